This is an optimization exercise on Yosys and OpenROAD, whose aim is a short achievable clock period and few clock cycles, not a production implementation. RTL that was checked went through simulation tests only; none was proved equivalent to the original. Runs are listed by start time; runs that overlapped did not see each other's results, and the first one shown may already differ from the original design. Not every run is shown, and edits may drop behaviour that the tests do not exercise. For runs 2, 4, 6 and 7, only the layout was checked, not whether the RTL still works.

--- run.sh ---
#!/bin/bash
# synth_recipe.tcl (not shown) runs the flow's synth.tcl, then flattens the netlist and writes it again
# the make line also repeats each setting of config.mk as NAME=value (left out here)
make -C /OpenROAD-flow-scripts/flow DESIGN_CONFIG=/design/flow/config.mk WORK_HOME=/design/flow/orfs CLKGATE_MAP_FILE= SYNTH_SCRIPT=/design/flow/synth_recipe.tcl finish
--- config.mk ---
export PLATFORM = sky130hd
export DESIGN_NAME = p_cache
export DESIGN_NICKNAME = p_cache
export VERILOG_FILES = /design/flow/design.v
export SDC_FILE = /design/flow/constraint.sdc
export NUM_CORES = 4
export LEC_CHECK = 0
export CAP_MARGIN = 20
export CELL_PAD_IN_SITES_DETAIL_PLACEMENT = 1
export CELL_PAD_IN_SITES_GLOBAL_PLACEMENT = 2
export CORE_MARGIN = 2
export CORE_UTILIZATION = 25
export PLACE_DENSITY = 0.35
export SLEW_MARGIN = 20
--- constraint.sdc ---
create_clock -name core_clock -period 11.0 [get_ports {clk}]
set_input_delay 2.2000 -clock core_clock [delete_from_list [all_inputs] [get_ports {clk}]]
set_output_delay 2.2000 -clock core_clock [all_outputs]
set_load 0.01 [all_outputs]
--- design.v ---
package pcache_pkg;
    localparam int unsigned ADDR_W         = 32;
    localparam int unsigned DATA_W         = 16;
    localparam int unsigned LINES_DEF      = 32;
    localparam int unsigned LINE_WORDS_DEF = 8;
    localparam int unsigned INDEX_W_DEF    = $clog2(LINES_DEF);
    localparam int unsigned OFFSET_W_DEF   = $clog2(LINE_WORDS_DEF);
    localparam int unsigned TAG_W_DEF      = ADDR_W - INDEX_W_DEF - OFFSET_W_DEF;
    localparam logic [31:0] STAT_MAX       = 32'hFFFF_FFFF;
    typedef enum logic [1:0] {
        IDLE = 2'd0,
        REQ  = 2'd1,
        FILL = 2'd2,
        DONE = 2'd3
    } pcache_state_e;
    function automatic logic [31:0] sat_inc(input logic [31:0] value);
        sat_inc = (value == STAT_MAX) ? value : value + 32'd1;
    endfunction
endpackage
module pcache_data_ram #(
    parameter int unsigned DEPTH = 256,
    parameter int unsigned AW    = 8,
    parameter int unsigned DW    = 16
) (
    input  logic          clk,
    input  logic          we,
    input  logic [AW-1:0] waddr,
    input  logic [DW-1:0] wdata,
    input  logic [AW-1:0] raddr,
    output logic [DW-1:0] rdata
);
    logic [DW-1:0] mem [DEPTH];
    always_ff @(posedge clk) begin
        if (we) begin
            mem[waddr] <= wdata;
        end
        rdata <= mem[raddr];
    end
endmodule
import pcache_pkg::*;
module p_cache #(
    parameter int unsigned LINES      = LINES_DEF,
    parameter int unsigned LINE_WORDS = LINE_WORDS_DEF
) (
    input  logic        clk,
    input  logic        rst_n,
    input  logic [31:0] prg_address,
    input  logic        flush,
    output logic [15:0] instruction,
    output logic        p_cache_miss,
    output logic        mem_req,
    output logic [31:0] mem_addr,
    input  logic        mem_ack,
    input  logic        mem_valid,
    input  logic [15:0] mem_data
);
    localparam int unsigned INDEX_W  = $clog2(LINES);
    localparam int unsigned OFFSET_W = $clog2(LINE_WORDS);
    localparam int unsigned TAG_W    = ADDR_W - INDEX_W - OFFSET_W;
    localparam int unsigned RAM_AW   = INDEX_W + OFFSET_W;
    localparam logic [OFFSET_W-1:0] LAST_BEAT = OFFSET_W'(LINE_WORDS - 1);
    pcache_pkg::pcache_state_e state_q, state_d;
    logic [31:0]         addr_q, addr_d;
    logic                lookup_q, lookup_d;
    logic [OFFSET_W-1:0] beat_q, beat_d;
    logic [31:0]         mem_addr_q, mem_addr_d;
    logic                flush_pend_q, flush_pend_d;
    logic [LINES-1:0]    valid_q;
    logic [TAG_W-1:0]    tag_q [LINES];
    logic [INDEX_W-1:0]  idx;
    logic [TAG_W-1:0]    tag_in;
    logic                hit;
    logic                ram_we;
    logic                set_valid;
    assign idx    = addr_q[OFFSET_W +: INDEX_W];
    assign tag_in = addr_q[ADDR_W-1 -: TAG_W];
    assign hit    = valid_q[idx] && (tag_q[idx] == tag_in);
    assign p_cache_miss = (state_q == IDLE) ? ~hit : 1'b1;
    assign mem_req      = (state_q == REQ);
    assign mem_addr     = mem_addr_q;
    always_comb begin
        state_d      = state_q;
        addr_d       = addr_q;
        lookup_d     = lookup_q;
        beat_d       = beat_q;
        mem_addr_d   = mem_addr_q;
        flush_pend_d = flush_pend_q;
        ram_we       = 1'b0;
        set_valid    = 1'b0;
        unique case (state_q)
            IDLE: begin
                flush_pend_d = 1'b0;
                if (lookup_q && !hit) begin
                    state_d    = REQ;
                    mem_addr_d = {addr_q[ADDR_W-1:OFFSET_W], {OFFSET_W{1'b0}}};
                end else begin
                    addr_d   = prg_address;
                    lookup_d = 1'b1;
                end
            end
            REQ: begin
                if (mem_ack) begin
                    state_d = FILL;
                    beat_d  = '0;
                end
            end
            FILL: begin
                if (mem_valid) begin
                    ram_we = 1'b1;
                    beat_d = beat_q + OFFSET_W'(1);
                    if (beat_q == LAST_BEAT) begin
                        state_d = DONE;
                    end
                end
            end
            DONE: begin
                state_d   = IDLE;
                set_valid = ~(flush | flush_pend_q);
            end
            default: begin
                state_d = IDLE;
            end
        endcase
        if (flush && (state_q != IDLE)) begin
            flush_pend_d = 1'b1;
        end
    end
    always_ff @(posedge clk or negedge rst_n) begin
        if (!rst_n) begin
            state_q      <= IDLE;
            addr_q       <= '0;
            lookup_q     <= 1'b0;
            beat_q       <= '0;
            mem_addr_q   <= '0;
            flush_pend_q <= 1'b0;
        end else begin
            state_q      <= state_d;
            addr_q       <= addr_d;
            lookup_q     <= lookup_d;
            beat_q       <= beat_d;
            mem_addr_q   <= mem_addr_d;
            flush_pend_q <= flush_pend_d;
        end
    end
    always_ff @(posedge clk or negedge rst_n) begin
        if (!rst_n) begin
            valid_q <= '0;
        end else if (flush) begin
            valid_q <= '0;
        end else if (set_valid) begin
            valid_q[idx] <= 1'b1;
        end
    end
    always_ff @(posedge clk) begin
        if (state_q == DONE) begin
            tag_q[idx] <= tag_in;
        end
    end
    pcache_data_ram #(
        .DEPTH (LINES * LINE_WORDS),
        .AW    (RAM_AW),
        .DW    (DATA_W)
    ) u_data_ram (
        .clk   (clk),
        .we    (ram_we),
        .waddr ({idx, beat_q}),
        .wdata (mem_data),
        .raddr (addr_d[RAM_AW-1:0]),
        .rdata (instruction)
    );
endmodule
==> impl_results.html, run 1 <==
<table>
<tr><th>Metric</th><th>Value</th></tr>
<tr><th colspan="2">Critical path</th></tr>
<tr><td>Worst path cell trace</td><td>buf_12, buf_4, mux2i_1, a22oi_1, a21oi_1, nor4_1, xor2_1, a2111oi_0, o2111ai_1, nand4bb_1, a22oi_4, buf_12, nand2_8, buf_12, buf_4, buf_4, o221ai_1, o22ai_1, a22oi_1, buf_4, o311a_1, o311a_1</td></tr>
<tr><td>Critical Path End Type</td><td>flip-flop</td></tr>
<tr><td>Arrival time worst endpoint</td><td>approximately 11 ns</td></tr>
<tr><td>Top cell by count, worst path</td><td>sky130_fd_sc_hd__buf_4</td></tr>
<tr><td>Number of buffer and inverter stages on the critical path</td><td>7</td></tr>
<tr><td>Kind of critical path</td><td>reg -&gt; reg</td></tr>
<tr><td>Worst endpoint required time</td><td>12.05 ns</td></tr>
<tr><td>CP peak stage delay</td><td>0.85 ns</td></tr>
<tr><td>Maximum fanout count along the critical path</td><td>93</td></tr>
<tr><td>CP Depth</td><td>22</td></tr>
<tr><td>Number of cells on the worst reg-to-reg path</td><td>22</td></tr>
<tr><td>Critical path's slowest cell</td><td>sky130_fd_sc_hd__a22oi_1</td></tr>
<tr><td>Worst path top cell family by delay</td><td>compound AO/OA/AOI/OAI gates</td></tr>
<tr><td>Sort of element at the start of the critical path</td><td>flip-flop</td></tr>
<tr><th colspan="2">Floorplanning</th></tr>
<tr><td>I/O Pins</td><td>103</td></tr>
<tr><td>Starting utilization of the core area</td><td>between 20% and 30%</td></tr>
<tr><td>Row count</td><td>334</td></tr>
<tr><td>Core footprint</td><td>0.8258 mm2</td></tr>
<tr><td>Overall die area</td><td>0.8349 mm2</td></tr>
<tr><td>Die W</td><td>between 900 and 1000 um</td></tr>
<tr><td>Floorplan die height</td><td>913.7 um</td></tr>
<tr><th colspan="2">Global routing</th></tr>
<tr><td>Final global-route overflow total</td><td>0</td></tr>
<tr><td>Global-route usage over all layers</td><td>about 24%</td></tr>
<tr><td>Wire length of the first global-routing pass</td><td>~1400000 um</td></tr>
<tr><td>Initial antenna violation count</td><td>approximately 90</td></tr>
<tr><td>Via count of the first global-routing pass</td><td>140828</td></tr>
<tr><td>Largest net degree at the start of global routing</td><td>142</td></tr>
<tr><th colspan="2">STA</th></tr>
<tr><td>Worst-Margin Slew</td><td>roughly 1.4 ns</td></tr>
<tr><td>Remaining max-slew budget at the tightest pin</td><td>9.221%</td></tr>
<tr><td>Maximum clock rate</td><td>99.30 MHz</td></tr>
<tr><td>Min cycle time layout</td><td>10.07 ns</td></tr>
<tr><td>Period utilization</td><td>91.55%</td></tr>
<tr><td>Final-report max-slew violation count</td><td>0</td></tr>
<tr><td>Accumulated negative setup slack</td><td>0 ns</td></tr>
<tr><td>Total count of hold-check failures in the final report</td><td>0</td></tr>
<tr><td>Worst setup skew after layout</td><td>0.03159 ns</td></tr>
<tr><td>Number of endpoints failing setup at the final stage</td><td>0</td></tr>
<tr><td>RSZ-0062 raised after global routing</td><td>no</td></tr>
<tr><th colspan="2">Final layout</th></tr>
<tr><td>Leading cell types in the layout, fill and taps excluded</td><td>sky130_fd_sc_hd__edfxtp_1 (4864), sky130_fd_sc_hd__nand2_1 (2404), sky130_fd_sc_hd__mux2i_1 (1585)</td></tr>
<tr><td>Net count, final</td><td>14941</td></tr>
<tr><td>Most common cell after layout, fill and taps aside</td><td>sky130_fd_sc_hd__edfxtp_1</td></tr>
<tr><td>Layout filler cell count</td><td>approximately 86000</td></tr>
<tr><td>Footprint of the multi-input gates</td><td>~0.055 mm2</td></tr>
<tr><td>Area growth from synthesis to layout</td><td>18.68%</td></tr>
<tr><td>Layout cell share with drive strength beyond 1</td><td>14.29%</td></tr>
<tr><td>Footprint of the flip-flops and latches</td><td>0.1489 mm2</td></tr>
<tr><th colspan="2">Min path</th></tr>
<tr><td>Hold path cells</td><td>2</td></tr>
<tr><td>Type of the worst min-delay path</td><td>reg -&gt; reg</td></tr>
<tr><th colspan="2">Logic synthesis</th></tr>
<tr><td>Register bit total from synthesis</td><td>between 4000 and 5000</td></tr>
<tr><td>Fraction of registers with async set or reset after synthesis</td><td>2.008%</td></tr>
<tr><td>Cells after synthesis</td><td>14359</td></tr>
<tr><td>Share of the yosys chip area belonging to registers</td><td>71.96%</td></tr>
<tr><td>Synthesized area per cell</td><td>14.41 um2</td></tr>
<tr><td>Count of synthesis-stage warnings from yosys</td><td>2</td></tr>
<tr><td>Cell Area, Synth</td><td>0.2069 mm2</td></tr>
<tr><td>Distinct cell type count after synthesis</td><td>roughly 100</td></tr>
<tr><td>Post-synth EDFFs</td><td>between 4000 and 5000</td></tr>
<tr><td>Leading cell types by total area after synthesis</td><td>sky130_fd_sc_hd__edfxtp_1 (71%), sky130_fd_sc_hd__mux2i_1 (7.7%), sky130_fd_sc_hd__nand2_1 (4.4%)</td></tr>
<tr><td>Top_reg_cell synth</td><td>sky130_fd_sc_hd__edfxtp_1</td></tr>
<tr><td>Top-area cell type share of the netlist area</td><td>70.60%</td></tr>
<tr><td>Dominant cell type by area after synthesis</td><td>sky130_fd_sc_hd__edfxtp_1</td></tr>
<tr><th colspan="2">Placed design</th></tr>
<tr><td>Final GP Congestion</td><td>0.7590</td></tr>
<tr><td>HPWL Detailed</td><td>639200 um</td></tr>
<tr><td>Count of input and output buffers</td><td>between 90 and 100</td></tr>
<tr><th colspan="2">Clock tree</th></tr>
<tr><td>Level count of the clock H-tree</td><td>6</td></tr>
<tr><td>Inserted Clock Buffers</td><td>635</td></tr>
<tr><td>Number of gates resized after CTS</td><td>0</td></tr>
<tr><td>Clock root buffer</td><td>sky130_fd_sc_hd__clkbuf_16</td></tr>
<tr><td>Maximum number of buffers from clock root to sink</td><td>4</td></tr>
<tr><td>Setup bufs post-CTS</td><td>0</td></tr>
<tr><td>Clock net sink count</td><td>4980</td></tr>
<tr><td># hold bufs at CTS</td><td>0</td></tr>
<tr><td>Insertion delay to the later sink of the worst-skew pair</td><td>~1.1 ns</td></tr>
<tr><td>CTS tree</td><td>done</td></tr>
<tr><td>Clock input transition at the sequential cells of the worst setup and hold paths</td><td>roughly 0.06 ns</td></tr>
<tr><th colspan="2">Flow run</th></tr>
<tr><td>Max-cap check violation count</td><td>0</td></tr>
<tr><th colspan="2">Route</th></tr>
<tr><td>Residual DRC count</td><td>0</td></tr>
<tr><td>Vias/cell</td><td>between 5 and 6</td></tr>
<tr><td>Vias after detailed routing</td><td>135091</td></tr>
<tr><td>Wire length reported by the detailed router</td><td>around 1000000 um</td></tr>
<tr><td>Length of the first detailed-routing pass in iterations</td><td>7</td></tr>
<tr><td>Remaining number of nets flagged by the antenna check after routing</td><td>0</td></tr>
<tr><td>Iteration-0 DRC Markers</td><td>10678</td></tr>
<tr><td>Wire length per cell</td><td>39.28 um</td></tr>
<tr><th colspan="2">Run status</th></tr>
<tr><td>Outcome</td><td>finished clean</td></tr>
</table>
## cells in the mapped netlist (51+ instances only)
cell type and n:
sky130_fd_sc_hd__buf_1 86, sky130_fd_sc_hd__a22oi_1 172, sky130_fd_sc_hd__mux4_2 51, sky130_fd_sc_hd__nor3_1 85
sky130_fd_sc_hd__a311oi_1 84, sky130_fd_sc_hd__nand4_1 67, sky130_fd_sc_hd__and3_1 99, sky130_fd_sc_hd__nor2_1 416
sky130_fd_sc_hd__buf_2 459, sky130_fd_sc_hd__nand3_1 1037, sky130_fd_sc_hd__a221oi_1 323, sky130_fd_sc_hd__mux2_2 57
sky130_fd_sc_hd__buf_4 110, sky130_fd_sc_hd__a31oi_1 165, sky130_fd_sc_hd__nand2_1 2426, sky130_fd_sc_hd__mux2i_1 1591
sky130_fd_sc_hd__a21oi_1 410, sky130_fd_sc_hd__clkbuf_1 332, sky130_fd_sc_hd__o22ai_1 498, sky130_fd_sc_hd__edfxtp_1 4864
sky130_fd_sc_hd__dfrtp_1 100, sky130_fd_sc_hd__o221ai_1 235, sky130_fd_sc_hd__o21ai_0 155
## cells by family (layout without fill, tap and decap cells)
kind of cell / after synthesis / after routing / share of synthesized area (%)
DFF: 4980 / 4980 / 71.96
and+or+nand+nor: 4265 / 4265 / 8.838
AOI/OAI and AO/OA: 2318 / 2318 / 7.867
muxes: 1702 / 1702 / 8.580
buffers and inverters: 1057 / 2074 / 2.573
xor gates and xnor gates: 21 / 21 / 0.08890
adders and majority gates: 15 / 15 / 0.09071
other: 1 / 46 / 0.001813
## sequential cells by signal (all words and copies together) (netlist names)
signal,cells
addr_q,32
beat_q,3
lookup_q,1
tag_q,768
mem_addr_q,29
flush_pend_q,1
valid_q,32
u_data_ram.mem,4096
state_q,2
u_data_ram.rdata,16
## worst reg2reg max path, delay by kind of cell (launching register included)
kind                      cells  cell delay, ns
muxes                         1            0.16
and+or+nand+nor               3            1.43
DFF                           1            0.82
xor gates and xnor gates      1            0.32
buffers and inverters         7            2.83
AOI/OAI and AO/OA            10            4.46
## cell type report
class	instances	share of cell area, %
multi-input cells	8324	22.38
repair buffers	909	3.449
well taps	10920	5.564
diodes	43	0.04382
clock buffers	866	7.038
clock inverters	276	0.8178
flip-flops and latches	4980	60.64
inverters	23	0.05911
## layer usage
| metal | part of all wire [%] | wire length, um | up-vias | global-route usage (%) |
|---|---|---|---|---|
| li1 | - | - | 57186 | - |
| met1 | 46 | 475800 | 74243 | 33.28 |
| met2 | 49 | 506500 | 2789 | 41.43 |
| met3 | 3.2 | 33490 | 867 | 2.284 |
| met4 | 1.8 | 18900 | 6 | 4.026 |
| met5 | 0.0035 | 36 | - | 0 |
## metrics by stage
stage               setup slack [ns]  utilization, %  hold WS, ns  cells  instance area, um2
floorplan                      5.414               -       0.4573  14361              206900
global placement              0.8659           27.34       0.4736  25139              225700
detailed placement             1.127           27.38       0.4885  25154              226100
CTS                            1.101           29.72       0.4994  26296              245400
global route                  0.7714           29.72       0.5278  26305              245500
finish                        0.9294           29.74       0.4992  26341              245500
## path summary, 6_finish.rpt
check	startpoint	end	slack (ns)
worst max-delay path	addr_q[5]	u_data_ram.rdata[4]	0.93
worst min-delay path	valid_q[31]	valid_q[31]	0.50
worst max register to register	addr_q[5]	u_data_ram.rdata[4]	0.93
worst min register to register	valid_q[31]	valid_q[31]	0.50
max in group asynchronous	rst_n	addr_q[9]	8.86
min in group asynchronous	rst_n	mem_addr_q[25]	1.04
Testbench counts, summed over its fixed seeds: cycles 334,035.
Power of run 1 is not shown: the default activity estimate is doubtful for this run.
==> inputs of run 2 (changes only) <==
==> design.v (replaced) <==
package pcache_pkg;
    localparam int unsigned ADDR_W         = 32;
    localparam int unsigned DATA_W         = 16;
    localparam int unsigned LINES_DEF      = 32;
    localparam int unsigned LINE_WORDS_DEF = 8;
    localparam int unsigned INDEX_W_DEF    = $clog2(LINES_DEF);
    localparam int unsigned OFFSET_W_DEF   = $clog2(LINE_WORDS_DEF);
    localparam int unsigned TAG_W_DEF      = ADDR_W - INDEX_W_DEF - OFFSET_W_DEF;
    localparam logic [31:0] STAT_MAX       = 32'hFFFF_FFFF;
    typedef enum logic [1:0] {
        IDLE = 2'd0,
        REQ  = 2'd1,
        FILL = 2'd2,
        DONE = 2'd3
    } pcache_state_e;
    function automatic logic [31:0] sat_inc(input logic [31:0] value);
        sat_inc = (value == STAT_MAX) ? value : value + 32'd1;
    endfunction
endpackage
module pcache_data_ram #(
    parameter int unsigned DEPTH = 256,
    parameter int unsigned AW    = 8,
    parameter int unsigned DW    = 16
) (
    input  logic          clk,
    input  logic          we,
    input  logic [AW-1:0] waddr,
    input  logic [DW-1:0] wdata,
    input  logic [AW-1:0] raddr,
    output logic [DW-1:0] rdata
);
    logic [DW-1:0] mem [DEPTH];
    always_ff @(posedge clk) begin
        if (we) begin
            mem[waddr] <= wdata;
        end
        rdata <= mem[raddr];
    end
endmodule
import pcache_pkg::*;
module p_cache #(
    parameter int unsigned LINES      = LINES_DEF,
    parameter int unsigned LINE_WORDS = LINE_WORDS_DEF
) (
    input  logic        clk,
    input  logic        rst_n,
    input  logic [31:0] prg_address,
    input  logic        flush,
    output logic [15:0] instruction,
    output logic        p_cache_miss,
    output logic        mem_req,
    output logic [31:0] mem_addr,
    input  logic        mem_ack,
    input  logic        mem_valid,
    input  logic [15:0] mem_data
);
    localparam int unsigned INDEX_W  = $clog2(LINES);
    localparam int unsigned OFFSET_W = $clog2(LINE_WORDS);
    localparam int unsigned TAG_W    = ADDR_W - INDEX_W - OFFSET_W;
    localparam int unsigned LINE_W   = ADDR_W - OFFSET_W;
    localparam int unsigned LBITS    = LINE_WORDS * DATA_W;
    logic [LINES-1:0][LBITS-1:0] dat_q;
    logic [LINES-1:0][TAG_W-1:0] tag_q;
    logic [LINES-1:0]            valid_q;
    logic                first_q;     
    logic                look_q;      
    logic [ADDR_W-1:0]   a_q;         
    logic                req_q;       
    logic                wb_q;        
    logic                dlv_q;       
    logic                fa_q;        
    logic [LINE_W-1:0]   fl_q;        
    logic [OFFSET_W-1:0] bc_q;        
    logic [LINE_WORDS-1:0] mask_q;    
    logic [LINES-1:0]    hv_q;        
    logic [LBITS-1:0]    line_q;      
    logic [OFFSET_W-1:0] off_q;       
    logic                fh_q;        
    logic                byp_q;       
    logic                tc_q;        
    logic [DATA_W-1:0]   bdata_q;     
    logic [INDEX_W-1:0]  n_idx;
    logic [OFFSET_W-1:0] n_off;
    logic [TAG_W-1:0]    n_tag;
    logic [LINES-1:0]    hv_d;
    logic                n_lm, n_arr;
    assign n_idx = prg_address[OFFSET_W +: INDEX_W];
    assign n_off = prg_address[OFFSET_W-1:0];
    assign n_tag = prg_address[ADDR_W-1 -: TAG_W];
    always_comb begin
        for (int i = 0; i < LINES; i++) begin
            hv_d[i] = valid_q[i] && !flush && (n_idx == INDEX_W'(i)) && (tag_q[i] == n_tag);
        end
    end
    logic n_lastok;
    assign n_lastok = !(mem_valid && (bc_q == OFFSET_W'(LINE_WORDS - 1))) ||
                      ((&mask_q[LINE_WORDS-2:0]) && !flush);
    assign n_lm  = fa_q && (fl_q == prg_address[ADDR_W-1:OFFSET_W]);
    assign n_arr = mem_valid && (bc_q == n_off);
    always_ff @(posedge clk) begin
        hv_q    <= hv_d;
        line_q  <= dat_q[n_idx];
        off_q   <= n_off;
        fh_q    <= n_lm && n_lastok && ((mask_q[n_off] && !flush) || n_arr);
        byp_q   <= n_lm && n_lastok && n_arr;
        tc_q    <= n_lm && ((n_off > bc_q) || ((n_off == bc_q) && !mem_valid));
        bdata_q <= mem_data;
    end
    logic hit, deliver, accept, need_req, wb_eff, dlv_d, ack, beat, last_beat;
    assign hit      = (|hv_q) || fh_q;
    assign deliver  = (look_q && hit) || dlv_q;
    assign accept   = first_q || deliver;
    assign need_req = look_q && !hit && !tc_q;
    assign p_cache_miss = !deliver;
    assign instruction  = (byp_q || dlv_q) ? bdata_q : line_q[off_q*DATA_W +: DATA_W];
    assign mem_req      = need_req || req_q;
    assign mem_addr     = {a_q[ADDR_W-1:OFFSET_W], {OFFSET_W{1'b0}}};
    assign ack       = mem_req && mem_ack;
    assign wb_eff    = wb_q || (look_q && !hit && tc_q);
    assign dlv_d     = wb_eff && mem_valid && (bc_q == a_q[OFFSET_W-1:0]);
    assign beat      = fa_q && mem_valid;
    assign last_beat = beat && (bc_q == OFFSET_W'(LINE_WORDS - 1));
    always_ff @(posedge clk or negedge rst_n) begin
        if (!rst_n) begin
            first_q <= 1'b1;
            look_q  <= 1'b0;
            req_q   <= 1'b0;
            wb_q    <= 1'b0;
            dlv_q   <= 1'b0;
            fa_q    <= 1'b0;
            bc_q    <= '0;
            mask_q  <= '0;
        end else begin
            first_q <= 1'b0;
            look_q  <= accept;
            req_q   <= mem_req && !mem_ack;
            wb_q    <= (wb_eff || ack) && !dlv_d;
            dlv_q   <= dlv_d;
            if (ack) begin
                fa_q   <= 1'b1;
                bc_q   <= '0;
                mask_q <= '0;
            end else begin
                if (last_beat) fa_q <= 1'b0;
                if (beat) bc_q <= bc_q + OFFSET_W'(1);
                mask_q <= (flush ? '0 : mask_q) |
                          (beat ? (LINE_WORDS'(1) << bc_q) : '0);
            end
        end
    end
    always_ff @(posedge clk) begin
        if (accept) a_q <= prg_address;
        if (ack) fl_q <= a_q[ADDR_W-1:OFFSET_W];
    end
    logic [INDEX_W-1:0] a_idx, f_idx;
    assign a_idx = a_q[OFFSET_W +: INDEX_W];
    assign f_idx = fl_q[INDEX_W-1:0];
    always_ff @(posedge clk or negedge rst_n) begin
        if (!rst_n) begin
            valid_q <= '0;
        end else if (flush) begin
            valid_q <= '0;
        end else begin
            for (int i = 0; i < LINES; i++) begin
                if (ack && (a_idx == INDEX_W'(i)))
                    valid_q[i] <= 1'b0;
                else if (last_beat && (f_idx == INDEX_W'(i)) && (&mask_q[LINE_WORDS-2:0]))
                    valid_q[i] <= 1'b1;
            end
        end
    end
    always_ff @(posedge clk) begin
        for (int i = 0; i < LINES; i++) begin
            if (ack && (a_idx == INDEX_W'(i)))
                tag_q[i] <= a_q[ADDR_W-1 -: TAG_W];
        end
    end
    always_ff @(posedge clk) begin
        for (int i = 0; i < LINES; i++) begin
            for (int w = 0; w < LINE_WORDS; w++) begin
                if (beat && (f_idx == INDEX_W'(i)) && (bc_q == OFFSET_W'(w)))
                    dat_q[i][w*DATA_W +: DATA_W] <= mem_data;
            end
        end
    end
endmodule
==> run 2 against run 1 <==
Effect of this change: still clean; first-iteration DRC count shrank 23%; fmax grew 57%; synthesized cell count shrank 32%; sequential share of layout area grew 4.1 points; non-clock buffer count shrank 318; core utilization shrank 0.10 points; sequential cell count grew 176; area after synthesis shrank 3.5%; global-route usage shrank 5.0 points; cell area shrank 3.9%; count of clock-buffer cells in the layout grew 16.
==> impl_results.html, run 2 <==
<table>
<tr><th>Metric</th><th>Value</th></tr>
<tr><th colspan="2">Critical path</th></tr>
<tr><td>Kind of critical path</td><td>reg -&gt; out</td></tr>
<tr><td>Launching point of the worst reg2reg path</td><td>hv_q[5]</td></tr>
<tr><td>Terminus of the critical flop-to-flop path</td><td>tag_q[247]</td></tr>
<tr><td>Number of cells on the worst reg-to-reg path</td><td>6</td></tr>
<tr><td>Reg2Reg Setup Slack</td><td>about 5.7 ns</td></tr>
<tr><td>Critical Path End Type</td><td>output pin</td></tr>
<tr><td>Worst endpoint required time</td><td>8.80 ns</td></tr>
<tr><td>Maximum fanout count along the critical path</td><td>4</td></tr>
<tr><td>Arrival time worst endpoint</td><td>4.23 ns</td></tr>
<tr><td>Worst path cell trace</td><td>nor4_1, nand4_1, nor3_1, nor2b_1, nor2_1, clkdlybuf4s50_1</td></tr>
<tr><td>Sort of element at the start of the critical path</td><td>flip-flop</td></tr>
<tr><td>Number of buffer and inverter stages on the critical path</td><td>1</td></tr>
<tr><td>Worst path top cell family by delay</td><td>simple AND/OR/NAND/NOR gates</td></tr>
<tr><td>Critical path's slowest cell</td><td>sky130_fd_sc_hd__nor4_1</td></tr>
<tr><td>CP peak stage delay</td><td>0.82 ns</td></tr>
<tr><th colspan="2">Global routing</th></tr>
<tr><td>Met2 GRT Util</td><td>32.40%</td></tr>
<tr><td>Wire length of the first global-routing pass</td><td>1041000 um</td></tr>
<tr><td>Initial antenna violation count</td><td>124</td></tr>
<tr><td>Largest net degree at the start of global routing</td><td>129</td></tr>
<tr><td>Layer carrying the most global-route usage</td><td>met2</td></tr>
<tr><td>Via count of the first global-routing pass</td><td>107789</td></tr>
<tr><td>Global-route usage over all layers</td><td>19.00%</td></tr>
<tr><td>Routing usage on met3</td><td>2.013%</td></tr>
<tr><td>Final global-route overflow total</td><td>0</td></tr>
<tr><td>Global routing usage on met1</td><td>26.56%</td></tr>
<tr><th colspan="2">Logic synthesis</th></tr>
<tr><td>Cell Area, Synth</td><td>0.1996 mm2</td></tr>
<tr><td>Register bit total from synthesis</td><td>between 5000 and 6000</td></tr>
<tr><td>Dominant cell type by area after synthesis</td><td>sky130_fd_sc_hd__edfxtp_1</td></tr>
<tr><td>Share of the yosys chip area belonging to registers</td><td>76.55%</td></tr>
<tr><td>Post-synth EDFFs</td><td>4925</td></tr>
<tr><td>Synthesized-area fraction occupied by and/or/nand/nor cells</td><td>under 10%</td></tr>
<tr><td>Share of the synthesized netlist area taken by xor and xnor gates</td><td>3.515%</td></tr>
<tr><td>Synthesized area per cell</td><td>between 20 and 25 um2</td></tr>
<tr><td>Post-synthesis compound-gate area fraction</td><td>under 10%</td></tr>
<tr><td>Cells after synthesis</td><td>slightly below 10000</td></tr>
<tr><td>Synthesized-area fraction occupied by adder cells</td><td>0.05643%</td></tr>
<tr><td>Top_reg_cell synth</td><td>sky130_fd_sc_hd__edfxtp_1</td></tr>
<tr><td>Top-area cell type share of the netlist area</td><td>roughly 74%</td></tr>
<tr><td>Cell with the most instances after synthesis</td><td>sky130_fd_sc_hd__edfxtp_1</td></tr>
<tr><td>Fraction of registers with async set or reset after synthesis</td><td>less than 1%</td></tr>
<tr><td>Mux contribution to synthesized area</td><td>13.41%</td></tr>
<tr><td>Leading post-synthesis cells by instance count</td><td>sky130_fd_sc_hd__edfxtp_1 (4925), sky130_fd_sc_hd__mux4_2 (857), sky130_fd_sc_hd__mux2i_1 (616)</td></tr>
<tr><td>Count of synthesis-stage warnings from yosys</td><td>1</td></tr>
<tr><td>Distinct cell type count after synthesis</td><td>57</td></tr>
<tr><td>Main combinational cell family by area after synthesis</td><td>multiplexers</td></tr>
<tr><td>Leading cell types by total area after synthesis</td><td>sky130_fd_sc_hd__edfxtp_1 (74%), sky130_fd_sc_hd__mux4_2 (9.7%), sky130_fd_sc_hd__mux2i_1 (3.1%)</td></tr>
<tr><th colspan="2">Placed design</th></tr>
<tr><td>Final GP Congestion</td><td>0.7210</td></tr>
<tr><td>HPWL Detailed</td><td>465800 um</td></tr>
<tr><td>Dpl cells</td><td>20339</td></tr>
<tr><td>Count of input and output buffers</td><td>99</td></tr>
<tr><th colspan="2">STA</th></tr>
<tr><td>Remaining max-slew budget at the tightest pin</td><td>24.86%</td></tr>
<tr><td>Min cycle time layout</td><td>6.430 ns</td></tr>
<tr><td>Period utilization</td><td>just under 60%</td></tr>
<tr><td>Total count of hold-check failures in the final report</td><td>0</td></tr>
<tr><td>RSZ-0062 raised after global routing</td><td>no</td></tr>
<tr><td>Number of endpoints failing setup at the final stage</td><td>0</td></tr>
<tr><td>Worst-Margin Slew</td><td>1.127 ns</td></tr>
<tr><td>Tightest hold margin</td><td>0.5108 ns</td></tr>
<tr><td>Worst setup skew after layout</td><td>0.04772 ns</td></tr>
<tr><td>Accumulated negative setup slack</td><td>0 ns</td></tr>
<tr><td>Maximum clock rate</td><td>155.5 MHz</td></tr>
<tr><td>Final-report max-slew violation count</td><td>0</td></tr>
<tr><th colspan="2">Min path</th></tr>
<tr><td>Hold Crit Start</td><td>a_q[27]</td></tr>
<tr><td>Hold path cells</td><td>0</td></tr>
<tr><td>Type of the worst min-delay path</td><td>reg -&gt; reg</td></tr>
<tr><td>End of the worst hold path</td><td>tag_q[667]</td></tr>
<tr><th colspan="2">Clock tree</th></tr>
<tr><td>Clock root buffer</td><td>sky130_fd_sc_hd__clkbuf_16</td></tr>
<tr><td>Number of gates resized after CTS</td><td>0</td></tr>
<tr><td>Level count of the clock H-tree</td><td>6</td></tr>
<tr><td>Insertion delay to the later sink of the worst-skew pair</td><td>1.11 ns</td></tr>
<tr><td>Maximum number of buffers from clock root to sink</td><td>4</td></tr>
<tr><td>Inserted Clock Buffers</td><td>638</td></tr>
<tr><td># hold bufs at CTS</td><td>0</td></tr>
<tr><td>Setup bufs post-CTS</td><td>0</td></tr>
<tr><td>CTS tree</td><td>done</td></tr>
<tr><td>Clock net sink count</td><td>5156</td></tr>
<tr><td>Clock input transition at the sequential cells of the worst setup and hold paths</td><td>0.05 ns</td></tr>
<tr><th colspan="2">Route</th></tr>
<tr><td>Wire length reported by the detailed router</td><td>785000 um</td></tr>
<tr><td>Vias after detailed routing</td><td>100368</td></tr>
<tr><td>Remaining number of nets flagged by the antenna check after routing</td><td>0</td></tr>
<tr><td>Iteration-0 DRC Markers</td><td>just over 8000</td></tr>
<tr><td>Vias/cell</td><td>4.659</td></tr>
<tr><td>Residual DRC count</td><td>0</td></tr>
<tr><td>Length of the first detailed-routing pass in iterations</td><td>6</td></tr>
<tr><td>Wire length per cell</td><td>about 36 um</td></tr>
<tr><th colspan="2">Final layout</th></tr>
<tr><td>Net count, final</td><td>about 10000</td></tr>
<tr><td>Leading cell types in the layout, fill and taps excluded</td><td>sky130_fd_sc_hd__edfxtp_1 (4925), sky130_fd_sc_hd__mux4_2 (857), sky130_fd_sc_hd__clkbuf_16 (650)</td></tr>
<tr><td>Most common cell after layout, fill and taps aside</td><td>sky130_fd_sc_hd__edfxtp_1</td></tr>
<tr><td>Regs by FF count</td><td>dat_q (4096), tag_q (768), line_q (128)</td></tr>
<tr><td>Footprint of the flip-flops and latches</td><td>0.1528 mm2</td></tr>
<tr><td>Layout cell share with drive strength beyond 1</td><td>24.29%</td></tr>
<tr><td>Area growth from synthesis to layout</td><td>18.27%</td></tr>
<tr><td>Layout filler cell count</td><td>approximately 80000</td></tr>
<tr><td>Final Non-Filler Cells</td><td>21545</td></tr>
<tr><td>Register with the most flip-flops</td><td>dat_q</td></tr>
<tr><td>Footprint of the multi-input gates</td><td>0.04505 mm2</td></tr>
<tr><td>Final core utilization</td><td>between 20 and 30%</td></tr>
<tr><td>Max reg flops</td><td>4096</td></tr>
<tr><th colspan="2">Floorplanning</th></tr>
<tr><td>I/O Pins</td><td>between 100 and 150</td></tr>
<tr><td>Die W</td><td>897.5 um</td></tr>
<tr><td>Starting utilization of the core area</td><td>25.05%</td></tr>
<tr><td>Overall die area</td><td>0.8054 mm2</td></tr>
<tr><td>Row count</td><td>between 300 and 400</td></tr>
<tr><td>Core footprint</td><td>approximately 0.80 mm2</td></tr>
<tr><td>Floorplan die height</td><td>897.5 um</td></tr>
<tr><th colspan="2">Flow run</th></tr>
<tr><td>Max-cap check violation count</td><td>0</td></tr>
<tr><th colspan="2">Run status</th></tr>
<tr><td>Outcome</td><td>finished clean</td></tr>
</table>
-- run 2: changes by cell type after synthesis, sizes merged, moves of 169 or more --
cell    previous run  this run
mux2i           1592       616
xnor2              9       373
buf              702       319
nand3           1037        21
a21oi            410        18
o221ai           235         0
mux4              51       857
xor2              12       428
a22oi            173         4
nand2           2429       132
o22ai            498         0
-- run 2: layout make-up --
class                           count  share of cell area (%)
Sequential cell                  5156                   64.72
Multi-Input combinational cell   4029                   19.09
Clock buffer                      882                   7.421
Tap cell                        10560                   5.598
Timing Repair Buffer              591                   2.176
Clock inverter                    285                  0.9489
Antenna cell                       36                 0.03817
Inverter                            6                0.009542
-- run 2: logic make-up after synthesis --
logic type,after synthesis
flip-flops,5156
XOR/XNOR,801
multiplexers,1588
AND/OR/NAND/NOR,868
buffers and inverters,621
adder cells (fa/ha/maj),9
other,1
AO/OA/AOI/OAI,759
-- run 2: through the flow --
stage	cell area, um2	setup slack (ns)
final	236000	4.570
after global routing	236000	4.390
after CTS	235900	4.212
after detailed placement	216100	4.937
after global placement	215700	4.121
after floorplan	199600	7.012
-- run 2: worst reg2reg max path, cell delays in order, from the launching register on --
cell,delay (ns)
sky130_fd_sc_hd__dfxtp_1,0.39
sky130_fd_sc_hd__nor4_1,0.82
sky130_fd_sc_hd__nand4_1,0.41
sky130_fd_sc_hd__nor3_1,0.70
sky130_fd_sc_hd__a41o_4,0.81
sky130_fd_sc_hd__buf_4,0.79
sky130_fd_sc_hd__and3_1,1.00
-- run 2: worst max path at each step --
stage,startpoint,end,depth (start not counted)
after floorplan,mem_valid,dat_q[208],5
after global placement,prg_address[5],hv_q[28],8
after detailed placement,prg_address[3],line_q[53],6
after CTS,hv_q[5],p_cache_miss,6
after global routing,hv_q[5],p_cache_miss,6
final,hv_q[5],p_cache_miss,6
-- run 2: metal layers --
layer,wire [um],up-vias
li1,-,41444
met3,27070,780
met4,14270,10
met2,384300,2162
met1,359300,55972
met5,61,-
Power of run 2 is not shown: the default activity estimate is doubtful for this run.
==> inputs of run 3 (changes only) <==
==> design.v (replaced) <==
package pcache_pkg;
    localparam int unsigned ADDR_W         = 32;
    localparam int unsigned DATA_W         = 16;
    localparam int unsigned LINES_DEF      = 32;
    localparam int unsigned LINE_WORDS_DEF = 8;
    localparam int unsigned INDEX_W_DEF    = $clog2(LINES_DEF);
    localparam int unsigned OFFSET_W_DEF   = $clog2(LINE_WORDS_DEF);
    localparam int unsigned TAG_W_DEF      = ADDR_W - INDEX_W_DEF - OFFSET_W_DEF;
    localparam logic [31:0] STAT_MAX       = 32'hFFFF_FFFF;
    typedef enum logic [1:0] {
        IDLE = 2'd0,
        REQ  = 2'd1,
        FILL = 2'd2,
        DONE = 2'd3
    } pcache_state_e;
    function automatic logic [31:0] sat_inc(input logic [31:0] value);
        sat_inc = (value == STAT_MAX) ? value : value + 32'd1;
    endfunction
endpackage
module pcache_data_ram #(
    parameter int unsigned DEPTH = 256,
    parameter int unsigned AW    = 8,
    parameter int unsigned DW    = 16
) (
    input  logic          clk,
    input  logic          we,
    input  logic [AW-1:0] waddr,
    input  logic [DW-1:0] wdata,
    input  logic [AW-1:0] raddr,
    output logic [DW-1:0] rdata
);
    logic [DW-1:0] mem [DEPTH];
    always_ff @(posedge clk) begin
        if (we) begin
            mem[waddr] <= wdata;
        end
        rdata <= mem[raddr];
    end
endmodule
import pcache_pkg::*;
module p_cache #(
    parameter int unsigned LINES      = LINES_DEF,
    parameter int unsigned LINE_WORDS = LINE_WORDS_DEF
) (
    input  logic        clk,
    input  logic        rst_n,
    input  logic [31:0] prg_address,
    input  logic        flush,
    output logic [15:0] instruction,
    output logic        p_cache_miss,
    output logic        mem_req,
    output logic [31:0] mem_addr,
    input  logic        mem_ack,
    input  logic        mem_valid,
    input  logic [15:0] mem_data
);
    localparam int unsigned INDEX_W  = $clog2(LINES);
    localparam int unsigned OFFSET_W = $clog2(LINE_WORDS);
    localparam int unsigned TAG_W    = ADDR_W - INDEX_W - OFFSET_W;
    localparam int unsigned LINE_W   = ADDR_W - OFFSET_W;
    localparam logic [OFFSET_W-1:0] LAST_BEAT = OFFSET_W'(LINE_WORDS - 1);
    logic [LINES-1:0][LINE_WORDS-1:0][DATA_W-1:0] dat_q;
    logic [LINES-1:0][TAG_W-1:0]                  tag_q;
    logic [LINES-1:0]                             valid_q;
    logic                  first_q;   
    logic                  miss_q;    
    logic [DATA_W-1:0]     instr_q;   
    logic [ADDR_W-1:0]     a_q;       
    logic                  req_q;     
    logic                  wb_q;      
    logic                  ack_q;     
    logic                  fa_q;      
    logic [LINE_W-1:0]     fl_q;      
    logic [OFFSET_W-1:0]   bc_q;      
    logic [LINE_WORDS-1:0] mask_q;    
    logic [INDEX_W-1:0]  n_idx;
    logic [OFFSET_W-1:0] n_off;
    logic [TAG_W-1:0]    n_tag;
    logic                n_arr_hit, n_lm, n_beat, n_lastok;
    logic                n_fh, n_byp, n_tc, n_hit;
    assign n_idx = prg_address[OFFSET_W +: INDEX_W];
    assign n_off = prg_address[OFFSET_W-1:0];
    assign n_tag = prg_address[ADDR_W-1 -: TAG_W];
    always_comb begin
        n_arr_hit = 1'b0;
        for (int i = 0; i < LINES; i++) begin
            n_arr_hit = n_arr_hit |
                        (valid_q[i] && (n_idx == INDEX_W'(i)) && (tag_q[i] == n_tag));
        end
    end
    assign n_lastok = !(mem_valid && (bc_q == LAST_BEAT)) ||
                      ((&mask_q[LINE_WORDS-2:0]) && !flush);
    assign n_lm   = fa_q && (fl_q == prg_address[ADDR_W-1:OFFSET_W]);
    assign n_beat = mem_valid && (bc_q == n_off);
    assign n_fh   = n_lm && n_lastok && ((mask_q[n_off] && !flush) || n_beat);
    assign n_byp  = n_lm && n_lastok && n_beat;
    assign n_tc   = n_lm && ((n_off > bc_q) || ((n_off == bc_q) && !mem_valid));
    assign n_hit  = (n_arr_hit && !flush) || n_fh;
    logic accept, ack, dlv, beat, last_beat;
    assign accept    = first_q || !miss_q;
    assign ack       = req_q && mem_ack;
    assign dlv       = wb_q && mem_valid && (bc_q == a_q[OFFSET_W-1:0]);
    assign beat      = fa_q && mem_valid;
    assign last_beat = beat && (bc_q == LAST_BEAT);
    assign p_cache_miss = miss_q;
    assign instruction  = instr_q;
    assign mem_req      = req_q;
    assign mem_addr     = {a_q[ADDR_W-1:OFFSET_W], {OFFSET_W{1'b0}}};
    always_ff @(posedge clk) begin
        instr_q <= (n_byp || dlv) ? mem_data : dat_q[n_idx][n_off];
    end
    always_ff @(posedge clk or negedge rst_n) begin
        if (!rst_n) begin
            first_q <= 1'b1;
            miss_q  <= 1'b1;
            a_q     <= '0;
            req_q   <= 1'b0;
            wb_q    <= 1'b0;
            ack_q   <= 1'b0;
            fa_q    <= 1'b0;
            bc_q    <= '0;
            mask_q  <= '0;
        end else begin
            first_q <= 1'b0;
            miss_q  <= !((accept && n_hit) || dlv);
            if (accept) a_q <= prg_address;
            req_q   <= (accept && !n_hit && !n_tc) || (req_q && !mem_ack);
            wb_q    <= (accept && !n_hit && n_tc) || ack || (wb_q && !dlv);
            ack_q   <= ack;
            if (ack) begin
                fa_q   <= 1'b1;
                bc_q   <= '0;
                mask_q <= '0;
            end else begin
                if (last_beat) fa_q <= 1'b0;
                if (beat) bc_q <= bc_q + OFFSET_W'(1);
                mask_q <= (flush ? '0 : mask_q) |
                          (beat ? (LINE_WORDS'(1) << bc_q) : '0);
            end
        end
    end
    always_ff @(posedge clk) begin
        if (ack) fl_q <= a_q[ADDR_W-1:OFFSET_W];
    end
    logic [INDEX_W-1:0] a_idx, f_idx;
    assign a_idx = a_q[OFFSET_W +: INDEX_W];
    assign f_idx = fl_q[INDEX_W-1:0];
    always_ff @(posedge clk or negedge rst_n) begin
        if (!rst_n) begin
            valid_q <= '0;
        end else if (flush) begin
            valid_q <= '0;
        end else begin
            for (int i = 0; i < LINES; i++) begin
                if (ack_q && (a_idx == INDEX_W'(i)))
                    valid_q[i] <= 1'b0;
                else if (last_beat && (f_idx == INDEX_W'(i)) && (&mask_q[LINE_WORDS-2:0]))
                    valid_q[i] <= 1'b1;
            end
        end
    end
    always_ff @(posedge clk) begin
        for (int i = 0; i < LINES; i++) begin
            if (ack_q && (a_idx == INDEX_W'(i)))
                tag_q[i] <= a_q[ADDR_W-1 -: TAG_W];
        end
    end
    always_ff @(posedge clk) begin
        for (int i = 0; i < LINES; i++) begin
            for (int w = 0; w < LINE_WORDS; w++) begin
                if (fa_q && (f_idx == INDEX_W'(i)) && (bc_q == OFFSET_W'(w)))
                    dat_q[i][w] <= mem_data;
            end
        end
    end
endmodule
==> flow/run.sh (new file) <==
#!/bin/bash
# Own flow: the standard layout, with timing repair asked to reach a
# larger setup slack than the default of zero, so that the achieved period
# shrinks. Everything else (synthesis, constraints, steps) is standard.
set -euo pipefail
bash standard.sh SETUP_SLACK_MARGIN=8 finish > standard_finish.log 2>&1
==> standard.sh (new file) <==
#!/bin/bash
# synth_recipe.tcl (not shown) runs the flow's synth.tcl, then flattens the netlist and writes it again
# the make line also repeats each setting of config.mk as NAME=value (left out here)
make -C /OpenROAD-flow-scripts/flow DESIGN_CONFIG=/design/flow/config.mk WORK_HOME=/design/flow/orfs CLKGATE_MAP_FILE= SYNTH_SCRIPT=/design/flow/synth_recipe.tcl "${@:-finish}"
--- a/config.mk
+++ b/config.mk
@@ -6,9 +6,10 @@
 export NUM_CORES = 4
 export LEC_CHECK = 0
+export ABC_CLOCK_PERIOD_IN_PS = 3000
 export CAP_MARGIN = 20
 export CELL_PAD_IN_SITES_DETAIL_PLACEMENT = 1
 export CELL_PAD_IN_SITES_GLOBAL_PLACEMENT = 2
 export CORE_MARGIN = 2
-export CORE_UTILIZATION = 25
-export PLACE_DENSITY = 0.35
+export CORE_UTILIZATION = 40
+export PLACE_DENSITY = 0.6
 export SLEW_MARGIN = 20
removed: run.sh
==> run 3 against run 2 <==
Effect of this change: hold slack lost 0.011 ns; critical endpoint is now instr_q[2]; synthesized cell count rose by 8.0%; cell area up 1.4%; setup slack improved by 2.2 ns; sequential share of layout area decreased by 2.3 points; critical path depth up 5; still clean; area after synthesis is 0.25% lower.
==> impl_results.html, run 3 <==
<table>
<tr><th>Metric</th><th>Value</th></tr>
<tr><th colspan="2">Placed design</th></tr>
<tr><td>HPWL Detailed</td><td>413100 um</td></tr>
<tr><td>Count of input and output buffers</td><td>between 90 and 100</td></tr>
<tr><td>Final GP Congestion</td><td>0.8203</td></tr>
<tr><th colspan="2">STA</th></tr>
<tr><td>Min cycle time layout</td><td>4.278 ns</td></tr>
<tr><td>Total count of hold-check failures in the final report</td><td>0</td></tr>
<tr><td>RSZ-0062 raised after global routing</td><td>yes</td></tr>
<tr><td>Period utilization</td><td>38.89%</td></tr>
<tr><td>Remaining max-slew budget at the tightest pin</td><td>12.93%</td></tr>
<tr><td>Number of endpoints failing setup at the final stage</td><td>0</td></tr>
<tr><td>Final-report max-slew violation count</td><td>0</td></tr>
<tr><td>Accumulated negative setup slack</td><td>0 ns</td></tr>
<tr><td>Maximum clock rate</td><td>approximately 230 MHz</td></tr>
<tr><td>Worst-Margin Slew</td><td>1.300 ns</td></tr>
<tr><td>Worst setup skew after layout</td><td>between 0.05 and 0.06 ns</td></tr>
<tr><th colspan="2">Floorplanning</th></tr>
<tr><td>I/O Pins</td><td>103</td></tr>
<tr><td>Overall die area</td><td>0.5033 mm2</td></tr>
<tr><td>Die W</td><td>709.5 um</td></tr>
<tr><td>Core footprint</td><td>0.4965 mm2</td></tr>
<tr><td>Row count</td><td>about 260</td></tr>
<tr><td>Starting utilization of the core area</td><td>40.10%</td></tr>
<tr><td>Floorplan die height</td><td>709.5 um</td></tr>
<tr><th colspan="2">Critical path</th></tr>
<tr><td>Worst path cell trace</td><td>buf_16, buf_16, nor2b_4, buf_12, buf_12, a22oi_2, a22oi_2, o211ai_1, nor2_4, a211o_1, o41ai_2</td></tr>
<tr><td>Worst path top cell family by delay</td><td>compound AO/OA/AOI/OAI gates</td></tr>
<tr><td>Launching point of the worst reg2reg path</td><td>bc_q[2]</td></tr>
<tr><td>Number of buffer and inverter stages on the critical path</td><td>4</td></tr>
<tr><td>Maximum fanout count along the critical path</td><td>21</td></tr>
<tr><td>Number of cells on the worst reg-to-reg path</td><td>7</td></tr>
<tr><td>Worst endpoint required time</td><td>~12 ns</td></tr>
<tr><td>Reg2Reg Setup Slack</td><td>7.91 ns</td></tr>
<tr><td>CP peak stage delay</td><td>just over 1 ns</td></tr>
<tr><td>Kind of critical path</td><td>in -&gt; reg</td></tr>
<tr><td>Terminus of the critical flop-to-flop path</td><td>dat_q[1981]</td></tr>
<tr><td>Critical Path End Type</td><td>flip-flop</td></tr>
<tr><td>Arrival time worst endpoint</td><td>5.23 ns</td></tr>
<tr><td>Critical path's slowest cell</td><td>sky130_fd_sc_hd__o211ai_1</td></tr>
<tr><td>Sort of element at the start of the critical path</td><td>input pin</td></tr>
<tr><th colspan="2">Min path</th></tr>
<tr><td>Hold Crit Start</td><td>a_q[1]</td></tr>
<tr><td>Hold path cells</td><td>2</td></tr>
<tr><td>End of the worst hold path</td><td>a_q[1]</td></tr>
<tr><td>Type of the worst min-delay path</td><td>reg -&gt; reg</td></tr>
<tr><th colspan="2">Clock tree</th></tr>
<tr><td>Insertion delay to the later sink of the worst-skew pair</td><td>approximately 1.1 ns</td></tr>
<tr><td>CTS tree</td><td>done</td></tr>
<tr><td>Inserted Clock Buffers</td><td>557</td></tr>
<tr><td>Maximum number of buffers from clock root to sink</td><td>4</td></tr>
<tr><td>Clock root buffer</td><td>sky130_fd_sc_hd__clkbuf_16</td></tr>
<tr><td>Level count of the clock H-tree</td><td>6</td></tr>
<tr><td>Clock net sink count</td><td>between 4000 and 5000</td></tr>
<tr><td>Clock input transition at the sequential cells of the worst setup and hold paths</td><td>0.06 ns</td></tr>
<tr><td># hold bufs at CTS</td><td>0</td></tr>
<tr><th colspan="2">Logic synthesis</th></tr>
<tr><td>Fraction of registers with async set or reset after synthesis</td><td>1.623%</td></tr>
<tr><td>Post-synth EDFFs</td><td>4893</td></tr>
<tr><td>Leading cell types by total area after synthesis</td><td>sky130_fd_sc_hd__edfxtp_1 (74%), sky130_fd_sc_hd__mux4_2 (6.3%), sky130_fd_sc_hd__mux2i_1 (4.0%)</td></tr>
<tr><td>Cell with the most instances after synthesis</td><td>sky130_fd_sc_hd__edfxtp_1</td></tr>
<tr><td>Distinct cell type count after synthesis</td><td>92</td></tr>
<tr><td>Dominant cell type by area after synthesis</td><td>sky130_fd_sc_hd__edfxtp_1</td></tr>
<tr><td>Top-area cell type share of the netlist area</td><td>73.81%</td></tr>
<tr><td>Cell Area, Synth</td><td>0.1991 mm2</td></tr>
<tr><td>Cells after synthesis</td><td>around 11000</td></tr>
<tr><td>Share of the yosys chip area belonging to registers</td><td>roughly three quarters</td></tr>
<tr><td>Top_reg_cell synth</td><td>sky130_fd_sc_hd__edfxtp_1</td></tr>
<tr><td>Count of synthesis-stage warnings from yosys</td><td>1</td></tr>
<tr><td>Synthesized area per cell</td><td>18.81 um2</td></tr>
<tr><td>Register bit total from synthesis</td><td>4990</td></tr>
<tr><td>Leading post-synthesis cells by instance count</td><td>sky130_fd_sc_hd__edfxtp_1 (4893), sky130_fd_sc_hd__mux2i_1 (797), sky130_fd_sc_hd__xor2_1 (601)</td></tr>
<tr><th colspan="2">Final layout</th></tr>
<tr><td>Footprint of the multi-input gates</td><td>0.04886 mm2</td></tr>
<tr><td>Leading cell types in the layout, fill and taps excluded</td><td>sky130_fd_sc_hd__edfxtp_1 (4893), sky130_fd_sc_hd__mux2i_1 (785), sky130_fd_sc_hd__xor2_1 (600), sky130_fd_sc_hd__clkbuf_16 (600), sky130_fd_sc_hd__mux4_2 (561)</td></tr>
<tr><td>Regs by FF count</td><td>dat_q (4096), tag_q (768)</td></tr>
<tr><td>Layout filler cell count</td><td>45306</td></tr>
<tr><td>Footprint of the flip-flops and latches</td><td>0.1494 mm2</td></tr>
<tr><td>Layout cell share with drive strength beyond 1</td><td>26.14%</td></tr>
<tr><td>Max reg flops</td><td>4096</td></tr>
<tr><td>Area growth from synthesis to layout</td><td>20.23%</td></tr>
<tr><td>Most common cell after layout, fill and taps aside</td><td>sky130_fd_sc_hd__edfxtp_1</td></tr>
<tr><td>Net count, final</td><td>11669</td></tr>
<tr><td>Register with the most flip-flops</td><td>dat_q</td></tr>
<tr><th colspan="2">Route</th></tr>
<tr><td>Vias after detailed routing</td><td>114430</td></tr>
<tr><td>Residual DRC count</td><td>0</td></tr>
<tr><td>Remaining number of nets flagged by the antenna check after routing</td><td>0</td></tr>
<tr><td>Iteration-0 DRC Markers</td><td>roughly 16000</td></tr>
<tr><td>Wire length reported by the detailed router</td><td>776200 um</td></tr>
<tr><td>Length of the first detailed-routing pass in iterations</td><td>6</td></tr>
<tr><td>Vias/cell</td><td>6.116</td></tr>
<tr><td>Wire length per cell</td><td>slightly above 40 um</td></tr>
<tr><th colspan="2">Run status</th></tr>
<tr><td>Outcome</td><td>finished clean</td></tr>
<tr><th colspan="2">Global routing</th></tr>
<tr><td>Wire length of the first global-routing pass</td><td>1029000 um</td></tr>
<tr><td>Initial antenna violation count</td><td>72</td></tr>
<tr><td>Final global-route overflow total</td><td>0</td></tr>
<tr><td>Largest net degree at the start of global routing</td><td>between 150 and 200</td></tr>
<tr><td>Global-route usage over all layers</td><td>30.13%</td></tr>
<tr><td>Via count of the first global-routing pass</td><td>113752</td></tr>
<tr><th colspan="2">Flow run</th></tr>
<tr><td>Max-cap check violation count</td><td>0</td></tr>
</table>
-- run 3: worst max path at each step --
stage / start / to / cells after the start / slack [ns]
6_report: prg_address[1] / instr_q[2] / 11 / 6.72
3_5_place_dp: prg_address[0] / instr_q[9] / 10 / 3.60
3_3_place_gp: prg_address[0] / instr_q[7] / 11 / 3.44
5_1_grt: prg_address[0] / instr_q[7] / 11 / 6.83
2_1_floorplan: prg_address[0] / instr_q[15] / 15 / 6.76
4_1_cts: miss_q / p_cache_miss / 1 / 6.87
-- run 3: through the flow --
step | instances | hold slack, ns | setup slack (ns) | area, um2 | utilization (%)
floorplan | 10586 | 0.4635 | 6.760 | 199300 | -
global placement | 17196 | 0.4838 | 3.443 | 208100 | 41.93
detailed placement | 17204 | 0.4854 | 3.598 | 208400 | 41.97
CTS | 18557 | 0.5005 | 6.867 | 236500 | 47.63
global route | 18687 | 0.5438 | 6.830 | 239300 | 48.20
finish | 18710 | 0.4996 | 6.722 | 239400 | 48.21
-- run 3: what timing repair did --
item	in CTS	in global routing
gates cloned	110	24
resized for setup	1345	267
pin swaps	143	134
setup buffers	261	104
endpoints found under the setup margin	2842	1377
-- run 3: area by class of cell --
class | count | area share, %
Sequential cell | 4990 | 62.41
Multi-Input combinational cell | 4936 | 20.41
Timing Repair Buffer | 1103 | 6.399
Clock buffer | 714 | 6.268
Tap cell | 6655 | 3.479
Clock inverter | 268 | 0.9342
Inverter | 17 | 0.05280
Antenna cell | 25 | 0.02614
Timing Repair inverter | 2 | 0.01359
-- run 3: per-layer routing --
metal	global-route usage (%)	vias up	part of all wire (%)
li1	-	44773	-
met1	41.49	63024	40
met2	48.82	5608	48
met3	4.970	1019	8.2
met4	10.16	6	3.6
met5	0	-	0.0053
-- run 3: cells by family after synthesis --
kind of cell / share of synthesized area, %
adders and majority gates: 0.05657
buffers and inverters: 2.485
xor gates and xnor gates: 3.507
DFF: 74.99
other: 0.001884
muxes: 11.49
AOI/OAI and AO/OA: 3.659
and+or+nand+nor: 3.813
-- run 3: tightest hold or removal path: stages, from the launching register on --
cell and delay [ns]:
sky130_fd_sc_hd__dfrtp_1 0.36, sky130_fd_sc_hd__nand2_1 0.06, sky130_fd_sc_hd__nand2_1 0.05
Testbench counts for the RTL of run 3, summed over its fixed seeds: cycles 280,561.
Power of run 3 is not shown: the default activity estimate is doubtful for this run.
==> inputs of run 4 (changes only) <==
--- a/design.v
+++ b/design.v
@@ -18,22 +18,33 @@
     endfunction
 endpackage
-module pcache_data_ram #(
-    parameter int unsigned DEPTH = 256,
-    parameter int unsigned AW    = 8,
+module pcache_onehot #(
+    parameter int unsigned AW = 3
+) (
+    input  logic [AW-1:0]      a,
+    output logic [(1<<AW)-1:0] y
+);
+    always_comb begin
+        for (int k = 0; k < (1 << AW); k++) begin
+            y[k] = (a == AW'(k));
+        end
+    end
+endmodule
+module pcache_rd #(
+    parameter int unsigned LINES = 32,
+    parameter int unsigned WORDS = 8,
     parameter int unsigned DW    = 16
 ) (
-    input  logic          clk,
-    input  logic          we,
-    input  logic [AW-1:0] waddr,
-    input  logic [DW-1:0] wdata,
-    input  logic [AW-1:0] raddr,
-    output logic [DW-1:0] rdata
+    input  logic [LINES-1:0]                  lsel,
+    input  logic [WORDS-1:0]                  wsel,
+    input  logic [LINES-1:0][WORDS-1:0][DW-1:0] d,
+    output logic [DW-1:0]                     y
 );
-    logic [DW-1:0] mem [DEPTH];
-    always_ff @(posedge clk) begin
-        if (we) begin
-            mem[waddr] <= wdata;
-        end
-        rdata <= mem[raddr];
+    always_comb begin
+        y = '0;
+        for (int i = 0; i < LINES; i++) begin
+            for (int w = 0; w < WORDS; w++) begin
+                y = y | ({DW{lsel[i] & wsel[w]}} & d[i][w]);
+            end
+        end
     end
 endmodule
@@ -64,5 +75,5 @@
     logic [LINES-1:0]                             valid_q;
     logic                  first_q;   
-    logic                  miss_q;    
+    logic                  dlvr_q;    
     logic [DATA_W-1:0]     instr_q;   
     logic [ADDR_W-1:0]     a_q;       
@@ -98,21 +109,35 @@
     assign n_hit  = (n_arr_hit && !flush) || n_fh;
     logic accept, ack, dlv, beat, last_beat;
-    assign accept    = first_q || !miss_q;
+    assign accept    = first_q || dlvr_q;
     assign ack       = req_q && mem_ack;
     assign dlv       = wb_q && mem_valid && (bc_q == a_q[OFFSET_W-1:0]);
     assign beat      = fa_q && mem_valid;
     assign last_beat = beat && (bc_q == LAST_BEAT);
-    assign p_cache_miss = miss_q;
+    assign p_cache_miss = !dlvr_q;
     assign instruction  = instr_q;
     assign mem_req      = req_q;
     assign mem_addr     = {a_q[ADDR_W-1:OFFSET_W], {OFFSET_W{1'b0}}};
-    always_ff @(posedge clk) begin
-        instr_q <= (n_byp || dlv) ? mem_data : dat_q[n_idx][n_off];
+    logic [LINES-1:0]      n_lsel;
+    logic [LINE_WORDS-1:0] n_wsel;
+    logic [DATA_W-1:0]     n_word;
+    pcache_onehot #(.AW(INDEX_W))  u_ldec (.a(n_idx), .y(n_lsel));
+    pcache_onehot #(.AW(OFFSET_W)) u_wdec (.a(n_off), .y(n_wsel));
+    pcache_rd #(
+        .LINES (LINES),
+        .WORDS (LINE_WORDS),
+        .DW    (DATA_W)
+    ) u_rd (
+        .lsel (n_lsel),
+        .wsel (n_wsel),
+        .d    (dat_q),
+        .y    (n_word)
+    );
+    always_ff @(posedge clk) begin
+        instr_q <= (n_byp || dlv) ? mem_data : n_word;
     end
     always_ff @(posedge clk or negedge rst_n) begin
         if (!rst_n) begin
             first_q <= 1'b1;
-            miss_q  <= 1'b1;
-            a_q     <= '0;
+            dlvr_q  <= 1'b0;
             req_q   <= 1'b0;
             wb_q    <= 1'b0;
@@ -123,6 +148,5 @@
         end else begin
             first_q <= 1'b0;
-            miss_q  <= !((accept && n_hit) || dlv);
-            if (accept) a_q <= prg_address;
+            dlvr_q  <= (accept && n_hit) || dlv;
             req_q   <= (accept && !n_hit && !n_tc) || (req_q && !mem_ack);
             wb_q    <= (accept && !n_hit && n_tc) || ack || (wb_q && !dlv);
@@ -141,4 +165,5 @@
     end
     always_ff @(posedge clk) begin
+        if (accept) a_q <= prg_address;
         if (ack) fl_q <= a_q[ADDR_W-1:OFFSET_W];
     end
--- a/config.mk
+++ b/config.mk
@@ -14,2 +14,3 @@
 export PLACE_DENSITY = 0.6
 export SLEW_MARGIN = 20
+export SYNTH_HIERARCHICAL = 1
==> run 4 against run 3 <==
Effect of this change: cell area fell by 4.2%; global-route usage up 3.7 points; setup slack lost 1.2 ns; die area shrank 5.4%; fmax shrank 21%.
==> impl_results.html, run 4 <==
<table>
<tr><th>Metric</th><th>Value</th></tr>
<tr><th colspan="2">STA</th></tr>
<tr><td>Worst setup skew after layout</td><td>roughly 0.084 ns</td></tr>
<tr><td>Worst-Margin Slew</td><td>1.359 ns</td></tr>
<tr><td>Smallest setup slack after layout</td><td>5.559 ns</td></tr>
<tr><td>Maximum clock rate</td><td>183.8 MHz</td></tr>
<tr><td>RSZ-0062 raised after global routing</td><td>yes</td></tr>
<tr><td>Min cycle time layout</td><td>5.441 ns</td></tr>
<tr><td>Remaining max-slew budget at the tightest pin</td><td>9.423%</td></tr>
<tr><td>Number of endpoints failing setup at the final stage</td><td>0</td></tr>
<tr><td>Total count of hold-check failures in the final report</td><td>0</td></tr>
<tr><td>Period utilization</td><td>between 40 and 50%</td></tr>
<tr><td>Accumulated negative setup slack</td><td>0 ns</td></tr>
<tr><td>Final-report max-slew violation count</td><td>0</td></tr>
<tr><th colspan="2">Logic synthesis</th></tr>
<tr><td>Synthesized-area fraction occupied by adder cells</td><td>0.05979%</td></tr>
<tr><td>Cell with the most instances after synthesis</td><td>sky130_fd_sc_hd__edfxtp_1</td></tr>
<tr><td>Cell Area, Synth</td><td>~0.19 mm2</td></tr>
<tr><td>Leading cell types by total area after synthesis</td><td>sky130_fd_sc_hd__edfxtp_1 (79%), sky130_fd_sc_hd__a22oi_1 (3.8%), sky130_fd_sc_hd__xor2_1 (3.0%)</td></tr>
<tr><td>Register bit total from synthesis</td><td>between 4000 and 5000</td></tr>
<tr><td>Fraction of registers with async set or reset after synthesis</td><td>less than 1%</td></tr>
<tr><td>Synthesized-area fraction occupied by and/or/nand/nor cells</td><td>5.761%</td></tr>
<tr><td>Post-synthesis compound-gate area fraction</td><td>9.111%</td></tr>
<tr><td>Main combinational cell family by area after synthesis</td><td>compound AO/OA/AOI/OAI gates</td></tr>
<tr><td>Share of the synthesized netlist area taken by xor and xnor gates</td><td>under 10%</td></tr>
<tr><td>Post-synth EDFFs</td><td>4925</td></tr>
<tr><td>Count of synthesis-stage warnings from yosys</td><td>10</td></tr>
<tr><td>Share of the yosys chip area belonging to registers</td><td>around four fifths</td></tr>
<tr><td>Top-area cell type share of the netlist area</td><td>slightly below 80%</td></tr>
<tr><td>Mux contribution to synthesized area</td><td>0.1249%</td></tr>
<tr><td>Cells after synthesis</td><td>10753</td></tr>
<tr><td>Top_reg_cell synth</td><td>sky130_fd_sc_hd__edfxtp_1</td></tr>
<tr><td>Leading post-synthesis cells by instance count</td><td>sky130_fd_sc_hd__edfxtp_1 (4925), sky130_fd_sc_hd__a22oi_1 (944), sky130_fd_sc_hd__xor2_1 (653)</td></tr>
<tr><td>Synthesized area per cell</td><td>17.52 um2</td></tr>
<tr><td>Dominant cell type by area after synthesis</td><td>sky130_fd_sc_hd__edfxtp_1</td></tr>
<tr><td>Distinct cell type count after synthesis</td><td>71</td></tr>
<tr><th colspan="2">Clock tree</th></tr>
<tr><td>Clock input transition at the sequential cells of the worst setup and hold paths</td><td>0.06 ns</td></tr>
<tr><td># hold bufs at CTS</td><td>0</td></tr>
<tr><td>CTS tree</td><td>done</td></tr>
<tr><td>Inserted Clock Buffers</td><td>550</td></tr>
<tr><td>Maximum number of buffers from clock root to sink</td><td>4</td></tr>
<tr><td>Clock root buffer</td><td>sky130_fd_sc_hd__clkbuf_16</td></tr>
<tr><td>Level count of the clock H-tree</td><td>6</td></tr>
<tr><td>Clock net sink count</td><td>4990</td></tr>
<tr><td>Insertion delay to the later sink of the worst-skew pair</td><td>1.13 ns</td></tr>
<tr><th colspan="2">Critical path</th></tr>
<tr><td>Launching point of the worst reg2reg path</td><td>dat_q[1962]</td></tr>
<tr><td>Arrival time worst endpoint</td><td>between 6 and 7 ns</td></tr>
<tr><td>Worst path cell trace</td><td>buf_12, buf_12, or3b_4, nor2_4, buf_12, buf_16, buf_8, and2_4, buf_4, buf_12, a22oi_2, nand4_1, nor4_4, nand4_1, or4_1, mux2_4</td></tr>
<tr><td>Critical path's slowest cell</td><td>sky130_fd_sc_hd__or4_1</td></tr>
<tr><td>Number of cells on the worst reg-to-reg path</td><td>7</td></tr>
<tr><td>CP peak stage delay</td><td>0.75 ns</td></tr>
<tr><td>Reg2Reg Setup Slack</td><td>7.29 ns</td></tr>
<tr><td>Sort of element at the start of the critical path</td><td>input pin</td></tr>
<tr><td>Top cell by count, worst path</td><td>sky130_fd_sc_hd__buf_12</td></tr>
<tr><td>Worst endpoint required time</td><td>around 12 ns</td></tr>
<tr><td>Maximum fanout count along the critical path</td><td>23</td></tr>
<tr><td>Terminus of the critical flop-to-flop path</td><td>instr_q[10]</td></tr>
<tr><td>Critical Path End Type</td><td>flip-flop</td></tr>
<tr><td>Number of buffer and inverter stages on the critical path</td><td>7</td></tr>
<tr><td>Kind of critical path</td><td>in -&gt; reg</td></tr>
<tr><td>Worst path top cell family by delay</td><td>simple AND/OR/NAND/NOR gates</td></tr>
<tr><th colspan="2">Global routing</th></tr>
<tr><td>Layer carrying the most global-route usage</td><td>met2</td></tr>
<tr><td>Largest net degree at the start of global routing</td><td>161</td></tr>
<tr><td>Global routing usage on met1</td><td>between 40% and 50%</td></tr>
<tr><td>Global-route usage over all layers</td><td>33.85%</td></tr>
<tr><td>Via count of the first global-routing pass</td><td>117339</td></tr>
<tr><td>Wire length of the first global-routing pass</td><td>between 1000000 and 1500000 um</td></tr>
<tr><td>Met2 GRT Util</td><td>52.97%</td></tr>
<tr><td>Final global-route overflow total</td><td>0</td></tr>
<tr><td>Routing usage on met3</td><td>9.174%</td></tr>
<tr><td>Initial antenna violation count</td><td>90</td></tr>
<tr><th colspan="2">Route</th></tr>
<tr><td>Wire length per cell</td><td>45.14 um</td></tr>
<tr><td>Length of the first detailed-routing pass in iterations</td><td>9</td></tr>
<tr><td>Remaining number of nets flagged by the antenna check after routing</td><td>0</td></tr>
<tr><td>Vias/cell</td><td>6.508</td></tr>
<tr><td>Residual DRC count</td><td>0</td></tr>
<tr><td>Vias after detailed routing</td><td>about 120k</td></tr>
<tr><td>Wire length reported by the detailed router</td><td>832200 um</td></tr>
<tr><td>Iteration-0 DRC Markers</td><td>19028</td></tr>
<tr><th colspan="2">Final layout</th></tr>
<tr><td>Regs by FF count</td><td>dat_q (4096), tag_q (768)</td></tr>
<tr><td>Layout cell share with drive strength beyond 1</td><td>21.93%</td></tr>
<tr><td>Final Non-Filler Cells</td><td>18436</td></tr>
<tr><td>Leading cell types in the layout, fill and taps excluded</td><td>sky130_fd_sc_hd__edfxtp_1 (4925), sky130_fd_sc_hd__a22oi_1 (882), sky130_fd_sc_hd__xor2_1 (653)</td></tr>
<tr><td>Register with the most flip-flops</td><td>dat_q</td></tr>
<tr><td>Most common cell after layout, fill and taps aside</td><td>sky130_fd_sc_hd__edfxtp_1</td></tr>
<tr><td>Max reg flops</td><td>4096</td></tr>
<tr><td>Area growth from synthesis to layout</td><td>21.74%</td></tr>
<tr><td>Net count, final</td><td>11778</td></tr>
<tr><th colspan="2">Floorplanning</th></tr>
<tr><td>I/O Pins</td><td>just over 100</td></tr>
<tr><td>Overall die area</td><td>0.4764 mm2</td></tr>
<tr><td>Starting utilization of the core area</td><td>40.06%</td></tr>
<tr><td>Die W</td><td>690.2 um</td></tr>
<tr><td>Core footprint</td><td>approximately 0.47 mm2</td></tr>
<tr><td>Row count</td><td>252</td></tr>
<tr><td>Floorplan die height</td><td>690.2 um</td></tr>
<tr><th colspan="2">Min path</th></tr>
<tr><td>End of the worst hold path</td><td>wb_q</td></tr>
<tr><td>Type of the worst min-delay path</td><td>reg -&gt; reg</td></tr>
<tr><td>Hold Crit Start</td><td>wb_q</td></tr>
<tr><td>Hold path cells</td><td>2</td></tr>
<tr><th colspan="2">Run status</th></tr>
<tr><td>Outcome</td><td>finished clean</td></tr>
<tr><th colspan="2">Placed design</th></tr>
<tr><td>Dpl cells</td><td>16819</td></tr>
<tr><td>HPWL Detailed</td><td>462300 um</td></tr>
<tr><td>Count of input and output buffers</td><td>99</td></tr>
<tr><td>Place WS</td><td>2.533 ns</td></tr>
<tr><td>Final GP Congestion</td><td>0.9665</td></tr>
<tr><th colspan="2">Flow run</th></tr>
<tr><td>Max-cap check violation count</td><td>0</td></tr>
</table>
run 4: layout make-up:
cell class | count | area, um2
clock buffers | 713 | 14770
clock inverters | 257 | 2276
diodes | 79 | 197.7
well taps | 6223 | 7786
inverters | 30 | 121.4
flip-flops and latches | 4990 | 149500
fillers | 43130 | 240800
multi-input cells | 4956 | 39330
repair buffers | 1188 | 15310
run 4: cell families (layout without fill, tap and decap cells):
| family | count (synthesis) | count (layout) |
|---|---|---|
| fa+ha+maj | 9 | 9 |
| flops | 4990 | 4990 |
| compound gates | 2110 | 2110 |
| buf+inv | 816 | 2188 |
| mux | 19 | 19 |
| simple gates | 2009 | 2015 |
| other cells | 1 | 83 |
| xor+xnor | 799 | 799 |
run 4: worst register-to-register path: stages (launching register included):
cell and delay [ns]:
sky130_fd_sc_hd__edfxtp_1 0.36, sky130_fd_sc_hd__a22o_1 0.24, sky130_fd_sc_hd__a222oi_1 0.50, sky130_fd_sc_hd__inv_2 0.22
sky130_fd_sc_hd__nor4_4 0.49, sky130_fd_sc_hd__nand4_1 0.75, sky130_fd_sc_hd__or4_1 0.76, sky130_fd_sc_hd__mux2_4 0.30
run 4: routing by layer:
metal	vias up	wire (um)
met5	-	598
met4	36	60350
met3	1961	88290
met2	7913	379500
met1	63928	303500
li1	46141	-
run 4: worst max-delay path by stage:
stage,from,to,depth (start not counted)
finish,prg_address[4],instr_q[10],16
global route,prg_address[4],instr_q[10],16
CTS,prg_address[4],instr_q[5],14
detailed placement,prg_address[7],instr_q[5],14
global placement,prg_address[7],instr_q[9],14
floorplan,prg_address[3],instr_q[11],12
run 4: timing repair:
| item | 4_1_cts | 5_1_grt |
|---|---|---|
| setup buffers | 362 | 103 |
| pin swaps | 311 | 150 |
| gates resized for setup | 1255 | 185 |
| endpoints found under the setup margin | 3315 | 1083 |
| gates cloned | 95 | 8 |
run 4: stage by stage:
step	hold slack [ns]	area, um2	utilization [%]
finish	0.5145	229300	48.77
global route	0.5365	229200	48.75
global placement	0.4377	199200	42.38
CTS	0.5210	227300	48.35
detailed placement	0.4412	199600	42.45
floorplan	0.4646	189200	-
Power of run 4 is not shown: the default activity estimate is doubtful for this run.
==> inputs of run 5 (changes only) <==
--- a/design.v
+++ b/design.v
@@ -18,33 +18,22 @@
     endfunction
 endpackage
-module pcache_onehot #(
-    parameter int unsigned AW = 3
-) (
-    input  logic [AW-1:0]      a,
-    output logic [(1<<AW)-1:0] y
-);
-    always_comb begin
-        for (int k = 0; k < (1 << AW); k++) begin
-            y[k] = (a == AW'(k));
-        end
-    end
-endmodule
-module pcache_rd #(
-    parameter int unsigned LINES = 32,
-    parameter int unsigned WORDS = 8,
+module pcache_data_ram #(
+    parameter int unsigned DEPTH = 256,
+    parameter int unsigned AW    = 8,
     parameter int unsigned DW    = 16
 ) (
-    input  logic [LINES-1:0]                  lsel,
-    input  logic [WORDS-1:0]                  wsel,
-    input  logic [LINES-1:0][WORDS-1:0][DW-1:0] d,
-    output logic [DW-1:0]                     y
+    input  logic          clk,
+    input  logic          we,
+    input  logic [AW-1:0] waddr,
+    input  logic [DW-1:0] wdata,
+    input  logic [AW-1:0] raddr,
+    output logic [DW-1:0] rdata
 );
-    always_comb begin
-        y = '0;
-        for (int i = 0; i < LINES; i++) begin
-            for (int w = 0; w < WORDS; w++) begin
-                y = y | ({DW{lsel[i] & wsel[w]}} & d[i][w]);
-            end
+    logic [DW-1:0] mem [DEPTH];
+    always_ff @(posedge clk) begin
+        if (we) begin
+            mem[waddr] <= wdata;
         end
+        rdata <= mem[raddr];
     end
 endmodule
@@ -118,21 +107,6 @@
     assign mem_req      = req_q;
     assign mem_addr     = {a_q[ADDR_W-1:OFFSET_W], {OFFSET_W{1'b0}}};
-    logic [LINES-1:0]      n_lsel;
-    logic [LINE_WORDS-1:0] n_wsel;
-    logic [DATA_W-1:0]     n_word;
-    pcache_onehot #(.AW(INDEX_W))  u_ldec (.a(n_idx), .y(n_lsel));
-    pcache_onehot #(.AW(OFFSET_W)) u_wdec (.a(n_off), .y(n_wsel));
-    pcache_rd #(
-        .LINES (LINES),
-        .WORDS (LINE_WORDS),
-        .DW    (DATA_W)
-    ) u_rd (
-        .lsel (n_lsel),
-        .wsel (n_wsel),
-        .d    (dat_q),
-        .y    (n_word)
-    );
     always_ff @(posedge clk) begin
-        instr_q <= (n_byp || dlv) ? mem_data : n_word;
+        instr_q <= (n_byp || dlv) ? mem_data : dat_q[n_idx][n_off];
     end
     always_ff @(posedge clk or negedge rst_n) begin
--- a/config.mk
+++ b/config.mk
@@ -14,3 +14,2 @@
 export PLACE_DENSITY = 0.6
 export SLEW_MARGIN = 20
-export SYNTH_HIERARCHICAL = 1
==> run 5 against run 4 <==
Effect of this change: final cell count up 0.72%; still clean; area after synthesis is 5.3% higher; highest routed layer unchanged; cell area up 4.6%; via count shrank 4.1%; count of clock-buffer cells in the layout increased by 13.
==> impl_results.html, run 5 <==
<table>
<tr><th>Metric</th><th>Value</th></tr>
<tr><th colspan="2">Run status</th></tr>
<tr><td>Outcome</td><td>finished clean</td></tr>
<tr><th colspan="2">Floorplanning</th></tr>
<tr><td>Overall die area</td><td>0.5016 mm2</td></tr>
<tr><td>Die W</td><td>708.2 um</td></tr>
<tr><td>Row count</td><td>258</td></tr>
<tr><td>Core footprint</td><td>0.4939 mm2</td></tr>
<tr><td>I/O Pins</td><td>103</td></tr>
<tr><td>Starting utilization of the core area</td><td>40.16%</td></tr>
<tr><td>Floorplan die height</td><td>708.2 um</td></tr>
<tr><th colspan="2">Critical path</th></tr>
<tr><td>Number of cells on the worst reg-to-reg path</td><td>4</td></tr>
<tr><td>Arrival time worst endpoint</td><td>5.29 ns</td></tr>
<tr><td>Critical path's slowest cell</td><td>sky130_fd_sc_hd__mux4_2</td></tr>
<tr><td>Sort of element at the start of the critical path</td><td>input pin</td></tr>
<tr><td>CP peak stage delay</td><td>0.56 ns</td></tr>
<tr><td>Worst endpoint required time</td><td>11.93 ns</td></tr>
<tr><td>Maximum fanout count along the critical path</td><td>6</td></tr>
<tr><td>Worst path cell trace</td><td>buf_16, buf_12, buf_4, buf_16, buf_16, mux4_2, a221oi_4, buf_6, a31o_4, nand4_1, a31oi_4, o31ai_1</td></tr>
<tr><td>Top cell by count, worst path</td><td>sky130_fd_sc_hd__buf_16</td></tr>
<tr><td>Worst path top cell family by delay</td><td>compound AO/OA/AOI/OAI gates</td></tr>
<tr><td>Number of buffer and inverter stages on the critical path</td><td>6</td></tr>
<tr><td>Kind of critical path</td><td>in -&gt; reg</td></tr>
<tr><td>Critical Path End Type</td><td>flip-flop</td></tr>
<tr><td>CP Depth</td><td>12</td></tr>
<tr><th colspan="2">Logic synthesis</th></tr>
<tr><td>Post-synthesis compound-gate area fraction</td><td>3.713%</td></tr>
<tr><td>Synthesized-area fraction occupied by adder cells</td><td>0.05677%</td></tr>
<tr><td>Main combinational cell family by area after synthesis</td><td>multiplexers</td></tr>
<tr><td>Cell Area, Synth</td><td>a little under 0.2 mm2</td></tr>
<tr><td>Cells after synthesis</td><td>around 10000</td></tr>
<tr><td>Mux contribution to synthesized area</td><td>11.36%</td></tr>
<tr><td>Top-area cell type share of the netlist area</td><td>74.55%</td></tr>
<tr><td>Leading cell types by total area after synthesis</td><td>sky130_fd_sc_hd__edfxtp_1 (75%), sky130_fd_sc_hd__mux4_2 (6.8%), sky130_fd_sc_hd__mux2i_1 (3.9%)</td></tr>
<tr><td>Top_reg_cell synth</td><td>sky130_fd_sc_hd__edfxtp_1</td></tr>
<tr><td>Cell with the most instances after synthesis</td><td>sky130_fd_sc_hd__edfxtp_1</td></tr>
<tr><td>Leading post-synthesis cells by instance count</td><td>sky130_fd_sc_hd__edfxtp_1 (4925), sky130_fd_sc_hd__mux2i_1 (768), sky130_fd_sc_hd__xor2_1 (744)</td></tr>
<tr><td>Register bit total from synthesis</td><td>4990</td></tr>
<tr><td>Share of the synthesized netlist area taken by xor and xnor gates</td><td>3.537%</td></tr>
<tr><td>Distinct cell type count after synthesis</td><td>between 80 and 90</td></tr>
<tr><td>Synthesized-area fraction occupied by and/or/nand/nor cells</td><td>3.685%</td></tr>
<tr><td>Dominant cell type by area after synthesis</td><td>sky130_fd_sc_hd__edfxtp_1</td></tr>
<tr><td>Synthesized area per cell</td><td>18.92 um2</td></tr>
<tr><td>Count of synthesis-stage warnings from yosys</td><td>1</td></tr>
<tr><td>Share of the yosys chip area belonging to registers</td><td>between 70% and 80%</td></tr>
<tr><td>Post-synth EDFFs</td><td>4925</td></tr>
<tr><td>Fraction of registers with async set or reset after synthesis</td><td>0.9820%</td></tr>
<tr><th colspan="2">Final layout</th></tr>
<tr><td>Leading cell types in the layout, fill and taps excluded</td><td>sky130_fd_sc_hd__edfxtp_1 (4925), sky130_fd_sc_hd__xor2_1 (742), sky130_fd_sc_hd__mux2i_1 (739)</td></tr>
<tr><td>Net count, final</td><td>11660</td></tr>
<tr><td>Regs by FF count</td><td>dat_q (4096), tag_q (768)</td></tr>
<tr><td>Final Non-Filler Cells</td><td>18569</td></tr>
<tr><td>Area growth from synthesis to layout</td><td>20.88%</td></tr>
<tr><td>Layout cell share with drive strength beyond 1</td><td>27.27%</td></tr>
<tr><td>Register with the most flip-flops</td><td>dat_q</td></tr>
<tr><td>Max reg flops</td><td>~4100</td></tr>
<tr><td>Most common cell after layout, fill and taps aside</td><td>sky130_fd_sc_hd__edfxtp_1</td></tr>
<tr><th colspan="2">Route</th></tr>
<tr><td>Vias/cell</td><td>between 6 and 7</td></tr>
<tr><td>Remaining number of nets flagged by the antenna check after routing</td><td>0</td></tr>
<tr><td>Wire length reported by the detailed router</td><td>780800 um</td></tr>
<tr><td>Vias after detailed routing</td><td>between 100k and 150k</td></tr>
<tr><td>Wire length per cell</td><td>42.05 um</td></tr>
<tr><td>Residual DRC count</td><td>0</td></tr>
<tr><td>Iteration-0 DRC Markers</td><td>15574</td></tr>
<tr><td>Length of the first detailed-routing pass in iterations</td><td>6</td></tr>
<tr><th colspan="2">Placed design</th></tr>
<tr><td>Dpl cells</td><td>16920</td></tr>
<tr><td>HPWL Detailed</td><td>400700 um</td></tr>
<tr><td>Count of input and output buffers</td><td>99</td></tr>
<tr><td>Final GP Congestion</td><td>0.8192</td></tr>
<tr><td>Place WS</td><td>3.422 ns</td></tr>
<tr><th colspan="2">STA</th></tr>
<tr><td>Tightest hold margin</td><td>between 0.5 and 0.6 ns</td></tr>
<tr><td>RSZ-0062 raised after global routing</td><td>yes</td></tr>
<tr><td>Worst setup skew after layout</td><td>just under 0.05 ns</td></tr>
<tr><td>Number of endpoints failing setup at the final stage</td><td>0</td></tr>
<tr><td>Remaining max-slew budget at the tightest pin</td><td>23.66%</td></tr>
<tr><td>Worst-Margin Slew</td><td>1.145 ns</td></tr>
<tr><td>Min cycle time layout</td><td>around 4.4 ns</td></tr>
<tr><td>Total count of hold-check failures in the final report</td><td>0</td></tr>
<tr><td>Smallest setup slack after layout</td><td>6.649 ns</td></tr>
<tr><td>Period utilization</td><td>about two fifths</td></tr>
<tr><td>Maximum clock rate</td><td>approximately 230 MHz</td></tr>
<tr><td>Final-report max-slew violation count</td><td>0</td></tr>
<tr><td>Accumulated negative setup slack</td><td>0 ns</td></tr>
<tr><th colspan="2">Global routing</th></tr>
<tr><td>Largest net degree at the start of global routing</td><td>186</td></tr>
<tr><td>Final global-route overflow total</td><td>0</td></tr>
<tr><td>Via count of the first global-routing pass</td><td>114681</td></tr>
<tr><td>Wire length of the first global-routing pass</td><td>1035000 um</td></tr>
<tr><td>Global-route usage over all layers</td><td>30.38%</td></tr>
<tr><td>Initial antenna violation count</td><td>66</td></tr>
<tr><th colspan="2">Clock tree</th></tr>
<tr><td>Clock input transition at the sequential cells of the worst setup and hold paths</td><td>~0.060 ns</td></tr>
<tr><td>Clock root buffer</td><td>sky130_fd_sc_hd__clkbuf_16</td></tr>
<tr><td>CTS tree</td><td>done</td></tr>
<tr><td>Inserted Clock Buffers</td><td>560</td></tr>
<tr><td>Insertion delay to the later sink of the worst-skew pair</td><td>1.10 ns</td></tr>
<tr><td>Maximum number of buffers from clock root to sink</td><td>4</td></tr>
<tr><td>Level count of the clock H-tree</td><td>6</td></tr>
<tr><td>Clock net sink count</td><td>4990</td></tr>
<tr><th colspan="2">Min path</th></tr>
<tr><td>Hold path cells</td><td>2</td></tr>
<tr><td>Type of the worst min-delay path</td><td>reg -&gt; reg</td></tr>
<tr><th colspan="2">Flow run</th></tr>
<tr><td>Max-cap check violation count</td><td>0</td></tr>
</table>
## run 5: final cells by class
| class | instances | area [um2] |
|---|---|---|
| flip-flops and latches | 4990 | 149500 |
| clock buffers | 726 | 15160 |
| clock inverters | 277 | 2130 |
| repair buffers | 1191 | 16200 |
| repair inverters | 2 | 17.52 |
| well taps | 6500 | 8133 |
| diodes | 30 | 75.07 |
| multi-input cells | 4840 | 48500 |
| inverters | 13 | 90.09 |
| fillers | 44825 | 254100 |
## run 5: repair_timing
action	CTS	global route
gates cloned	140	15
gates resized for setup	1317	203
endpoints found under the hold margin	0	0
pin swaps	163	103
setup endpoints to repair	3336	1004
hold buffers	0	0
setup buffers	336	124
## run 5: cells by family after synthesis
logic type	Yosys count
multiplexers	1453
AO/OA/AOI/OAI	1061
buffers and inverters	663
flip-flops	4990
other	1
adder cells (fa/ha/maj)	9
AND/OR/NAND/NOR	1505
XOR/XNOR	801
## run 5: worst paths after layout
path	endpoint	start	slack [ns]
worst max-delay path	instr_q[6]	prg_address[0]	6.65
worst min-delay path	wb_q	wb_q	0.53
worst max register to register	dat_q[679]	fl_q[4]	7.99
worst min register to register	wb_q	wb_q	0.53
max in group asynchronous	bc_q[2]	rst_n	8.88
min in group asynchronous	valid_q[24]	rst_n	1.40
## run 5: routing by layer
layer	vias up	GRT usage, %	wire (um)
li1	44736	-	-
met1	63344	41.79	315100
met2	5728	49.27	369900
met3	1199	4.601	62250
met4	20	10.94	33470
met5	-	0	140
## run 5: metrics by stage
stage	area, um2	util, %
floorplan	198600	-
global placement	207500	42.01
detailed placement	207700	42.05
global route	239700	48.54
CTS	237300	48.05
finish	239800	48.55
## run 5: tightest hold or removal path, stage by stage (launching register included)
cell                      delay, ns
sky130_fd_sc_hd__dfrtp_1       0.37
sky130_fd_sc_hd__a21oi_1       0.07
sky130_fd_sc_hd__nand2_1       0.05
Testbench counts for the RTL of run 5, summed over its fixed seeds: cycles 280,561.
Power of run 5 is not shown: the default activity estimate is doubtful for this run.
==> inputs of run 6 (changes only) <==
--- a/design.v
+++ b/design.v
@@ -60,9 +60,11 @@
     localparam int unsigned LINE_W   = ADDR_W - OFFSET_W;
     localparam logic [OFFSET_W-1:0] LAST_BEAT = OFFSET_W'(LINE_WORDS - 1);
-    logic [LINES-1:0][LINE_WORDS-1:0][DATA_W-1:0] dat_q;
-    logic [LINES-1:0][TAG_W-1:0]                  tag_q;
-    logic [LINES-1:0]                             valid_q;
+    typedef logic [LINE_WORDS-1:0][DATA_W-1:0] line_t;
+    line_t [LINES-1:0]           dat_q;
+    logic  [LINES-1:0][TAG_W-1:0] tag_q;
+    logic  [LINES-1:0]            valid_q;
     logic                  first_q;   
     logic                  dlvr_q;    
+    logic                  slow_q;    
     logic [DATA_W-1:0]     instr_q;   
     logic [ADDR_W-1:0]     a_q;       
@@ -71,36 +73,75 @@
     logic                  ack_q;     
     logic                  fa_q;      
+    logic                  done_q;    
     logic [LINE_W-1:0]     fl_q;      
     logic [OFFSET_W-1:0]   bc_q;      
     logic [LINE_WORDS-1:0] mask_q;    
+    logic                  bv1_q;     
+    logic [OFFSET_W-1:0]   bo1_q;     
+    logic [DATA_W-1:0]     bd1_q;     
+    line_t                 c0d_q, c1d_q;
+    logic [TAG_W-1:0]      c0t_q, c1t_q;
+    logic                  c0v_q, c1v_q;
+    logic                  cs_q;      
+    logic [INDEX_W-1:0]  a_idx, k1, k2, f_idx;
+    logic [OFFSET_W-1:0] a_off;
+    assign a_idx = a_q[OFFSET_W +: INDEX_W];
+    assign a_off = a_q[OFFSET_W-1:0];
+    assign k1    = a_idx + INDEX_W'(1);
+    assign k2    = a_idx + INDEX_W'(2);
+    assign f_idx = fl_q[INDEX_W-1:0];
+    logic accept, ack, beat, last_beat, dlv;
+    assign accept    = first_q || dlvr_q;
+    assign ack       = req_q && mem_ack;
+    assign beat      = fa_q && mem_valid;
+    assign last_beat = beat && (bc_q == LAST_BEAT);
+    assign dlv       = wb_q && mem_valid && (bc_q == a_off);
     logic [INDEX_W-1:0]  n_idx;
     logic [OFFSET_W-1:0] n_off;
     logic [TAG_W-1:0]    n_tag;
-    logic                n_arr_hit, n_lm, n_beat, n_lastok;
-    logic                n_fh, n_byp, n_tc, n_hit;
+    logic n_in0, n_in1, n_arr_hit, n_lmf, n_lm, n_beat, n_b1, n_lastok, n_avail;
+    logic n_fh, n_fsrc, n_tc, n_hit, n_wait, n_slow, n_req;
+    logic [DATA_W-1:0] n_data;
     assign n_idx = prg_address[OFFSET_W +: INDEX_W];
     assign n_off = prg_address[OFFSET_W-1:0];
     assign n_tag = prg_address[ADDR_W-1 -: TAG_W];
+    logic n_s0, n_s1;
+    assign n_in0     = (n_idx == a_idx);
+    assign n_in1     = (n_idx == k1);
+    assign n_s0      = n_in0 && !cs_q;
+    assign n_s1      = n_in1 && !cs_q;
+    assign n_arr_hit = !flush && ((n_s0 && c0v_q && (c0t_q == n_tag)) ||
+                                  (n_s1 && c1v_q && (c1t_q == n_tag)));
+    assign n_lmf  = (fl_q == prg_address[ADDR_W-1:OFFSET_W]);
+    assign n_lm   = (fa_q || done_q) && n_lmf;
+    assign n_beat = fa_q && mem_valid && (bc_q == n_off);
+    assign n_b1   = bv1_q && (bo1_q == n_off);
+    assign n_lastok = fa_q ? (!(mem_valid && (bc_q == LAST_BEAT)) ||
+                              ((&mask_q[LINE_WORDS-2:0]) && !flush))
+                           : !flush;
+    assign n_avail = mask_q[n_off] && !flush;
+    assign n_fh    = n_lm && n_lastok && (n_avail || n_beat);
+    assign n_fsrc  = n_beat || n_b1 || n_s0 || n_s1;
+    assign n_tc    = fa_q && n_lmf && ((n_off > bc_q) || ((n_off == bc_q) && !mem_valid));
+    assign n_hit  = n_arr_hit || (n_fh && n_fsrc);
+    assign n_wait = !n_hit && n_tc;
+    assign n_slow = first_q || (!n_hit && !n_wait &&
+                    ((!n_s0 && !n_s1 && !n_lm) || (n_fh && !n_fsrc)));
+    assign n_req  = !n_hit && !n_wait && !n_slow;
     always_comb begin
-        n_arr_hit = 1'b0;
-        for (int i = 0; i < LINES; i++) begin
-            n_arr_hit = n_arr_hit |
-                        (valid_q[i] && (n_idx == INDEX_W'(i)) && (tag_q[i] == n_tag));
-        end
-    end
-    assign n_lastok = !(mem_valid && (bc_q == LAST_BEAT)) ||
-                      ((&mask_q[LINE_WORDS-2:0]) && !flush);
-    assign n_lm   = fa_q && (fl_q == prg_address[ADDR_W-1:OFFSET_W]);
-    assign n_beat = mem_valid && (bc_q == n_off);
-    assign n_fh   = n_lm && n_lastok && ((mask_q[n_off] && !flush) || n_beat);
-    assign n_byp  = n_lm && n_lastok && n_beat;
-    assign n_tc   = n_lm && ((n_off > bc_q) || ((n_off == bc_q) && !mem_valid));
-    assign n_hit  = (n_arr_hit && !flush) || n_fh;
-    logic accept, ack, dlv, beat, last_beat;
-    assign accept    = first_q || dlvr_q;
-    assign ack       = req_q && mem_ack;
-    assign dlv       = wb_q && mem_valid && (bc_q == a_q[OFFSET_W-1:0]);
-    assign beat      = fa_q && mem_valid;
-    assign last_beat = beat && (bc_q == LAST_BEAT);
+        if (n_lm && n_beat)                   n_data = mem_data;
+        else if (n_lm && n_b1 && !n_arr_hit)  n_data = bd1_q;
+        else if (n_s0)                        n_data = c0d_q[n_off];
+        else                                  n_data = c1d_q[n_off];
+    end
+    logic s_arr_hit, s_lm, s_beat, s_fh, s_tc, s_hit;
+    logic [DATA_W-1:0] s_data;
+    assign s_arr_hit = valid_q[a_idx] && (tag_q[a_idx] == a_q[ADDR_W-1 -: TAG_W]) && !flush;
+    assign s_lm      = fa_q && (fl_q == a_q[ADDR_W-1:OFFSET_W]);
+    assign s_beat    = mem_valid && (bc_q == a_off);
+    assign s_fh      = s_lm && ((mask_q[a_off] && !flush) || s_beat);
+    assign s_tc      = s_lm && ((a_off > bc_q) || ((a_off == bc_q) && !mem_valid));
+    assign s_hit     = s_arr_hit || s_fh;
+    assign s_data    = (s_lm && s_beat) ? mem_data : dat_q[a_idx][a_off];
     assign p_cache_miss = !dlvr_q;
     assign instruction  = instr_q;
@@ -108,5 +149,7 @@
     assign mem_addr     = {a_q[ADDR_W-1:OFFSET_W], {OFFSET_W{1'b0}}};
     always_ff @(posedge clk) begin
-        instr_q <= (n_byp || dlv) ? mem_data : dat_q[n_idx][n_off];
+        if (accept)      instr_q <= n_data;
+        else if (slow_q) instr_q <= s_data;
+        else             instr_q <= mem_data;
     end
     always_ff @(posedge clk or negedge rst_n) begin
@@ -114,16 +157,28 @@
             first_q <= 1'b1;
             dlvr_q  <= 1'b0;
+            slow_q  <= 1'b0;
             req_q   <= 1'b0;
             wb_q    <= 1'b0;
             ack_q   <= 1'b0;
             fa_q    <= 1'b0;
+            done_q  <= 1'b0;
             bc_q    <= '0;
             mask_q  <= '0;
+            bv1_q   <= 1'b0;
+            c0v_q   <= 1'b0;
+            c1v_q   <= 1'b0;
+            cs_q    <= 1'b0;
         end else begin
+            cs_q    <= accept && !n_in0 && !n_in1;
             first_q <= 1'b0;
-            dlvr_q  <= (accept && n_hit) || dlv;
-            req_q   <= (accept && !n_hit && !n_tc) || (req_q && !mem_ack);
-            wb_q    <= (accept && !n_hit && n_tc) || ack || (wb_q && !dlv);
+            dlvr_q  <= (accept && n_hit) || (slow_q && s_hit) || dlv;
+            slow_q  <= accept && n_slow;
+            req_q   <= (accept && n_req) || (slow_q && !s_hit && !s_tc) ||
+                       (req_q && !mem_ack);
+            wb_q    <= (accept && n_wait) || (slow_q && !s_hit && s_tc) || ack ||
+                       (wb_q && !dlv);
             ack_q   <= ack;
+            done_q  <= last_beat && (&mask_q[LINE_WORDS-2:0]) && !flush && !ack;
+            bv1_q   <= beat;
             if (ack) begin
                 fa_q   <= 1'b1;
@@ -136,4 +191,11 @@
                           (beat ? (LINE_WORDS'(1) << bc_q) : '0);
             end
+            if (accept && n_in1 && !n_in0) begin
+                c0v_q <= valid_q[k1] && !flush;
+                c1v_q <= valid_q[k2] && !flush;
+            end else begin
+                c0v_q <= valid_q[a_idx] && !flush && !ack;
+                c1v_q <= valid_q[k1] && !flush;
+            end
         end
     end
@@ -141,8 +203,18 @@
         if (accept) a_q <= prg_address;
         if (ack) fl_q <= a_q[ADDR_W-1:OFFSET_W];
-    end
-    logic [INDEX_W-1:0] a_idx, f_idx;
-    assign a_idx = a_q[OFFSET_W +: INDEX_W];
-    assign f_idx = fl_q[INDEX_W-1:0];
+        bo1_q <= bc_q;
+        bd1_q <= mem_data;
+        if (accept && n_in1 && !n_in0) begin
+            c0d_q <= dat_q[k1];
+            c0t_q <= tag_q[k1];
+            c1d_q <= dat_q[k2];
+            c1t_q <= tag_q[k2];
+        end else begin
+            c0d_q <= dat_q[a_idx];
+            c0t_q <= tag_q[a_idx];
+            c1d_q <= dat_q[k1];
+            c1t_q <= tag_q[k1];
+        end
+    end
     always_ff @(posedge clk or negedge rst_n) begin
         if (!rst_n) begin
@@ -152,5 +224,5 @@
         end else begin
             for (int i = 0; i < LINES; i++) begin
-                if (ack_q && (a_idx == INDEX_W'(i)))
+                if (ack && (a_idx == INDEX_W'(i)))
                     valid_q[i] <= 1'b0;
                 else if (last_beat && (f_idx == INDEX_W'(i)) && (&mask_q[LINE_WORDS-2:0]))
==> run 6 against run 5 <==
Effect of this change: setup slack improved by 0.43 ns; count of clock-buffer cells in the layout decreased by 511; largest cell class unchanged; clock skew decreased by 0.019 ns; global-route usage increased by 5.4 points; non-clock buffer count decreased by 614; core utilization increased by 1.6 points; register-to-register slack got worse by 0.91 ns; synthesized cell count decreased by 62%; first-iteration DRC count decreased by 44%; via count decreased by 58%.
==> impl_results.html, run 6 <==
<table>
<tr><th>Metric</th><th>Value</th></tr>
<tr><th colspan="2">Final layout</th></tr>
<tr><td>Regs by FF count</td><td>tag_q (768), dat_q (256)</td></tr>
<tr><td>Layout cell share with drive strength beyond 1</td><td>a little under half</td></tr>
<tr><td>Max reg flops</td><td>768</td></tr>
<tr><td>Leading cell types in the layout, fill and taps excluded</td><td>sky130_fd_sc_hd__edfxtp_1 (1085), sky130_fd_sc_hd__mux4_2 (972), sky130_fd_sc_hd__nor2_1 (229)</td></tr>
<tr><td>Area growth from synthesis to layout</td><td>24.13%</td></tr>
<tr><td>Most common cell after layout, fill and taps aside</td><td>sky130_fd_sc_hd__edfxtp_1</td></tr>
<tr><td>Final standard cell area without fillers</td><td>0.08510 mm2</td></tr>
<tr><td>Register with the most flip-flops</td><td>tag_q</td></tr>
<tr><td>Net count, final</td><td>4394</td></tr>
<tr><th colspan="2">STA</th></tr>
<tr><td>Worst setup skew after layout</td><td>0.03084 ns</td></tr>
<tr><td>Remaining max-slew budget at the tightest pin</td><td>roughly 24%</td></tr>
<tr><td>Total count of hold-check failures in the final report</td><td>0</td></tr>
<tr><td>RSZ-0062 raised after global routing</td><td>yes</td></tr>
<tr><td>Accumulated negative setup slack</td><td>0 ns</td></tr>
<tr><td>Maximum clock rate</td><td>between 200 and 300 MHz</td></tr>
<tr><td>Final-report max-slew violation count</td><td>0</td></tr>
<tr><td>Number of endpoints failing setup at the final stage</td><td>0</td></tr>
<tr><td>Worst-Margin Slew</td><td>1.134 ns</td></tr>
<tr><td>Period utilization</td><td>a little over a third</td></tr>
<tr><td>Min cycle time layout</td><td>3.924 ns</td></tr>
<tr><th colspan="2">Clock tree</th></tr>
<tr><td>Maximum number of buffers from clock root to sink</td><td>3</td></tr>
<tr><td>Clock net sink count</td><td>1239</td></tr>
<tr><td>Inserted Clock Buffers</td><td>between 150 and 200</td></tr>
<tr><td>Clock root buffer</td><td>sky130_fd_sc_hd__clkbuf_16</td></tr>
<tr><td>Insertion delay to the later sink of the worst-skew pair</td><td>0.82 ns</td></tr>
<tr><td>Clock input transition at the sequential cells of the worst setup and hold paths</td><td>0.06 ns</td></tr>
<tr><td>CTS tree</td><td>done</td></tr>
<tr><td>Level count of the clock H-tree</td><td>4</td></tr>
<tr><th colspan="2">Logic synthesis</th></tr>
<tr><td>Cell Area, Synth</td><td>0.06856 mm2</td></tr>
<tr><td>Register bit total from synthesis</td><td>1239</td></tr>
<tr><td>Leading post-synthesis cells by instance count</td><td>sky130_fd_sc_hd__edfxtp_1 (1085), sky130_fd_sc_hd__mux4_2 (972), sky130_fd_sc_hd__nor2_1 (278)</td></tr>
<tr><td>Fraction of registers with async set or reset after synthesis</td><td>under 10%</td></tr>
<tr><td>Leading cell types by total area after synthesis</td><td>sky130_fd_sc_hd__edfxtp_1 (48%), sky130_fd_sc_hd__mux4_2 (32%), sky130_fd_sc_hd__dfxtp_1 (2.9%)</td></tr>
<tr><td>Top_reg_cell synth</td><td>sky130_fd_sc_hd__edfxtp_1</td></tr>
<tr><td>Share of the yosys chip area belonging to registers</td><td>52.42%</td></tr>
<tr><td>Cells after synthesis</td><td>3940</td></tr>
<tr><td>Post-synth EDFFs</td><td>1085</td></tr>
<tr><td>Cell with the most instances after synthesis</td><td>sky130_fd_sc_hd__edfxtp_1</td></tr>
<tr><td>Top-area cell type share of the netlist area</td><td>a little under half</td></tr>
<tr><td>Count of synthesis-stage warnings from yosys</td><td>between 3000 and 4000</td></tr>
<tr><td>Dominant cell type by area after synthesis</td><td>sky130_fd_sc_hd__edfxtp_1</td></tr>
<tr><td>Distinct cell type count after synthesis</td><td>73</td></tr>
<tr><td>Synthesized area per cell</td><td>17.40 um2</td></tr>
<tr><th colspan="2">Global routing</th></tr>
<tr><td>Largest net degree at the start of global routing</td><td>95</td></tr>
<tr><td>Final global-route overflow total</td><td>0</td></tr>
<tr><td>Initial antenna violation count</td><td>32</td></tr>
<tr><td>Global-route usage over all layers</td><td>35.82%</td></tr>
<tr><td>Wire length of the first global-routing pass</td><td>423500 um</td></tr>
<tr><td>Via count of the first global-routing pass</td><td>47360</td></tr>
<tr><th colspan="2">Placed design</th></tr>
<tr><td>Count of input and output buffers</td><td>just under 100</td></tr>
<tr><td>HPWL Detailed</td><td>170200 um</td></tr>
<tr><td>Final GP Congestion</td><td>0.8786</td></tr>
<tr><td>Placed inst area</td><td>~0.073 mm2</td></tr>
<tr><th colspan="2">Critical path</th></tr>
<tr><td>Timing startpoint of the critical path</td><td>a_q[6]</td></tr>
<tr><td>Kind of critical path</td><td>reg -&gt; reg</td></tr>
<tr><td>Sort of element at the start of the critical path</td><td>flip-flop</td></tr>
<tr><td>Worst endpoint required time</td><td>around 12 ns</td></tr>
<tr><td>Worst path cell trace</td><td>buf_12, buf_12, buf_12, nand3b_1, buf_8, buf_16, o221ai_1, a211oi_2, a31o_2, xor2_4, nand4_1, nor4_4, a41oi_4, buf_12, a221o_1</td></tr>
<tr><td>Maximum fanout count along the critical path</td><td>39</td></tr>
<tr><td>CP peak stage delay</td><td>0.42 ns</td></tr>
<tr><td>Arrival time worst endpoint</td><td>~4.6 ns</td></tr>
<tr><td>Launching point of the worst reg2reg path</td><td>a_q[6]</td></tr>
<tr><td>Top cell by count, worst path</td><td>sky130_fd_sc_hd__buf_12</td></tr>
<tr><td>Critical path's slowest cell</td><td>sky130_fd_sc_hd__edfxtp_1</td></tr>
<tr><td>Critical Path End Type</td><td>flip-flop</td></tr>
<tr><th colspan="2">Route</th></tr>
<tr><td>Wire length per cell</td><td>47.29 um</td></tr>
<tr><td>Vias after detailed routing</td><td>48473</td></tr>
<tr><td>Wire length reported by the detailed router</td><td>315600 um</td></tr>
<tr><td>Remaining number of nets flagged by the antenna check after routing</td><td>0</td></tr>
<tr><td>Length of the first detailed-routing pass in iterations</td><td>5</td></tr>
<tr><td>Vias/cell</td><td>approximately 7.3</td></tr>
<tr><td>Residual DRC count</td><td>0</td></tr>
<tr><td>Iteration-0 DRC Markers</td><td>8727</td></tr>
<tr><th colspan="2">Floorplanning</th></tr>
<tr><td>Floorplan die height</td><td>418.0 um</td></tr>
<tr><td>Core footprint</td><td>0.1698 mm2</td></tr>
<tr><td>Row count</td><td>~150</td></tr>
<tr><td>Overall die area</td><td>0.1747 mm2</td></tr>
<tr><td>I/O Pins</td><td>103</td></tr>
<tr><td>Starting utilization of the core area</td><td>approximately 40%</td></tr>
<tr><td>Die W</td><td>418.0 um</td></tr>
<tr><th colspan="2">Min path</th></tr>
<tr><td>Hold Crit Start</td><td>bd1_q[4]</td></tr>
<tr><td>Type of the worst min-delay path</td><td>reg -&gt; reg</td></tr>
<tr><th colspan="2">Flow run</th></tr>
<tr><td>Max-cap check violation count</td><td>0</td></tr>
<tr><th colspan="2">Run status</th></tr>
<tr><td>Outcome</td><td>finished clean</td></tr>
</table>
-- run 6: layer usage --
metal	share of wire (%)	vias up	routed length [um]	global-route usage (%)
met4	3.9	20	12420	12.44
met5	0.036	-	114	0
met2	43	3799	134700	50.42
li1	-	17596	-	-
met1	40	26445	124900	51.16
met3	14	613	43540	12.96
-- run 6: timing repair --
action | CTS | global route
pin swaps | 96 | 43
hold buffers | 0 | 0
setup endpoints to repair | 1056 | 469
setup buffers | 193 | 54
gates cloned | 94 | 8
resized for setup | 741 | 105
-- run 6: through the flow --
| step | instances | setup slack, ns | util, % | hold slack (ns) |
|---|---|---|---|---|
| floorplan | 3943 | 7.121 | - | 0.4126 |
| global placement | 6037 | 5.074 | 42.74 | 0.4186 |
| detailed placement | 6038 | 5.008 | 42.76 | 0.4273 |
| CTS | 6605 | 7.145 | 49.47 | 0.4411 |
| global route | 6669 | 7.064 | 50.10 | 0.4482 |
| finish | 6675 | 7.076 | 50.11 | 0.4420 |
-- run 6: final timing paths --
check | slack, ns | cells after the start | to
max in group asynchronous | 8.90 | 2 | valid_q[2]
min in group asynchronous | 1.54 | 2 | bc_q[0]
worst min-delay path | 0.44 | 1 | instr_q[4]
worst max register to register | 7.08 | 15 | req_q
worst min register to register | 0.44 | 1 | instr_q[4]
worst max-delay path | 7.08 | 15 | req_q
-- run 6: cell type report --
type	instances	area (um2)
Inverter	19	107.6
Clock buffer	215	4330
Antenna cell	8	20.02
Sequential cell	1239	35950
Multi-Input combinational cell	2334	32770
Clock inverter	65	598.1
Fill cell	15281	84750
Tap cell	2218	2775
Timing Repair Buffer	577	8546
-- run 6: cell families after synthesis --
family                     share of synthesized area [%]
adders and majority gates                         0.3467
xor gates and xnor gates                           1.878
AOI/OAI and AO/OA                                  3.637
other                                           0.005470
muxes                                              34.73
and+or+nand+nor                                    4.303
DFF                                                52.42
buffers and inverters                              2.681
-- run 6: critical path, delay by kind of cell, from the launching register on --
kind            cells  cell delay, ns
xor+xnor            1            0.28
flops               1            0.42
buf+inv             6            1.10
compound gates      5            1.13
simple gates        3            0.79
Power of run 6 is not shown: the default activity estimate is doubtful for this run.
==> inputs of run 7 (changes only) <==
--- a/design.v
+++ b/design.v
@@ -60,10 +60,10 @@
     localparam int unsigned LINE_W   = ADDR_W - OFFSET_W;
     localparam logic [OFFSET_W-1:0] LAST_BEAT = OFFSET_W'(LINE_WORDS - 1);
-    typedef logic [LINE_WORDS-1:0][DATA_W-1:0] line_t;
-    line_t [LINES-1:0]           dat_q;
-    logic  [LINES-1:0][TAG_W-1:0] tag_q;
-    logic  [LINES-1:0]            valid_q;
+    logic [LINES-1:0][LINE_WORDS-1:0][DATA_W-1:0] dat_q;
+    logic [LINES-1:0][TAG_W-1:0]                  tag_q;
+    logic [LINES-1:0]                             valid_q;
     logic                  first_q;   
     logic                  dlvr_q;    
+    logic                  pm_q;      
     logic                  slow_q;    
     logic [DATA_W-1:0]     instr_q;   
@@ -80,18 +80,38 @@
     logic [OFFSET_W-1:0]   bo1_q;     
     logic [DATA_W-1:0]     bd1_q;     
-    line_t                 c0d_q, c1d_q;
-    logic [TAG_W-1:0]      c0t_q, c1t_q;
-    logic                  c0v_q, c1v_q;
-    logic                  cs_q;      
-    logic [INDEX_W-1:0]  a_idx, k1, k2, f_idx;
+    localparam int unsigned NS = 4;
+    logic [NS-1:0][LINE_WORDS-1:0][DATA_W-1:0] cd_q;
+    logic [NS-1:0][TAG_W-1:0]   ct_q;
+    logic [NS-1:0]              cv_q;
+    logic [NS-1:0]              cst_q;   
+    logic [NS-1:0][INDEX_W-1:0] ki_q;    
+    logic [LINES-1:0]      aoh_q;     
+    logic [LINES-1:0]      foh_q;     
+    logic [LINE_W-1:0]     ma_q;      
+    logic [INDEX_W-1:0]  a_idx;
     logic [OFFSET_W-1:0] a_off;
-    assign a_idx = a_q[OFFSET_W +: INDEX_W];
-    assign a_off = a_q[OFFSET_W-1:0];
-    assign k1    = a_idx + INDEX_W'(1);
-    assign k2    = a_idx + INDEX_W'(2);
-    assign f_idx = fl_q[INDEX_W-1:0];
+    logic [NS-1:0][LINES-1:0] soh;
+    assign a_idx  = a_q[OFFSET_W +: INDEX_W];
+    assign a_off  = a_q[OFFSET_W-1:0];
+    assign soh[0] = aoh_q;
+    assign soh[1] = {aoh_q[LINES-2:0], aoh_q[LINES-1]};
+    assign soh[2] = {aoh_q[0], aoh_q[LINES-1:1]};
+    assign soh[3] = {aoh_q[1:0], aoh_q[LINES-1:2]};
+    logic [NS-1:0][LINE_WORDS-1:0][DATA_W-1:0] gd;
+    logic [NS-1:0][TAG_W-1:0]                  gt;
+    logic [NS-1:0]                             gv;
+    always_comb begin
+        for (int k = 0; k < NS; k++) begin
+            gd[k] = '0; gt[k] = '0; gv[k] = 1'b0;
+            for (int i = 0; i < LINES; i++) begin
+                gd[k] = gd[k] | ({(LINE_WORDS*DATA_W){soh[k][i]}} & dat_q[i]);
+                gt[k] = gt[k] | ({TAG_W{soh[k][i]}} & tag_q[i]);
+                gv[k] = gv[k] | (soh[k][i] & valid_q[i]);
+            end
+        end
+    end
     logic accept, ack, beat, last_beat, dlv;
     assign accept    = first_q || dlvr_q;
-    assign ack       = req_q && mem_ack;
+    assign ack       = mem_ack;
     assign beat      = fa_q && mem_valid;
     assign last_beat = beat && (bc_q == LAST_BEAT);
@@ -103,14 +123,22 @@
     logic n_fh, n_fsrc, n_tc, n_hit, n_wait, n_slow, n_req;
     logic [DATA_W-1:0] n_data;
+    logic [LINES-1:0] n_lsel;
     assign n_idx = prg_address[OFFSET_W +: INDEX_W];
+    always_comb begin
+        for (int i = 0; i < LINES; i++) n_lsel[i] = (n_idx == INDEX_W'(i));
+    end
     assign n_off = prg_address[OFFSET_W-1:0];
     assign n_tag = prg_address[ADDR_W-1 -: TAG_W];
-    logic n_s0, n_s1;
-    assign n_in0     = (n_idx == a_idx);
-    assign n_in1     = (n_idx == k1);
-    assign n_s0      = n_in0 && !cs_q;
-    assign n_s1      = n_in1 && !cs_q;
-    assign n_arr_hit = !flush && ((n_s0 && c0v_q && (c0t_q == n_tag)) ||
-                                  (n_s1 && c1v_q && (c1t_q == n_tag)));
+    logic [NS-1:0] n_in, n_sv, n_sh;
+    always_comb begin
+        for (int k = 0; k < NS; k++) begin
+            n_in[k] = (n_idx == ((k == 0) ? a_idx : ki_q[k]));
+            n_sv[k] = n_in[k] && !cst_q[k];
+            n_sh[k] = n_sv[k] && cv_q[k] && (ct_q[k] == n_tag);
+        end
+    end
+    assign n_in0     = n_in[0];
+    assign n_in1     = |n_in[NS-1:1];
+    assign n_arr_hit = !flush && (|n_sh);
     assign n_lmf  = (fl_q == prg_address[ADDR_W-1:OFFSET_W]);
     assign n_lm   = (fa_q || done_q) && n_lmf;
@@ -122,20 +150,24 @@
     assign n_avail = mask_q[n_off] && !flush;
     assign n_fh    = n_lm && n_lastok && (n_avail || n_beat);
-    assign n_fsrc  = n_beat || n_b1 || n_s0 || n_s1;
+    assign n_fsrc  = n_beat || n_b1 || (|n_sv);
     assign n_tc    = fa_q && n_lmf && ((n_off > bc_q) || ((n_off == bc_q) && !mem_valid));
     assign n_hit  = n_arr_hit || (n_fh && n_fsrc);
     assign n_wait = !n_hit && n_tc;
     assign n_slow = first_q || (!n_hit && !n_wait &&
-                    ((!n_s0 && !n_s1 && !n_lm) || (n_fh && !n_fsrc)));
+                    ((!(|n_sv) && !n_lm) || (n_fh && !n_fsrc)));
     assign n_req  = !n_hit && !n_wait && !n_slow;
     always_comb begin
         if (n_lm && n_beat)                   n_data = mem_data;
         else if (n_lm && n_b1 && !n_arr_hit)  n_data = bd1_q;
-        else if (n_s0)                        n_data = c0d_q[n_off];
-        else                                  n_data = c1d_q[n_off];
+        else begin
+            n_data = '0;
+            for (int k = 0; k < NS; k++) begin
+                n_data = n_data | ({DATA_W{n_sv[k]}} & cd_q[k][n_off]);
+            end
+        end
     end
     logic s_arr_hit, s_lm, s_beat, s_fh, s_tc, s_hit;
     logic [DATA_W-1:0] s_data;
-    assign s_arr_hit = valid_q[a_idx] && (tag_q[a_idx] == a_q[ADDR_W-1 -: TAG_W]) && !flush;
+    assign s_arr_hit = gv[0] && (gt[0] == a_q[ADDR_W-1 -: TAG_W]) && !flush;
     assign s_lm      = fa_q && (fl_q == a_q[ADDR_W-1:OFFSET_W]);
     assign s_beat    = mem_valid && (bc_q == a_off);
@@ -143,9 +175,9 @@
     assign s_tc      = s_lm && ((a_off > bc_q) || ((a_off == bc_q) && !mem_valid));
     assign s_hit     = s_arr_hit || s_fh;
-    assign s_data    = (s_lm && s_beat) ? mem_data : dat_q[a_idx][a_off];
-    assign p_cache_miss = !dlvr_q;
+    assign s_data    = (s_lm && s_beat) ? mem_data : gd[0][a_off];
+    assign p_cache_miss = pm_q;
     assign instruction  = instr_q;
     assign mem_req      = req_q;
-    assign mem_addr     = {a_q[ADDR_W-1:OFFSET_W], {OFFSET_W{1'b0}}};
+    assign mem_addr     = {ma_q, {OFFSET_W{1'b0}}};
     always_ff @(posedge clk) begin
         if (accept)      instr_q <= n_data;
@@ -157,4 +189,5 @@
             first_q <= 1'b1;
             dlvr_q  <= 1'b0;
+            pm_q    <= 1'b1;
             slow_q  <= 1'b0;
             req_q   <= 1'b0;
@@ -166,11 +199,12 @@
             mask_q  <= '0;
             bv1_q   <= 1'b0;
-            c0v_q   <= 1'b0;
-            c1v_q   <= 1'b0;
-            cs_q    <= 1'b0;
+            cv_q    <= '0;
+            cst_q   <= '0;
         end else begin
-            cs_q    <= accept && !n_in0 && !n_in1;
+            cst_q[0] <= accept && !n_in0 && !n_in1;
+            for (int k = 1; k < NS; k++) cst_q[k] <= accept && !n_in0;
             first_q <= 1'b0;
             dlvr_q  <= (accept && n_hit) || (slow_q && s_hit) || dlv;
+            pm_q    <= !((accept && n_hit) || (slow_q && s_hit) || dlv);
             slow_q  <= accept && n_slow;
             req_q   <= (accept && n_req) || (slow_q && !s_hit && !s_tc) ||
@@ -192,27 +226,44 @@
             end
             if (accept && n_in1 && !n_in0) begin
-                c0v_q <= valid_q[k1] && !flush;
-                c1v_q <= valid_q[k2] && !flush;
+                cv_q[0] <= !flush && (|(n_in[NS-1:1] & gv[NS-1:1]));
             end else begin
-                c0v_q <= valid_q[a_idx] && !flush && !ack;
-                c1v_q <= valid_q[k1] && !flush;
-            end
-        end
-    end
-    always_ff @(posedge clk) begin
-        if (accept) a_q <= prg_address;
-        if (ack) fl_q <= a_q[ADDR_W-1:OFFSET_W];
+                cv_q[0] <= gv[0] && !flush && !ack;
+            end
+            for (int k = 1; k < NS; k++) cv_q[k] <= gv[k] && !flush;
+        end
+    end
+    always_ff @(posedge clk) begin
+        if (accept) begin
+            a_q   <= prg_address;
+            aoh_q <= n_lsel;
+            ki_q[0] <= n_idx;
+            ki_q[1] <= n_idx + INDEX_W'(1);
+            ki_q[2] <= n_idx - INDEX_W'(1);
+            ki_q[3] <= n_idx - INDEX_W'(2);
+        end
+        if (accept && n_req)               ma_q <= prg_address[ADDR_W-1:OFFSET_W];
+        else if (slow_q && !s_hit && !s_tc) ma_q <= a_q[ADDR_W-1:OFFSET_W];
+        if (ack) begin
+            fl_q  <= a_q[ADDR_W-1:OFFSET_W];
+            foh_q <= aoh_q;
+        end
         bo1_q <= bc_q;
         bd1_q <= mem_data;
         if (accept && n_in1 && !n_in0) begin
-            c0d_q <= dat_q[k1];
-            c0t_q <= tag_q[k1];
-            c1d_q <= dat_q[k2];
-            c1t_q <= tag_q[k2];
+            cd_q[0] <= '0;
+            ct_q[0] <= '0;
+            for (int k = 1; k < NS; k++) begin
+                if (n_in[k]) begin
+                    cd_q[0] <= gd[k];
+                    ct_q[0] <= gt[k];
+                end
+            end
         end else begin
-            c0d_q <= dat_q[a_idx];
-            c0t_q <= tag_q[a_idx];
-            c1d_q <= dat_q[k1];
-            c1t_q <= tag_q[k1];
+            cd_q[0] <= gd[0];
+            ct_q[0] <= gt[0];
+        end
+        for (int k = 1; k < NS; k++) begin
+            cd_q[k] <= gd[k];
+            ct_q[k] <= gt[k];
         end
     end
@@ -224,7 +275,7 @@
         end else begin
             for (int i = 0; i < LINES; i++) begin
-                if (ack && (a_idx == INDEX_W'(i)))
+                if (ack && aoh_q[i])
                     valid_q[i] <= 1'b0;
-                else if (last_beat && (f_idx == INDEX_W'(i)) && (&mask_q[LINE_WORDS-2:0]))
+                else if (last_beat && foh_q[i] && (&mask_q[LINE_WORDS-2:0]))
                     valid_q[i] <= 1'b1;
             end
@@ -233,5 +284,5 @@
     always_ff @(posedge clk) begin
         for (int i = 0; i < LINES; i++) begin
-            if (ack_q && (a_idx == INDEX_W'(i)))
+            if (ack_q && aoh_q[i])
                 tag_q[i] <= a_q[ADDR_W-1 -: TAG_W];
         end
@@ -240,5 +291,5 @@
         for (int i = 0; i < LINES; i++) begin
             for (int w = 0; w < LINE_WORDS; w++) begin
-                if (fa_q && (f_idx == INDEX_W'(i)) && (bc_q == OFFSET_W'(w)))
+                if (fa_q && foh_q[i] && (bc_q == OFFSET_W'(w)))
                     dat_q[i][w] <= mem_data;
             end
--- a/config.mk
+++ b/config.mk
@@ -8,8 +8,10 @@
 export ABC_CLOCK_PERIOD_IN_PS = 3000
 export CAP_MARGIN = 20
-export CELL_PAD_IN_SITES_DETAIL_PLACEMENT = 1
-export CELL_PAD_IN_SITES_GLOBAL_PLACEMENT = 2
+export CELL_PAD_IN_SITES_DETAIL_PLACEMENT = 0
+export CELL_PAD_IN_SITES_GLOBAL_PLACEMENT = 0
 export CORE_MARGIN = 2
-export CORE_UTILIZATION = 40
-export PLACE_DENSITY = 0.6
+export CORE_UTILIZATION = 65
+export CTS_CLUSTER_DIAMETER = 80
+export CTS_CLUSTER_SIZE = 25
+export PLACE_DENSITY = 0.8
 export SLEW_MARGIN = 20
==> run 7 against run 6 <==
Effect of this change: the flow now stops in 5_1_grt; area after synthesis rose to 4.2 times the previous value; synthesized cell count rose to 5.9 times the previous value.
==> impl_results.html, run 7 <==
<table>
<tr><th>Metric</th><th>Value</th></tr>
<tr><th colspan="2">Logic synthesis</th></tr>
<tr><td>Cell with the most instances after synthesis</td><td>sky130_fd_sc_hd__a22oi_1</td></tr>
<tr><td>Leading cell types by total area after synthesis</td><td>sky130_fd_sc_hd__edfxtp_1 (53%), sky130_fd_sc_hd__a22oi_1 (21%), sky130_fd_sc_hd__dfxtp_1 (4.5%)</td></tr>
<tr><td>Dominant cell type by area after synthesis</td><td>sky130_fd_sc_hd__edfxtp_1</td></tr>
<tr><td>Fraction of registers with async set or reset after synthesis</td><td>1.029%</td></tr>
<tr><td>Post-synth EDFFs</td><td>5031</td></tr>
<tr><td>Distinct cell type count after synthesis</td><td>69</td></tr>
<tr><td>Synthesized-area fraction occupied by and/or/nand/nor cells</td><td>7.872%</td></tr>
<tr><td>Synthesized area per cell</td><td>12.32 um2</td></tr>
<tr><td>Cells after synthesis</td><td>23112</td></tr>
<tr><td>Synthesized-area fraction occupied by adder cells</td><td>0.09667%</td></tr>
<tr><td>Cell Area, Synth</td><td>between 0.2 and 0.3 mm2</td></tr>
<tr><td>Mux contribution to synthesized area</td><td>under 10%</td></tr>
<tr><td>Register bit total from synthesis</td><td>5733</td></tr>
<tr><td>Main combinational cell family by area after synthesis</td><td>compound AO/OA/AOI/OAI gates</td></tr>
<tr><td>Share of the yosys chip area belonging to registers</td><td>58.10%</td></tr>
<tr><td>Count of synthesis-stage warnings from yosys</td><td>1</td></tr>
<tr><td>Top-area cell type share of the netlist area</td><td>a little over half</td></tr>
<tr><td>Post-synthesis compound-gate area fraction</td><td>28.37%</td></tr>
<tr><td>Top_reg_cell synth</td><td>sky130_fd_sc_hd__edfxtp_1</td></tr>
<tr><td>Leading post-synthesis cells by instance count</td><td>sky130_fd_sc_hd__a22oi_1 (7857), sky130_fd_sc_hd__edfxtp_1 (5031), sky130_fd_sc_hd__nand4_1 (1431)</td></tr>
<tr><td>Share of the synthesized netlist area taken by xor and xnor gates</td><td>0.6090%</td></tr>
<tr><th colspan="2">Clock tree</th></tr>
<tr><td>Clock root buffer</td><td>sky130_fd_sc_hd__clkbuf_16</td></tr>
<tr><td>Level count of the clock H-tree</td><td>5</td></tr>
<tr><td>Inserted Clock Buffers</td><td>284</td></tr>
<tr><td>Clock net sink count</td><td>5733</td></tr>
<tr><td>Maximum number of buffers from clock root to sink</td><td>4</td></tr>
<tr><th colspan="2">Floorplanning</th></tr>
<tr><td>Floorplan die height</td><td>between 600 and 700 um</td></tr>
<tr><td>Die W</td><td>665.9 um</td></tr>
<tr><td>Row count</td><td>243</td></tr>
<tr><td>Starting utilization of the core area</td><td>65.13%</td></tr>
<tr><td>I/O Pins</td><td>103</td></tr>
<tr><th colspan="2">Placed design</th></tr>
<tr><td>Count of input and output buffers</td><td>99</td></tr>
<tr><td>HPWL Detailed</td><td>868500 um</td></tr>
<tr><td>Final GP Congestion</td><td>~1.1</td></tr>
<tr><th colspan="2">Global routing</th></tr>
<tr><td>Largest net degree at the start of global routing</td><td>163</td></tr>
<tr><td>Global-route usage over all layers</td><td>73.96%</td></tr>
<tr><td>Final global-route overflow total</td><td>2</td></tr>
<tr><th colspan="2">Run status</th></tr>
<tr><td>Stopped at</td><td>5_1_grt</td></tr>
<tr><td>Tool error</td><td>[ERROR GRT-0232] Routing congestion too high. Check the congestion heatmap in the GUI.</td></tr>
<tr><td>Outcome</td><td>stopped before the end</td></tr>
</table>
[run 7: changes by cell type after synthesis, sizes merged, moves of 1037 or more]
cell | before | now
a221oi | 3 | 1072
a22oi | 33 | 7857
buf | 207 | 1248
edfxtp | 1085 | 5031
nand3 | 28 | 1065
nand4 | 28 | 1431
clkbuf | 151 | 1195
[run 7: worst min path at each step]
stage                        from  endpoint  slack [ns]  cells past startpoint
after floorplan           bc_q[2]  bo1_q[2]        0.37                      0
after global placement    bc_q[1]  bo1_q[1]        0.44                      0
after detailed placement  bc_q[1]  bo1_q[1]        0.46                      0
after CTS                 bc_q[1]  bo1_q[1]        0.49                      0
[run 7: routing by layer]
layer	global-route usage, %	GRT overflow
met5	38.12	0
met4	64.99	2
met2	85.44	0
met3	63.68	0
met1	77.69	0
[run 7: kinds of logic after synthesis]
| kind of cell | after synthesis |
|---|---|
| AOI/OAI and AO/OA | 10493 |
| DFF | 5733 |
| and+or+nand+nor | 3937 |
| buffers and inverters | 2464 |
| muxes | 264 |
| xor gates and xnor gates | 198 |
| adders and majority gates | 22 |
| other | 1 |
[run 7: through the flow]
| stage | util [%] | setup slack [ns] | hold WS [ns] | area (um2) | instances |
|---|---|---|---|---|---|
| floorplan | - | 6.452 | 0.3716 | 286300 | 23115 |
| global placement | 66.95 | 4.073 | 0.4379 | 292700 | 27242 |
| detailed placement | 67.02 | 4.137 | 0.4648 | 293000 | 27255 |
| CTS | 71.78 | 6.954 | 0.4852 | 313800 | 28194 |
[run 7: repair_timing]
| item | in CTS |
|---|---|
| endpoints found under the setup margin | 4140 |
| pin swaps | 248 |
| gates resized for setup | 1328 |
| setup buffers | 389 |
| hold endpoints to repair | 0 |
| hold buffers | 0 |
| cloned | 110 |
==> inputs of run 8 (changes only) <==
--- a/design.v
+++ b/design.v
@@ -64,6 +64,6 @@
     logic [LINES-1:0]                             valid_q;
     logic                  first_q;   
-    logic                  dlvr_q;    
-    logic                  pm_q;      
+    logic                  acc_q;     
+    logic                  dlo_q;     
     logic                  slow_q;    
     logic [DATA_W-1:0]     instr_q;   
@@ -80,37 +80,37 @@
     logic [OFFSET_W-1:0]   bo1_q;     
     logic [DATA_W-1:0]     bd1_q;     
-    localparam int unsigned NS = 4;
-    logic [NS-1:0][LINE_WORDS-1:0][DATA_W-1:0] cd_q;
-    logic [NS-1:0][TAG_W-1:0]   ct_q;
-    logic [NS-1:0]              cv_q;
-    logic [NS-1:0]              cst_q;   
-    logic [NS-1:0][INDEX_W-1:0] ki_q;    
+    logic [LINE_WORDS-1:0][DATA_W-1:0] c0d_q, c1d_q;
+    logic [TAG_W-1:0]      c0t_q, c1t_q;
+    logic                  c0v_q, c1v_q;
+    logic                  cs_q;      
+    logic                  c1s_q;     
     logic [LINES-1:0]      aoh_q;     
     logic [LINES-1:0]      foh_q;     
+    logic [INDEX_W-1:0]    k1_q;      
+    logic [LINES-1:0]      k1oh_q;    
     logic [LINE_W-1:0]     ma_q;      
     logic [INDEX_W-1:0]  a_idx;
     logic [OFFSET_W-1:0] a_off;
-    logic [NS-1:0][LINES-1:0] soh;
-    assign a_idx  = a_q[OFFSET_W +: INDEX_W];
-    assign a_off  = a_q[OFFSET_W-1:0];
-    assign soh[0] = aoh_q;
-    assign soh[1] = {aoh_q[LINES-2:0], aoh_q[LINES-1]};
-    assign soh[2] = {aoh_q[0], aoh_q[LINES-1:1]};
-    assign soh[3] = {aoh_q[1:0], aoh_q[LINES-1:2]};
-    logic [NS-1:0][LINE_WORDS-1:0][DATA_W-1:0] gd;
-    logic [NS-1:0][TAG_W-1:0]                  gt;
-    logic [NS-1:0]                             gv;
+    logic [LINES-1:0]    k1oh;
+    assign a_idx = a_q[OFFSET_W +: INDEX_W];
+    assign a_off = a_q[OFFSET_W-1:0];
+    assign k1oh  = k1oh_q;
+    logic [LINE_WORDS-1:0][DATA_W-1:0] g0d, g1d;
+    logic [TAG_W-1:0]                  g0t, g1t;
+    logic                              g0v, g1v;
     always_comb begin
-        for (int k = 0; k < NS; k++) begin
-            gd[k] = '0; gt[k] = '0; gv[k] = 1'b0;
-            for (int i = 0; i < LINES; i++) begin
-                gd[k] = gd[k] | ({(LINE_WORDS*DATA_W){soh[k][i]}} & dat_q[i]);
-                gt[k] = gt[k] | ({TAG_W{soh[k][i]}} & tag_q[i]);
-                gv[k] = gv[k] | (soh[k][i] & valid_q[i]);
-            end
+        g0d = '0; g0t = '0; g0v = 1'b0;
+        g1d = '0; g1t = '0; g1v = 1'b0;
+        for (int i = 0; i < LINES; i++) begin
+            g0d = g0d | ({(LINE_WORDS*DATA_W){aoh_q[i]}} & dat_q[i]);
+            g0t = g0t | ({TAG_W{aoh_q[i]}} & tag_q[i]);
+            g0v = g0v | (aoh_q[i] & valid_q[i]);
+            g1d = g1d | ({(LINE_WORDS*DATA_W){k1oh[i]}} & dat_q[i]);
+            g1t = g1t | ({TAG_W{k1oh[i]}} & tag_q[i]);
+            g1v = g1v | (k1oh[i] & valid_q[i]);
         end
     end
     logic accept, ack, beat, last_beat, dlv;
-    assign accept    = first_q || dlvr_q;
+    assign accept    = acc_q;
     assign ack       = mem_ack;
     assign beat      = fa_q && mem_valid;
@@ -123,22 +123,23 @@
     logic n_fh, n_fsrc, n_tc, n_hit, n_wait, n_slow, n_req;
     logic [DATA_W-1:0] n_data;
-    logic [LINES-1:0] n_lsel;
+    logic [LINES-1:0]   n_lsel, n_k1oh;
+    logic [INDEX_W-1:0] n_k1;
     assign n_idx = prg_address[OFFSET_W +: INDEX_W];
+    assign n_k1  = n_idx + INDEX_W'(1);
     always_comb begin
-        for (int i = 0; i < LINES; i++) n_lsel[i] = (n_idx == INDEX_W'(i));
+        for (int i = 0; i < LINES; i++) begin
+            n_lsel[i] = (n_idx == INDEX_W'(i));
+            n_k1oh[i] = (n_k1 == INDEX_W'(i));
+        end
     end
     assign n_off = prg_address[OFFSET_W-1:0];
     assign n_tag = prg_address[ADDR_W-1 -: TAG_W];
-    logic [NS-1:0] n_in, n_sv, n_sh;
-    always_comb begin
-        for (int k = 0; k < NS; k++) begin
-            n_in[k] = (n_idx == ((k == 0) ? a_idx : ki_q[k]));
-            n_sv[k] = n_in[k] && !cst_q[k];
-            n_sh[k] = n_sv[k] && cv_q[k] && (ct_q[k] == n_tag);
-        end
-    end
-    assign n_in0     = n_in[0];
-    assign n_in1     = |n_in[NS-1:1];
-    assign n_arr_hit = !flush && (|n_sh);
+    logic n_s0, n_s1;
+    assign n_in0     = (n_idx == a_idx);
+    assign n_in1     = (n_idx == k1_q);
+    assign n_s0      = n_in0 && !cs_q;
+    assign n_s1      = n_in1 && !cs_q && !c1s_q;
+    assign n_arr_hit = !flush && ((n_s0 && c0v_q && (c0t_q == n_tag)) ||
+                                  (n_s1 && c1v_q && (c1t_q == n_tag)));
     assign n_lmf  = (fl_q == prg_address[ADDR_W-1:OFFSET_W]);
     assign n_lm   = (fa_q || done_q) && n_lmf;
@@ -150,24 +151,20 @@
     assign n_avail = mask_q[n_off] && !flush;
     assign n_fh    = n_lm && n_lastok && (n_avail || n_beat);
-    assign n_fsrc  = n_beat || n_b1 || (|n_sv);
+    assign n_fsrc  = n_beat || n_b1 || n_s0 || n_s1;
     assign n_tc    = fa_q && n_lmf && ((n_off > bc_q) || ((n_off == bc_q) && !mem_valid));
     assign n_hit  = n_arr_hit || (n_fh && n_fsrc);
     assign n_wait = !n_hit && n_tc;
     assign n_slow = first_q || (!n_hit && !n_wait &&
-                    ((!(|n_sv) && !n_lm) || (n_fh && !n_fsrc)));
+                    ((!n_s0 && !n_s1 && !n_lm) || (n_fh && !n_fsrc)));
     assign n_req  = !n_hit && !n_wait && !n_slow;
     always_comb begin
         if (n_lm && n_beat)                   n_data = mem_data;
         else if (n_lm && n_b1 && !n_arr_hit)  n_data = bd1_q;
-        else begin
-            n_data = '0;
-            for (int k = 0; k < NS; k++) begin
-                n_data = n_data | ({DATA_W{n_sv[k]}} & cd_q[k][n_off]);
-            end
-        end
+        else if (n_s0)                        n_data = c0d_q[n_off];
+        else                                  n_data = c1d_q[n_off];
     end
     logic s_arr_hit, s_lm, s_beat, s_fh, s_tc, s_hit;
     logic [DATA_W-1:0] s_data;
-    assign s_arr_hit = gv[0] && (gt[0] == a_q[ADDR_W-1 -: TAG_W]) && !flush;
+    assign s_arr_hit = g0v && (g0t == a_q[ADDR_W-1 -: TAG_W]) && !flush;
     assign s_lm      = fa_q && (fl_q == a_q[ADDR_W-1:OFFSET_W]);
     assign s_beat    = mem_valid && (bc_q == a_off);
@@ -175,9 +172,11 @@
     assign s_tc      = s_lm && ((a_off > bc_q) || ((a_off == bc_q) && !mem_valid));
     assign s_hit     = s_arr_hit || s_fh;
-    assign s_data    = (s_lm && s_beat) ? mem_data : gd[0][a_off];
-    assign p_cache_miss = pm_q;
+    assign s_data    = (s_lm && s_beat) ? mem_data : g0d[a_off];
+    assign p_cache_miss = !dlo_q;
     assign instruction  = instr_q;
     assign mem_req      = req_q;
     assign mem_addr     = {ma_q, {OFFSET_W{1'b0}}};
+    logic deliver_d;
+    assign deliver_d = (accept && n_hit) || (slow_q && s_hit) || dlv;
     always_ff @(posedge clk) begin
         if (accept)      instr_q <= n_data;
@@ -188,6 +187,6 @@
         if (!rst_n) begin
             first_q <= 1'b1;
-            dlvr_q  <= 1'b0;
-            pm_q    <= 1'b1;
+            acc_q   <= 1'b1;
+            dlo_q   <= 1'b0;
             slow_q  <= 1'b0;
             req_q   <= 1'b0;
@@ -199,12 +198,14 @@
             mask_q  <= '0;
             bv1_q   <= 1'b0;
-            cv_q    <= '0;
-            cst_q   <= '0;
+            c0v_q   <= 1'b0;
+            c1v_q   <= 1'b0;
+            cs_q    <= 1'b0;
+            c1s_q   <= 1'b0;
         end else begin
-            cst_q[0] <= accept && !n_in0 && !n_in1;
-            for (int k = 1; k < NS; k++) cst_q[k] <= accept && !n_in0;
+            cs_q    <= accept && !n_in0 && !n_in1;
+            c1s_q   <= accept && n_in1 && !n_in0;
             first_q <= 1'b0;
-            dlvr_q  <= (accept && n_hit) || (slow_q && s_hit) || dlv;
-            pm_q    <= !((accept && n_hit) || (slow_q && s_hit) || dlv);
+            acc_q   <= deliver_d;
+            dlo_q   <= deliver_d;
             slow_q  <= accept && n_slow;
             req_q   <= (accept && n_req) || (slow_q && !s_hit && !s_tc) ||
@@ -226,9 +227,9 @@
             end
             if (accept && n_in1 && !n_in0) begin
-                cv_q[0] <= !flush && (|(n_in[NS-1:1] & gv[NS-1:1]));
+                c0v_q <= g1v && !flush;
             end else begin
-                cv_q[0] <= gv[0] && !flush && !ack;
-            end
-            for (int k = 1; k < NS; k++) cv_q[k] <= gv[k] && !flush;
+                c0v_q <= g0v && !flush && !ack;
+            end
+            c1v_q <= g1v && !flush;
         end
     end
@@ -237,11 +238,8 @@
             a_q   <= prg_address;
             aoh_q <= n_lsel;
-            ki_q[0] <= n_idx;
-            ki_q[1] <= n_idx + INDEX_W'(1);
-            ki_q[2] <= n_idx - INDEX_W'(1);
-            ki_q[3] <= n_idx - INDEX_W'(2);
-        end
-        if (accept && n_req)               ma_q <= prg_address[ADDR_W-1:OFFSET_W];
-        else if (slow_q && !s_hit && !s_tc) ma_q <= a_q[ADDR_W-1:OFFSET_W];
+            k1_q   <= n_k1;
+            k1oh_q <= n_k1oh;
+        end
+        ma_q <= accept ? prg_address[ADDR_W-1:OFFSET_W] : a_q[ADDR_W-1:OFFSET_W];
         if (ack) begin
             fl_q  <= a_q[ADDR_W-1:OFFSET_W];
@@ -251,20 +249,12 @@
         bd1_q <= mem_data;
         if (accept && n_in1 && !n_in0) begin
-            cd_q[0] <= '0;
-            ct_q[0] <= '0;
-            for (int k = 1; k < NS; k++) begin
-                if (n_in[k]) begin
-                    cd_q[0] <= gd[k];
-                    ct_q[0] <= gt[k];
-                end
-            end
+            c0d_q <= g1d;
+            c0t_q <= g1t;
         end else begin
-            cd_q[0] <= gd[0];
-            ct_q[0] <= gt[0];
-        end
-        for (int k = 1; k < NS; k++) begin
-            cd_q[k] <= gd[k];
-            ct_q[k] <= gt[k];
-        end
+            c0d_q <= g0d;
+            c0t_q <= g0t;
+        end
+        c1d_q <= g1d;
+        c1t_q <= g1t;
     end
     always_ff @(posedge clk or negedge rst_n) begin
--- a/config.mk
+++ b/config.mk
@@ -9,9 +9,9 @@
 export CAP_MARGIN = 20
 export CELL_PAD_IN_SITES_DETAIL_PLACEMENT = 0
-export CELL_PAD_IN_SITES_GLOBAL_PLACEMENT = 0
+export CELL_PAD_IN_SITES_GLOBAL_PLACEMENT = 1
 export CORE_MARGIN = 2
-export CORE_UTILIZATION = 65
+export CORE_UTILIZATION = 40
 export CTS_CLUSTER_DIAMETER = 80
 export CTS_CLUSTER_SIZE = 25
-export PLACE_DENSITY = 0.8
+export PLACE_DENSITY = 0.6
 export SLEW_MARGIN = 20
==> run 8 against run 7 <==
Effect of this change: the run now finishes clean; area after synthesis is 22% lower; synthesized cell count is 36% lower.
==> impl_results.html, run 8 <==
<table>
<tr><th>Metric</th><th>Value</th></tr>
<tr><th colspan="2">Route</th></tr>
<tr><td>Iteration-0 DRC Markers</td><td>~47000</td></tr>
<tr><td>Vias/cell</td><td>8.321</td></tr>
<tr><td>Residual DRC count</td><td>0</td></tr>
<tr><td>Vias after detailed routing</td><td>190427</td></tr>
<tr><td>Length of the first detailed-routing pass in iterations</td><td>11</td></tr>
<tr><td>Remaining number of nets flagged by the antenna check after routing</td><td>0</td></tr>
<tr><td>Wire length reported by the detailed router</td><td>1357000 um</td></tr>
<tr><td>Wire length per cell</td><td>59.27 um</td></tr>
<tr><th colspan="2">Floorplanning</th></tr>
<tr><td>Starting utilization of the core area</td><td>40.18%</td></tr>
<tr><td>Die W</td><td>749.3 um</td></tr>
<tr><td>Core footprint</td><td>0.5530 mm2</td></tr>
<tr><td>I/O Pins</td><td>around 100</td></tr>
<tr><td>Floorplan die height</td><td>749.3 um</td></tr>
<tr><td>Row count</td><td>273</td></tr>
<tr><td>Overall die area</td><td>~0.56 mm2</td></tr>
<tr><th colspan="2">Critical path</th></tr>
<tr><td>CP peak stage delay</td><td>about 0.53 ns</td></tr>
<tr><td>Kind of critical path</td><td>reg -&gt; out</td></tr>
<tr><td>Sort of element at the start of the critical path</td><td>flip-flop</td></tr>
<tr><td>Maximum fanout count along the critical path</td><td>1</td></tr>
<tr><td>Critical path's slowest cell</td><td>sky130_fd_sc_hd__dfxtp_4</td></tr>
<tr><td>Worst path cell trace</td><td>buf_6</td></tr>
<tr><td>Reg2Reg Setup Slack</td><td>7.11 ns</td></tr>
<tr><td>Terminus of the critical flop-to-flop path</td><td>instr_q[6]</td></tr>
<tr><td>Arrival time worst endpoint</td><td>1.75 ns</td></tr>
<tr><td>Critical Path End Type</td><td>output pin</td></tr>
<tr><td>Number of cells on the worst reg-to-reg path</td><td>12</td></tr>
<tr><td>Launching point of the worst reg2reg path</td><td>aoh_q[24]</td></tr>
<tr><td>Worst endpoint required time</td><td>between 8 and 9 ns</td></tr>
<tr><td>Number of buffer and inverter stages on the critical path</td><td>1</td></tr>
<tr><td>Worst path top cell family by delay</td><td>flip-flops</td></tr>
<tr><th colspan="2">Clock tree</th></tr>
<tr><td>Inserted Clock Buffers</td><td>299</td></tr>
<tr><td>CTS tree</td><td>done</td></tr>
<tr><td>Clock net sink count</td><td>around 5500</td></tr>
<tr><td>Level count of the clock H-tree</td><td>5</td></tr>
<tr><td>Clock input transition at the sequential cells of the worst setup and hold paths</td><td>~0.11 ns</td></tr>
<tr><td>Insertion delay to the later sink of the worst-skew pair</td><td>roughly 1.1 ns</td></tr>
<tr><td>Clock root buffer</td><td>sky130_fd_sc_hd__clkbuf_16</td></tr>
<tr><td>Maximum number of buffers from clock root to sink</td><td>4</td></tr>
<tr><th colspan="2">Global routing</th></tr>
<tr><td>Initial antenna violation count</td><td>110</td></tr>
<tr><td>Global-route usage over all layers</td><td>45.83%</td></tr>
<tr><td>Wire length of the first global-routing pass</td><td>1707000 um</td></tr>
<tr><td>Via count of the first global-routing pass</td><td>approximately 170k</td></tr>
<tr><td>Largest net degree at the start of global routing</td><td>around 170</td></tr>
<tr><td>Final global-route overflow total</td><td>0</td></tr>
<tr><th colspan="2">STA</th></tr>
<tr><td>Final-report max-slew violation count</td><td>0</td></tr>
<tr><td>Accumulated negative setup slack</td><td>0 ns</td></tr>
<tr><td>Worst-Margin Slew</td><td>roughly 1.4 ns</td></tr>
<tr><td>Number of endpoints failing setup at the final stage</td><td>0</td></tr>
<tr><td>Remaining max-slew budget at the tightest pin</td><td>under 10%</td></tr>
<tr><td>Min cycle time layout</td><td>3.946 ns</td></tr>
<tr><td>Maximum clock rate</td><td>253.4 MHz</td></tr>
<tr><td>Total count of hold-check failures in the final report</td><td>0</td></tr>
<tr><td>RSZ-0062 raised after global routing</td><td>yes</td></tr>
<tr><td>Period utilization</td><td>35.87%</td></tr>
<tr><td>Worst setup skew after layout</td><td>0.07509 ns</td></tr>
<tr><th colspan="2">Logic synthesis</th></tr>
<tr><td>Cells after synthesis</td><td>between 10000 and 15000</td></tr>
<tr><td>Leading post-synthesis cells by instance count</td><td>sky130_fd_sc_hd__edfxtp_1 (5026), sky130_fd_sc_hd__a22oi_1 (3921), sky130_fd_sc_hd__nand4_1 (780)</td></tr>
<tr><td>Cell Area, Synth</td><td>0.2222 mm2</td></tr>
<tr><td>Post-synth EDFFs</td><td>5026</td></tr>
<tr><td>Distinct cell type count after synthesis</td><td>76</td></tr>
<tr><td>Dominant cell type by area after synthesis</td><td>sky130_fd_sc_hd__edfxtp_1</td></tr>
<tr><td>Cell with the most instances after synthesis</td><td>sky130_fd_sc_hd__edfxtp_1</td></tr>
<tr><td>Count of synthesis-stage warnings from yosys</td><td>1</td></tr>
<tr><td>Fraction of registers with async set or reset after synthesis</td><td>1.046%</td></tr>
<tr><td>Top_reg_cell synth</td><td>sky130_fd_sc_hd__edfxtp_1</td></tr>
<tr><td>Top-area cell type share of the netlist area</td><td>67.92%</td></tr>
<tr><td>Register bit total from synthesis</td><td>5451</td></tr>
<tr><td>Synthesized area per cell</td><td>~15 um2</td></tr>
<tr><td>Leading cell types by total area after synthesis</td><td>sky130_fd_sc_hd__edfxtp_1 (68%), sky130_fd_sc_hd__a22oi_1 (13%), sky130_fd_sc_hd__dfxtp_1 (3.3%)</td></tr>
<tr><td>Share of the yosys chip area belonging to registers</td><td>71.88%</td></tr>
<tr><th colspan="2">Final layout</th></tr>
<tr><td>Register with the most flip-flops</td><td>dat_q</td></tr>
<tr><td>Leading cell types in the layout, fill and taps excluded</td><td>sky130_fd_sc_hd__edfxtp_1 (5026), sky130_fd_sc_hd__a22oi_1 (3915), sky130_fd_sc_hd__nand4_1 (780)</td></tr>
<tr><td>Layout cell share with drive strength beyond 1</td><td>17.21%</td></tr>
<tr><td>Layout filler cell count</td><td>47515</td></tr>
<tr><td>Net count, final</td><td>approximately 15000</td></tr>
<tr><td>Area growth from synthesis to layout</td><td>17.08%</td></tr>
<tr><td>Regs by FF count</td><td>dat_q (4096), tag_q (768)</td></tr>
<tr><td>Most common cell after layout, fill and taps aside</td><td>sky130_fd_sc_hd__edfxtp_1</td></tr>
<tr><td>Max reg flops</td><td>4096</td></tr>
<tr><th colspan="2">Placed design</th></tr>
<tr><td>Count of input and output buffers</td><td>99</td></tr>
<tr><td>HPWL Detailed</td><td>715900 um</td></tr>
<tr><td>Final GP Congestion</td><td>just under 1</td></tr>
<tr><th colspan="2">Min path</th></tr>
<tr><td>Hold Crit Start</td><td>bd1_q[12]</td></tr>
<tr><td>End of the worst hold path</td><td>instr_q[12]</td></tr>
<tr><td>Hold path cells</td><td>2</td></tr>
<tr><td>Type of the worst min-delay path</td><td>reg -&gt; reg</td></tr>
<tr><th colspan="2">Flow run</th></tr>
<tr><td>Max-cap check violation count</td><td>0</td></tr>
<tr><th colspan="2">Run status</th></tr>
<tr><td>Outcome</td><td>finished clean</td></tr>
</table>
-- run 8: routing by layer --
metal	GRT usage, %	vias up	share of wire (%)
met1	56.80	95861	32
met5	0.6627	-	0.082
li1	-	63901	-
met3	21.26	6454	19
met4	35.29	78	10
met2	61.52	24133	39
-- run 8: logic make-up (layout without fill, tap and decap cells) --
group,count (synthesis),count (layout),share of synthesized area (%)
flops,5451,5451,71.88
compound gates,5231,5231,18.08
simple gates,2702,2705,6.422
buf+inv,1272,1825,2.285
xor+xnor,128,128,0.5045
mux,101,101,0.7179
fa+ha+maj,19,19,0.1070
other cells,1,139,0.001688
-- run 8: final cells by class --
cell class                      count  area (um2)  area share (%)
Antenna cell                      135       337.8          0.1298
Clock buffer                      353        8013           3.080
Clock inverter                    152        1817          0.6983
Inverter                           23       131.4         0.05050
Multi-Input combinational cell   8188       62160           23.89
Sequential cell                  5451      159800           61.42
Tap cell                         7287        9117           3.504
Timing Repair Buffer             1297       18790           7.223
-- run 8: worst max-delay path by stage --
| stage | startpoint | to | slack [ns] | cells past startpoint |
|---|---|---|---|---|
| after floorplan | prg_address[7] | instr_q[12] | 6.70 | 9 |
| after global placement | flush | instr_q[13] | 4.47 | 10 |
| after detailed placement | flush | instr_q[4] | 4.50 | 10 |
| after CTS | req_q | mem_req | 7.07 | 1 |
| after global routing | instr_q[15] | instruction[15] | 7.07 | 1 |
| final | instr_q[15] | instruction[15] | 7.05 | 1 |
-- run 8: what timing repair did --
| action | in CTS | in global routing |
|---|---|---|
| hold buffers | 0 | 0 |
| setup buffers | 382 | 53 |
| cloned | 88 | 35 |
| gates resized for setup | 1389 | 293 |
| pin swaps | 246 | 79 |
| endpoints found under the setup margin | 4658 | 1436 |
-- run 8: stage by stage --
step                      util, %  instance area [um2]  instances  setup WS [ns]  hold WS [ns]
final                       47.04               260200      22886          7.054        0.5019
after global routing        46.99               259900      22765          7.069        0.5276
after CTS                   46.53               257300      22662          7.073        0.4919
after detailed placement    42.59               235500      21687          4.498        0.4676
after global placement      42.54               235200      21675          4.475        0.4682
after floorplan                 -               222900      14908          6.705        0.4131
Testbench counts for the RTL of run 8, summed over its fixed seeds: cycles 294,956.
Power of run 8 is not shown: the default activity estimate is doubtful for this run.
==> inputs of run 9 (changes only) <==
==> design.v: back to that of run 5 <==
==> config.mk (replaced) <==
export PLATFORM = sky130hd
export DESIGN_NAME = p_cache
export DESIGN_NICKNAME = p_cache
export VERILOG_FILES = /design/flow/design.v
export SDC_FILE = /design/flow/constraint.sdc
export NUM_CORES = 4
export LEC_CHECK = 0
export ABC_CLOCK_PERIOD_IN_PS = 1000
export CAP_MARGIN = 20
export CELL_PAD_IN_SITES_DETAIL_PLACEMENT = 0
export CELL_PAD_IN_SITES_GLOBAL_PLACEMENT = 1
export CORE_MARGIN = 2
export CORE_UTILIZATION = 60
export PLACE_DENSITY = 0.8
export SLEW_MARGIN = 20
==> run 9 against run 8 <==
Effect of this change: still clean; via count is 39% lower; register-to-register slack gained 0.75 ns; count of clock-buffer cells in the layout increased by 249; fmax shrank 6.5%; sequential cell count fell by 461; cell area fell by 11%; core utilization increased by 23 points; critical path type is now in -> reg; critical endpoint is now instr_q[8].
==> impl_results.html, run 9 <==
<table>
<tr><th>Metric</th><th>Value</th></tr>
<tr><th colspan="2">Run status</th></tr>
<tr><td>Outcome</td><td>finished clean</td></tr>
<tr><th colspan="2">Critical path</th></tr>
<tr><td>Arrival time worst endpoint</td><td>5.12 ns</td></tr>
<tr><td>Terminus of the critical flop-to-flop path</td><td>dat_q[4017]</td></tr>
<tr><td>Kind of critical path</td><td>in -&gt; reg</td></tr>
<tr><td>Number of cells on the worst reg-to-reg path</td><td>6</td></tr>
<tr><td>Worst path cell trace</td><td>buf_16, buf_8, buf_16, mux4_2, a21oi_2, o22ai_2, o41ai_4, o22ai_2, a211oi_2, o21ai_1</td></tr>
<tr><td>Sort of element at the start of the critical path</td><td>input pin</td></tr>
<tr><td>CP peak stage delay</td><td>around 0.83 ns</td></tr>
<tr><td>Reg2Reg Setup Slack</td><td>7.86 ns</td></tr>
<tr><td>Worst endpoint required time</td><td>around 12 ns</td></tr>
<tr><td>Critical path's slowest cell</td><td>sky130_fd_sc_hd__o41ai_4</td></tr>
<tr><td>Critical Path End Type</td><td>flip-flop</td></tr>
<tr><td>Maximum fanout count along the critical path</td><td>9</td></tr>
<tr><td>Launching point of the worst reg2reg path</td><td>bc_q[2]</td></tr>
<tr><th colspan="2">Logic synthesis</th></tr>
<tr><td>Leading cell types by total area after synthesis</td><td>sky130_fd_sc_hd__edfxtp_1 (75%), sky130_fd_sc_hd__mux4_2 (6.8%), sky130_fd_sc_hd__mux2i_1 (3.9%)</td></tr>
<tr><td>Leading post-synthesis cells by instance count</td><td>sky130_fd_sc_hd__edfxtp_1 (4925), sky130_fd_sc_hd__mux2i_1 (768), sky130_fd_sc_hd__xor2_1 (744)</td></tr>
<tr><td>Fraction of registers with async set or reset after synthesis</td><td>0.9820%</td></tr>
<tr><td>Share of the synthesized netlist area taken by xor and xnor gates</td><td>3.537%</td></tr>
<tr><td>Distinct cell type count after synthesis</td><td>88</td></tr>
<tr><td>Synthesized area per cell</td><td>approximately 19 um2</td></tr>
<tr><td>Top_reg_cell synth</td><td>sky130_fd_sc_hd__edfxtp_1</td></tr>
<tr><td>Cell Area, Synth</td><td>0.1984 mm2</td></tr>
<tr><td>Post-synthesis compound-gate area fraction</td><td>between 3 and 4%</td></tr>
<tr><td>Register bit total from synthesis</td><td>4990</td></tr>
<tr><td>Main combinational cell family by area after synthesis</td><td>multiplexers</td></tr>
<tr><td>Count of synthesis-stage warnings from yosys</td><td>1</td></tr>
<tr><td>Synthesized-area fraction occupied by and/or/nand/nor cells</td><td>3.685%</td></tr>
<tr><td>Cell with the most instances after synthesis</td><td>sky130_fd_sc_hd__edfxtp_1</td></tr>
<tr><td>Dominant cell type by area after synthesis</td><td>sky130_fd_sc_hd__edfxtp_1</td></tr>
<tr><td>Mux contribution to synthesized area</td><td>a little under an eighth</td></tr>
<tr><td>Synthesized-area fraction occupied by adder cells</td><td>less than 1%</td></tr>
<tr><td>Cells after synthesis</td><td>10483</td></tr>
<tr><td>Share of the yosys chip area belonging to registers</td><td>between 70 and 80%</td></tr>
<tr><td>Top-area cell type share of the netlist area</td><td>74.55%</td></tr>
<tr><td>Post-synth EDFFs</td><td>4925</td></tr>
<tr><th colspan="2">Placed design</th></tr>
<tr><td>Count of input and output buffers</td><td>just under 100</td></tr>
<tr><td>Final GP Congestion</td><td>a little under 0.9</td></tr>
<tr><td>Place WS</td><td>~4 ns</td></tr>
<tr><td>HPWL Detailed</td><td>327400 um</td></tr>
<tr><th colspan="2">STA</th></tr>
<tr><td>Final-report max-slew violation count</td><td>0</td></tr>
<tr><td>Total count of hold-check failures in the final report</td><td>0</td></tr>
<tr><td>Number of endpoints failing setup at the final stage</td><td>0</td></tr>
<tr><td>Maximum clock rate</td><td>237.0 MHz</td></tr>
<tr><td>Worst setup skew after layout</td><td>0.05436 ns</td></tr>
<tr><td>RSZ-0062 raised after global routing</td><td>yes</td></tr>
<tr><td>Worst-Margin Slew</td><td>approximately 1.4 ns</td></tr>
<tr><td>Smallest setup slack after layout</td><td>6.781 ns</td></tr>
<tr><td>Accumulated negative setup slack</td><td>0 ns</td></tr>
<tr><td>Min cycle time layout</td><td>4.219 ns</td></tr>
<tr><td>Tightest hold margin</td><td>0.5180 ns</td></tr>
<tr><td>Remaining max-slew budget at the tightest pin</td><td>9.460%</td></tr>
<tr><td>Period utilization</td><td>between 30% and 40%</td></tr>
<tr><th colspan="2">Global routing</th></tr>
<tr><td>Largest net degree at the start of global routing</td><td>153</td></tr>
<tr><td>Global-route usage over all layers</td><td>39.14%</td></tr>
<tr><td>Via count of the first global-routing pass</td><td>109841</td></tr>
<tr><td>Initial antenna violation count</td><td>45</td></tr>
<tr><td>Wire length of the first global-routing pass</td><td>slightly below 900000 um</td></tr>
<tr><td>Final global-route overflow total</td><td>0</td></tr>
<tr><th colspan="2">Floorplanning</th></tr>
<tr><td>I/O Pins</td><td>103</td></tr>
<tr><td>Core footprint</td><td>approximately 0.33 mm2</td></tr>
<tr><td>Starting utilization of the core area</td><td>60.16%</td></tr>
<tr><td>Overall die area</td><td>around 0.34 mm2</td></tr>
<tr><td>Floorplan die height</td><td>579.0 um</td></tr>
<tr><td>Row count</td><td>211</td></tr>
<tr><td>Die W</td><td>579.0 um</td></tr>
<tr><th colspan="2">Min path</th></tr>
<tr><td>Type of the worst min-delay path</td><td>reg -&gt; reg</td></tr>
<tr><td>Hold Crit Start</td><td>wb_q</td></tr>
<tr><td>End of the worst hold path</td><td>wb_q</td></tr>
<tr><td>Hold path cells</td><td>2</td></tr>
<tr><th colspan="2">Final layout</th></tr>
<tr><td>Most common cell after layout, fill and taps aside</td><td>sky130_fd_sc_hd__edfxtp_1</td></tr>
<tr><td>Layout cell share with drive strength beyond 1</td><td>23.33%</td></tr>
<tr><td>Leading cell types in the layout, fill and taps excluded</td><td>sky130_fd_sc_hd__edfxtp_1 (4925), sky130_fd_sc_hd__mux2i_1 (754), sky130_fd_sc_hd__xor2_1 (744)</td></tr>
<tr><td>Regs by FF count</td><td>dat_q (4096), tag_q (768)</td></tr>
<tr><td>Final core utilization</td><td>approximately 70%</td></tr>
<tr><td>Net count, final</td><td>approximately 11000</td></tr>
<tr><td>Register with the most flip-flops</td><td>dat_q</td></tr>
<tr><td>Layout filler cell count</td><td>19622</td></tr>
<tr><td>Max reg flops</td><td>4096</td></tr>
<tr><td>Area growth from synthesis to layout</td><td>16.28%</td></tr>
<tr><th colspan="2">Clock tree</th></tr>
<tr><td>Clock net sink count</td><td>4990</td></tr>
<tr><td>Insertion delay to the later sink of the worst-skew pair</td><td>1.04 ns</td></tr>
<tr><td>Clock root buffer</td><td>sky130_fd_sc_hd__clkbuf_16</td></tr>
<tr><td>Clock input transition at the sequential cells of the worst setup and hold paths</td><td>0.07 ns</td></tr>
<tr><td>Maximum number of buffers from clock root to sink</td><td>4</td></tr>
<tr><td># hold bufs at CTS</td><td>0</td></tr>
<tr><td>Level count of the clock H-tree</td><td>5</td></tr>
<tr><td>CTS tree</td><td>done</td></tr>
<tr><td>Inserted Clock Buffers</td><td>482</td></tr>
<tr><th colspan="2">Route</th></tr>
<tr><td>Wire length reported by the detailed router</td><td>approximately 660000 um</td></tr>
<tr><td>Length of the first detailed-routing pass in iterations</td><td>6</td></tr>
<tr><td>Remaining number of nets flagged by the antenna check after routing</td><td>0</td></tr>
<tr><td>Residual DRC count</td><td>0</td></tr>
<tr><td>Max layer used</td><td>met5</td></tr>
<tr><td>Wire length per cell</td><td>between 40 and 50 um</td></tr>
<tr><td>Amount of wire on met3 after detailed routing</td><td>108200 um</td></tr>
<tr><td>Vias after detailed routing</td><td>115959</td></tr>
<tr><td>Iteration-0 DRC Markers</td><td>21730</td></tr>
<tr><td>Routed length on met1</td><td>220200 um</td></tr>
<tr><td>Met2 routed WL</td><td>291900 um</td></tr>
<tr><td>Vias/cell</td><td>7.236</td></tr>
<tr><th colspan="2">Flow run</th></tr>
<tr><td>Max-cap check violation count</td><td>0</td></tr>
</table>
run 9: cell types whose count changed after synthesis, sizes merged, moves of 520 or more:
cell / delta
a22oi: -3599
clkbuf: -520
xor2: +685
nand4: -667
mux2i: +738
mux4: +581
run 9: worst max path at each step:
| stage | end | startpoint | slack, ns | depth (start not counted) |
|---|---|---|---|---|
| floorplan | wb_q | prg_address[0] | 6.61 | 15 |
| global route | instr_q[12] | prg_address[1] | 6.83 | 14 |
| global placement | instr_q[11] | prg_address[0] | 3.78 | 9 |
| detailed placement | instr_q[7] | prg_address[3] | 4.12 | 10 |
| CTS | instr_q[13] | prg_address[0] | 7.01 | 11 |
| finish | instr_q[8] | prg_address[0] | 6.78 | 10 |
run 9: logic make-up (layout without fill, tap and decap cells):
logic type	after synthesis	count (layout)
adders and majority gates	9	9
AOI/OAI and AO/OA	1061	1061
buffers and inverters	663	1786
muxes	1453	1453
other	1	53
xor gates and xnor gates	801	801
and+or+nand+nor	1505	1507
DFF	4990	4990
run 9: final cells by class:
class / count / area, um2 / area share [%]
diodes: 49 / 122.6 / 0.05316
well taps: 4366 / 5463 / 2.368
clock buffers: 602 / 12910 / 5.595
flip-flops and latches: 4990 / 149500 / 64.81
clock inverters: 293 / 2761 / 1.197
multi-input cells: 4835 / 47340 / 20.52
inverters: 13 / 82.58 / 0.03580
repair buffers: 878 / 12490 / 5.415
run 9: worst max-delay path: cells and delay by family:
family	cells	cell delay, ns
AO/OA/AOI/OAI	6	1.78
buffers and inverters	3	0.57
multiplexers	1	0.51
run 9: metrics by stage:
stage                     instance area (um2)  std cells
after floorplan                        198600      10486
after global placement                 204200      14732
after detailed placement               204300      14742
after CTS                              228900      15917
after global routing                   230600      15983
final                                  230700      16026
run 9: metal layers:
| layer | up-vias | track usage, % |
|---|---|---|
| met2 | 10862 | 56.98 |
| met3 | 2075 | 12.79 |
| li1 | 43880 | - |
| met5 | - | 0 |
| met1 | 59124 | 52.96 |
| met4 | 18 | 21.03 |
run 9: repair_timing:
item | 4_1_cts | 5_1_grt
endpoints found under the setup margin | 3088 | 1764
resized for setup | 1044 | 166
cloned | 121 | 12
pin swaps | 89 | 57
setup buffers | 159 | 47
Testbench counts for the RTL of run 9, summed over its fixed seeds: cycles 280,561.
Power of run 9 is not shown: the default activity estimate is doubtful for this run.

-- separate check: timing with driven ports --
In the flow no input, the clock included, has a driving cell. The finished layouts below were timed again as built, in two steps.
Step 1: set_driving_cell puts a clkbuf_16 on clk and a buf_2 on each other input, an assumption about the parent block.
Step 2 adds t to the input delays and takes it off the output delays; t is the mean of the earliest and latest rising clock arrival at the registers after step 1. Input paths then give back, and output paths get back, about the clock's delay inside the block.
Three values: ideal ports, drivers, drivers and shift; two values: the first two.
run	t (ns)	setup slack, ns	worst setup path at the end	worst data-port slew with drivers (ns)
run 1	1.251	0.929 / 0.929 / 0.929	register to register	0.29
run 2	1.206	4.570 / 4.442 / 4.959	input to register	0.17
run 3	1.208	6.722 / 6.352 / 5.144	input to register	0.74
run 4	1.228	5.559 / 5.472 / 4.244	input to register	0.27
run 5	1.188	6.649 / 6.136 / 4.948	input to register	0.81
run 6	0.896	7.076 / 7.076 / 6.545	input to register	0.06
run 8	1.180	7.054 / 6.924 / 6.161	input to register	0.23
run 9	1.122	6.781 / 6.505 / 5.383	input to register	0.43
After both steps setup and hold are still met in every run listed. The setup slack of run 5, which loses most, moves by -0.513 ns with the drivers and by -1.701 ns with both steps.
